Source: an optimization exercise on an open RTL-to-GDS flow (aim: a short achievable clock period and few clock cycles per item). Production flows keep margins and buffers that such runs may drop.
The RTL was checked by simulation tests, not by an equivalence proof against the original design.
The runs stand in the order in which they began. Some may have run side by side, so a run need not build on the results above it, and the first need not be the original design.
The series may have gaps, and a smaller design here may also do less where the tests do not look.

==> design.v <==
package rsPkg;
    localparam int DataWidth = 32;   
    localparam int TagWidth  = 4;    
    localparam int NumEntries = 8;
    localparam int SlotWidth  = $clog2(NumEntries);
    localparam int CreditInit = NumEntries;   
    typedef enum logic [2:0] {
        opAdd = 3'd0,
        opSub = 3'd1,
        opAnd = 3'd2,
        opOr  = 3'd3,
        opXor = 3'd4,
        opShl = 3'd5,   
        opShr = 3'd6,   
        opSlt = 3'd7    
    } rsOp;
endpackage
`timescale 1ns/1ps
import rsPkg::*;
module rsEntry (
    input  logic                 clk,
    input  logic                 reset,
    input  logic                 flush,
    input  logic                 writeEnable,
    input  logic [2:0]                  inOp,
    input  logic [TagWidth-1:0]  inDestTag,
    input  logic [TagWidth-1:0]  inTagA,
    input  logic [TagWidth-1:0]  inTagB,
    input  logic [DataWidth-1:0] inValA,
    input  logic [DataWidth-1:0] inValB,
    input  logic                 resultValid,
    input  logic [TagWidth-1:0]  resultTag,
    input  logic [DataWidth-1:0] resultData,
    input  logic                 issueClear,
    output logic                 busy,
    output logic                 ready,
    output logic [2:0]                  op,
    output logic [TagWidth-1:0]  destTag,
    output logic [DataWidth-1:0] valA,
    output logic [DataWidth-1:0] valB
);
    logic [TagWidth-1:0]  tagA;
    logic [TagWidth-1:0]  tagB;
    logic [DataWidth-1:0] dataA;
    logic [DataWidth-1:0] dataB;
    logic                 hitA;
    logic                 hitB;
    logic                 newHitA;
    logic                 newHitB;
    assign hitA = resultValid && (tagA != '0) && (tagA == resultTag);
    assign hitB = resultValid && (tagB != '0) && (tagB == resultTag);
    assign newHitA = resultValid && (inTagA != '0) && (inTagA == resultTag);
    assign newHitB = resultValid && (inTagB != '0) && (inTagB == resultTag);
    assign ready = busy && ((tagA == '0) || hitA) && ((tagB == '0) || hitB);
    assign valA  = hitA ? resultData : dataA;
    assign valB  = hitB ? resultData : dataB;
    always_ff @(posedge clk) begin
        if (reset || flush) begin
            busy <= 1'b0;
            tagA <= '0;
            tagB <= '0;
        end else if (issueClear) begin
            busy <= 1'b0;   
        end else if (writeEnable) begin
            busy    <= 1'b1;
            op      <= inOp;
            destTag <= inDestTag;
            tagA    <= newHitA ? '0 : inTagA;
            tagB    <= newHitB ? '0 : inTagB;
            dataA   <= newHitA ? resultData : inValA;
            dataB   <= newHitB ? resultData : inValB;
        end else begin
            if (hitA) begin
                tagA  <= '0;
                dataA <= resultData;
            end
            if (hitB) begin
                tagB  <= '0;
                dataB <= resultData;
            end
        end
    end
endmodule
`timescale 1ns/1ps
import rsPkg::*;
module rsDispatch (
    input  logic                  inValid,
    input  logic [NumEntries-1:0] busyVec,
    output logic [NumEntries-1:0] writeEnable
);
    logic [NumEntries-1:0] freeVec;
    logic [NumEntries-1:0] lowestFree;
    assign freeVec = ~busyVec;
    always_comb begin
        logic found;
        found      = 1'b0;
        lowestFree = '0;
        for (int i = 0; i < NumEntries; i++) begin
            if (!found && freeVec[i]) begin
                lowestFree[i] = 1'b1;
                found         = 1'b1;
            end
        end
    end
    assign writeEnable = inValid ? lowestFree : '0;
endmodule
`timescale 1ns/1ps
import rsPkg::*;
module rsIssue (
    input  logic                                  clk,
    input  logic                                  reset,
    input  logic                                  flush,
    input  logic [NumEntries-1:0]                 readyVec,
    input  logic [NumEntries-1:0][2:0]                                opVec,
    input  logic [NumEntries-1:0][TagWidth-1:0]   tagVec,
    input  logic [NumEntries-1:0][DataWidth-1:0]  valAVec,
    input  logic [NumEntries-1:0][DataWidth-1:0]  valBVec,
    output logic [NumEntries-1:0]                 issueClear,
    output logic                                  issueValid,
    output logic [2:0]                                   issueOp,
    output logic [TagWidth-1:0]                   issueTag,
    output logic [DataWidth-1:0]                  issueA,
    output logic [DataWidth-1:0]                  issueB,
    output logic                                  creditReturn
);
    logic [SlotWidth-1:0] selSlot;
    logic                 anyReady;
    always_comb begin
        selSlot  = '0;
        anyReady = 1'b0;
        for (int i = NumEntries - 1; i >= 0; i--) begin
            if (readyVec[i]) begin
                selSlot  = SlotWidth'(i);   
                anyReady = 1'b1;
            end
        end
    end
    always_comb begin
        issueClear = '0;
        if (anyReady) begin
            issueClear[selSlot] = 1'b1;
        end
    end
    always_ff @(posedge clk) begin
        if (reset || flush) begin
            issueValid <= 1'b0;
        end else begin
            issueValid <= anyReady;
        end
    end
    always_ff @(posedge clk) begin
        issueOp  <= opVec[selSlot];
        issueTag <= tagVec[selSlot];
        issueA   <= valAVec[selSlot];
        issueB   <= valBVec[selSlot];
    end
    assign creditReturn = issueValid;
endmodule
`timescale 1ns/1ps
import rsPkg::*;
module rsAlu (
    input  logic                 clk,
    input  logic                 reset,
    input  logic                 flush,
    input  logic                 issueValid,
    input  logic [2:0]                  issueOp,
    input  logic [TagWidth-1:0]  issueTag,
    input  logic [DataWidth-1:0] issueA,
    input  logic [DataWidth-1:0] issueB,
    output logic                 resultValid,
    output logic [TagWidth-1:0]  resultTag,
    output logic [DataWidth-1:0] resultData
);
    logic [DataWidth-1:0] aluOut;
    logic [4:0]           shAmt;
    assign shAmt = issueB[4:0];
    always_comb begin
        case (issueOp)
            opAdd:   aluOut = issueA + issueB;
            opSub:   aluOut = issueA - issueB;
            opAnd:   aluOut = issueA & issueB;
            opOr:    aluOut = issueA | issueB;
            opXor:   aluOut = issueA ^ issueB;
            opShl:   aluOut = issueA << shAmt;
            opShr:   aluOut = issueA >> shAmt;
            opSlt:   aluOut = DataWidth'($signed(issueA) < $signed(issueB));
            default: aluOut = '0;
        endcase
    end
    always_ff @(posedge clk) begin
        if (reset || flush) begin
            resultValid <= 1'b0;   
        end else begin
            resultValid <= issueValid;
        end
        resultTag  <= issueTag;
        resultData <= aluOut;
    end
endmodule
`timescale 1ns/1ps
import rsPkg::*;
module rsTop (
    input  logic                 clk,
    input  logic                 reset,
    input  logic                 flush,
    input  logic                 inValid,
    input  logic [2:0]                  inOp,
    input  logic [TagWidth-1:0]  inDestTag,
    input  logic [TagWidth-1:0]  inTagA,
    input  logic [DataWidth-1:0] inValA,
    input  logic [TagWidth-1:0]  inTagB,
    input  logic [DataWidth-1:0] inValB,
    output logic                 creditReturn,
    output logic                 resultValid,
    output logic [TagWidth-1:0]  resultTag,
    output logic [DataWidth-1:0] resultData
);
    logic [NumEntries-1:0]                busyVec;
    logic [NumEntries-1:0]                readyVec;
    logic [NumEntries-1:0]                writeEnable;
    logic [NumEntries-1:0]                issueClear;
    logic [NumEntries-1:0][2:0]                               opVec;
    logic [NumEntries-1:0][TagWidth-1:0]  tagVec;
    logic [NumEntries-1:0][DataWidth-1:0] valAVec;
    logic [NumEntries-1:0][DataWidth-1:0] valBVec;
    logic                                 issueValid;
    logic [2:0]                                  issueOp;
    logic [TagWidth-1:0]                  issueTag;
    logic [DataWidth-1:0]                 issueA;
    logic [DataWidth-1:0]                 issueB;
    rsDispatch dispatchInst (
        .inValid     (inValid),
        .busyVec     (busyVec),
        .writeEnable (writeEnable)
    );
    for (genvar i = 0; i < NumEntries; i++) begin : gEntry
        rsEntry entryInst (
            .clk         (clk),
            .reset       (reset),
            .flush       (flush),
            .writeEnable (writeEnable[i]),
            .inOp        (inOp),
            .inDestTag   (inDestTag),
            .inTagA      (inTagA),
            .inTagB      (inTagB),
            .inValA      (inValA),
            .inValB      (inValB),
            .resultValid (resultValid),
            .resultTag   (resultTag),
            .resultData  (resultData),
            .issueClear  (issueClear[i]),
            .busy        (busyVec[i]),
            .ready       (readyVec[i]),
            .op          (opVec[i]),
            .destTag     (tagVec[i]),
            .valA        (valAVec[i]),
            .valB        (valBVec[i])
        );
    end
    rsIssue issueInst (
        .clk          (clk),
        .reset        (reset),
        .flush        (flush),
        .readyVec     (readyVec),
        .opVec        (opVec),
        .tagVec       (tagVec),
        .valAVec      (valAVec),
        .valBVec      (valBVec),
        .issueClear   (issueClear),
        .issueValid   (issueValid),
        .issueOp      (issueOp),
        .issueTag     (issueTag),
        .issueA       (issueA),
        .issueB       (issueB),
        .creditReturn (creditReturn)
    );
    rsAlu aluInst (
        .clk         (clk),
        .reset       (reset),
        .flush       (flush),
        .issueValid  (issueValid),
        .issueOp     (issueOp),
        .issueTag    (issueTag),
        .issueA      (issueA),
        .issueB      (issueB),
        .resultValid (resultValid),
        .resultTag   (resultTag),
        .resultData  (resultData)
    );
endmodule
==> run.sh <==
#!/bin/bash
# synth_recipe.tcl (not shown) runs the flow's synth.tcl, then flattens the netlist and writes it again
# the make line also repeats each setting of config.mk as NAME=value (left out here)
make -C /OpenROAD-flow-scripts/flow DESIGN_CONFIG=/design/flow/config.mk WORK_HOME=/design/flow/orfs CLKGATE_MAP_FILE= SYNTH_SCRIPT=/design/flow/synth_recipe.tcl finish
==> config.mk <==
export PLATFORM = sky130hd
export DESIGN_NAME = rsTop
export DESIGN_NICKNAME = rsTop
export VERILOG_FILES = /design/flow/design.v
export SDC_FILE = /design/flow/constraint.sdc
export NUM_CORES = 4
export LEC_CHECK = 0
export CAP_MARGIN = 20
export CORE_MARGIN = 2
export CORE_UTILIZATION = 25
export SLEW_MARGIN = 20
==> constraint.sdc <==
create_clock -name core_clock -period 5.0 [get_ports {clk}]
set_input_delay 1.0000 -clock core_clock [delete_from_list [all_inputs] [get_ports {clk}]]
set_output_delay 1.0000 -clock core_clock [all_outputs]
set_load 0.01 [all_outputs]
==> run summary, run 1 <==
IO Port Bufs=120; Congestion Overflow GR=0; final worst path period need=4.447 ns; slowest stage delay, CP=0.53 ns; largest net degree at the start of global routing=66; first-pass GRT wire length=322,100 um; DR WL/cell=28.48 um; Post-Syn Area=47,620 um2; Seq cells post-synth=749; TritonCTS clock tree=built; post_cts resized=0; GRT Overall Usage=22.29%; crit path DAT=5.12 ns; Mean Syn Cell Area=8.813 um2; RSZ-0062 raised after global routing=no; DR vias=47,800; relative slew slack=20.25%; fillers=19,990; Final ANT Viol Nets=0; Worst Tran Pin Value=1.193 ns; asr flop ratio synth=0%; Die Ht=440.4 um; final cell count without fillers=7,895; die area=194,000 um2; Worst EP required=5.67 ns; register area=20,690 um2; FMAX=0.2249 GHz; Chip Width=440.4 um; initial core utilization=25.09%; vias in the first global route=44,630; Core Region=189,800 um2; Yosys top cell by area=edfxtp_1; Nets=5,485; Clock Latency Late Sink=0.75 ns; Top cell by count, worst path=buf_4; Num Clock Sinks=749; CP max stage cell=and2_2; yosys warns=4; Area Growth Syn to Fin=15.49%; Inst Count DP=7,719; Post-synth EDFFs=568; cts hold-fix bufs=0; Row Count=160; I/O Pins=121; hold crit path type=flip-flop to flip-flop; post-synth top area share=35.82%; Reg clk slew, reported paths=0.06 ns; Crit Path Max Fanout=40; post-synthesis sequential area ratio=43.43%; Final HPWL DP=149,000 um; GP Congestion=0.9944; 1st-iter DRT viols=7,339; final WL=224,800 um; DR pass1 iterations=8; clk root buf=clkbuf_16; initial antenna violation count=35; Max clock buf depth=3; Final setup viols=0; TritonCTS buffer count=88; Max Clock Skew=0.06266 ns; Post-CTS Repair Setup Buffers=0; Final period util=88.93%; Hold Vio Cnt, Final=0; Final Max Tran Viols=0; share of post-route cells with drive strength above 1=10.68%; Mapped Cells=5,403; Area contributors post-synth=edfxtp_1 (36%), nor2_1 (9.7%), o22ai_1 (7.9%), dfxtp_1 (7.6%), clkbuf_1 (3.1%); DRC Markers=0; multi-input logic area=24,440 um2; Worst Setup Start Kind=flip-flop; post-synthesis cell type count=109; CP cell instances=buf_4 > xnor2_1 > nand4_1 > o32ai_2 > o22ai_1 > o211ai_2 > and2_2 > buf_4 > and3_1 > a31oi_1 > a211o_1 > a211oi_1 > buf_4; Post-synth top flop=edfxtp_1; kind of end point of the critical path=flip-flop; H-Tree Depth=3; FF-to-FF setup slack=0.55 ns; status=no timing/DRC/antenna violations; Vias/cell=6.055; # Max-Cap Violations=0; Fin Setup TNS=0 ns; WS Path Type=flip-flop to flip-flop
-- path summary, 6_finish.rpt --
check | cells after the start | from | end
max reg2reg | 13 | aluInst.resultTag[1]$_DFF_P_ | issueInst.issueB[1]$_DFF_P_
max | 13 | aluInst.resultTag[1]$_DFF_P_ | issueInst.issueB[1]$_DFF_P_
min | 0 | issueInst.issueTag[0]$_DFF_P_ | aluInst.resultTag[0]$_DFF_P_
min reg2reg | 0 | issueInst.issueTag[0]$_DFF_P_ | aluInst.resultTag[0]$_DFF_P_
-- state kept, by name, indices dropped and copies added, names as in the netlist --
| name | count |
|---|---|
| gEntry.entryInst.dataA | 256 |
| gEntry.entryInst.dataB | 256 |
| aluInst.resultData | 32 |
| gEntry.entryInst.destTag | 32 |
| gEntry.entryInst.tagA | 32 |
| gEntry.entryInst.tagB | 32 |
| issueInst.issueA | 32 |
| issueInst.issueB | 32 |
| gEntry.entryInst.op | 24 |
| gEntry.entryInst.busy | 8 |
| aluInst.resultTag | 4 |
| issueInst.issueTag | 4 |
| issueInst.issueOp | 3 |
| aluInst.resultValid | 1 |
| issueInst.issueValid | 1 |
-- cells in the mapped netlist, drive strengths merged (42+ instances only) --
master and n:
nor2 1237, o22ai 604, edfxtp 568, clkbuf 400
nand2 242, a21oi 182, dfxtp 181, nand3 175
buf 160, inv 142, o21ai 121, o221ai 119
nor3 103, ha 101, a31oi 58, and3 58
a221oi 55, a22o 54, a211oi 52, or3 52
a221o 51, mux4 51, xnor2 46, mux2i 42
nor4 42
-- cell usage in the layout (no fill, tap or decap), types with 52 or more instances in the layout --
cell	synthesis	layout
nand2_1	242	237
and3_1	58	58
a22o_1	54	54
buf_4	7	234
ha_1	101	101
or3_1	52	52
edfxtp_1	568	568
inv_1	140	140
nor3_1	102	98
o22ai_1	602	602
o221ai_1	118	118
clkbuf_16	0	89
a221oi_1	55	55
o21ai_0	110	110
a21oi_1	176	161
nand3_1	175	175
nor2_1	1233	1226
dfxtp_1	181	173
clkdlybuf4s50_1	0	120
a31oi_1	58	57
-- metal layers --
metal,routed length [um],vias up,GRT usage (%)
met4,14240,26,12.34
met1,84720,23140,28.42
met2,96330,3779,33.52
met5,171,-,0
li1,-,20180,-
met3,29380,682,6.709
-- critical path, delay by kind of cell, from the launching register on --
kind	cells	cell delay [ns]
buf+inv	3	1.08
xor+xnor	1	0.17
flops	1	0.34
simple gates	3	0.96
compound gates	6	1.78
-- cells by family (layout without fill, tap and decap cells) --
logic type / count (synthesis) / in the layout / share of synthesized area (%)
DFF: 749 / 749 / 43.43
muxes: 107 / 107 / 3.668
AOI/OAI and AO/OA: 1653 / 1653 / 24.72
xor gates and xnor gates: 60 / 60 / 1.119
other: 0 / 11 / 0
and+or+nand+nor: 2028 / 2028 / 18.31
buffers and inverters: 703 / 673 / 6.014
adders and majority gates: 103 / 103 / 2.738
-- cell type report --
class	count	share of cell area, %
sequential	749	37.63
multi-input combinational	3951	44.45
clock buffer	121	4.487
clock inverter	43	0.8441
inverter	143	0.9852
timing repair buffer	366	5.843
tap	2511	5.713
antenna	11	0.05005
-- per-stage QoR --
stage | instance area, um2 | utilization [%] | setup slack (ns) | hold slack (ns)
floorplan | 47720 | - | 0.0004845 | 0.3096
global placement | 51980 | 27.39 | 0.5623 | 0.3135
detailed placement | 52010 | 27.40 | 0.5268 | 0.3165
CTS | 54940 | 28.95 | 0.6498 | 0.3309
global route | 54980 | 28.97 | 0.4039 | 0.3446
finish | 54990 | 28.98 | 0.5534 | 0.3292
Testbench counts, summed over its fixed seeds: cycles 4,273, items 3,200.
Power of run 1 is not shown: the default activity estimate is doubtful for this run.
==> run 2: changes to the inputs <==
==> design.v (replaced) <==
package rsPkg;
    localparam int DataWidth = 32;   
    localparam int TagWidth  = 4;    
    localparam int NumEntries = 8;
    localparam int SlotWidth  = $clog2(NumEntries);
    localparam int CreditInit = NumEntries;   
    typedef enum logic [2:0] {
        opAdd = 3'd0,
        opSub = 3'd1,
        opAnd = 3'd2,
        opOr  = 3'd3,
        opXor = 3'd4,
        opShl = 3'd5,   
        opShr = 3'd6,   
        opSlt = 3'd7    
    } rsOp;
endpackage
`timescale 1ns/1ps
import rsPkg::*;
module rsAlu (
    input  logic [2:0]           op,
    input  logic [DataWidth-1:0] a,
    input  logic [DataWidth-1:0] b,
    output logic [DataWidth-1:0] y
);
    always_comb begin
        case (op)
            opAdd:   y = a + b;
            opSub:   y = a - b;
            opAnd:   y = a & b;
            opOr:    y = a | b;
            opXor:   y = a ^ b;
            opShl:   y = a << b[4:0];
            opShr:   y = a >> b[4:0];
            default: y = DataWidth'($signed(a) < $signed(b));
        endcase
    end
endmodule
`timescale 1ns/1ps
import rsPkg::*;
module rsTop (
    input  logic                 clk,
    input  logic                 reset,
    input  logic                 flush,
    input  logic                 inValid,
    input  logic [2:0]           inOp,
    input  logic [TagWidth-1:0]  inDestTag,
    input  logic [TagWidth-1:0]  inTagA,
    input  logic [DataWidth-1:0] inValA,
    input  logic [TagWidth-1:0]  inTagB,
    input  logic [DataWidth-1:0] inValB,
    output logic                 creditReturn,
    output logic                 resultValid,
    output logic [TagWidth-1:0]  resultTag,
    output logic [DataWidth-1:0] resultData
);
    logic                 exValid;
    logic [2:0]           exOp;
    logic [TagWidth-1:0]  exTag;
    logic                 exFwdA;
    logic                 exFwdB;
    logic [DataWidth-1:0] exValA;
    logic [DataWidth-1:0] exValB;
    logic [DataWidth-1:0] opA;
    logic [DataWidth-1:0] opB;
    logic [DataWidth-1:0] aluOut;
    always_ff @(posedge clk) begin
        if (reset || flush) begin
            exValid <= 1'b0;
        end else begin
            exValid <= inValid;
        end
        exOp   <= inOp;
        exTag  <= inDestTag;
        exFwdA <= (inTagA != '0) && !(resultValid && (resultTag == inTagA));
        exFwdB <= (inTagB != '0) && !(resultValid && (resultTag == inTagB));
        exValA <= (inTagA != '0) ? resultData : inValA;
        exValB <= (inTagB != '0) ? resultData : inValB;
    end
    assign opA = exFwdA ? resultData : exValA;
    assign opB = exFwdB ? resultData : exValB;
    rsAlu aluInst (
        .op (exOp),
        .a  (opA),
        .b  (opB),
        .y  (aluOut)
    );
    always_ff @(posedge clk) begin
        if (reset || flush) begin
            resultValid <= 1'b0;
        end else begin
            resultValid <= exValid;
        end
        resultTag  <= exTag;
        resultData <= aluOut;
    end
    assign creditReturn = exValid;
endmodule
--- a/config.mk
+++ b/config.mk
@@ -7,2 +7,3 @@
 export LEC_CHECK = 0
+export ABC_CLOCK_PERIOD_IN_PS = 1500
 export CAP_MARGIN = 20
@@ -10,2 +11,3 @@
 export CORE_UTILIZATION = 25
+export SETUP_SLACK_MARGIN = 3
 export SLEW_MARGIN = 20
==> run 2 against run 1 <==
Effect of this change: synthesized cell count down 72%; global-route usage up 2.1 points; setup slack better by 0.80 ns; critical endpoint is now resultData[24]$_DFF_P_; highest routed layer is now met4.
==> run summary, run 2 <==
first-pass GRT wire length=88,780 um (-72%); die area=49,140 um2 (-75%); HP Start=exTag[3]$_DFF_P_; Post-Syn Area=11,850 um2 (-75%); Final setup viols=0 (unchanged); Worst Setup Start Kind=flip-flop; Compound-Gate Fraction of Synth Area=24.66% (-0.058 points); Post-synth EDFFs=0 (-100%); Row Count=79 (-51%); initial core utilization=25.39% (+0.30 points); Reg clk slew, reported paths=0.11 ns (+0.05 ns); largest family of logic cells by synthesized area=compound AO/OA/AOI/OAI gates; post-synthesis cell type count=82 (-25%); post-synthesis simple-gate area fraction=14.49% (-3.8 points); cts hold-fix bufs=0 (unchanged); final WL=62,330 um (-72%); Fin Setup TNS=0 ns (unchanged); RSZ-0062 raised after global routing=yes; Top Registers=exValA: 32 flops, exValB: 32 flops, resultData: 32 flops; Seq cells post-synth=111 (-85%); DRC Markers=0 (unchanged); Chip Width=221.7 um (-50%); Nets=1,953 (-64%); IO Port Bufs=120 (unchanged); hold depth=0 (unchanged); Final period util=72.86% (-16 points); hold crit path type=flip-flop to flip-flop; Mean Syn Cell Area=7.855 um2 (-11%); top-count cell post-synth=mux2i_1; status=no timing/DRC/antenna violations; gr busiest metal=met2; adder-cell share of the synthesized area=11.43% (+8.7 points); TritonCTS buffer count=9 (-90%); Post-synth top flop=dfxtp_1; slowest stage delay, CP=0.42 ns (-0.11 ns); mux share of post-synthesis cell area=21.44% (+18 points); Worst Tran Pin Value=0.9390 ns (-0.2544 ns); share of post-route cells with drive strength above 1=35.35% (+25 points); Worst Hold Path EP=resultTag[3]$_DFF_P_; I/O Pins=121 (unchanged); FMAX=0.2745 GHz (+22%); Area contributors post-synth=dfxtp_1 (19%), mux2i_1 (13%), ha_1 (11%), mux2_2 (7.1%), a21oi_1 (4.2%); TritonCTS clock tree=built; CP startpoint=exFwdA$_DFF_P_; crit path DAT=3.96 ns (-1.16 ns); Area Growth Syn to Fin=50.28%; relative slew slack=37.31% (+17 points); post-synthesis sequential area ratio=18.76% (-25 points); reg-to-reg critical path endpoint=resultData[24]$_DFF_P_; WHS=0.3293 ns (+0.0001310 ns); yosys warns=2 (-2); Yosys top cell by area=dfxtp_1; Final ANT Viol Nets=0 (unchanged); most frequent cells in the layout=buf_4 (157), nand2_1 (126), mux2i_1 (111), nor2_1 (111), a21oi_1 (85); Post-synth top cells=mux2i_1 (154), nand2_1 (128), nor2_1 (117); Final HPWL DP=43,000 um (-71%); final cell count without fillers=2,377 (-70%); Die Ht=221.7 um (-50%); Mapped Cells=1,508 (-72%); H-Tree Depth=3 (unchanged); final worst path period need=3.643 ns (-0.8035 ns); DR WL/cell=26.22 um (-7.9%); kind of end point of the critical path=flip-flop; xor and xnor area share after synthesis=2.070% (+0.95 points); Critical R2R Launch=exFwdA$_DFF_P_; Max Clock Skew=0.03297 ns (-0.02969 ns); Final Max Tran Viols=0 (unchanged); met3 global-route usage=5.791% (-0.92 points); 1st-iter DRT viols=1,648 (-78%); Crit Path Max Fanout=3 (-93%); CP cell instances=buf_6 > mux2i_4 > ha_2 > inv_2 > fa_2 > nor2b_4 > o221ai_4 > a21oi_2 > o211ai_1 > nand4b_1 > a211o_1 > a2111oi_4 > a22oi_1 > o21bai_1; initial antenna violation count=1 (-97%); Inst Count DP=2,182 (-72%); # Max-Cap Violations=0 (unchanged); DR pass1 iterations=19 (+11); vias in the first global route=13,040 (-71%); CP max stage cell=dfxtp_4; largest net degree at the start of global routing=52 (-21%); GRT Overall Usage=24.38% (+2.1 points); met1 Track Usage GR=31.27% (+2.9 points); asr flop ratio synth=0% (unchanged); post-synth top area share=18.76% (-17 points); reg2reg path depth=14 (+1); Num Clock Sinks=111 (-85%); clk root buf=clkbuf_16; FF-to-FF setup slack=1.36 ns (+0.80 ns); Vias/cell=5.728 (-5.4%); Core Region=46,650 um2 (-75%); GP Congestion=1.008 (+1.4%); most common cell after layout, fill and taps aside=buf_4; Clock Latency Late Sink=0.43 ns (-0.32 ns); global routing usage on met2=38.12% (+4.6 points); DR vias=13,620 (-72%); Congestion Overflow GR=0 (unchanged); Max clock buf depth=2 (-1); Hold Vio Cnt, Final=0 (unchanged); WS Path Type=flip-flop to flip-flop; Worst EP required=5.31 ns (-0.36 ns)
==> run 2: logic make-up after synthesis <==
family / count (synthesis)
compound gates: 439
simple gates: 378
mux: 237
buf+inv: 208
flops: 111
fa+ha+maj: 107
xor+xnor: 28
==> run 2: layer usage <==
metal | up-vias | wire length, um | part of all wire [%]
met1 | 6580 | 24990 | 40
met5 | - | 0 | 0
met3 | 186 | 6067 | 9.7
met4 | 0 | 3712 | 6.0
met2 | 813 | 27560 | 44
li1 | 6036 | - | -
==> run 2: repair_timing <==
item,in CTS,in global routing
hold endpoints to repair,0,0
resized for setup,514,110
pin swaps,66,60
cloned,12,0
setup endpoints to repair,136,90
setup buffers,126,39
==> run 2: how the worst max path moves through the flow <==
stage                                         to
after floorplan           resultData[30]$_DFF_P_
after global placement    resultData[30]$_DFF_P_
after detailed placement  resultData[30]$_DFF_P_
after CTS                 resultData[22]$_DFF_P_
after global routing      resultData[28]$_DFF_P_
final                     resultData[24]$_DFF_P_
==> run 2: per-stage QoR <==
stage          cell area (um2)  utilization (%)  setup slack, ns
2_1_floorplan            12400                -            1.322
3_3_place_gp             14130            30.30           0.5977
3_5_place_dp             14130            30.30           0.5755
4_1_cts                  17070            36.58            1.442
5_1_grt                  17800            38.14            1.307
6_report                 17800            38.15            1.357
==> run 2: cell type report <==
| class | count | area [um2] |
|---|---|---|
| Antenna cell | 2 | 5.005 |
| Multi-Input combinational cell | 1189 | 10380 |
| Tap cell | 607 | 759.5 |
| Sequential cell | 111 | 2362 |
| Clock inverter | 7 | 72.57 |
| Fill cell | 4758 | 28850 |
| Timing Repair Buffer | 351 | 3605 |
| Inverter | 101 | 394.1 |
| Clock buffer | 9 | 225.2 |
==> run 2: worst max-delay path: cells and delay by family (launching register included) <==
family	cells	cell delay, ns
compound gates	7	1.66
fa+ha+maj	2	0.57
simple gates	2	0.44
flops	1	0.42
mux	1	0.25
buf+inv	2	0.20
Testbench counts for the RTL of run 2, summed over its fixed seeds: cycles 3,216, items 3,200.
Power of run 2 is not shown: the default activity estimate is doubtful for this run.
==> run 3: changes to the inputs <==
--- a/design.v
+++ b/design.v
@@ -20,18 +20,72 @@
 module rsAlu (
-    input  logic [2:0]           op,
     input  logic [DataWidth-1:0] a,
     input  logic [DataWidth-1:0] b,
-    output logic [DataWidth-1:0] y
+    input  logic [4:0]           sel,
+    input  logic [3:0]           tt,
+    input  logic [4:0]           selA,
+    input  logic [3:0]           ttA,
+    input  logic [4:0]           selB,
+    input  logic [3:0]           ttB,
+    output logic [DataWidth-1:0] y,
+    output logic [DataWidth-1:0] yA,
+    output logic [DataWidth-1:0] yB
 );
-    always_comb begin
-        case (op)
-            opAdd:   y = a + b;
-            opSub:   y = a - b;
-            opAnd:   y = a & b;
-            opOr:    y = a | b;
-            opXor:   y = a ^ b;
-            opShl:   y = a << b[4:0];
-            opShr:   y = a >> b[4:0];
-            default: y = DataWidth'($signed(a) < $signed(b));
-        endcase
+    localparam int N = DataWidth;
+    localparam int L = $clog2(DataWidth);
+    logic [N-1:0] gAdd [L+1];
+    logic [N-1:0] tAdd [L+1];
+    logic [N-1:0] gSub [L+1];
+    logic [N-1:0] tSub [L+1];
+    logic [N-1:0] cAdd, cSub;
+    logic [N-1:0] sum, diff;
+    logic         lt;
+    assign gAdd[0] = a & b;
+    assign tAdd[0] = a | b;
+    assign gSub[0] = {a[N-1:1] & ~b[N-1:1], a[0] | ~b[0]};   
+    assign tSub[0] = a | ~b;
+    for (genvar l = 1; l <= L; l++) begin : gLevel
+        localparam int D = 1 << (l - 1);
+        localparam logic [N-1:0] Low = (N'(1) << D) - N'(1);
+        assign gAdd[l] = gAdd[l-1] | (tAdd[l-1] & (gAdd[l-1] << D));
+        assign tAdd[l] = tAdd[l-1] & ((tAdd[l-1] << D) | Low);
+        assign gSub[l] = gSub[l-1] | (tSub[l-1] & (gSub[l-1] << D));
+        assign tSub[l] = tSub[l-1] & ((tSub[l-1] << D) | Low);
+    end
+    assign cAdd = {gAdd[L][N-2:0], 1'b0};
+    assign cSub = {gSub[L][N-2:0], 1'b1};
+    for (genvar i = 0; i < N; i++) begin : gSum
+        assign sum[i]  = a[i] ? !(b[i] ^ cAdd[i]) : (b[i] ^ cAdd[i]);
+        assign diff[i] = a[i] ? (b[i] ^ cSub[i]) : !(b[i] ^ cSub[i]);
+    end
+    assign lt = cSub[N-1] ? (a[N-1] && !b[N-1]) : (a[N-1] || !b[N-1]);
+    logic [N-1:0] shlV, shrV;
+    assign shlV = a << b[4:0];
+    assign shrV = a >> b[4:0];
+    logic [N-1:0] ltV;
+    assign ltV = N'(lt);
+    logic [2:0][4:0] selX;
+    logic [2:0][3:0] ttX;
+    logic [2:0][N-1:0] yX;
+    assign selX = {selB, selA, sel};
+    assign ttX  = {ttB, ttA, tt};
+    assign {yB, yA, y} = yX;
+    for (genvar k = 0; k < 3; k++) begin : gOutK
+        logic [3:0] tt0;
+        logic       as, c1, c1n;
+        assign as  = selX[k][0] | selX[k][1];
+        assign tt0 = ttX[k] | {1'b0, as, as, 1'b0};
+        assign yX[k][0] = (a[0] ? (b[0] ? tt0[3] : tt0[2]) : (b[0] ? tt0[1] : tt0[0])) |
+                          (selX[k][2] & shlV[0]) | (selX[k][3] & shrV[0]) |
+                          (selX[k][4] & ltV[0]);
+        assign c1  = (selX[k][0] & cAdd[1]) | (selX[k][1] & !cSub[1]);
+        assign c1n = (selX[k][0] & !cAdd[1]) | (selX[k][1] & cSub[1]);
+        assign yX[k][1] = (a[1] ? (b[1] ? (ttX[k][3] | c1) : (ttX[k][2] | c1n))
+                                : (b[1] ? (ttX[k][1] | c1n) : (ttX[k][0] | c1))) |
+                          (selX[k][2] & shlV[1]) | (selX[k][3] & shrV[1]);
+        for (genvar i = 2; i < N; i++) begin : gOut
+            assign yX[k][i] = (a[i] ? (b[i] ? ttX[k][3] : ttX[k][2])
+                                    : (b[i] ? ttX[k][1] : ttX[k][0])) |
+                              (selX[k][0] & sum[i]) | (selX[k][1] & diff[i]) |
+                              (selX[k][2] & shlV[i]) | (selX[k][3] & shrV[i]);
+        end
     end
@@ -57,11 +111,46 @@
     logic                 exValid;
-    logic [2:0]           exOp;
+    logic [4:0]           exSel;   
+    logic [3:0]           exTt;    
+    logic [4:0]           inSel;
+    logic [3:0]           inTt;
     logic [TagWidth-1:0]  exTag;
-    logic                 exFwdA;
-    logic                 exFwdB;
-    logic [DataWidth-1:0] exValA;
-    logic [DataWidth-1:0] exValB;
-    logic [DataWidth-1:0] opA;
-    logic [DataWidth-1:0] opB;
-    logic [DataWidth-1:0] aluOut;
+    logic [DataWidth-1:0] exA;
+    logic [DataWidth-1:0] exB;
+    logic                 immA, immB;
+    logic                 busA, busB;
+    logic                 fwdA, fwdB;
+    logic [DataWidth-1:0] aluOut, aluA, aluB;
+    assign immA = (inTagA == '0);
+    assign immB = (inTagB == '0);
+    assign busA = !immA && resultValid && (resultTag == inTagA);
+    assign busB = !immB && resultValid && (resultTag == inTagB);
+    assign fwdA = !immA && !busA;
+    assign fwdB = !immB && !busB;
+    always_comb begin
+        inSel = '0;
+        inTt  = '0;
+        case (inOp)
+            opAdd:   inSel[0] = 1'b1;
+            opSub:   inSel[1] = 1'b1;
+            opShl:   inSel[2] = 1'b1;
+            opShr:   inSel[3] = 1'b1;
+            opSlt:   inSel[4] = 1'b1;
+            opAnd:   inTt     = 4'b1000;
+            opOr:    inTt     = 4'b1110;
+            default: inTt     = 4'b0110;   
+        endcase
+    end
+    rsAlu aluInst (
+        .a    (exA),
+        .b    (exB),
+        .sel  (exSel),
+        .tt   (exTt),
+        .selA (exSel & {5{fwdA}}),
+        .ttA  (exTt & {4{fwdA}}),
+        .selB (exSel & {5{fwdB}}),
+        .ttB  (exTt & {4{fwdB}}),
+        .y    (aluOut),
+        .yA   (aluA),
+        .yB   (aluB)
+    );
     always_ff @(posedge clk) begin
@@ -72,17 +161,8 @@
         end
-        exOp   <= inOp;
-        exTag  <= inDestTag;
-        exFwdA <= (inTagA != '0) && !(resultValid && (resultTag == inTagA));
-        exFwdB <= (inTagB != '0) && !(resultValid && (resultTag == inTagB));
-        exValA <= (inTagA != '0) ? resultData : inValA;
-        exValB <= (inTagB != '0) ? resultData : inValB;
+        exSel <= inSel;
+        exTt  <= inTt;
+        exTag <= inDestTag;
+        exA   <= aluA | ({DataWidth{immA}} & inValA) | ({DataWidth{busA}} & resultData);
+        exB   <= aluB | ({DataWidth{immB}} & inValB) | ({DataWidth{busB}} & resultData);
     end
-    assign opA = exFwdA ? resultData : exValA;
-    assign opB = exFwdB ? resultData : exValB;
-    rsAlu aluInst (
-        .op (exOp),
-        .a  (opA),
-        .b  (opB),
-        .y  (aluOut)
-    );
     always_ff @(posedge clk) begin
--- a/config.mk
+++ b/config.mk
@@ -7,3 +7,2 @@
 export LEC_CHECK = 0
-export ABC_CLOCK_PERIOD_IN_PS = 1500
 export CAP_MARGIN = 20
@@ -11,2 +10,3 @@
 export CORE_UTILIZATION = 25
+export PLACE_DENSITY = 0.45
 export SETUP_SLACK_MARGIN = 3
==> run 3 against run 2 <==
Effect of this change: flip-flop and latch count up 2; sequential share of layout area grew 1.1 points; highest routed layer unchanged; via count grew 1.1%; first-iteration DRC count fell by 9.0%; setup slack better by 0.68 ns; die area up 1.2%; cell count down 0.59%; hold slack got worse by 0.0043 ns.
==> run summary, run 3 <==
Post-Syn Area=11,990 um2 (+1.2%); crit path DAT=3.37 ns (-0.59 ns); Final Max Tran Viols=0 (unchanged); die area=49,720 um2 (+1.2%); Core Region=47,550 um2 (+1.9%); most common cell after layout, fill and taps aside=nor2_1; largest family of logic cells by synthesized area=compound AO/OA/AOI/OAI gates; kind of end point of the critical path=flip-flop; share of post-route cells with drive strength above 1=37.36% (+2.0 points); adder-cell share of the synthesized area=3.987% (-7.4 points); IO Port Bufs=120 (unchanged); Seq cells post-synth=113 (+1.8%); initial antenna violation count=2 (+1); Mean Syn Cell Area=7.592 um2 (-3.3%); Congestion Overflow GR=0 (unchanged); asr flop ratio synth=0% (unchanged); clk root buf=clkbuf_16; setup ws final=2.033 ns (+0.6758 ns); Top Registers=exA: 32 flops, exB: 32 flops, resultData: 32 flops; Max Clock Skew=0.01187 ns (-0.02110 ns); Post-synth EDFFs=0 (unchanged); initial core utilization=25.21% (-0.18 points); largest net degree at the start of global routing=36 (-31%); # Max-Cap Violations=0 (unchanged); vias in the first global route=13,240 (+1.5%); Max clock buf depth=2 (unchanged); Worst EP required=5.40 ns (+0.09 ns); I/O Pins=121 (unchanged); Die Ht=223.0 um (+0.59%); TritonCTS buffer count=17 (+8); GRT Overall Usage=23.72% (-0.66 points); status=no timing/DRC/antenna violations; Final setup viols=0 (unchanged); hold crit path type=flip-flop to flip-flop; Mapped Cells=1,579 (+4.7%); Final ANT Viol Nets=0 (unchanged); post-synthesis cell type count=104 (+27%); H-Tree Depth=4 (+1); most frequent cells in the layout=nor2_1 (171), nand2_1 (113), buf_4 (106), clkdlybuf4s50_1 (82), a21oi_1 (70); cts hold-fix bufs=0 (unchanged); post-synthesis simple-gate area fraction=21.31% (+6.8 points); FMAX=0.3370 GHz (+23%); Worst Tran Pin Value=1.083 ns (+0.1443 ns); Fin Setup TNS=0 ns (unchanged); Post-synth top cells=nor2_1 (189), nand2_1 (124), dfxtp_1 (113); Crit Path Max Fanout=8 (+5); Final HPWL DP=42,640 um (-0.83%); Vias/cell=5.822 (+1.6%); Area Growth Syn to Fin=41.42%; diode count=0 (-2); Final period util=59.35% (-14 points); Hold Vio Cnt, Final=0 (unchanged); TritonCTS clock tree=built; yosys warns=6 (+4); DR vias=13,760 (+1.1%); post-synth top area share=18.87% (+0.11 points); 1st-iter DRT viols=1,499 (-9.0%); Worst Setup Start Kind=flip-flop; post-synthesis sequential area ratio=18.87% (+0.11 points); first-pass GRT wire length=87,460 um (-1.5%); DR WL/cell=25.87 um (-1.3%); final worst path period need=2.967 ns (-0.6758 ns); WS Path Type=flip-flop to flip-flop; Yosys top cell by area=dfxtp_1; Num Clock Sinks=113 (+1.8%); final WL=61,140 um (-1.9%); DR pass1 iterations=6 (-13); Chip Width=223.0 um (+0.59%); Post-synth top flop=dfxtp_1; FF-to-FF setup slack=2.03 ns (+0.68 ns); Reg clk slew, reported paths=0.06 ns (-0.05 ns); Compound-Gate Fraction of Synth Area=29.32% (+4.7 points); DRC Markers=0 (unchanged); relative slew slack=27.68% (-9.6 points); RSZ-0062 raised after global routing=yes; Area contributors post-synth=dfxtp_1 (19%), mux4_2 (9.0%), nor2_1 (5.9%), o21ai_0 (4.1%), a21oi_1 (4.1%); GP Congestion=0.9435 (-6.4%); mux share of post-synthesis cell area=14.12% (-7.3 points); top-count cell post-synth=nor2_1; pre-CTS setup slack=1.405 ns (+0.8290 ns); xor and xnor area share after synthesis=4.164% (+2.1 points); Row Count=80 (+1.3%); Nets=1,818 (-6.9%); Clock Latency Late Sink=0.47 ns (+0.04 ns)
run 3: final cells by class:
| type | instances | area [um2] |
|---|---|---|
| well taps | 615 | 769.5 |
| clock inverters | 11 | 151.4 |
| repair buffers | 273 | 2610 |
| fillers | 4924 | 30590 |
| inverters | 74 | 304.0 |
| flip-flops and latches | 113 | 2440 |
| repair inverters | 1 | 8.758 |
| multi-input cells | 1255 | 10200 |
| clock buffers | 21 | 470.5 |
run 3: kinds of logic (layout without fill, tap and decap cells):
logic type | Yosys count | count (layout)
simple gates | 538 | 539
compound gates | 508 | 508
buf+inv | 212 | 380
flops | 113 | 113
mux | 105 | 105
xor+xnor | 57 | 57
fa+ha+maj | 46 | 46
run 3: path summary, 6_finish.rpt:
kind / startpoint / endpoint / depth (start not counted)
worst max-delay path: exB[0]$_DFF_P_ / exA[31]$_DFF_P_ / 11
worst min-delay path: exTag[3]$_DFF_P_ / resultTag[3]$_DFF_P_ / 0
worst max register to register: exB[0]$_DFF_P_ / exA[31]$_DFF_P_ / 11
worst min register to register: exTag[3]$_DFF_P_ / resultTag[3]$_DFF_P_ / 0
run 3: metal layers:
metal,vias to the layer above,share of wire [%],GRT usage [%],routed length (um)
li1,6150,-,-,-
met1,6836,42,30.43,25490
met2,630,46,38.31,27940
met3,142,7.6,5.215,4658
met4,0,5.0,10.15,3048
met5,-,0,0,0
run 3: what timing repair did:
action | in CTS | in global routing
setup endpoints to repair | 134 | 101
cloned | 6 | 1
gates resized for setup | 392 | 138
setup buffers | 59 | 56
pin swaps | 55 | 77
endpoints found under the hold margin | 0 | 0
run 3: critical path: stages (launching register included):
cell and delay, ns:
dfxtp_4 0.38, buf_12 0.15, a31oi_4 0.10, o21a_1 0.23
o211ai_4 0.30, a31oi_4 0.18, a211o_4 0.39, a21oi_4 0.28
o31a_1 0.27, mux2i_4 0.35, nor3_2 0.09, a21oi_2 0.15
run 3: stage by stage:
stage	hold WS, ns	instances	util (%)	cell area [um2]
3_5_place_dp	0.3121	2209	29.11	13840
4_1_cts	0.3258	2306	33.28	15820
5_1_grt	0.3288	2363	35.66	16950
3_3_place_gp	0.3105	2209	29.11	13840
2_1_floorplan	0.3096	1579	-	12500
6_report	0.3250	2363	35.66	16950
Testbench counts for the RTL of run 3, summed over its fixed seeds: cycles 3,216, items 3,200.
Power of run 3 is not shown: the default activity estimate is doubtful for this run.
==> run 4: changes to the inputs <==
==> design.v (replaced) <==
package rsPkg;
    localparam int DataWidth = 32;   
    localparam int TagWidth  = 4;    
    localparam int NumEntries = 8;
    localparam int SlotWidth  = $clog2(NumEntries);
    localparam int CreditInit = NumEntries;   
    typedef enum logic [2:0] {
        opAdd = 3'd0,
        opSub = 3'd1,
        opAnd = 3'd2,
        opOr  = 3'd3,
        opXor = 3'd4,
        opShl = 3'd5,   
        opShr = 3'd6,   
        opSlt = 3'd7    
    } rsOp;
endpackage
`timescale 1ns/1ps
import rsPkg::*;
module rsPg (
    input  logic a,
    input  logic b,
    input  logic s,
    output logic gN,
    output logic tN
);
    logic bb;
    assign bb = b ^ s;
    assign gN = !(a && bb);
    assign tN = !(a || bb);
endmodule
module rsPg0 (
    input  logic a,
    input  logic b,
    input  logic s,
    output logic gN
);
    assign gN = !(s ? (a || !b) : (a && b));
endmodule
module rsPreI (
    input  logic gNh,
    input  logic tNh,
    input  logic gNl,
    input  logic tNl,
    output logic g,
    output logic t
);
    assign g = !(gNh && (tNh || gNl));
    assign t = !(tNh || tNl);
endmodule
module rsPreT (
    input  logic gh,
    input  logic th,
    input  logic gl,
    input  logic tl,
    output logic gN,
    output logic tN
);
    assign gN = !(gh || (th && gl));
    assign tN = !(th && tl);
endmodule
module rsPreIg (
    input  logic gNh,
    input  logic tNh,
    input  logic gNl,
    output logic g
);
    assign g = !(gNh && (tNh || gNl));
endmodule
module rsPreTg (
    input  logic gh,
    input  logic th,
    input  logic gl,
    output logic gN
);
    assign gN = !(gh || (th && gl));
endmodule
module rsInv (
    input  logic a,
    output logic y
);
    assign y = !a;
endmodule
module rsEarly (
    input  logic e1,
    input  logic e0,
    input  logic fwd,
    input  logic ex,
    output logic f1,
    output logic f0
);
    assign f1 = (e1 && fwd) || ex;
    assign f0 = (e0 && fwd) || ex;
endmodule
module rsGate (
    input  logic l,
    input  logic r,
    input  logic fl,    
    input  logic fr,    
    input  logic f1,
    input  logic f0,
    output logic x1N,
    output logic x0N
);
    assign x1N = !((l && fl) || (r && fr) || f1);
    assign x0N = !((l && fl) || (r && fr) || f0);
endmodule
module rsMuxI (
    input  logic s,
    input  logic a1N,
    input  logic a0N,
    output logic y
);
    assign y = !(s ? a1N : a0N);
endmodule
module rsCand #(
    parameter bit Lt = 1'b0
) (
    input  logic       a,
    input  logic       b,
    input  logic       s,
    input  logic [3:0] tt1,
    input  logic [3:0] tt0,
    input  logic       lt,
    input  logic       a31,
    input  logic       b31,
    output logic       e1,
    output logic       e0
);
    logic bb, bb31;
    assign bb   = b ^ s;
    assign bb31 = b31 ^ s;
    assign e1 = (a ? (bb ? tt1[3] : tt1[2]) : (bb ? tt1[1] : tt1[0])) ||
                (Lt && lt && a31 && bb31);
    assign e0 = (a ? (bb ? tt0[3] : tt0[2]) : (bb ? tt0[1] : tt0[0])) ||
                (Lt && lt && (a31 || bb31));
endmodule
module rsShift (
    input  logic [DataWidth-1:0] a,
    input  logic [4:0]           sl,
    input  logic [4:0]           sr,
    output logic [DataWidth-1:0] l,
    output logic [DataWidth-1:0] r
);
    assign l = a << sl;
    assign r = a >> sr;
endmodule
module rsAlu #(
    parameter int K  = 5,   
    parameter int KS = 3    
) (
    input  logic [DataWidth-1:0]      a,
    input  logic [DataWidth-1:0]      b,
    input  logic                      sub,
    input  logic [1:0][3:0]           tt,     
    input  logic [3:0]                tt0,    
    input  logic [4:0]                sl,     
    input  logic [4:0]                sr,
    input  logic                      lt,
    input  logic [K-1:0]              fwd,
    input  logic [K-1:0]              fl,     
    input  logic [K-1:0]              fr,     
    input  logic [K-1:0][DataWidth-1:0] ex,
    output logic [K-1:0][DataWidth-1:0] y
);
    localparam int N = DataWidth;
    localparam int L = $clog2(DataWidth);
    logic [N-1:0] g [L+1];
    logic [N-1:0] t [L+1];
    logic [N-1:0] c;
    rsPg0 pg0Inst (.a(a[0]), .b(b[0]), .s(sub), .gN(g[0][0]));
    assign t[0][0] = 1'b0;   
    for (genvar i = 1; i < N; i++) begin : gPg
        rsPg pgInst (.a(a[i]), .b(b[i]), .s(sub), .gN(g[0][i]), .tN(t[0][i]));
    end
    for (genvar l = 1; l <= L; l++) begin : gLevel
        localparam int D = 1 << (l - 1);
        for (genvar i = 0; i < N; i++) begin : gBit
            if (i < D) begin : gPass
                rsInv invInst (.a(g[l-1][i]), .y(g[l][i]));
                assign t[l][i] = 1'b0;
            end else if (i < 2 * D) begin : gLast
                if (l % 2 == 1) begin : gI
                    rsPreIg preInst (.gNh(g[l-1][i]), .tNh(t[l-1][i]), .gNl(g[l-1][i-D]),
                                     .g(g[l][i]));
                end else begin : gT
                    rsPreTg preInst (.gh(g[l-1][i]), .th(t[l-1][i]), .gl(g[l-1][i-D]),
                                     .gN(g[l][i]));
                end
                assign t[l][i] = 1'b0;
            end else begin : gNode
                if (l % 2 == 1) begin : gI
                    rsPreI preInst (.gNh(g[l-1][i]), .tNh(t[l-1][i]), .gNl(g[l-1][i-D]),
                                    .tNl(t[l-1][i-D]), .g(g[l][i]), .t(t[l][i]));
                end else begin : gT
                    rsPreT preInst (.gh(g[l-1][i]), .th(t[l-1][i]), .gl(g[l-1][i-D]),
                                    .tl(t[l-1][i-D]), .gN(g[l][i]), .tN(t[l][i]));
                end
            end
        end
    end
    assign c = {g[L][N-2:0], sub};
    logic [N-1:0] shlV, shrV;
    rsShift shiftInst (.a(a), .sl(sl), .sr(sr), .l(shlV), .r(shrV));
    logic [K*N-1:0] yf;
    assign y = yf;
    for (genvar j = 0; j < N; j++) begin : gOb
        logic e1, e0, cs;
        assign cs = (j == 0) ? c[N-1] : c[j];
        if (j == 0) begin : gCand0
            rsCand #(.Lt(1'b1)) candInst (
                .a (a[j]), .b (b[j]), .s (sub), .tt1 (tt0), .tt0 (tt0),
                .lt (lt), .a31 (a[N-1]), .b31 (b[N-1]), .e1 (e1), .e0 (e0)
            );
        end else begin : gCandN
            rsCand #(.Lt(1'b0)) candInst (
                .a (a[j]), .b (b[j]), .s (sub), .tt1 (tt[1]), .tt0 (tt[0]),
                .lt (lt), .a31 (a[N-1]), .b31 (b[N-1]), .e1 (e1), .e0 (e0)
            );
        end
        for (genvar k = 0; k < K; k++) begin : gOut
            if (k < KS || j < 5) begin : gUsed
                logic f1, f0, x1N, x0N, yb;
                rsEarly earlyInst (.e1(e1), .e0(e0), .fwd(fwd[k]), .ex(ex[k][j]),
                                   .f1(f1), .f0(f0));
                rsGate gateInst (.l(shlV[j]), .r(shrV[j]), .fl(fl[k]), .fr(fr[k]),
                                 .f1(f1), .f0(f0), .x1N(x1N), .x0N(x0N));
                rsMuxI muxInst (.s(cs), .a1N(x1N), .a0N(x0N), .y(yb));
                assign yf[k*N+j] = yb;
            end else begin : gUnused
                assign yf[k*N+j] = 1'b0;
            end
        end
    end
endmodule
`timescale 1ns/1ps
import rsPkg::*;
module rsTop (
    input  logic                 clk,
    input  logic                 reset,
    input  logic                 flush,
    input  logic                 inValid,
    input  logic [2:0]           inOp,
    input  logic [TagWidth-1:0]  inDestTag,
    input  logic [TagWidth-1:0]  inTagA,
    input  logic [DataWidth-1:0] inValA,
    input  logic [TagWidth-1:0]  inTagB,
    input  logic [DataWidth-1:0] inValB,
    output logic                 creditReturn,
    output logic                 resultValid,
    output logic [TagWidth-1:0]  resultTag,
    output logic [DataWidth-1:0] resultData
);
    logic                 exValid;
    logic [TagWidth-1:0]  exTag;
    logic [DataWidth-1:0] exA;
    logic [DataWidth-1:0] exB;
    logic                 exSub;   
    logic                 exAddSub, exLogic, exShl, exShr, exSlt;
    logic [3:0]           exLt;    
    logic [3:0]           inLt;
    logic                 immA, immB, busA, busB;
    logic [4:0]           exSl;    
    logic [4:0]           exSr;    
    logic                 inShl, inShr;
    logic [4:0]           fwd;     
    logic [4:0]           fl, fr;  
    logic [4:0][DataWidth-1:0] ex;
    logic [4:0][DataWidth-1:0] aluY;
    always_comb begin
        case (inOp)
            opAnd:   inLt = 4'b1000;
            opOr:    inLt = 4'b1110;
            opXor:   inLt = 4'b0110;
            default: inLt = 4'b0000;
        endcase
    end
    assign immA = (inTagA == '0);
    assign immB = (inTagB == '0);
    assign busA = !immA && resultValid && (resultTag == inTagA);
    assign busB = !immB && resultValid && (resultTag == inTagB);
    assign inShl = (inOp == opShl);
    assign inShr = (inOp == opShr);
    assign fwd[2:0] = {!immB && !busB, !immA && !busA, 1'b1};
    assign fwd[3]   = fwd[2] && inShl;
    assign fwd[4]   = fwd[2] && inShr;
    assign fl       = fwd & {5{exShl}};
    assign fr       = fwd & {5{exShr}};
    assign ex[0] = '0;
    assign ex[1] = ({DataWidth{immA}} & inValA) | ({DataWidth{busA}} & resultData);
    assign ex[2] = ({DataWidth{immB}} & inValB) | ({DataWidth{busB}} & resultData);
    assign ex[3] = ex[2] & {DataWidth{inShl}};
    assign ex[4] = ex[2] & {DataWidth{inShr}};
    logic [1:0][3:0] tt;
    logic [3:0]      tt0;
    for (genvar e = 0; e < 4; e++) begin : gEntry
        localparam logic P = (e == 1) || (e == 2);
        for (genvar v = 0; v < 2; v++) begin : gCarry
            assign tt[v][e] = (exLogic && exLt[e]) || (exAddSub && (P ^ v));
        end
        assign tt0[e] = (exLogic && exLt[e]) || (exAddSub && (P ^ exSub));
    end
    rsAlu aluInst (
        .a   (exA),
        .b   (exB),
        .sub (exSub),
        .tt  (tt),
        .tt0 (tt0),
        .sl  (exSl),
        .sr  (exSr),
        .lt  (exSlt),
        .fwd (fwd),
        .fl  (fl),
        .fr  (fr),
        .ex  (ex),
        .y   (aluY)
    );
    always_ff @(posedge clk) begin
        if (reset || flush) begin
            exValid <= 1'b0;
        end else begin
            exValid <= inValid;
        end
        exTag    <= inDestTag;
        exSub    <= (inOp == opSub) || (inOp == opSlt);
        exAddSub <= (inOp == opAdd) || (inOp == opSub);
        exLogic  <= (inOp == opAnd) || (inOp == opOr) || (inOp == opXor);
        exShl    <= (inOp == opShl);
        exShr    <= (inOp == opShr);
        exSlt    <= (inOp == opSlt);
        exLt     <= inLt;
        exA      <= aluY[1];
        exB      <= aluY[2];
        exSl     <= aluY[3][4:0];
        exSr     <= aluY[4][4:0];
    end
    always_ff @(posedge clk) begin
        if (reset || flush) begin
            resultValid <= 1'b0;
        end else begin
            resultValid <= exValid;
        end
        resultTag  <= exTag;
        resultData <= aluY[0];
    end
    assign creditReturn = exValid;
endmodule
--- a/config.mk
+++ b/config.mk
@@ -13 +13,3 @@
 export SLEW_MARGIN = 20
+export SYNTH_HIERARCHICAL = 1
+export SYNTH_MINIMUM_KEEP_SIZE = 0
==> run 4 against run 3 <==
Effect of this change: first-iteration DRC count is 34% higher; count of clock-buffer cells in the layout is 3 lower; flip-flop and latch count increased by 11; critical path depth decreased by 1; wire length is 60% higher; maximum frequency increased by 12%; hold slack gained 0.0024 ns; synthesized area increased by 40%; synthesized cell count grew 17%; register-to-register slack improved by 0.33 ns; setup slack better by 0.31 ns; global-route usage grew 1.4 points; highest routed layer unchanged.
==> run summary, run 4 <==
status=no timing/DRC/antenna violations; most common cell after layout, fill and taps aside=a21o_1; Row Count=94 (+18%); Final period util=53.07% (-6.3 points); Top Registers=exA: 32 flops, exB: 32 flops, resultData: 32 flops; Clock Latency Late Sink=0.51 ns (+0.04 ns); GP Congestion=0.9138 (-3.1%); Max clock buf depth=2 (unchanged); DR pass1 iterations=5 (-1); Congestion Overflow GR=0 (unchanged); Worst Tran Pin Value=0.9402 ns (-0.1431 ns); first-pass GRT wire length=127,500 um (+46%); relative slew slack=37.32% (+9.6 points); kind of end point of the critical path=flip-flop; initial antenna violation count=2 (unchanged); Num Clock Sinks=124 (+9.7%); Final HPWL DP=53,200 um (+25%); Area Growth Syn to Fin=53.97%; gr busiest metal=met2; crit path DAT=3.08 ns (-0.29 ns); final worst path period need=2.653 ns (-0.3140 ns); Mapped Cells=1,849 (+17%); hold crit path type=flip-flop to flip-flop; Core Region=66,100 um2 (+39%); met3 global-route usage=5.014% (-0.20 points); DR vias=18,870 (+37%); Chip Width=263.1 um (+18%); RSZ-0062 raised after global routing=yes; final core utilization=39.08% (+3.4 points); share of post-route cells with drive strength above 1=52.04% (+15 points); Nets=2,278 (+25%); Worst Setup Start Kind=input pin; initial core utilization=25.38% (+0.17 points); Final setup viols=0 (unchanged); register area=2629 um2 (+7.7%); GRT Overall Usage=25.11% (+1.4 points); multi-input logic area=16,850 um2 (+65%); Die Ht=263.1 um (+18%); Final Cell Area=25,830 um2 (+52%); I/O Pins=121 (unchanged); final WL=97,960 um (+60%); TritonCTS buffer count=17 (unchanged); Crit Path Max Fanout=8 (unchanged); Worst EP required=5.42 ns (+0.02 ns); fillers=6,479 (+32%); Reg clk slew, reported paths=0.07 ns (about the same); IO Port Bufs=120 (unchanged); Post-Syn Area=16,780 um2 (+40%); DR WL/cell=31.89 um (+23%); diode count=0 (unchanged); dpl cell area=19,310 um2 (+40%); vias in the first global route=17,700 (+34%); Final Max Tran Viols=0 (unchanged); TritonCTS clock tree=built; H-Tree Depth=4 (unchanged); Vias/cell=6.144 (+5.5%); Hold Vio Cnt, Final=0 (unchanged); setup ws final=2.347 ns (+0.3140 ns); # Max-Cap Violations=0 (unchanged); FMAX=0.3769 GHz (+12%); Max Clock Skew=0.01839 ns (+0.006520 ns); global routing usage on met2=39.74% (+1.4 points); yosys warns=11 (+5); pre-CTS setup slack=0.7288 ns (-0.6757 ns); Fin Setup TNS=0 ns (unchanged); clk root buf=clkbuf_16; 1st-iter DRT viols=2,005 (+34%); die area=69,200 um2 (+39%); most frequent cells in the layout=a21o_1 (214), conb_1 (159), mux2i_1 (142), a221oi_2 (134), buf_4 (106); Mean Syn Cell Area=9.074 um2 (+20%); met1 Track Usage GR=32.48% (+2.0 points); Final ANT Viol Nets=0 (unchanged); WS Path Type=input pin to flip-flop; largest net degree at the start of global routing=68 (+89%); DRC Markers=0 (unchanged)
-- run 4: area by class of cell --
type	instances	share of cell area (%)
Clock buffer	18	1.700
Sequential cell	124	10.18
Clock inverter	14	0.7120
Timing Repair Buffer	352	17.27
Tap cell	864	4.185
Inverter	41	0.7120
Multi-Input combinational cell	1659	65.25
-- run 4: metal layers --
layer	share of wire, %	routed length (um)
met3	8.5	8375
met2	44	43340
met5	0	0
met1	41	40020
met4	6.4	6229
-- run 4: worst max-delay path, cell delays in order --
cell and delay, ns:
buf_8 0.09, or4_4 0.56, and2_4 0.29, buf_12 0.20
a21oi_4 0.17, buf_6 0.13, buf_12 0.14, buf_16 0.20
a221oi_2 0.08, mux2i_1 0.16
-- run 4: metrics by stage --
step | hold WS, ns | cells
floorplan | 0.3096 | 2006
global placement | 0.3119 | 2826
detailed placement | 0.3194 | 2826
CTS | 0.3266 | 2988
global route | 0.3286 | 3072
finish | 0.3274 | 3072
-- run 4: final timing paths --
kind / slack (ns) / startpoint / end / cells past startpoint
worst max register to register: 2.36 / exSr[0]$_DFF_P_ / exSl[1]$_DFF_P_ / 7
worst max-delay path: 2.35 / inTagB[2] / exB[5]$_DFF_P_ / 10
worst min-delay path: 0.33 / exTag[0]$_DFF_P_ / resultTag[0]$_DFF_P_ / 0
worst min register to register: 0.33 / exTag[0]$_DFF_P_ / resultTag[0]$_DFF_P_ / 0
-- run 4: repair_timing --
action / 4_1_cts / 5_1_grt
pin swaps: 78 / 97
hold buffers: 0 / 0
setup buffers: 102 / 60
cloned: 28 / 24
setup endpoints to repair: 144 / 113
resized for setup: 639 / 297
Testbench counts for the RTL of run 4, summed over its fixed seeds: cycles 3,216, items 3,200.
Power of run 4 is not shown: the default activity estimate is doubtful for this run.
==> run 5: changes to the inputs <==
--- a/design.v
+++ b/design.v
@@ -137,2 +137,39 @@
 endmodule
+module rsMx (
+    input  logic s,
+    input  logic a1,
+    input  logic a0,
+    output logic y
+);
+    assign y = s ? a1 : a0;
+endmodule
+module rsMxI (
+    input  logic s,
+    input  logic a1,
+    input  logic a0,
+    output logic y
+);
+    assign y = !(s ? a1 : a0);
+endmodule
+module rsMxZ (
+    input  logic s,
+    input  logic a0,
+    output logic y
+);
+    assign y = !s && a0;
+endmodule
+module rsMxZI (
+    input  logic s,
+    input  logic a0,
+    output logic y
+);
+    assign y = !(!s && a0);
+endmodule
+module rsMxOI (
+    input  logic s,
+    input  logic a0,
+    output logic y
+);
+    assign y = !(s || a0);
+endmodule
 module rsShift (
@@ -144,4 +181,45 @@
 );
-    assign l = a << sl;
-    assign r = a >> sr;
+    localparam int N = DataWidth;
+    logic [N-1:0] vl [6];
+    logic [N-1:0] vr [6];
+    assign vl[0] = a;
+    assign vr[0] = a;
+    for (genvar m = 0; m < 5; m++) begin : gLvl
+        localparam int D = 1 << m;
+        localparam bit InvIn = (m > 0) && (m % 2 == 0);
+        for (genvar i = 0; i < N; i++) begin : gBit
+            if (i >= D) begin : gLm
+                if (m == 0) begin : gT
+                    rsMx mInst (.s(sl[m]), .a1(vl[m][i-D]), .a0(vl[m][i]), .y(vl[m+1][i]));
+                end else begin : gI
+                    rsMxI mInst (.s(sl[m]), .a1(vl[m][i-D]), .a0(vl[m][i]), .y(vl[m+1][i]));
+                end
+            end else begin : gLf
+                if (m == 0) begin : gT
+                    rsMxZ mInst (.s(sl[m]), .a0(vl[m][i]), .y(vl[m+1][i]));
+                end else if (!InvIn) begin : gZ
+                    rsMxZI mInst (.s(sl[m]), .a0(vl[m][i]), .y(vl[m+1][i]));
+                end else begin : gO
+                    rsMxOI mInst (.s(sl[m]), .a0(vl[m][i]), .y(vl[m+1][i]));
+                end
+            end
+            if (i + D < N) begin : gRm
+                if (m == 0) begin : gT
+                    rsMx mInst (.s(sr[m]), .a1(vr[m][i+D]), .a0(vr[m][i]), .y(vr[m+1][i]));
+                end else begin : gI
+                    rsMxI mInst (.s(sr[m]), .a1(vr[m][i+D]), .a0(vr[m][i]), .y(vr[m+1][i]));
+                end
+            end else begin : gRf
+                if (m == 0) begin : gT
+                    rsMxZ mInst (.s(sr[m]), .a0(vr[m][i]), .y(vr[m+1][i]));
+                end else if (!InvIn) begin : gZ
+                    rsMxZI mInst (.s(sr[m]), .a0(vr[m][i]), .y(vr[m+1][i]));
+                end else begin : gO
+                    rsMxOI mInst (.s(sr[m]), .a0(vr[m][i]), .y(vr[m+1][i]));
+                end
+            end
+        end
+    end
+    assign l = vl[5];
+    assign r = vr[5];
 endmodule
==> run 5 against run 4 <==
Effect of this change: still clean; via count down 5.4%; flip-flop and latch count unchanged; critical path depth down 1; wire length down 5.8%; core utilization up 3.2 points; die area down 2.2%; non-clock buffer count up 42; count of clock-buffer cells in the layout up 1; final area up 6.0%; first-iteration DRC count down 27%; setup slack better by 0.088 ns.
==> run summary, run 5 <==
Final ANT Viol Nets=0 (unchanged); initial antenna violation count=0 (-2); largest net degree at the start of global routing=65 (-4.4%); final core utilization=42.32% (+3.2 points); DR WL/cell=30.41 um (-4.6%); CP max stage cell=or4_4; Core Region=64,700 um2 (-2.1%); diode count=0 (unchanged); initial core utilization=25.37% (about the same); Nets=2,251 (-1.2%); Mapped Cells=1,730 (-6.4%); HP Start=exTag[3]$_DFF_P_; 1st-iter DRT viols=1,471 (-27%); Num Clock Sinks=124 (unchanged); CP cell instances=buf_8 > or4_4 > and2_4 > buf_12 > buf_6 > a32o_2 > a21o_1 > a221oi_2 > mux2i_1; final worst path period need=2.565 ns (-0.08815 ns); Final setup viols=0 (unchanged); Vias/cell=5.882 (-4.3%); Mean Syn Cell Area=9.486 um2 (+4.5%); Crit Path Max Fanout=6 (-2); Clock Latency Late Sink=0.51 ns (about the same); most common cell after layout, fill and taps aside=a21o_1; Worst Hold Path EP=resultTag[3]$_DFF_P_; Worst Setup Start Kind=input pin; RSZ-0062 raised after global routing=yes; DR pass1 iterations=6 (+1); Row Count=93 (-1.1%); Die Ht=260.2 um (-1.1%); I/O Pins=121 (unchanged); vias in the first global route=17,850 (+0.83%); yosys warns=16 (+5); kind of end point of the critical path=flip-flop; FF-to-FF setup slack=2.48 ns (+0.12 ns); slowest stage delay, CP=0.59 ns (+0.03 ns); Area Growth Syn to Fin=66.83%; first-pass GRT wire length=128,000 um (+0.41%); DRC Markers=0 (unchanged); FMAX=0.3898 GHz (+3.4%); # Max-Cap Violations=0 (unchanged); Post-Syn Area=16,410 um2 (-2.2%); crit path DAT=2.94 ns (-0.14 ns); most frequent cells in the layout=a21o_1 (214), a221oi_2 (193), mux2i_1 (165), conb_1 (159), buf_4 (124); share of post-route cells with drive strength above 1=59.56% (+7.5 points); Max Clock Skew=0.01468 ns (-0.003713 ns); H-Tree Depth=4 (unchanged); final WL=92,330 um (-5.8%); CP top delay family=simple AND/OR/NAND/NOR gates; WHS=0.3240 ns (-0.003457 ns); Congestion Overflow GR=0 (unchanged); Worst EP required=5.37 ns (-0.05 ns); GRT Overall Usage=26.12% (+1.0 points); Final period util=51.30% (-1.8 points); Final Max Tran Viols=0 (unchanged); Final HPWL DP=50,000 um (-6.0%); reg-to-reg critical path endpoint=resultData[25]$_DFF_P_; Critical R2R Launch=exSub$_DFF_P_; status=no timing/DRC/antenna violations; Reg clk slew, reported paths=0.06 ns (about the same); worst path buffer plus inverter count=3 (-2); TritonCTS buffer count=17 (unchanged); hold crit path type=flip-flop to flip-flop; DR vias=17,860 (-5.4%); Hold Vio Cnt, Final=0 (unchanged); IO Port Bufs=120 (unchanged); Fin Setup TNS=0 ns (unchanged); cts hold-fix bufs=0 (unchanged); Worst Tran Pin Value=0.9005 ns (-0.03969 ns); Top Registers=exA: 32 flops, exB: 32 flops, resultData: 32 flops; reg2reg path depth=12 (+5); Chip Width=260.2 um (-1.1%); relative slew slack=39.97% (+2.6 points); fillers=6,054 (-6.6%); TritonCTS clock tree=built; clk root buf=clkbuf_16; Max clock buf depth=2 (unchanged); hold depth=0 (unchanged); WS Path Type=input pin to flip-flop; GP Congestion=0.8679 (-5.0%); die area=67,710 um2 (-2.2%)
## run 5: layout make-up
| type | count | area, um2 | area share [%] |
|---|---|---|---|
| multi-input cells | 1596 | 18000 | 65.75 |
| repair buffers | 394 | 4966 | 18.14 |
| flip-flops and latches | 124 | 2618 | 9.561 |
| well taps | 855 | 1070 | 3.908 |
| clock buffers | 19 | 442.9 | 1.618 |
| inverters | 35 | 161.4 | 0.5896 |
| clock inverters | 13 | 120.1 | 0.4387 |
## run 5: metal layers
metal  vias up  share of wire [%]  global-route usage [%]
li1       7713                  -                       -
met1      9111                 40                   32.37
met2       792                 46                   42.87
met3       242                7.6                   5.497
met4         0                6.1                   12.97
met5         -                  0                       0
## run 5: worst max path at each step
stage / start / to / slack, ns / cells after the start
2_1_floorplan: inTagB[0] / exB[0]$_DFF_P_ / 1.64 / 9
3_3_place_gp: inTagB[0] / exSl[3]$_DFF_P_ / 0.92 / 7
3_5_place_dp: inTagB[0] / exSr[4]$_DFF_P_ / 0.87 / 7
4_1_cts: exShr$_DFF_P_ / exA[20]$_DFF_P_ / 2.49 / 5
5_1_grt: inTagB[2] / exB[16]$_DFF_P_ / 2.39 / 9
6_report: inTagB[2] / exB[19]$_DFF_P_ / 2.43 / 9
## run 5: timing repair
item	CTS	global route
setup buffers	186	36
gates resized for setup	875	262
pin swaps	124	135
endpoints found under the setup margin	144	118
cloned	42	6
## run 5: worst register-to-register path: cells and delay by family, from the launching register on
| kind | cells | cell delay (ns) |
|---|---|---|
| AOI/OAI and AO/OA | 4 | 0.54 |
| xor gates and xnor gates | 1 | 0.24 |
| buffers and inverters | 4 | 0.63 |
| and+or+nand+nor | 2 | 0.33 |
| DFF | 1 | 0.51 |
| muxes | 1 | 0.20 |
## run 5: through the flow
stage / std cells / area, um2 / setup WS, ns
6_report: 3036 / 27380 / 2.435
5_1_grt: 3036 / 27380 / 2.388
4_1_cts: 2994 / 25630 / 2.486
3_5_place_dp: 2734 / 19130 / 0.8721
3_3_place_gp: 2734 / 19130 / 0.9226
2_1_floorplan: 1887 / 17660 / 1.640
Testbench counts for the RTL of run 5, summed over its fixed seeds: cycles 3,216, items 3,200.
Power of run 5 is not shown: the default activity estimate is doubtful for this run.
==> run 6: changes to the inputs <==
--- a/design.v
+++ b/design.v
@@ -31,2 +31,14 @@
 endmodule
+module rsPgN (
+    input  logic a,
+    input  logic b,
+    input  logic sN,
+    output logic gN,
+    output logic tN
+);
+    logic bb;
+    assign bb = !(b ^ sN);
+    assign gN = !(a && bb);
+    assign tN = !(a || bb);
+endmodule
 module rsPg0 (
@@ -120,3 +132,2 @@
     input  logic       b,
-    input  logic       s,
     input  logic [3:0] tt1,
@@ -129,9 +140,6 @@
 );
-    logic bb, bb31;
-    assign bb   = b ^ s;
-    assign bb31 = b31 ^ s;
-    assign e1 = (a ? (bb ? tt1[3] : tt1[2]) : (bb ? tt1[1] : tt1[0])) ||
-                (Lt && lt && a31 && bb31);
-    assign e0 = (a ? (bb ? tt0[3] : tt0[2]) : (bb ? tt0[1] : tt0[0])) ||
-                (Lt && lt && (a31 || bb31));
+    assign e1 = (a ? (b ? tt1[3] : tt1[2]) : (b ? tt1[1] : tt1[0])) ||
+                (Lt && lt && a31 && !b31);
+    assign e0 = (a ? (b ? tt0[3] : tt0[2]) : (b ? tt0[1] : tt0[0])) ||
+                (Lt && lt && (a31 || !b31));
 endmodule
@@ -232,2 +240,3 @@
     input  logic                      sub,
+    input  logic                      subN,   
     input  logic [1:0][3:0]           tt,     
@@ -251,3 +260,7 @@
     for (genvar i = 1; i < N; i++) begin : gPg
-        rsPg pgInst (.a(a[i]), .b(b[i]), .s(sub), .gN(g[0][i]), .tN(t[0][i]));
+        if (i < N / 2) begin : gLo
+            rsPg pgInst (.a(a[i]), .b(b[i]), .s(sub), .gN(g[0][i]), .tN(t[0][i]));
+        end else begin : gHi
+            rsPgN pgInst (.a(a[i]), .b(b[i]), .sN(subN), .gN(g[0][i]), .tN(t[0][i]));
+        end
     end
@@ -289,3 +302,3 @@
             rsCand #(.Lt(1'b1)) candInst (
-                .a (a[j]), .b (b[j]), .s (sub), .tt1 (tt0), .tt0 (tt0),
+                .a (a[j]), .b (b[j]), .tt1 (tt0), .tt0 (tt0),
                 .lt (lt), .a31 (a[N-1]), .b31 (b[N-1]), .e1 (e1), .e0 (e0)
@@ -294,3 +307,3 @@
             rsCand #(.Lt(1'b0)) candInst (
-                .a (a[j]), .b (b[j]), .s (sub), .tt1 (tt[1]), .tt0 (tt[0]),
+                .a (a[j]), .b (b[j]), .tt1 (tt[1]), .tt0 (tt[0]),
                 .lt (lt), .a31 (a[N-1]), .b31 (b[N-1]), .e1 (e1), .e0 (e0)
@@ -336,3 +349,5 @@
     logic                 exSub;   
-    logic                 exAddSub, exLogic, exShl, exShr, exSlt;
+    logic                 exSubN;  
+    logic                 exAdd, exSubOp, exLogic, exShl, exShr, exSlt;
+    logic                 exShlN, exShrN;   
     logic [3:0]           exLt;    
@@ -364,4 +379,4 @@
     assign fwd[4]   = fwd[2] && inShr;
-    assign fl       = fwd & {5{exShl}};
-    assign fr       = fwd & {5{exShr}};
+    assign fl       = {fwd[4:1] & ~{4{exShlN}}, exShl};
+    assign fr       = {fwd[4:1] & ~{4{exShrN}}, exShr};
     assign ex[0] = '0;
@@ -376,5 +391,6 @@
         for (genvar v = 0; v < 2; v++) begin : gCarry
-            assign tt[v][e] = (exLogic && exLt[e]) || (exAddSub && (P ^ v));
+            assign tt[v][e] = (exLogic && exLt[e]) || (exAdd && (P ^ v)) ||
+                              (exSubOp && !(P ^ v));
         end
-        assign tt0[e] = (exLogic && exLt[e]) || (exAddSub && (P ^ exSub));
+        assign tt0[e] = (exLogic && exLt[e]) || ((exAdd || exSubOp) && P);
     end
@@ -384,2 +400,3 @@
         .sub (exSub),
+        .subN(exSubN),
         .tt  (tt),
@@ -403,3 +420,7 @@
         exSub    <= (inOp == opSub) || (inOp == opSlt);
-        exAddSub <= (inOp == opAdd) || (inOp == opSub);
+        exSubN   <= !((inOp == opSub) || (inOp == opSlt));
+        exAdd    <= (inOp == opAdd);
+        exSubOp  <= (inOp == opSub);
+        exShlN   <= !(inOp == opShl);
+        exShrN   <= !(inOp == opShr);
         exLogic  <= (inOp == opAnd) || (inOp == opOr) || (inOp == opXor);
==> run 6 against run 5 <==
Effect of this change: still clean; core utilization shrank 4.8 points; cell count is 6.1% lower; sequential share of layout area up 1.6 points; wire length down 6.8%; critical path depth is 1 lower; clock skew rose by 0.0028 ns; maximum frequency rose by 2.0%; count of clock-buffer cells in the layout stayed put.
==> run summary, run 6 <==
Mean Syn Cell Area=9.599 um2 (+1.2%); Worst Setup Start Kind=input pin; Chip Width=258.1 um (-0.83%); kind of end point of the critical path=flip-flop; Final Max Tran Viols=0 (unchanged); Reg clk slew, reported paths=0.07 ns (about the same); relative slew slack=22.37% (-18 points); IO Port Bufs=120 (unchanged); Inst Count DP=2,659 (-2.7%); TritonCTS clock tree=built; first-pass GRT wire length=118,500 um (-7.4%); Final setup viols=0 (unchanged); Worst Tran Pin Value=1.164 ns (+0.2639 ns); I/O Pins=121 (unchanged); yosys warns=16 (unchanged); Worst EP required=5.34 ns (-0.03 ns); WHS=0.3255 ns (+0.001538 ns); Core Region=64,120 um2 (-0.90%); most common cell after layout, fill and taps aside=a21o_1; clk root buf=clkbuf_16; reg2reg path depth=11 (-1); largest net degree at the start of global routing=39 (-40%); crit path DAT=2.86 ns (-0.08 ns); Mapped Cells=1,681 (-2.8%); share of post-route cells with drive strength above 1=49.85% (-9.7 points); RSZ-0062 raised after global routing=yes; Hold Vio Cnt, Final=0 (unchanged); Die Ht=258.1 um (-0.83%); hold crit path type=flip-flop to flip-flop; Top Registers=exA: 32 flops, exB: 32 flops, resultData: 32 flops; Max clock buf depth=2 (unchanged); DR vias=16,880 (-5.5%); # Max-Cap Violations=0 (unchanged); hold depth=0 (unchanged); 1st-iter DRT viols=1,600 (+8.8%); GP Congestion=0.9367 (+7.9%); WS Path Type=input pin to flip-flop; Crit Path Max Fanout=8 (+2); Final HPWL DP=50,750 um (+1.5%); final worst path period need=2.515 ns (-0.05007 ns); initial antenna violation count=5 (+5); initial core utilization=25.17% (-0.20 points); Post-Syn Area=16,140 um2 (-1.7%); Row Count=93 (unchanged); Congestion Overflow GR=0 (unchanged); DR pass1 iterations=5 (-1); Final period util=50.30% (-1.0 points); status=no timing/DRC/antenna violations; Vias/cell=5.921 (+0.66%); final WL=86,070 um (-6.8%); Clock Latency Late Sink=0.48 ns (-0.03 ns); Area Growth Syn to Fin=49.17%; die area=66,590 um2 (-1.7%); DR WL/cell=30.19 um (-0.73%); Nets=2,064 (-8.3%); TritonCTS buffer count=17 (unchanged); Num Clock Sinks=128 (+3.2%); DRC Markers=0 (unchanged); Fin Setup TNS=0 ns (unchanged); Final ANT Viol Nets=0 (unchanged); final cell count without fillers=2,851 (-6.1%); FMAX=0.3976 GHz (+2.0%); most frequent cells in the layout=a21o_1 (214), a221oi_2 (196), mux2i_1 (165), conb_1 (130), buf_4 (90); H-Tree Depth=4 (unchanged); Max Clock Skew=0.01751 ns (+0.002828 ns); GRT Overall Usage=24.30% (-1.8 points); vias in the first global route=16,730 (-6.2%)
[run 6: area by class of cell]
| class | count | area [um2] |
|---|---|---|
| sequential | 128 | 2686 |
| timing repair buffer | 285 | 3224 |
| multi-input combinational | 1515 | 16360 |
| antenna | 2 | 5.005 |
| tap | 855 | 1070 |
| inverter | 34 | 128.9 |
| clock buffer | 19 | 452.9 |
| fill | 6212 | 40050 |
| clock inverter | 13 | 138.9 |
[run 6: path summary, 6_finish.rpt]
| check | start | to | slack (ns) |
|---|---|---|---|
| worst max register to register | exSr[0]$_DFF_P_ | exSl[0]$_DFF_P_ | 2.52 |
| worst min register to register | exTag[0]$_DFF_P_ | resultTag[0]$_DFF_P_ | 0.33 |
| worst max-delay path | inTagB[3] | exB[2]$_DFF_P_ | 2.48 |
| worst min-delay path | exTag[0]$_DFF_P_ | resultTag[0]$_DFF_P_ | 0.33 |
[run 6: worst max-delay path, cell delays in order]
cell and delay (ns):
buf_8 0.10, or4_4 0.56, buf_12 0.18, and2_4 0.26, a32o_2 0.31, a21o_1 0.17
a221oi_2 0.17, mux2i_1 0.10
[run 6: metrics by stage]
stage / instance area (um2) / utilization [%] / setup WS, ns
after floorplan: 16910 / - / 1.071
final: 24070 / 37.54 / 2.485
after global placement: 18380 / 28.66 / 0.8699
after detailed placement: 18400 / 28.70 / 0.8189
after global routing: 24060 / 37.53 / 2.435
after CTS: 22370 / 34.89 / 2.546
[run 6: routing by layer]
metal / GRT usage [%] / share of wire [%]
met1: 30.64 / 40
met2: 39.96 / 46
met3: 3.180 / 6.6
met4: 13.74 / 6.5
met5: 0 / 0.015
[run 6: what timing repair did]
action | CTS | global route
setup buffers | 100 | 14
cloned | 31 | 13
resized for setup | 679 | 235
hold buffers | 0 | 0
setup endpoints to repair | 144 | 113
pin swaps | 71 | 88
Testbench counts for the RTL of run 6, summed over its fixed seeds: cycles 3,216, items 3,200.
Power of run 6 is not shown: the default activity estimate is doubtful for this run.
==> run 7: changes to the inputs <==
--- a/design.v
+++ b/design.v
@@ -233,2 +233,14 @@
 endmodule
+module rsFwd (
+    input  logic [TagWidth-1:0] t,
+    input  logic [TagWidth-1:0] r,     
+    input  logic                rv,    
+    output logic                imm,
+    output logic                bus,
+    output logic                fwd
+);
+    assign imm = (t == '0);
+    assign bus = !imm && rv && (t == r);
+    assign fwd = !imm && !(rv && (t == r));
+endmodule
 module rsAlu #(
@@ -246,5 +258,5 @@
     input  logic                      lt,
-    input  logic [K-1:0]              fwd,
-    input  logic [K-1:0]              fl,     
-    input  logic [K-1:0]              fr,     
+    input  logic [K-1:0][3:0]         fwd,
+    input  logic [K-1:0][3:0]         fl,     
+    input  logic [K-1:0][3:0]         fr,     
     input  logic [K-1:0][DataWidth-1:0] ex,
@@ -314,5 +326,5 @@
                 logic f1, f0, x1N, x0N, yb;
-                rsEarly earlyInst (.e1(e1), .e0(e0), .fwd(fwd[k]), .ex(ex[k][j]),
+                rsEarly earlyInst (.e1(e1), .e0(e0), .fwd(fwd[k][j/8]), .ex(ex[k][j]),
                                    .f1(f1), .f0(f0));
-                rsGate gateInst (.l(shlV[j]), .r(shrV[j]), .fl(fl[k]), .fr(fr[k]),
+                rsGate gateInst (.l(shlV[j]), .r(shrV[j]), .fl(fl[k][j/8]), .fr(fr[k][j/8]),
                                  .f1(f1), .f0(f0), .x1N(x1N), .x0N(x0N));
@@ -354,3 +366,3 @@
     logic [3:0]           inLt;
-    logic                 immA, immB, busA, busB;
+    logic [3:0]           immA, immB, busA, busB, fwdA, fwdB;   
     logic [4:0]           exSl;    
@@ -358,4 +370,4 @@
     logic                 inShl, inShr;
-    logic [4:0]           fwd;     
-    logic [4:0]           fl, fr;  
+    logic [4:0][3:0]      fwd;     
+    logic [4:0][3:0]      fl, fr;  
     logic [4:0][DataWidth-1:0] ex;
@@ -370,16 +382,26 @@
     end
-    assign immA = (inTagA == '0);
-    assign immB = (inTagB == '0);
-    assign busA = !immA && resultValid && (resultTag == inTagA);
-    assign busB = !immB && resultValid && (resultTag == inTagB);
+    for (genvar q = 0; q < 4; q++) begin : gByte
+        rsFwd fwdAInst (.t(inTagA), .r(resultTag), .rv(resultValid),
+                        .imm(immA[q]), .bus(busA[q]), .fwd(fwdA[q]));
+        rsFwd fwdBInst (.t(inTagB), .r(resultTag), .rv(resultValid),
+                        .imm(immB[q]), .bus(busB[q]), .fwd(fwdB[q]));
+    end
     assign inShl = (inOp == opShl);
     assign inShr = (inOp == opShr);
-    assign fwd[2:0] = {!immB && !busB, !immA && !busA, 1'b1};
-    assign fwd[3]   = fwd[2] && inShl;
-    assign fwd[4]   = fwd[2] && inShr;
-    assign fl       = {fwd[4:1] & ~{4{exShlN}}, exShl};
-    assign fr       = {fwd[4:1] & ~{4{exShrN}}, exShr};
+    assign fwd[0] = '1;
+    assign fwd[1] = fwdA;
+    assign fwd[2] = fwdB;
+    assign fwd[3] = fwdB & {4{inShl}};
+    assign fwd[4] = fwdB & {4{inShr}};
+    assign fl[0]  = {4{exShl}};
+    assign fr[0]  = {4{exShr}};
+    for (genvar k = 1; k < 5; k++) begin : gShSel
+        assign fl[k] = fwd[k] & ~{4{exShlN}};
+        assign fr[k] = fwd[k] & ~{4{exShrN}};
+    end
     assign ex[0] = '0;
-    assign ex[1] = ({DataWidth{immA}} & inValA) | ({DataWidth{busA}} & resultData);
-    assign ex[2] = ({DataWidth{immB}} & inValB) | ({DataWidth{busB}} & resultData);
+    for (genvar j = 0; j < DataWidth; j++) begin : gEx
+        assign ex[1][j] = (immA[j/8] & inValA[j]) | (busA[j/8] & resultData[j]);
+        assign ex[2][j] = (immB[j/8] & inValB[j]) | (busB[j/8] & resultData[j]);
+    end
     assign ex[3] = ex[2] & {DataWidth{inShl}};
==> run 7 against run 6 <==
Effect of this change: still clean on timing, DRC and antenna; critical path depth grew 1; global-route usage shrank 2.8 points; wire length shrank 12%.
==> run summary, run 7 <==
TritonCTS clock tree=built; DR vias=16,320 (-3.3%); FMAX=0.4066 GHz (+2.3%); Chip Width=261.0 um (+1.1%); Worst Setup Start Kind=flip-flop; Max clock buf depth=2 (unchanged); WS Path Type=flip-flop to flip-flop; first-pass GRT wire length=107,600 um (-9.3%); most common cell after layout, fill and taps aside=a21o_1; FF-to-FF setup slack=2.54 ns (+0.02 ns); Clock Latency Late Sink=0.52 ns (+0.04 ns); GRT Overall Usage=21.46% (-2.8 points); most frequent cells in the layout=a21o_1 (214), a221oi_2 (185), mux2i_1 (148), conb_1 (130), buf_4 (112); DR WL/cell=26.01 um (-14%); die area=68,110 um2 (+2.3%); yosys warns=16 (unchanged); Num Clock Sinks=128 (unchanged); hold crit path type=flip-flop to flip-flop; H-Tree Depth=4 (unchanged); Nets=2,132 (+3.3%); relative slew slack=18.52% (-3.9 points); initial core utilization=25.20% (+0.033 points); largest net degree at the start of global routing=65 (+67%); GP Congestion=0.9071 (-3.2%); Post-Syn Area=16,510 um2 (+2.3%); Crit Path Max Fanout=16 (+8); CP top delay family=multiplexers; Top Registers=exA: 32 flops, exB: 32 flops, resultData: 32 flops; RSZ-0062 raised after global routing=yes; worst path buffer plus inverter count=2 (unchanged); dpl cell area=19,380 um2 (+5.3%); Final setup viols=0 (unchanged); final WL=76,160 um (-12%); Hold Vio Cnt, Final=0 (unchanged); Max Clock Skew=0.02266 ns (+0.005157 ns); HP Start=exTag[0]$_DFF_P_; Mapped Cells=1,748 (+4.0%); Core Region=65,510 um2 (+2.2%); Inst Count DP=2,745 (+3.2%); Die Ht=261.0 um (+1.1%); Reg clk slew, reported paths=0.08 ns (about the same); Top cell by count, worst path=mux2i_2; Worst Tran Pin Value=1.222 ns (+0.05786 ns); Fin Setup TNS=0 ns (unchanged); vias in the first global route=16,160 (-3.4%); Row Count=94 (+1.1%); CP max stage cell=dfxtp_4; slowest stage delay, CP=0.44 ns (-0.12 ns); status=no timing/DRC/antenna violations; Worst Hold Path EP=resultTag[0]$_DFF_P_; Final period util=49.19% (-1.1 points); DRC Markers=0 (unchanged); final cell count without fillers=2,928 (+2.7%); TritonCTS buffer count=17 (unchanged); final worst path period need=2.459 ns (-0.05581 ns); Final Max Tran Viols=0 (unchanged); Final Cell Area=24,180 um2 (+0.47%); Worst EP required=5.40 ns (+0.06 ns); 1st-iter DRT viols=1,061 (-34%); hold depth=0 (unchanged); Vias/cell=5.574 (-5.9%); CP cell instances=buf_16 > mux2_4 > mux2i_2 > mux2i_2 > mux2i_4 > buf_4 > mux2i_2 > a221oi_2 > mux2i_1; Final HPWL DP=51,460 um (+1.4%); Mean Syn Cell Area=9.444 um2 (-1.6%); reg-to-reg critical path endpoint=exSl[1]$_DFF_P_; I/O Pins=121 (unchanged); share of post-route cells with drive strength above 1=47.67% (-2.2 points); reg2reg path depth=9 (-2); WHS=0.3252 ns (-0.0003210 ns); Congestion Overflow GR=0 (unchanged); kind of end point of the critical path=flip-flop; clk root buf=clkbuf_16; DR pass1 iterations=5 (unchanged); initial antenna violation count=2 (-3); crit path DAT=2.86 ns (about the same); # Max-Cap Violations=0 (unchanged); Critical R2R Launch=exSr[0]$_DFF_P_; Final ANT Viol Nets=0 (unchanged); Area Growth Syn to Fin=46.48%; IO Port Bufs=120 (unchanged)
==> run 7: cell count changes in the layout (fill, tap and decap cells not counted), moves of 15 or more <==
cell	delta
a32o_2	-37
inv_1	+34
a22o_1	+31
a32o_1	-31
xnor2_1	+31
a22oi_1	+26
buf_2	-26
buf_4	+22
mux2i_1	-17
buf_6	+15
==> run 7: metrics by stage <==
| step | util, % | setup WS, ns |
|---|---|---|
| floorplan | - | 2.602 |
| CTS | 33.95 | 2.597 |
| detailed placement | 29.59 | 1.198 |
| global route | 36.91 | 2.460 |
| global placement | 29.59 | 1.207 |
| finish | 36.91 | 2.541 |
==> run 7: final cells by class <==
type                            instances  area, um2
Fill cell                            6445      41330
Multi-Input combinational cell       1555      16680
Timing Repair Buffer                  273       2864
Sequential cell                       128       2686
Tap cell                              864       1081
Clock buffer                           17      425.4
Inverter                               74      291.5
Clock inverter                         15      150.1
Antenna cell                            2      5.005
==> run 7: repair_timing <==
action | CTS | global route
cloned | 8 | 5
hold buffers | 0 | 0
resized for setup | 515 | 289
pin swaps | 13 | 101
setup buffers | 99 | 37
endpoints found under the setup margin | 144 | 117
==> run 7: worst register-to-register path: cells and delay by family (launching register included) <==
family	cells	cell delay, ns
compound gates	1	0.29
buf+inv	2	0.37
flops	1	0.44
mux	6	1.23
==> run 7: worst max-delay path by stage <==
stage	from	end	slack [ns]	cells past startpoint
floorplan	inTagB[3]	exSl[0]$_DFF_P_	2.60	9
global placement	inTagA[3]	exA[20]$_DFF_P_	1.21	9
detailed placement	inTagB[2]	exB[25]$_DFF_P_	1.20	9
CTS	exSr[0]$_DFF_P_	exB[2]$_DFF_P_	2.60	9
global route	exSr[0]$_DFF_P_	resultData[1]$_DFF_P_	2.46	9
finish	exSr[0]$_DFF_P_	exSl[1]$_DFF_P_	2.54	9
==> run 7: layer usage <==
layer | GRT usage (%) | vias up | part of all wire [%]
li1 | - | 7427 | -
met2 | 36.03 | 527 | 48
met1 | 27.58 | 8262 | 43
met4 | 9.186 | 0 | 3.9
met5 | 0 | - | 0
met3 | 2.875 | 104 | 5.0
Testbench counts for the RTL of run 7, summed over its fixed seeds: cycles 3,216, items 3,200.
Power of run 7 is not shown: the default activity estimate is doubtful for this run.
==> run 8: changes to the inputs <==
--- a/design.v
+++ b/design.v
@@ -100,15 +100,15 @@
     input  logic ex,
-    output logic f1,
-    output logic f0
+    output logic f1N,
+    output logic f0N
 );
-    assign f1 = (e1 && fwd) || ex;
-    assign f0 = (e0 && fwd) || ex;
+    assign f1N = !((e1 && fwd) || ex);
+    assign f0N = !((e0 && fwd) || ex);
 endmodule
 module rsGate (
-    input  logic l,
-    input  logic r,
-    input  logic fl,    
-    input  logic fr,    
-    input  logic f1,
-    input  logic f0,
+    input  logic lN,
+    input  logic rN,
+    input  logic flN,   
+    input  logic frN,   
+    input  logic f1N,
+    input  logic f0N,
     output logic x1N,
@@ -116,4 +116,4 @@
 );
-    assign x1N = !((l && fl) || (r && fr) || f1);
-    assign x0N = !((l && fl) || (r && fr) || f0);
+    assign x1N = (lN || flN) && (rN || frN) && f1N;
+    assign x0N = (lN || flN) && (rN || frN) && f0N;
 endmodule
@@ -145,10 +145,2 @@
 endmodule
-module rsMx (
-    input  logic s,
-    input  logic a1,
-    input  logic a0,
-    output logic y
-);
-    assign y = s ? a1 : a0;
-endmodule
 module rsMxI (
@@ -161,9 +153,2 @@
 endmodule
-module rsMxZ (
-    input  logic s,
-    input  logic a0,
-    output logic y
-);
-    assign y = !s && a0;
-endmodule
 module rsMxZI (
@@ -186,4 +171,4 @@
     input  logic [4:0]           sr,
-    output logic [DataWidth-1:0] l,
-    output logic [DataWidth-1:0] r
+    output logic [DataWidth-1:0] lN,
+    output logic [DataWidth-1:0] rN
 );
@@ -196,14 +181,8 @@
         localparam int D = 1 << m;
-        localparam bit InvIn = (m > 0) && (m % 2 == 0);
+        localparam bit InvIn = (m % 2 == 1);
         for (genvar i = 0; i < N; i++) begin : gBit
             if (i >= D) begin : gLm
-                if (m == 0) begin : gT
-                    rsMx mInst (.s(sl[m]), .a1(vl[m][i-D]), .a0(vl[m][i]), .y(vl[m+1][i]));
-                end else begin : gI
-                    rsMxI mInst (.s(sl[m]), .a1(vl[m][i-D]), .a0(vl[m][i]), .y(vl[m+1][i]));
-                end
+                rsMxI mInst (.s(sl[m]), .a1(vl[m][i-D]), .a0(vl[m][i]), .y(vl[m+1][i]));
             end else begin : gLf
-                if (m == 0) begin : gT
-                    rsMxZ mInst (.s(sl[m]), .a0(vl[m][i]), .y(vl[m+1][i]));
-                end else if (!InvIn) begin : gZ
+                if (!InvIn) begin : gZ
                     rsMxZI mInst (.s(sl[m]), .a0(vl[m][i]), .y(vl[m+1][i]));
@@ -214,11 +193,5 @@
             if (i + D < N) begin : gRm
-                if (m == 0) begin : gT
-                    rsMx mInst (.s(sr[m]), .a1(vr[m][i+D]), .a0(vr[m][i]), .y(vr[m+1][i]));
-                end else begin : gI
-                    rsMxI mInst (.s(sr[m]), .a1(vr[m][i+D]), .a0(vr[m][i]), .y(vr[m+1][i]));
-                end
+                rsMxI mInst (.s(sr[m]), .a1(vr[m][i+D]), .a0(vr[m][i]), .y(vr[m+1][i]));
             end else begin : gRf
-                if (m == 0) begin : gT
-                    rsMxZ mInst (.s(sr[m]), .a0(vr[m][i]), .y(vr[m+1][i]));
-                end else if (!InvIn) begin : gZ
+                if (!InvIn) begin : gZ
                     rsMxZI mInst (.s(sr[m]), .a0(vr[m][i]), .y(vr[m+1][i]));
@@ -230,4 +203,4 @@
     end
-    assign l = vl[5];
-    assign r = vr[5];
+    assign lN = vl[5];
+    assign rN = vr[5];
 endmodule
@@ -259,4 +232,4 @@
     input  logic [K-1:0][3:0]         fwd,
-    input  logic [K-1:0][3:0]         fl,     
-    input  logic [K-1:0][3:0]         fr,     
+    input  logic [K-1:0][3:0]         flN,    
+    input  logic [K-1:0][3:0]         frN,    
     input  logic [K-1:0][DataWidth-1:0] ex,
@@ -305,4 +278,4 @@
     assign c = {g[L][N-2:0], sub};
-    logic [N-1:0] shlV, shrV;
-    rsShift shiftInst (.a(a), .sl(sl), .sr(sr), .l(shlV), .r(shrV));
+    logic [N-1:0] shlN, shrN;
+    rsShift shiftInst (.a(a), .sl(sl), .sr(sr), .lN(shlN), .rN(shrN));
     logic [K*N-1:0] yf;
@@ -325,7 +298,7 @@
             if (k < KS || j < 5) begin : gUsed
-                logic f1, f0, x1N, x0N, yb;
+                logic f1N, f0N, x1N, x0N, yb;
                 rsEarly earlyInst (.e1(e1), .e0(e0), .fwd(fwd[k][j/8]), .ex(ex[k][j]),
-                                   .f1(f1), .f0(f0));
-                rsGate gateInst (.l(shlV[j]), .r(shrV[j]), .fl(fl[k][j/8]), .fr(fr[k][j/8]),
-                                 .f1(f1), .f0(f0), .x1N(x1N), .x0N(x0N));
+                                   .f1N(f1N), .f0N(f0N));
+                rsGate gateInst (.lN(shlN[j]), .rN(shrN[j]), .flN(flN[k][j/8]),
+                                 .frN(frN[k][j/8]), .f1N(f1N), .f0N(f0N), .x1N(x1N), .x0N(x0N));
                 rsMuxI muxInst (.s(cs), .a1N(x1N), .a0N(x0N), .y(yb));
@@ -362,3 +335,3 @@
     logic                 exSubN;  
-    logic                 exAdd, exSubOp, exLogic, exShl, exShr, exSlt;
+    logic                 exAdd, exSubOp, exLogic, exSlt;
     logic                 exShlN, exShrN;   
@@ -371,3 +344,3 @@
     logic [4:0][3:0]      fwd;     
-    logic [4:0][3:0]      fl, fr;  
+    logic [4:0][3:0]      flN, frN;  
     logic [4:0][DataWidth-1:0] ex;
@@ -395,7 +368,7 @@
     assign fwd[4] = fwdB & {4{inShr}};
-    assign fl[0]  = {4{exShl}};
-    assign fr[0]  = {4{exShr}};
+    assign flN[0] = {4{exShlN}};
+    assign frN[0] = {4{exShrN}};
     for (genvar k = 1; k < 5; k++) begin : gShSel
-        assign fl[k] = fwd[k] & ~{4{exShlN}};
-        assign fr[k] = fwd[k] & ~{4{exShrN}};
+        assign flN[k] = ~fwd[k] | {4{exShlN}};
+        assign frN[k] = ~fwd[k] | {4{exShrN}};
     end
@@ -429,4 +402,4 @@
         .fwd (fwd),
-        .fl  (fl),
-        .fr  (fr),
+        .flN (flN),
+        .frN (frN),
         .ex  (ex),
@@ -448,4 +421,2 @@
         exLogic  <= (inOp == opAnd) || (inOp == opOr) || (inOp == opXor);
-        exShl    <= (inOp == opShl);
-        exShr    <= (inOp == opShr);
         exSlt    <= (inOp == opSlt);
==> run 8 against run 7 <==
Effect of this change: still clean on timing, DRC and antenna; via count is 0.53% higher; maximum frequency rose by 0.31%; first-iteration DRC count rose by 33%; synthesized area is 0.35% higher; flip-flop and latch count down 2; global-route usage fell by 0.33 points; register-to-register slack barely moved; final area shrank 1.7%; clock skew up 0.0035 ns.
==> run summary, run 8 <==
crit path DAT=2.81 ns (-0.05 ns); GP Congestion=0.9399 (+3.6%); share of post-route cells with drive strength above 1=46.27% (-1.4 points); hold crit path type=flip-flop to flip-flop; reg-to-reg critical path endpoint=resultData[24]$_DFF_P_; Max Clock Skew=0.02613 ns (+0.003467 ns); Hold Vio Cnt, Final=0 (unchanged); Clock Latency Late Sink=0.50 ns (-0.02 ns); largest net degree at the start of global routing=40 (-38%); pre-CTS setup slack=1.118 ns (-0.08063 ns); vias in the first global route=15,700 (-2.8%); die area=68,340 um2 (+0.34%); TritonCTS buffer count=17 (unchanged); multi-input logic area=16,110 um2 (-3.4%); Worst EP required=5.36 ns (-0.04 ns); reg2reg path depth=9 (unchanged); IO Port Bufs=120 (unchanged); Crit Path Max Fanout=6 (-10); Top Registers=exA: 32 flops, exB: 32 flops, resultData: 32 flops; most frequent cells in the layout=o221a_1 (212), mux2i_1 (201), a21oi_2 (149), conb_1 (130), buf_4 (110); Nets=2,134 (+0.094%); DR WL/cell=25.14 um (-3.4%); Core Region=65,630 um2 (+0.18%); H-Tree Depth=4 (unchanged); Area Growth Syn to Fin=43.47%; Mapped Cells=1,743 (-0.29%); yosys warns=16 (unchanged); cts hold-fix bufs=0 (unchanged); # Max-Cap Violations=0 (unchanged); Num Clock Sinks=126 (-1.6%); Post-Syn Area=16,570 um2 (+0.35%); Final ANT Viol Nets=0 (unchanged); relative slew slack=45.06% (+27 points); Final HPWL DP=49,270 um (-4.3%); Die Ht=261.4 um (+0.17%); WHS=0.3242 ns (-0.0009520 ns); DRC Markers=0 (unchanged); Final Max Tran Viols=0 (unchanged); final WL=73,680 um (-3.3%); WS Path Type=flip-flop to flip-flop; status=no timing/DRC/antenna violations; setup ws final=2.548 ns (+0.007690 ns); RSZ-0062 raised after global routing=yes; I/O Pins=121 (unchanged); FMAX=0.4079 GHz (+0.31%); Mean Syn Cell Area=9.504 um2 (+0.64%); Worst Setup Start Kind=flip-flop; GRT Overall Usage=21.13% (-0.33 points); TritonCTS clock tree=built; clk root buf=clkbuf_16; DR vias=16,410 (+0.53%); Row Count=94 (unchanged); Worst Tran Pin Value=0.8241 ns (-0.3982 ns); first-pass GRT wire length=106,500 um (-0.99%); Max clock buf depth=2 (unchanged); register area=2693 um2 (+0.23%); Critical R2R Launch=exSl[0]$_DFF_P_; Worst Hold Path EP=resultTag[2]$_DFF_P_; HP Start=exTag[2]$_DFF_P_; Chip Width=261.4 um (+0.17%); final worst path period need=2.452 ns (-0.007690 ns); FF-to-FF setup slack=2.55 ns (about the same); Final setup viols=0 (unchanged); hold depth=0 (unchanged); 1st-iter DRT viols=1,416 (+33%); kind of end point of the critical path=flip-flop; Reg clk slew, reported paths=0.06 ns (-0.02 ns); initial core utilization=25.24% (+0.043 points); final cell count without fillers=2,931 (+0.10%); Vias/cell=5.598 (+0.43%); Congestion Overflow GR=0 (unchanged); Fin Setup TNS=0 ns (unchanged); Final period util=49.03% (-0.15 points); DR pass1 iterations=5 (unchanged); fillers=6,510 (+1.0%); Inst Count DP=2,746 (+0.036%); initial antenna violation count=6 (+4); most common cell after layout, fill and taps aside=o221a_1
-- run 8: per-layer routing --
metal | wire, um | vias up | global-route usage, %
li1 | - | 7400 | -
met1 | 31770 | 8122 | 28.44
met2 | 33500 | 731 | 33.32
met3 | 5096 | 154 | 3.117
met4 | 3309 | 0 | 9.659
met5 | 0 | - | 0
-- run 8: worst max path at each step --
stage / start / end / slack (ns) / cells after the start
after floorplan: inTagB[2] / exSr[1]$_DFF_P_ / 2.57 / 8
after detailed placement: inTagB[0] / exSr[0]$_DFF_P_ / 1.12 / 7
after global routing: exSl[0]$_DFF_P_ / resultData[24]$_DFF_P_ / 2.50 / 9
final: exSl[0]$_DFF_P_ / resultData[24]$_DFF_P_ / 2.55 / 9
after global placement: inTagB[0] / exSr[0]$_DFF_P_ / 1.22 / 7
after CTS: exSl[0]$_DFF_P_ / exA[27]$_DFF_P_ / 2.73 / 9
-- run 8: metrics by stage --
stage	instance area (um2)	util, %
final	23770	36.22
after CTS	22530	34.33
after global routing	23760	36.20
after detailed placement	18850	28.72
after global placement	18850	28.72
after floorplan	17360	-
-- run 8: final cells by class --
class / instances / share of cell area [%]
multi-input cells: 1553 / 67.78
inverters: 73 / 1.237
clock buffers: 19 / 1.911
diodes: 3 / 0.03159
well taps: 864 / 4.548
flip-flops and latches: 126 / 11.33
clock inverters: 13 / 0.8423
repair buffers: 280 / 12.32
-- run 8: critical path, cell delays in order, from the launching register on --
cell and delay [ns]:
dfxtp_4 0.43, clkbuf_16 0.21, mux2i_2 0.31, mux2i_2 0.16
mux2i_2 0.29, mux2i_4 0.12, buf_12 0.18, mux2i_4 0.27
o221a_1 0.26, mux2i_2 0.08
-- run 8: what timing repair did --
| item | CTS | global route |
|---|---|---|
| gates resized for setup | 657 | 181 |
| setup buffers | 117 | 21 |
| gates cloned | 10 | 2 |
| pin swaps | 40 | 33 |
| endpoints found under the setup margin | 144 | 114 |
| hold endpoints to repair | 0 | 0 |
Testbench counts for the RTL of run 8, summed over its fixed seeds: cycles 3,216, items 3,200.
Power of run 8 is not shown: the default activity estimate is doubtful for this run.
==> run 9: changes to the inputs <==
--- a/design.v
+++ b/design.v
@@ -119,2 +119,15 @@
 endmodule
+module rsGateP (
+    input  logic lN,
+    input  logic rN,
+    input  logic flN,
+    input  logic frN,
+    input  logic f1N,
+    input  logic f0N,
+    output logic x1,
+    output logic x0
+);
+    assign x1 = !((lN || flN) && (rN || frN) && f1N);
+    assign x0 = !((lN || flN) && (rN || frN) && f0N);
+endmodule
 module rsMuxI (
@@ -160,2 +173,16 @@
 endmodule
+module rsMxZIn (
+    input  logic sN,
+    input  logic a0,
+    output logic y
+);
+    assign y = !(sN && a0);
+endmodule
+module rsMxOIn (
+    input  logic sN,
+    input  logic a0,
+    output logic y
+);
+    assign y = sN && !a0;
+endmodule
 module rsMxOI (
@@ -171,2 +198,4 @@
     input  logic [4:0]           sr,
+    input  logic [4:0]           slN,
+    input  logic [4:0]           srN,
     output logic [DataWidth-1:0] lN,
@@ -184,3 +213,7 @@
             if (i >= D) begin : gLm
-                rsMxI mInst (.s(sl[m]), .a1(vl[m][i-D]), .a0(vl[m][i]), .y(vl[m+1][i]));
+                if (i < N / 2) begin : gT
+                    rsMxI mInst (.s(sl[m]), .a1(vl[m][i-D]), .a0(vl[m][i]), .y(vl[m+1][i]));
+                end else begin : gN
+                    rsMxI mInst (.s(slN[m]), .a1(vl[m][i]), .a0(vl[m][i-D]), .y(vl[m+1][i]));
+                end
             end else begin : gLf
@@ -193,8 +226,12 @@
             if (i + D < N) begin : gRm
-                rsMxI mInst (.s(sr[m]), .a1(vr[m][i+D]), .a0(vr[m][i]), .y(vr[m+1][i]));
+                if (i < N / 2) begin : gT
+                    rsMxI mInst (.s(sr[m]), .a1(vr[m][i+D]), .a0(vr[m][i]), .y(vr[m+1][i]));
+                end else begin : gN
+                    rsMxI mInst (.s(srN[m]), .a1(vr[m][i]), .a0(vr[m][i+D]), .y(vr[m+1][i]));
+                end
             end else begin : gRf
                 if (!InvIn) begin : gZ
-                    rsMxZI mInst (.s(sr[m]), .a0(vr[m][i]), .y(vr[m+1][i]));
+                    rsMxZIn mInst (.sN(srN[m]), .a0(vr[m][i]), .y(vr[m+1][i]));
                 end else begin : gO
-                    rsMxOI mInst (.s(sr[m]), .a0(vr[m][i]), .y(vr[m+1][i]));
+                    rsMxOIn mInst (.sN(srN[m]), .a0(vr[m][i]), .y(vr[m+1][i]));
                 end
@@ -219,4 +256,5 @@
 module rsAlu #(
-    parameter int K  = 5,   
-    parameter int KS = 3    
+    parameter int K  = 7,   
+    parameter int KS = 3,   
+    parameter int KI = 5    
 ) (
@@ -230,2 +268,4 @@
     input  logic [4:0]                sr,
+    input  logic [4:0]                slN,    
+    input  logic [4:0]                srN,
     input  logic                      lt,
@@ -279,3 +319,3 @@
     logic [N-1:0] shlN, shrN;
-    rsShift shiftInst (.a(a), .sl(sl), .sr(sr), .lN(shlN), .rN(shrN));
+    rsShift shiftInst (.a(a), .sl(sl), .sr(sr), .slN(slN), .srN(srN), .lN(shlN), .rN(shrN));
     logic [K*N-1:0] yf;
@@ -301,4 +341,11 @@
                                    .f1N(f1N), .f0N(f0N));
-                rsGate gateInst (.lN(shlN[j]), .rN(shrN[j]), .flN(flN[k][j/8]),
-                                 .frN(frN[k][j/8]), .f1N(f1N), .f0N(f0N), .x1N(x1N), .x0N(x0N));
+                if (k < KI) begin : gTrue
+                    rsGate gateInst (.lN(shlN[j]), .rN(shrN[j]), .flN(flN[k][j/8]),
+                                     .frN(frN[k][j/8]), .f1N(f1N), .f0N(f0N),
+                                     .x1N(x1N), .x0N(x0N));
+                end else begin : gInv
+                    rsGateP gateInst (.lN(shlN[j]), .rN(shrN[j]), .flN(flN[k][j/8]),
+                                      .frN(frN[k][j/8]), .f1N(f1N), .f0N(f0N),
+                                      .x1(x1N), .x0(x0N));
+                end
                 rsMuxI muxInst (.s(cs), .a1N(x1N), .a0N(x0N), .y(yb));
@@ -342,7 +389,9 @@
     logic [4:0]           exSr;    
+    logic [4:0]           exSlN;   
+    logic [4:0]           exSrN;
     logic                 inShl, inShr;
-    logic [4:0][3:0]      fwd;     
-    logic [4:0][3:0]      flN, frN;  
-    logic [4:0][DataWidth-1:0] ex;
-    logic [4:0][DataWidth-1:0] aluY;
+    logic [6:0][3:0]      fwd;     
+    logic [6:0][3:0]      flN, frN;  
+    logic [6:0][DataWidth-1:0] ex;
+    logic [6:0][DataWidth-1:0] aluY;
     always_comb begin
@@ -368,5 +417,7 @@
     assign fwd[4] = fwdB & {4{inShr}};
+    assign fwd[5] = fwd[3];
+    assign fwd[6] = fwd[4];
     assign flN[0] = {4{exShlN}};
     assign frN[0] = {4{exShrN}};
-    for (genvar k = 1; k < 5; k++) begin : gShSel
+    for (genvar k = 1; k < 7; k++) begin : gShSel
         assign flN[k] = ~fwd[k] | {4{exShlN}};
@@ -381,2 +432,4 @@
     assign ex[4] = ex[2] & {DataWidth{inShr}};
+    assign ex[5] = ex[3];
+    assign ex[6] = ex[4];
     logic [1:0][3:0] tt;
@@ -400,2 +453,4 @@
         .sr  (exSr),
+        .slN (exSlN),
+        .srN (exSrN),
         .lt  (exSlt),
@@ -427,2 +482,4 @@
         exSr     <= aluY[4][4:0];
+        exSlN    <= aluY[5][4:0];
+        exSrN    <= aluY[6][4:0];
     end
==> run 9 against run 8 <==
Effect of this change: still clean; die area is 4.4% higher; via count is 4.0% higher; clock skew is 0.0088 ns lower; first-iteration DRC count is 5.9% lower; highest routed layer unchanged.
==> run summary, run 9 <==
status=no timing/DRC/antenna violations; GRT Overall Usage=21.52% (+0.39 points); RSZ-0062 raised after global routing=yes; vias in the first global route=16,490 (+5.0%); 1st-iter DRT viols=1,332 (-5.9%); TritonCTS buffer count=17 (unchanged); final WL=77,950 um (+5.8%); yosys warns=16 (unchanged); CP top delay family=multiplexers; Area Growth Syn to Fin=42.06%; register area=2895 um2 (+7.5%); Nets=2,231 (+4.5%); reg2reg path depth=10 (+1); Num Clock Sinks=136 (+7.9%); Chip Width=267.1 um (+2.2%); relative slew slack=9.003% (-36 points); Final setup viols=0 (unchanged); largest net degree at the start of global routing=41 (+2.5%); Fin Setup TNS=0 ns (unchanged); # Max-Cap Violations=0 (unchanged); clk root buf=clkbuf_16; Hold Vio Cnt, Final=0 (unchanged); Clock Latency Late Sink=0.51 ns (about the same); Row Count=96 (+2.1%); Final HPWL DP=52,230 um (+6.0%); Vias/cell=5.516 (-1.5%); Congestion Overflow GR=0 (unchanged); IO Port Bufs=120 (unchanged); Worst Tran Pin Value=1.363 ns (+0.5390 ns); Core Region=68,590 um2 (+4.5%); Post-Syn Area=17,300 um2 (+4.4%); GP Congestion=0.9500 (+1.1%); final worst path period need=2.428 ns (-0.02337 ns); Max clock buf depth=2 (unchanged); Worst EP required=5.35 ns (about the same); hold depth=0 (unchanged); fillers=6,818 (+4.7%); reg-to-reg critical path endpoint=exSl[3]$_DFF_P_; CP cell instances=buf_12 > mux2i_4 > mux2i_1 > mux2i_1 > buf_4 > mux2i_4 > buf_6 > mux2i_4 > o221a_1 > mux2i_1; CP max stage cell=dfxtp_4; most frequent cells in the layout=mux2i_1 (242), o221a_1 (212), a21oi_2 (168), conb_1 (130), buf_4 (130); Crit Path Max Fanout=8 (+2); kind of end point of the critical path=flip-flop; FF-to-FF setup slack=2.57 ns (+0.02 ns); Top Registers=exA: 32 flops, exB: 32 flops, resultData: 32 flops; share of post-route cells with drive strength above 1=45.35% (-0.92 points); first-pass GRT wire length=112,600 um (+5.8%); TritonCTS clock tree=built; initial core utilization=25.23% (about the same); Reg clk slew, reported paths=0.06 ns (about the same); DR WL/cell=25.20 um (+0.26%); Final ANT Viol Nets=0 (unchanged); Worst Hold Path EP=resultTag[0]$_DFF_P_; Die Ht=267.1 um (+2.2%); DR vias=17,060 (+4.0%); worst path buffer plus inverter count=3 (+1); die area=71,330 um2 (+4.4%); multi-input logic area=16,390 um2 (+1.7%); DR pass1 iterations=6 (+1); Mapped Cells=1,813 (+4.0%); Critical R2R Launch=exSrN[0]$_DFF_P_; hold crit path type=flip-flop to flip-flop; slowest stage delay, CP=0.40 ns (-0.03 ns); Worst Setup Start Kind=flip-flop; Mean Syn Cell Area=9.543 um2 (+0.41%); Max Clock Skew=0.01734 ns (-0.008796 ns); WS Path Type=flip-flop to flip-flop; FMAX=0.4118 GHz (+0.96%); Final period util=48.57% (-0.47 points); H-Tree Depth=4 (unchanged); DRC Markers=0 (unchanged); most common cell after layout, fill and taps aside=mux2i_1; HP Start=exTag[0]$_DFF_P_; I/O Pins=121 (unchanged); initial antenna violation count=2 (-4); Final Max Tran Viols=0 (unchanged); crit path DAT=2.78 ns (-0.03 ns)
-- run 9: worst reg2reg max path: cells and delay by family, from the launching register on --
kind            cells  cell delay, ns
mux                 6            1.10
buf+inv             3            0.52
flops               1            0.40
compound gates      1            0.26
-- run 9: repair_timing --
action / 4_1_cts / 5_1_grt
setup buffers: 135 / 28
resized for setup: 702 / 138
endpoints found under the setup margin: 154 / 126
pin swaps: 48 / 29
hold buffers: 0 / 0
cloned: 21 / 2
-- run 9: stage by stage --
stage | cells | util, % | hold slack [ns] | setup WS [ns] | cell area (um2)
6_report | 3093 | 35.84 | 0.3244 | 2.572 | 24580
2_1_floorplan | 1941 | - | 0.3096 | 2.480 | 18030
4_1_cts | 3062 | 34.50 | 0.3255 | 2.734 | 23660
3_5_place_dp | 2874 | 28.54 | 0.3121 | 1.065 | 19570
3_3_place_gp | 2873 | 28.51 | 0.3126 | 0.5997 | 19550
5_1_grt | 3092 | 35.83 | 0.3296 | 2.464 | 24580
-- run 9: area by class of cell --
| class | count | share of cell area, % |
|---|---|---|
| multi-input cells | 1614 | 66.69 |
| repair buffers | 305 | 12.68 |
| flip-flops and latches | 136 | 11.78 |
| well taps | 931 | 4.739 |
| clock buffers | 22 | 1.975 |
| inverters | 73 | 1.293 |
| clock inverters | 10 | 0.7636 |
| repair inverters | 1 | 0.06618 |
| diodes | 1 | 0.01018 |
-- run 9: worst max path at each step --
stage	start	end	slack [ns]	depth (start not counted)
finish	exSrN[0]$_DFF_P_	exSl[3]$_DFF_P_	2.57	10
global route	exSrN[0]$_DFF_P_	exSl[3]$_DFF_P_	2.46	10
CTS	exSrN[0]$_DFF_P_	resultData[6]$_DFF_P_	2.73	9
detailed placement	inTagB[3]	exB[26]$_DFF_P_	1.06	9
global placement	inTagA[0]	exA[23]$_DFF_P_	0.60	8
floorplan	inTagB[2]	exSl[0]$_DFF_P_	2.48	8
-- run 9: metal layers --
metal / vias to the layer above / GRT usage, % / routed length (um)
met3: 128 / 3.503 / 4259
met1: 8508 / 27.97 / 34080
li1: 7773 / - / -
met2: 651 / 34.60 / 36050
met5: - / 0 / 0
met4: 0 / 10.49 / 3559
Testbench counts for the RTL of run 9, summed over its fixed seeds: cycles 3,216, items 3,200.
Power of run 9 is not shown: the default activity estimate is doubtful for this run.
==> run 10: changes to the inputs <==
==> design.v: back to that of run 8 <==
--- a/config.mk
+++ b/config.mk
@@ -9,4 +9,4 @@
 export CORE_MARGIN = 2
-export CORE_UTILIZATION = 25
-export PLACE_DENSITY = 0.45
+export CORE_UTILIZATION = 40
+export PLACE_DENSITY = 0.55
 export SETUP_SLACK_MARGIN = 3
==> run 10 against run 9 <==
Effect of this change: still clean; wire length fell by 13%; flip-flop and latch count is 10 lower; sequential share of layout area hardly changed; critical path depth did not move; first-iteration DRC count increased by 5.0%.
==> run summary, run 10 <==
cts hold-fix bufs=0 (unchanged); Chip Width=207.5 um (-22%); Worst Setup EP=exSl[1]$_DFF_P_; share of post-route cells with drive strength above 1=44.38% (-0.97 points); TritonCTS buffer count=17 (unchanged); clk root buf=clkbuf_16; kind of end point of the critical path=flip-flop; DRC Markers=0 (unchanged); WS Path Type=flip-flop to flip-flop; initial core utilization=40.57% (+15 points); DR WL/cell=26.20 um (+4.0%); Final setup viols=0 (unchanged); Fin Setup TNS=0 ns (unchanged); Final Max Tran Viols=0 (unchanged); diode count=0 (-1); Final period util=48.75% (+0.18 points); fillers=3,566 (-48%); Reg clk slew, reported paths=0.07 ns (about the same); crit path DAT=2.81 ns (+0.03 ns); Hold Vio Cnt, Final=0 (unchanged); hold crit path type=flip-flop to flip-flop; DR vias=16,270 (-4.6%); FF-to-FF setup slack=2.56 ns (about the same); Row Count=74 (-23%); Vias/cell=6.267 (+14%); Mean Syn Cell Area=9.504 um2 (-0.41%); H-Tree Depth=4 (unchanged); TritonCTS clock tree=built; vias in the first global route=15,570 (-5.6%); # Max-Cap Violations=0 (unchanged); register area=2689 um2 (-7.1%); die area=43,060 um2 (-40%); Num Clock Sinks=126 (-7.4%); Worst Tran Pin Value=0.7543 ns (-0.6088 ns); Worst Setup Start Kind=flip-flop; Critical R2R Launch=exSr[0]$_DFF_P_; GP Congestion=0.9178 (-3.4%); Top Registers=exA: 32 flops, exB: 32 flops, resultData: 32 flops; Die Ht=207.5 um (-22%); DR pass1 iterations=6 (unchanged); most common cell after layout, fill and taps aside=mux2i_1; status=no timing/DRC/antenna violations; Worst EP required=5.37 ns (+0.02 ns); FMAX=0.4103 GHz (-0.38%); Crit Path Max Fanout=16 (+8); 1st-iter DRT viols=1,398 (+5.0%); RSZ-0062 raised after global routing=yes; first-pass GRT wire length=100,100 um (-11%); Final HPWL DP=44,450 um (-15%); reg-to-reg critical path endpoint=exSl[1]$_DFF_P_; Post-Syn Area=16,570 um2 (-4.3%); Final ANT Viol Nets=0 (unchanged); Congestion Overflow GR=0 (unchanged); yosys warns=16 (unchanged); Core Region=40,830 um2 (-40%); relative slew slack=49.71% (+41 points); multi-input logic area=15,740 um2 (-4.0%); IO Port Bufs=120 (unchanged); final worst path period need=2.437 ns (+0.009170 ns); Mapped Cells=1,743 (-3.9%); GRT Overall Usage=30.59% (+9.1 points); I/O Pins=121 (unchanged); Nets=2,134 (-4.3%); Max Clock Skew=0.01705 ns (-0.0002890 ns); initial antenna violation count=1 (-1); final WL=68,010 um (-13%); Clock Latency Late Sink=0.50 ns (about the same); Area Growth Syn to Fin=37.52%; most frequent cells in the layout=mux2i_1 (228), o221a_1 (212), a21oi_2 (150), conb_1 (130), buf_4 (117); Max clock buf depth=2 (unchanged); reg2reg path depth=10 (unchanged); largest net degree at the start of global routing=73 (+78%); CP startpoint=exSr[0]$_DFF_P_
run 10: layout make-up:
| type | instances | area share, % |
|---|---|---|
| Multi-Input combinational cell | 1552 | 69.09 |
| Clock inverter | 14 | 0.5932 |
| Clock buffer | 18 | 1.884 |
| Inverter | 73 | 1.291 |
| Tap cell | 532 | 2.922 |
| Timing Repair Buffer | 281 | 12.41 |
| Sequential cell | 126 | 11.80 |
run 10: worst min-delay path by stage:
| stage | start | end | slack [ns] | cells after the start |
|---|---|---|---|---|
| global placement | exTag[0]$_DFF_P_ | resultTag[0]$_DFF_P_ | 0.31 | 0 |
| finish | exTag[1]$_DFF_P_ | resultTag[1]$_DFF_P_ | 0.32 | 0 |
| floorplan | exTag[0]$_DFF_P_ | resultTag[0]$_DFF_P_ | 0.31 | 0 |
| detailed placement | exTag[0]$_DFF_P_ | resultTag[0]$_DFF_P_ | 0.31 | 0 |
| CTS | exTag[1]$_DFF_P_ | resultTag[1]$_DFF_P_ | 0.33 | 0 |
| global route | exTag[1]$_DFF_P_ | resultTag[1]$_DFF_P_ | 0.33 | 0 |
run 10: metrics by stage:
| step | worst slack [ns] | cell area (um2) | std cells | hold WS (ns) | utilization, % |
|---|---|---|---|---|---|
| after floorplan | 2.568 | 17360 | 1871 | 0.3096 | - |
| after global placement | 0.8814 | 18360 | 2403 | 0.3120 | 44.97 |
| after detailed placement | 0.9694 | 18380 | 2403 | 0.3138 | 45.01 |
| after CTS | 2.712 | 21810 | 2566 | 0.3258 | 53.42 |
| after global routing | 2.503 | 22780 | 2596 | 0.3300 | 55.79 |
| final | 2.563 | 22780 | 2596 | 0.3230 | 55.79 |
run 10: worst max-delay path, stage by stage (launching register included):
cell,delay [ns]
dfxtp_4,0.44
buf_12,0.20
mux2i_2,0.27
mux2i_2,0.16
mux2i_2,0.33
mux2i_2,0.16
mux2i_4,0.27
buf_12,0.15
buf_16,0.10
o221a_1,0.16
mux2i_1,0.06
run 10: timing repair:
action,4_1_cts,5_1_grt
endpoints found under the setup margin,144,108
gates cloned,10,1
setup buffers,121,29
pin swaps,46,31
gates resized for setup,605,150
run 10: layer usage:
layer / GRT usage [%] / wire, um / vias to the layer above
met1: 39.87 / 28230 / 8005
li1: - / - / 7387
met2: 48.60 / 31070 / 717
met3: 5.825 / 5119 / 160
met5: 0 / 0 / -
met4: 14.93 / 3600 / 0
Testbench counts for the RTL of run 10, summed over its fixed seeds: cycles 3,216, items 3,200.
Power of run 10 is not shown: the default activity estimate is doubtful for this run.
==> run 11: changes to the inputs <==
--- a/design.v
+++ b/design.v
@@ -19,18 +19,21 @@
 import rsPkg::*;
-module rsPg (
+module rsPgPre (
     input  logic a,
     input  logic b,
-    input  logic s,
-    output logic gN,
-    output logic tN
-);
-    logic bb;
-    assign bb = b ^ s;
-    assign gN = !(a && bb);
-    assign tN = !(a || bb);
+    output logic g,     
+    output logic gI,    
+    output logic t,     
+    output logic tI     
+);
+    assign g  = a && b;
+    assign gI = a && !b;
+    assign t  = a || b;
+    assign tI = a || !b;
 endmodule
-module rsPgN (
-    input  logic a,
-    input  logic b,
-    input  logic sN,
+module rsPgSel (
+    input  logic s,
+    input  logic g,
+    input  logic gI,
+    input  logic t,
+    input  logic tI,
     output logic gN,
@@ -38,6 +41,4 @@
 );
-    logic bb;
-    assign bb = !(b ^ sN);
-    assign gN = !(a && bb);
-    assign tN = !(a || bb);
+    assign gN = !(s ? gI : g);
+    assign tN = !(s ? tI : t);
 endmodule
@@ -167,2 +168,74 @@
 endmodule
+module rsAoi22 (
+    input  logic a,
+    input  logic b,
+    input  logic c,
+    input  logic d,
+    output logic y
+);
+    assign y = !((a && b) || (c && d));
+endmodule
+module rsNand2 (
+    input  logic a,
+    input  logic b,
+    output logic y
+);
+    assign y = !(a && b);
+endmodule
+module rsDec2 (
+    input  logic [1:0] s,
+    output logic [3:0] d
+);
+    assign d = 4'b1 << s;
+endmodule
+module rsShiftDir #(
+    parameter bit Left = 1'b1
+) (
+    input  logic [DataWidth-1:0] a,
+    input  logic [4:0]           s,
+    output logic [DataWidth-1:0] yN
+);
+    localparam int N = DataWidth;
+    logic [3:0]   dA, dB;
+    logic [N-1:0] tA, tB;
+    rsDec2 decAInst (.s(s[1:0]), .d(dA));
+    rsDec2 decBInst (.s(s[3:2]), .d(dB));
+    logic [N-1:0] a1, a2, a3, b4, b8, b12, c16;
+    if (Left) begin : gL
+        assign a1  = a << 1;
+        assign a2  = a << 2;
+        assign a3  = a << 3;
+        assign b4  = tA << 4;
+        assign b8  = tA << 8;
+        assign b12 = tA << 12;
+        assign c16 = tB << 16;
+    end else begin : gR
+        assign a1  = a >> 1;
+        assign a2  = a >> 2;
+        assign a3  = a >> 3;
+        assign b4  = tA >> 4;
+        assign b8  = tA >> 8;
+        assign b12 = tA >> 12;
+        assign c16 = tB >> 16;
+    end
+    for (genvar i = 0; i < N; i++) begin : gA
+        logic n0, n1;
+        rsAoi22 aoi0Inst (.a(dA[0]), .b(a[i]), .c(dA[1]), .d(a1[i]), .y(n0));
+        rsAoi22 aoi1Inst (.a(dA[2]), .b(a2[i]), .c(dA[3]), .d(a3[i]), .y(n1));
+        rsNand2 nandInst (.a(n0), .b(n1), .y(tA[i]));
+    end
+    for (genvar i = 0; i < N; i++) begin : gB
+        logic n0, n1;
+        rsAoi22 aoi0Inst (.a(dB[0]), .b(tA[i]), .c(dB[1]), .d(b4[i]), .y(n0));
+        rsAoi22 aoi1Inst (.a(dB[2]), .b(b8[i]), .c(dB[3]), .d(b12[i]), .y(n1));
+        rsNand2 nandInst (.a(n0), .b(n1), .y(tB[i]));
+    end
+    for (genvar i = 0; i < N; i++) begin : gC
+        if ((Left && i >= 16) || (!Left && i < 16)) begin : gM
+            rsMxI mInst (.s(s[4]), .a1(c16[i]), .a0(tB[i]), .y(yN[i]));
+        end else begin : gF
+            rsMxZI mInst (.s(s[4]), .a0(tB[i]), .y(yN[i]));
+        end
+    end
+endmodule
 module rsShift (
@@ -174,33 +247,4 @@
 );
-    localparam int N = DataWidth;
-    logic [N-1:0] vl [6];
-    logic [N-1:0] vr [6];
-    assign vl[0] = a;
-    assign vr[0] = a;
-    for (genvar m = 0; m < 5; m++) begin : gLvl
-        localparam int D = 1 << m;
-        localparam bit InvIn = (m % 2 == 1);
-        for (genvar i = 0; i < N; i++) begin : gBit
-            if (i >= D) begin : gLm
-                rsMxI mInst (.s(sl[m]), .a1(vl[m][i-D]), .a0(vl[m][i]), .y(vl[m+1][i]));
-            end else begin : gLf
-                if (!InvIn) begin : gZ
-                    rsMxZI mInst (.s(sl[m]), .a0(vl[m][i]), .y(vl[m+1][i]));
-                end else begin : gO
-                    rsMxOI mInst (.s(sl[m]), .a0(vl[m][i]), .y(vl[m+1][i]));
-                end
-            end
-            if (i + D < N) begin : gRm
-                rsMxI mInst (.s(sr[m]), .a1(vr[m][i+D]), .a0(vr[m][i]), .y(vr[m+1][i]));
-            end else begin : gRf
-                if (!InvIn) begin : gZ
-                    rsMxZI mInst (.s(sr[m]), .a0(vr[m][i]), .y(vr[m+1][i]));
-                end else begin : gO
-                    rsMxOI mInst (.s(sr[m]), .a0(vr[m][i]), .y(vr[m+1][i]));
-                end
-            end
-        end
-    end
-    assign lN = vl[5];
-    assign rN = vr[5];
+    rsShiftDir #(.Left(1'b1)) leftInst  (.a(a), .s(sl), .yN(lN));
+    rsShiftDir #(.Left(1'b0)) rightInst (.a(a), .s(sr), .yN(rN));
 endmodule
@@ -246,5 +290,11 @@
         if (i < N / 2) begin : gLo
-            rsPg pgInst (.a(a[i]), .b(b[i]), .s(sub), .gN(g[0][i]), .tN(t[0][i]));
+            logic gp, gpI, tp, tpI;
+            rsPgPre preInst (.a(a[i]), .b(b[i]), .g(gp), .gI(gpI), .t(tp), .tI(tpI));
+            rsPgSel selInst (.s(sub), .g(gp), .gI(gpI), .t(tp), .tI(tpI),
+                             .gN(g[0][i]), .tN(t[0][i]));
         end else begin : gHi
-            rsPgN pgInst (.a(a[i]), .b(b[i]), .sN(subN), .gN(g[0][i]), .tN(t[0][i]));
+            logic gp, gpI, tp, tpI;
+            rsPgPre preInst (.a(a[i]), .b(b[i]), .g(gp), .gI(gpI), .t(tp), .tI(tpI));
+            rsPgSel selInst (.s(subN), .g(gpI), .gI(gp), .t(tpI), .tI(tp),
+                             .gN(g[0][i]), .tN(t[0][i]));
         end
--- a/config.mk
+++ b/config.mk
@@ -9,4 +9,4 @@
 export CORE_MARGIN = 2
-export CORE_UTILIZATION = 40
-export PLACE_DENSITY = 0.55
+export CORE_UTILIZATION = 25
+export PLACE_DENSITY = 0.45
 export SETUP_SLACK_MARGIN = 3
==> run 11 against run 10 <==
Effect of this change: critical path depth increased by 1; final area is 17% higher; maximum frequency up 5.2%; die area up 80%; hold slack gained 0.0041 ns; first-iteration DRC count increased by 19%; global-route usage shrank 8.2 points; synthesized area rose by 14%; wire length is 32% higher; count of clock-buffer cells in the layout is 1 lower; critical endpoint is now exB[29]$_DFF_P_; highest routed layer unchanged.
==> run summary, run 11 <==
status=no timing/DRC/antenna violations; Nets=2,496 (+17%); Row Count=100 (+35%); Final period util=46.33% (-2.4 points); TritonCTS clock tree=built; DR vias=19,120 (+18%); most frequent cells in the layout=a22oi_2 (262), o221a_1 (212), conb_1 (190), a21oi_2 (163), buf_4 (128); setup ws final=2.684 ns (+0.1212 ns); crit path DAT=2.69 ns (-0.12 ns); yosys warns=11 (-5); most common cell after layout, fill and taps aside=a22oi_2; Clock Latency Late Sink=0.50 ns (about the same); Worst Tran Pin Value=0.8712 ns (+0.1169 ns); I/O Pins=121 (unchanged); Hold Vio Cnt, Final=0 (unchanged); hold crit path type=flip-flop to flip-flop; Top Registers=exA: 32 flops, exB: 32 flops, resultData: 32 flops; Fin Setup TNS=0 ns (unchanged); Congestion Overflow GR=0 (unchanged); relative slew slack=41.92% (-7.8 points); TritonCTS buffer count=17 (unchanged); IO Port Bufs=120 (unchanged); RSZ-0062 raised after global routing=yes; Worst EP required=5.38 ns (about the same); die area=77,670 um2 (+80%); uppermost layer routed=met4; # Max-Cap Violations=0 (unchanged); Vias/cell=5.629 (-10%); Max Clock Skew=0.01823 ns (+0.001186 ns); share of post-route cells with drive strength above 1=55.48% (+11 points); Mapped Cells=1,979 (+14%); WHS=0.3271 ns (+0.004087 ns); pre-CTS setup slack=1.115 ns (+0.1455 ns); Final ANT Viol Nets=0 (unchanged); Chip Width=278.7 um (+34%); Final HPWL DP=57,660 um (+30%); met2 WL=40,890 um (+32%); vias in the first global route=18,370 (+18%); H-Tree Depth=4 (unchanged); Crit Path Max Fanout=8 (-8); wl on met1=39,980 um (+42%); first-pass GRT wire length=128,600 um (+28%); Reg clk slew, reported paths=0.08 ns (about the same); Final setup viols=0 (unchanged); Area Growth Syn to Fin=41.72%; DR pass1 iterations=5 (-1); initial core utilization=25.30% (-15 points); kind of end point of the critical path=flip-flop; Post-Syn Area=18,860 um2 (+14%); WS Path Type=flip-flop to flip-flop; final worst path period need=2.316 ns (-0.1212 ns); initial antenna violation count=4 (+3); FMAX=0.4317 GHz (+5.2%); 1st-iter DRT viols=1,658 (+19%); DR WL/cell=26.41 um (+0.81%); DRC Markers=0 (unchanged); Worst Setup Start Kind=flip-flop; Core Region=74,570 um2 (+83%); DR WL met3=5364 um (+4.8%); final WL=89,690 um (+32%); Die Ht=278.7 um (+34%); largest net degree at the start of global routing=39 (-47%); Mean Syn Cell Area=9.532 um2 (+0.29%); Num Clock Sinks=126 (unchanged); clk root buf=clkbuf_16; GRT Overall Usage=22.42% (-8.2 points); Max clock buf depth=2 (unchanged); GP Congestion=0.9016 (-1.8%); Final Max Tran Viols=0 (unchanged)
-- run 11: final cells by class --
| type | count | area [um2] |
|---|---|---|
| Fill cell | 7534 | 47840 |
| Multi-Input combinational cell | 1866 | 18200 |
| Timing Repair Buffer | 329 | 3672 |
| Sequential cell | 126 | 2749 |
| Tap cell | 969 | 1212 |
| Clock buffer | 17 | 425.4 |
| Inverter | 73 | 311.5 |
| Clock inverter | 15 | 163.9 |
| Antenna cell | 1 | 2.502 |
-- run 11: timing repair --
action                                  CTS  global route
endpoints found under the setup margin  144           106
setup buffers                           154            24
hold buffers                              0             0
pin swaps                                81            62
cloned                                   30             3
resized for setup                       689           160
-- run 11: routing by layer --
metal  vias up  global-route usage, %
met5         -                      0
met2       677                  35.82
li1       8629                      -
met4         0                  9.098
met3       120                  3.473
met1      9691                  30.09
-- run 11: path summary, 6_finish.rpt --
| path | start | end | slack (ns) | cells past startpoint |
|---|---|---|---|---|
| setup / recovery | exSub$_DFF_P_ | exB[29]$_DFF_P_ | 2.68 | 11 |
| hold / removal | exTag[3]$_DFF_P_ | resultTag[3]$_DFF_P_ | 0.33 | 0 |
| setup reg to reg | exSub$_DFF_P_ | exB[29]$_DFF_P_ | 2.68 | 11 |
| hold reg to reg | exTag[3]$_DFF_P_ | resultTag[3]$_DFF_P_ | 0.33 | 0 |
-- run 11: stage by stage --
step | instances | cell area (um2) | utilization [%]
after floorplan | 2165 | 20180 | -
after global placement | 3151 | 21880 | 29.34
after detailed placement | 3152 | 21900 | 29.37
after CTS | 3368 | 25820 | 34.63
after global routing | 3395 | 26730 | 35.84
final | 3396 | 26730 | 35.85
-- run 11: worst max-delay path, stage by stage (launching register included) --
cell     delay [ns]
dfxtp_4        0.39
buf_8          0.16
buf_16         0.19
mux2i_4        0.32
o21ai_4        0.11
a21oi_2        0.17
o21ai_2        0.09
buf_4          0.15
a21oi_4        0.21
o21ai_4        0.08
buf_12         0.14
mux2i_2        0.14
Testbench counts for the RTL of run 11, summed over its fixed seeds: cycles 3,216, items 3,200.
Power of run 11 is not shown: the default activity estimate is doubtful for this run.
==> run 12: changes to the inputs <==
--- a/design.v
+++ b/design.v
@@ -328,2 +328,5 @@
     assign c = {g[L][N-2:0], sub};
+    logic c31b;
+    rsPreIg c31Inst (.gNh(g[L-1][N-2]), .tNh(t[L-1][N-2]), .gNl(g[L-1][N-2-(1<<(L-1))]),
+                     .g(c31b));
     logic [N-1:0] shlN, shrN;
@@ -334,3 +337,3 @@
         logic e1, e0, cs;
-        assign cs = (j == 0) ? c[N-1] : c[j];
+        assign cs = (j == 0) ? c31b : c[j];
         if (j == 0) begin : gCand0
==> run 12 against run 11 <==
Effect of this change: maximum frequency is 1.5% higher; wire length is 2.1% lower; first-iteration DRC count is 2.1% lower; setup slack improved by 0.034 ns; cell count hardly changed; sequential share of layout area up 0.19 points; critical path type unchanged; highest routed layer unchanged.
==> run summary, run 12 <==
Worst Setup Start Kind=flip-flop; worst path buffer plus inverter count=3 (-1); CP cell instances=buf_6 > buf_16 > mux2i_4 > o21ai_4 > a21oi_2 > o21ai_2 > a21oi_4 > buf_12 > o21ai_4 > mux2i_1; final core utilization=35.22% (-0.63 points); most common cell after layout, fill and taps aside=a22oi_2; Worst Hold Path EP=resultTag[2]$_DFF_P_; initial antenna violation count=2 (-2); Fin Setup TNS=0 ns (unchanged); DR vias=18,910 (-1.1%); Max Clock Skew=0.01964 ns (+0.001408 ns); Final Max Tran Viols=0 (unchanged); multi-input logic area=17,910 um2 (-1.6%); fillers=7,614 (+1.1%); Final period util=45.65% (-0.68 points); final WL=87,820 um (-2.1%); Reg clk slew, reported paths=0.07 ns (about the same); relative slew slack=44.81% (+2.9 points); Mapped Cells=1,980 (+0.051%); H-Tree Depth=4 (unchanged); reg2reg path depth=10 (-1); Hold Vio Cnt, Final=0 (unchanged); IO Port Bufs=120 (unchanged); I/O Pins=121 (unchanged); FMAX=0.4381 GHz (+1.5%); DR pass1 iterations=7 (+2); die area=77,680 um2 (about the same); kind of end point of the critical path=flip-flop; Congestion Overflow GR=0 (unchanged); Worst Tran Pin Value=0.8279 ns (-0.04332 ns); Clock Latency Late Sink=0.50 ns (about the same); register area=2750 um2 (about the same); Num Clock Sinks=126 (unchanged); Mean Syn Cell Area=9.529 um2 (about the same); yosys warns=11 (unchanged); share of post-route cells with drive strength above 1=54.76% (-0.72 points); cts hold-fix bufs=0 (unchanged); Die Ht=278.7 um (about the same); Vias/cell=5.568 (-1.1%); HP Start=exTag[2]$_DFF_P_; Nets=2,497 (+0.040%); Final ANT Viol Nets=0 (unchanged); GP Congestion=0.9060 (+0.49%); Chip Width=278.7 um (about the same); Final setup viols=0 (unchanged); TritonCTS buffer count=17 (unchanged); hold crit path type=flip-flop to flip-flop; Crit Path Max Fanout=7 (-1); Worst EP required=5.43 ns (+0.05 ns); slowest stage delay, CP=0.36 ns (-0.03 ns); status=no timing/DRC/antenna violations; CP max stage cell=dfxtp_4; RSZ-0062 raised after global routing=yes; Area Growth Syn to Fin=39.18%; most frequent cells in the layout=a22oi_2 (262), o221a_1 (212), conb_1 (190), a21oi_2 (172), buf_4 (145); Top cell by count, worst path=o21ai_4; hold depth=0 (unchanged); CP startpoint=exSub$_DFF_P_; FF-to-FF setup slack=2.72 ns (+0.03 ns); # Max-Cap Violations=0 (unchanged); first-pass GRT wire length=126,300 um (-1.8%); clk root buf=clkbuf_16; DR WL/cell=25.85 um (-2.1%); 1st-iter DRT viols=1,624 (-2.1%); Final HPWL DP=57,820 um (+0.29%); final worst path period need=2.282 ns (-0.03386 ns); initial core utilization=25.30% (about the same); DRC Markers=0 (unchanged); reg-to-reg critical path endpoint=exA[31]$_DFF_P_; vias in the first global route=17,990 (-2.1%); Post-Syn Area=18,870 um2 (about the same); CP top delay family=compound AO/OA/AOI/OAI gates; TritonCTS clock tree=built; Core Region=74,570 um2 (unchanged); WS Path Type=flip-flop to flip-flop; largest net degree at the start of global routing=40 (+2.6%); Critical R2R Launch=exSub$_DFF_P_; Max clock buf depth=2 (unchanged); Row Count=100 (unchanged); Top Registers=exA: 32 flops, exB: 32 flops, resultData: 32 flops; GRT Overall Usage=21.84% (-0.58 points); crit path DAT=2.72 ns (+0.03 ns)
[run 12: cell type report]
cell class,count,area share (%)
Antenna cell,1,0.009529
Clock buffer,22,1.806
Clock inverter,10,0.4288
Inverter,73,1.139
Multi-Input combinational cell,1862,68.20
Sequential cell,126,10.47
Tap cell,969,4.617
Timing Repair Buffer,333,13.30
Timing Repair inverter,1,0.02859
[run 12: worst max path at each step]
stage / to / slack [ns] / cells after the start
2_1_floorplan: exSr[1]$_DFF_P_ / 2.57 / 8
3_3_place_gp: exSr[3]$_DFF_P_ / 1.30 / 10
3_5_place_dp: exSr[3]$_DFF_P_ / 1.29 / 10
4_1_cts: exSl[0]$_DFF_P_ / 2.76 / 10
5_1_grt: exA[31]$_DFF_P_ / 2.67 / 10
6_report: exA[31]$_DFF_P_ / 2.72 / 10
[run 12: worst register-to-register path, stage by stage (launching register included)]
cell	delay, ns
dfxtp_4	0.36
buf_6	0.14
buf_16	0.17
mux2i_4	0.21
o21ai_4	0.25
a21oi_2	0.09
o21ai_2	0.23
a21oi_4	0.09
buf_12	0.15
o21ai_4	0.29
mux2i_1	0.24
[run 12: metrics by stage]
step / setup slack, ns / std cells / hold slack (ns) / area (um2)
6_report: 2.718 / 3397 / 0.3239 / 26260
5_1_grt: 2.668 / 3396 / 0.3317 / 26260
4_1_cts: 2.761 / 3339 / 0.3243 / 25140
3_5_place_dp: 1.290 / 3156 / 0.3121 / 21890
3_3_place_gp: 1.300 / 3154 / 0.3104 / 21840
2_1_floorplan: 2.569 / 2166 / 0.3096 / 20140
[run 12: metal layers]
layer	GRT usage, %	up-vias	wire [um]
met2	34.55	636	39840
li1	-	8632	-
met4	7.389	0	2779
met5	0	-	0
met1	30.16	9524	39740
met3	3.347	121	5461
[run 12: what timing repair did]
item	CTS	global route
pin swaps	34	41
gates cloned	21	5
setup endpoints to repair	144	106
setup buffers	130	52
gates resized for setup	602	196
Testbench counts for the RTL of run 12, summed over its fixed seeds: cycles 3,216, items 3,200.
Power of run 12 is not shown: the default activity estimate is doubtful for this run.
==> run 13: changes to the inputs <==
--- a/design.v
+++ b/design.v
@@ -388,6 +388,5 @@
     logic                 exSubN;  
-    logic                 exAdd, exSubOp, exLogic, exSlt;
+    logic                 exSlt;
     logic                 exShlN, exShrN;   
-    logic [3:0]           exLt;    
-    logic [3:0]           inLt;
+    logic [3:0]           inLt;    
     logic [3:0]           immA, immB, busA, busB, fwdA, fwdB;   
@@ -434,4 +433,8 @@
     assign ex[4] = ex[2] & {DataWidth{inShr}};
-    logic [1:0][3:0] tt;
-    logic [3:0]      tt0;
+    logic [1:0][3:0] tt, inTt;
+    logic [3:0]      tt0, inTt0;
+    logic            inAdd, inSub, inLogic;
+    assign inAdd   = (inOp == opAdd);
+    assign inSub   = (inOp == opSub);
+    assign inLogic = (inOp == opAnd) || (inOp == opOr) || (inOp == opXor);
     for (genvar e = 0; e < 4; e++) begin : gEntry
@@ -439,6 +442,6 @@
         for (genvar v = 0; v < 2; v++) begin : gCarry
-            assign tt[v][e] = (exLogic && exLt[e]) || (exAdd && (P ^ v)) ||
-                              (exSubOp && !(P ^ v));
+            assign inTt[v][e] = (inLogic && inLt[e]) || (inAdd && (P ^ v)) ||
+                                (inSub && !(P ^ v));
         end
-        assign tt0[e] = (exLogic && exLt[e]) || ((exAdd || exSubOp) && P);
+        assign inTt0[e] = (inLogic && inLt[e]) || ((inAdd || inSub) && P);
     end
@@ -469,9 +472,7 @@
         exSubN   <= !((inOp == opSub) || (inOp == opSlt));
-        exAdd    <= (inOp == opAdd);
-        exSubOp  <= (inOp == opSub);
         exShlN   <= !(inOp == opShl);
         exShrN   <= !(inOp == opShr);
-        exLogic  <= (inOp == opAnd) || (inOp == opOr) || (inOp == opXor);
         exSlt    <= (inOp == opSlt);
-        exLt     <= inLt;
+        tt       <= inTt;
+        tt0      <= inTt0;
         exA      <= aluY[1];
==> run 13 against run 12 <==
Effect of this change: clock skew down 0.0076 ns; global-route usage fell by 0.90 points; critical path depth is the same; register-to-register slack worse by 0.03 ns; first-iteration DRC count is 16% lower; maximum frequency fell by 1.4%; synthesized cell count up 0.20%; cell count is 0.15% lower; critical endpoint is now resultData[27]$_DFF_P_; core utilization is 0.21 points higher; synthesized area increased by 0.38%; die area increased by 0.37%.
==> run summary, run 13 <==
status=no timing/DRC/antenna violations; Nets=2,493 (-0.16%); 1st-iter DRT viols=1,372 (-16%); CP top delay family=compound AO/OA/AOI/OAI gates; Hold Vio Cnt, Final=0 (unchanged); Final period util=46.28% (+0.64 points); most common cell after layout, fill and taps aside=a22oi_2; Core Region=74,700 um2 (+0.17%); GP Congestion=0.8785 (-3.0%); wl on met1=38,760 um (-2.5%); Congestion Overflow GR=0 (unchanged); Final HPWL DP=57,730 um (-0.16%); register area=2794 um2 (+1.6%); kind of end point of the critical path=flip-flop; CP cell instances=buf_12 > buf_12 > mux2i_4 > o21ai_2 > a21oi_4 > o21ai_2 > a21oi_4 > o21ai_4 > buf_12 > mux2i_2; Reg clk slew, reported paths=0.07 ns (about the same); hold depth=0 (unchanged); Worst Setup Start Kind=flip-flop; TritonCTS buffer count=17 (unchanged); Max clock buf depth=2 (unchanged); Row Count=100 (unchanged); H-Tree Depth=4 (unchanged); final core utilization=35.43% (+0.21 points); Final ANT Viol Nets=0 (unchanged); I/O Pins=121 (unchanged); TritonCTS clock tree=built; # Max-Cap Violations=0 (unchanged); relative slew slack=29.49% (-15 points); vias in the first global route=18,290 (+1.7%); Crit Path Max Fanout=13 (+6); largest net degree at the start of global routing=63 (+57%); initial core utilization=25.36% (+0.053 points); DRC Markers=0 (unchanged); Final Cell Area=26,460 um2 (+0.77%); Mean Syn Cell Area=9.546 um2 (+0.18%); final worst path period need=2.314 ns (+0.03177 ns); uppermost layer routed=met4; share of post-route cells with drive strength above 1=51.30% (-3.5 points); Chip Width=279.2 um (+0.19%); diode count=0 (-1); multi-input logic area=17,860 um2 (-0.31%); first-pass GRT wire length=122,800 um (-2.8%); fillers=7,438 (-2.3%); Post-Syn Area=18,940 um2 (+0.38%); Worst EP required=5.41 ns (-0.02 ns); Fin Setup TNS=0 ns (unchanged); DR WL met3=3356 um (-39%); Max Clock Skew=0.01199 ns (-0.007650 ns); slowest stage delay, CP=0.39 ns (+0.03 ns); dpl cell area=21,990 um2 (+0.43%); Worst Tran Pin Value=1.058 ns (+0.2297 ns); Inst Count DP=3,160 (+0.13%); DR WL/cell=24.51 um (-5.2%); Num Clock Sinks=129 (+2.4%); WS Path Type=flip-flop to flip-flop; Vias/cell=5.525 (-0.76%); IO Port Bufs=120 (unchanged); FMAX=0.4321 GHz (-1.4%); Final Max Tran Viols=0 (unchanged); die area=77,980 um2 (+0.37%); RSZ-0062 raised after global routing=yes; DR pass1 iterations=6 (-1); final cell count without fillers=3,392 (-0.15%); Top cell by count, worst path=buf_12; crit path DAT=2.72 ns (about the same); worst path buffer plus inverter count=3 (unchanged); clk root buf=clkbuf_16; Die Ht=279.2 um (+0.19%); initial antenna violation count=0 (-2); hold crit path type=flip-flop to flip-flop; CP max stage cell=mux2i_4; most frequent cells in the layout=a22oi_2 (262), o221a_1 (212), conb_1 (190), a21oi_2 (153), buf_4 (136); reg2reg path depth=10 (unchanged); GRT Overall Usage=20.94% (-0.90 points); Mapped Cells=1,984 (+0.20%); Clock Latency Late Sink=0.50 ns (about the same); Final setup viols=0 (unchanged); Top Registers=exA: 32 flops, exB: 32 flops, resultData: 32 flops; yosys warns=11 (unchanged); met2 WL=38,980 um (-2.2%); Area Growth Syn to Fin=39.73%; DR vias=18,740 (-0.91%); CP Depth=10 (unchanged); final WL=83,130 um (-5.3%)
-- run 13: cell count changes in the layout (fill, tap and decap cells not counted), moves of 9 or more --
cell,delta
dfxtp_1,+10
buf_4,-9
nor2_2,-9
mux4_2,-48
a21oi_1,+18
mux4_1,+48
nand2_1,-22
a21oi_2,-19
nand2_2,+20
-- run 13: layer usage --
| metal | global-route usage (%) | vias up |
|---|---|---|
| li1 | - | 8651 |
| met1 | 28.49 | 9485 |
| met2 | 34.57 | 519 |
| met3 | 2.904 | 86 |
| met4 | 5.556 | 0 |
| met5 | 0 | - |
-- run 13: worst register-to-register path, cell delays in order (launching register included) --
cell,delay [ns]
dfxtp_4,0.37
buf_12,0.19
buf_12,0.16
mux2i_4,0.39
o21ai_2,0.14
a21oi_4,0.17
o21ai_2,0.11
a21oi_4,0.24
o21ai_4,0.09
buf_12,0.14
mux2i_2,0.22
-- run 13: worst paths after layout --
| kind | endpoint | startpoint | slack, ns |
|---|---|---|---|
| max | resultData[27]$_DFF_P_ | exSub$_DFF_P_ | 2.69 |
| min | resultTag[1]$_DFF_P_ | exTag[1]$_DFF_P_ | 0.33 |
| max reg2reg | resultData[27]$_DFF_P_ | exSub$_DFF_P_ | 2.69 |
| min reg2reg | resultTag[1]$_DFF_P_ | exTag[1]$_DFF_P_ | 0.33 |
-- run 13: repair_timing --
item | 4_1_cts | 5_1_grt
hold buffers | 0 | 0
cloned | 20 | 1
pin swaps | 84 | 66
resized for setup | 637 | 73
setup buffers | 153 | 26
endpoints found under the setup margin | 144 | 116
-- run 13: cell type report --
class,instances,area share [%]
Tap cell,969,4.581
Timing Repair Buffer,338,14.10
Clock inverter,14,0.5343
Sequential cell,129,10.56
Inverter,74,1.135
Multi-Input combinational cell,1850,67.47
Clock buffer,18,1.622
-- run 13: through the flow --
| step | hold WS [ns] | setup slack (ns) |
|---|---|---|
| floorplan | 0.3096 | 2.569 |
| global placement | 0.3101 | 1.339 |
| detailed placement | 0.3143 | 1.323 |
| CTS | 0.3288 | 2.774 |
| global route | 0.3381 | 2.641 |
| finish | 0.3276 | 2.686 |
Testbench counts for the RTL of run 13, summed over its fixed seeds: cycles 3,216, items 3,200.
Power of run 13 is not shown: the default activity estimate is doubtful for this run.
==> run 14: changes to the inputs <==
--- a/design.v
+++ b/design.v
@@ -286,18 +286,39 @@
     logic [N-1:0] c;
-    rsPg0 pg0Inst (.a(a[0]), .b(b[0]), .s(sub), .gN(g[0][0]));
-    assign t[0][0] = 1'b0;   
-    for (genvar i = 1; i < N; i++) begin : gPg
+    logic [N-1:0] ga, ta, gs, ts;       
+    logic [N-1:0] g1a, t1a, g1s, t1s;   
+    for (genvar i = 0; i < N; i++) begin : gPg
+        rsPgPre preInst (.a(a[i]), .b(b[i]), .g(ga[i]), .gI(gs[i]), .t(ta[i]), .tI(ts[i]));
+    end
+    assign g[0] = '0;   
+    assign t[0] = '0;
+    for (genvar i = 0; i < N; i++) begin : gL1
+        if (i == 0) begin : gPass
+            rsInv invAInst (.a(ga[0]), .y(g1a[0]));
+            rsInv invSInst (.a(ts[0]), .y(g1s[0]));
+            assign t1a[0] = 1'b1;
+            assign t1s[0] = 1'b1;
+        end else if (i == 1) begin : gLast
+            rsPreTg preAInst (.gh(ga[1]), .th(ta[1]), .gl(ga[0]), .gN(g1a[1]));
+            rsPreTg preSInst (.gh(gs[1]), .th(ts[1]), .gl(ts[0]), .gN(g1s[1]));
+            assign t1a[1] = 1'b1;
+            assign t1s[1] = 1'b1;
+        end else begin : gNode
+            rsPreT preAInst (.gh(ga[i]), .th(ta[i]), .gl(ga[i-1]), .tl(ta[i-1]),
+                             .gN(g1a[i]), .tN(t1a[i]));
+            rsPreT preSInst (.gh(gs[i]), .th(ts[i]), .gl(gs[i-1]), .tl(ts[i-1]),
+                             .gN(g1s[i]), .tN(t1s[i]));
+        end
         if (i < N / 2) begin : gLo
-            logic gp, gpI, tp, tpI;
-            rsPgPre preInst (.a(a[i]), .b(b[i]), .g(gp), .gI(gpI), .t(tp), .tI(tpI));
-            rsPgSel selInst (.s(sub), .g(gp), .gI(gpI), .t(tp), .tI(tpI),
-                             .gN(g[0][i]), .tN(t[0][i]));
+            rsMuxI gMuxInst (.s(sub), .a1N(g1s[i]), .a0N(g1a[i]), .y(g[1][i]));
+            if (i >= 2) begin : gT
+                rsMuxI tMuxInst (.s(sub), .a1N(t1s[i]), .a0N(t1a[i]), .y(t[1][i]));
+            end else begin : gNoT
+                assign t[1][i] = 1'b0;
+            end
         end else begin : gHi
-            logic gp, gpI, tp, tpI;
-            rsPgPre preInst (.a(a[i]), .b(b[i]), .g(gp), .gI(gpI), .t(tp), .tI(tpI));
-            rsPgSel selInst (.s(subN), .g(gpI), .gI(gp), .t(tpI), .tI(tp),
-                             .gN(g[0][i]), .tN(t[0][i]));
+            rsMuxI gMuxInst (.s(subN), .a1N(g1a[i]), .a0N(g1s[i]), .y(g[1][i]));
+            rsMuxI tMuxInst (.s(subN), .a1N(t1a[i]), .a0N(t1s[i]), .y(t[1][i]));
         end
     end
-    for (genvar l = 1; l <= L; l++) begin : gLevel
+    for (genvar l = 2; l <= L; l++) begin : gLevel
         localparam int D = 1 << (l - 1);
==> run 14 against run 13 <==
Effect of this change: wire length grew 7.9%; via count grew 7.0%; clock skew grew 0.0030 ns; highest routed layer unchanged; still clean; sequential share of layout area shrank 0.38 points; synthesized cell count grew 3.1%; non-clock buffer count grew 59; final area grew 5.6%; critical endpoint is now resultData[19]$_DFF_P_.
==> run summary, run 14 <==
status=no timing/DRC/antenna violations; global routing usage on met2=36.14% (+1.6 points); yosys warns=12 (+1); kind of end point of the critical path=flip-flop; reg-to-reg critical path endpoint=resultData[19]$_DFF_P_; diode count=0 (unchanged); 1st-iter DRT viols=1,553 (+13%); share of post-route cells with drive strength above 1=55.79% (+4.5 points); Max clock buf depth=2 (unchanged); initial core utilization=25.36% (about the same); Final period util=44.49% (-1.8 points); Critical R2R Launch=exSl[1]$_DFF_P_; Clock Latency Late Sink=0.50 ns (about the same); FF-to-FF setup slack=2.78 ns (+0.09 ns); FMAX=0.4496 GHz (+4.0%); slowest stage delay, CP=0.41 ns (+0.02 ns); final WL=89,720 um (+7.9%); IO Port Bufs=120 (unchanged); WS Path Type=flip-flop to flip-flop; met3 global-route usage=2.907% (+0.0039 points); Worst Tran Pin Value=1.096 ns (+0.03823 ns); CP top delay family=compound AO/OA/AOI/OAI gates; crit path DAT=2.59 ns (-0.13 ns); GP Congestion=0.9257 (+5.4%); DR WL/cell=25.08 um (+2.4%); Vias/cell=5.608 (+1.5%); initial antenna violation count=1 (+1); clk root buf=clkbuf_16; worst path buffer plus inverter count=3 (unchanged); most frequent cells in the layout=a22oi_2 (267), a21oi_2 (223), o221a_1 (212), conb_1 (190), buf_4 (176); first-pass GRT wire length=130,200 um (+6.1%); Reg clk slew, reported paths=0.07 ns (about the same); H-Tree Depth=4 (unchanged); Row Count=101 (+1.0%); Die Ht=282.0 um (+0.99%); vias in the first global route=19,250 (+5.3%); CP cell instances=nor2_4 > buf_16 > buf_8 > a22oi_2 > nand2_2 > buf_4 > a22oi_2 > nand2_2 > mux2i_4 > o221a_1 > mux2i_2; DR vias=20,060 (+7.0%); Max Clock Skew=0.01499 ns (+0.003002 ns); DRC Markers=0 (unchanged); Worst Setup Start Kind=flip-flop; Final Max Tran Viols=0 (unchanged); Chip Width=282.0 um (+0.99%); Area Growth Syn to Fin=44.70%; final cell count without fillers=3,577 (+5.5%); WHS=0.3264 ns (-0.001221 ns); Final setup viols=0 (unchanged); Inst Count DP=3,285 (+4.0%); CP max stage cell=dfxtp_4; Worst EP required=5.36 ns (-0.05 ns); Mapped Cells=2,045 (+3.1%); Mean Syn Cell Area=9.449 um2 (-1.0%); Crit Path Max Fanout=7 (-6); I/O Pins=121 (unchanged); reg2reg path depth=11 (+1); Top Registers=exA: 32 flops, exB: 32 flops, resultData: 32 flops; Congestion Overflow GR=0 (unchanged); # Max-Cap Violations=0 (unchanged); met1 Track Usage GR=29.86% (+1.4 points); most common cell after layout, fill and taps aside=a22oi_2; Worst Hold Path EP=resultTag[3]$_DFF_P_; Hold Vio Cnt, Final=0 (unchanged); TritonCTS clock tree=built; gr busiest metal=met2; Fin Setup TNS=0 ns (unchanged); DR pass1 iterations=5 (-1); GRT Overall Usage=22.06% (+1.1 points); Post-Syn Area=19,320 um2 (+2.0%); Num Clock Sinks=129 (unchanged); TritonCTS buffer count=17 (unchanged); HP Start=exTag[3]$_DFF_P_; largest net degree at the start of global routing=63 (unchanged); hold depth=0 (unchanged); die area=79,530 um2 (+2.0%); Final HPWL DP=60,170 um (+4.2%); hold crit path type=flip-flop to flip-flop; Core Region=76,200 um2 (+2.0%); Nets=2,617 (+5.0%); final worst path period need=2.224 ns (-0.08988 ns); Final ANT Viol Nets=0 (unchanged); relative slew slack=26.94% (-2.5 points); RSZ-0062 raised after global routing=yes
-- run 14: per-layer routing --
metal	routed length, um	share of wire, %
met5	0	0
met4	2790	3.1
met3	4924	5.5
met2	41990	47
met1	40020	45
-- run 14: how the worst max path moves through the flow --
stage	from	end	cells after the start
final	exSl[1]$_DFF_P_	resultData[19]$_DFF_P_	11
after global routing	exSl[1]$_DFF_P_	exB[31]$_DFF_P_	10
after CTS	exSr[1]$_DFF_P_	exSr[3]$_DFF_P_	10
after detailed placement	inTagA[0]	exA[0]$_DFF_P_	7
after global placement	inTagA[0]	exA[13]$_DFF_P_	8
after floorplan	inTagB[2]	exSr[1]$_DFF_P_	8
-- run 14: timing repair --
action                                 CTS  global route
setup buffers                          214            21
gates cloned                            20             5
setup endpoints to repair              144           107
gates resized for setup                768            81
endpoints found under the hold margin    0             0
pin swaps                              113            86
hold buffers                             0             0
-- run 14: area by class of cell --
cell class              instances  area, um2
clock buffers                  17      425.4
clock inverters                15      148.9
fillers                      7630      48240
inverters                      75      314.1
multi-input cells            1914      18620
flip-flops and latches        129       2845
well taps                    1030       1289
repair buffers                397       4320
-- run 14: metrics by stage --
| stage | util [%] | setup WS (ns) | instance area (um2) |
|---|---|---|---|
| floorplan | - | 2.569 | 20590 |
| global placement | 29.36 | 0.9952 | 22380 |
| detailed placement | 29.46 | 1.157 | 22450 |
| CTS | 35.83 | 2.836 | 27300 |
| global route | 36.69 | 2.716 | 27960 |
| finish | 36.69 | 2.776 | 27960 |
-- run 14: worst reg2reg max path, cell delays in order (launching register included) --
cell and delay, ns:
dfxtp_4 0.41, nor2_4 0.06, buf_16 0.15, buf_8 0.14, a22oi_2 0.18, nand2_2 0.11, buf_4 0.15, a22oi_2 0.14
nand2_2 0.12, mux2i_4 0.29, o221a_1 0.26, mux2i_2 0.10
Testbench counts for the RTL of run 14, summed over its fixed seeds: cycles 3,216, items 3,200.
Power of run 14 is not shown: the default activity estimate is doubtful for this run.

re-timing with driven ports:
The flow's constraints put no driver on any port. The routed layouts listed below were extracted and timed again, unchanged, in two steps. Step 1 sets driving cells, clkbuf_16 on the clock port and buf_2 on the other inputs (assumed; they add their load-dependent delay and slew). Step 2 adds t to the input delays and takes it off the output delays; t is the mean of the earliest and latest rising clock arrival at the registers after step 1. Input paths then give back, and output paths get back, about the clock's delay inside the block. Slacks: no drivers / after step 1 / after step 2; pairs: no drivers / after step 1.
run	shift t [ns]	setup slack, ns	hold WS [ns]	clock arrival spread, ns
run 1	0.800	0.553 / 0.553 / 0.351	0.329 / 0.329 / 0.329	0.064 / 0.064
run 2	0.465	1.357 / 1.357 / 1.357	0.329 / 0.329 / 0.329	0.033 / 0.033
run 3	0.523	2.033 / 2.033 / 1.789	0.325 / 0.325 / 0.325	0.012 / 0.012
run 4	0.553	2.347 / 2.356 / 1.813	0.327 / 0.327 / 0.327	0.019 / 0.018
run 5	0.562	2.435 / 2.458 / 1.895	0.324 / 0.324 / 0.324	0.014 / 0.015
run 6	0.536	2.485 / 2.503 / 1.967	0.325 / 0.325 / 0.325	0.018 / 0.017
run 7	0.570	2.541 / 2.541 / 2.120	0.325 / 0.325 / 0.325	0.023 / 0.023
run 8	0.555	2.548 / 2.548 / 2.254	0.324 / 0.324 / 0.324	0.027 / 0.026
run 9	0.560	2.572 / 2.572 / 2.205	0.324 / 0.324 / 0.324	0.017 / 0.018
run 10	0.546	2.563 / 2.563 / 2.193	0.323 / 0.323 / 0.323	0.017 / 0.017
run 11	0.552	2.684 / 2.684 / 2.215	0.327 / 0.327 / 0.327	0.018 / 0.019
run 12	0.559	2.718 / 2.718 / 2.240	0.324 / 0.324 / 0.324	0.020 / 0.019
run 13	0.555	2.686 / 2.686 / 2.268	0.328 / 0.328 / 0.328	0.012 / 0.012
run 14	0.559	2.776 / 2.776 / 2.282	0.326 / 0.326 / 0.326	0.016 / 0.015
After both steps every run listed still meets setup and hold. The setup slack of run 5, which loses most, moves by +0.023 ns with the drivers and by -0.540 ns with both steps.
